From an optimization exercise on the open Yosys and OpenROAD flow, aimed at small area; shortcuts taken in it are not production practice. The RTL was checked by simulation tests, not by an equivalence proof against the original design. The runs stand in the order in which they began. Some may have run side by side, so a run need not build on the results above it, and the first need not be the original design. Not every run is shown, and edits may drop behaviour that the tests do not exercise. No activity file was given, so power comes from the tool's default toggle rates.

==> flow/design.v <==
package rgb_conv_pkg;
  localparam int DATA_WIDTH   = 8;
  localparam int WEIGHT_WIDTH = 8;
  localparam int ACC_WIDTH    = 24;
  localparam int NUM_TAPS     = 27;
  localparam int BIAS_ADDR    = 27;
  function automatic integer tap_idx(input integer ch, input integer ky, input integer kx);
    tap_idx = ch * 9 + ky * 3 + kx;
  endfunction
endpackage
module conv3x3_channel_mac
#(
  parameter int DATA_WIDTH   = rgb_conv_pkg::DATA_WIDTH,
  parameter int WEIGHT_WIDTH = rgb_conv_pkg::WEIGHT_WIDTH,
  parameter int ACC_WIDTH    = rgb_conv_pkg::ACC_WIDTH
) (
  input  logic                          clk,
  input  logic                          rst,
  input  logic [9*DATA_WIDTH-1:0]       pix_i,
  input  logic [9*WEIGHT_WIDTH-1:0]     wt_i,
  output logic signed [ACC_WIDTH-1:0]   sum_o
);
  localparam int PW = DATA_WIDTH + WEIGHT_WIDTH;
  logic signed [PW-1:0]        prod_d [9];
  logic signed [PW-1:0]        prod_q [9];
  logic signed [ACC_WIDTH-1:0] sum_d;
  logic signed [ACC_WIDTH-1:0] sum_q;
  always_comb begin
    for (int k = 0; k < 9; k++) begin
      prod_d[k] = $signed({1'b0, pix_i[k*DATA_WIDTH +: DATA_WIDTH]}) *
                  $signed(wt_i[k*WEIGHT_WIDTH +: WEIGHT_WIDTH]);
    end
  end
  always_comb begin
    sum_d = '0;
    for (int k = 0; k < 9; k++) begin
      sum_d = sum_d + ACC_WIDTH'(prod_q[k]);
    end
  end
  always_ff @(posedge clk) begin
    if (rst) begin
      for (int k = 0; k < 9; k++) prod_q[k] <= '0;
      sum_q <= '0;
    end else begin
      for (int k = 0; k < 9; k++) prod_q[k] <= prod_d[k];
      sum_q <= sum_d;
    end
  end
  assign sum_o = sum_q;
endmodule
module rgb_conv3x3_engine
#(
  parameter int DATA_WIDTH   = rgb_conv_pkg::DATA_WIDTH,
  parameter int WEIGHT_WIDTH = rgb_conv_pkg::WEIGHT_WIDTH,
  parameter int ACC_WIDTH    = rgb_conv_pkg::ACC_WIDTH,
  parameter int IMAGE_SIZE   = 224
) (
  input  logic                         clk,
  input  logic                         rst,
  input  logic                         col_valid,
  input  logic [3*DATA_WIDTH-1:0]      col_r,
  input  logic [3*DATA_WIDTH-1:0]      col_g,
  input  logic [3*DATA_WIDTH-1:0]      col_b,
  input  logic                         wt_we,
  input  logic [4:0]                   wt_addr,
  input  logic [ACC_WIDTH-1:0]         wt_data,
  output logic signed [ACC_WIDTH-1:0]  conv_out,
  output logic                         conv_valid,
  output logic [7:0]                   out_row,
  output logic [7:0]                   out_col,
  output logic                         frame_done
);
  localparam logic [7:0] LAST_COL = 8'(IMAGE_SIZE - 1);
  localparam logic [7:0] LAST_ROW = 8'(IMAGE_SIZE - 3);
  logic [2:0][3*DATA_WIDTH-1:0] win_r_q, win_g_q, win_b_q;
  logic [7:0] in_col_q, in_col_d;
  logic [7:0] in_row_q, in_row_d;
  logic       eligible;
  logic signed [WEIGHT_WIDTH-1:0] wt_q [rgb_conv_pkg::NUM_TAPS];
  logic signed [ACC_WIDTH-1:0]    bias_q;
  logic                 wp_we_q;
  logic [4:0]           wp_addr_q;
  logic [ACC_WIDTH-1:0] wp_data_q;
  logic       tag_v_q   [3];
  logic [7:0] tag_row_q [3];
  logic [7:0] tag_col_q [3];
  logic signed [ACC_WIDTH-1:0] bias_p_q [2];
  logic signed [ACC_WIDTH-1:0] conv_out_q;
  logic       conv_valid_q, frame_done_q;
  logic [7:0] out_row_q, out_col_q;
  logic [9*DATA_WIDTH-1:0]   pix_r, pix_g, pix_b;
  logic [9*WEIGHT_WIDTH-1:0] wv_r, wv_g, wv_b;
  logic signed [ACC_WIDTH-1:0] sum_r, sum_g, sum_b;
  assign eligible = col_valid && (in_col_q >= 8'd2);
  always_comb begin
    in_col_d = in_col_q;
    in_row_d = in_row_q;
    if (col_valid) begin
      if (in_col_q == LAST_COL) begin
        in_col_d = '0;
        in_row_d = (in_row_q == LAST_ROW) ? 8'd0 : in_row_q + 8'd1;
      end else begin
        in_col_d = in_col_q + 8'd1;
      end
    end
  end
  always_comb begin
    pix_r = '0;
    pix_g = '0;
    pix_b = '0;
    wv_r  = '0;
    wv_g  = '0;
    wv_b  = '0;
    for (int ky = 0; ky < 3; ky++) begin
      for (int kx = 0; kx < 3; kx++) begin
        pix_r[(ky*3+kx)*DATA_WIDTH +: DATA_WIDTH] = win_r_q[kx][ky*DATA_WIDTH +: DATA_WIDTH];
        pix_g[(ky*3+kx)*DATA_WIDTH +: DATA_WIDTH] = win_g_q[kx][ky*DATA_WIDTH +: DATA_WIDTH];
        pix_b[(ky*3+kx)*DATA_WIDTH +: DATA_WIDTH] = win_b_q[kx][ky*DATA_WIDTH +: DATA_WIDTH];
        wv_r[(ky*3+kx)*WEIGHT_WIDTH +: WEIGHT_WIDTH] = wt_q[rgb_conv_pkg::tap_idx(0, ky, kx)];
        wv_g[(ky*3+kx)*WEIGHT_WIDTH +: WEIGHT_WIDTH] = wt_q[rgb_conv_pkg::tap_idx(1, ky, kx)];
        wv_b[(ky*3+kx)*WEIGHT_WIDTH +: WEIGHT_WIDTH] = wt_q[rgb_conv_pkg::tap_idx(2, ky, kx)];
      end
    end
  end
  conv3x3_channel_mac #(
    .DATA_WIDTH(DATA_WIDTH), .WEIGHT_WIDTH(WEIGHT_WIDTH), .ACC_WIDTH(ACC_WIDTH)
  ) u_mac_r (.clk(clk), .rst(rst), .pix_i(pix_r), .wt_i(wv_r), .sum_o(sum_r));
  conv3x3_channel_mac #(
    .DATA_WIDTH(DATA_WIDTH), .WEIGHT_WIDTH(WEIGHT_WIDTH), .ACC_WIDTH(ACC_WIDTH)
  ) u_mac_g (.clk(clk), .rst(rst), .pix_i(pix_g), .wt_i(wv_g), .sum_o(sum_g));
  conv3x3_channel_mac #(
    .DATA_WIDTH(DATA_WIDTH), .WEIGHT_WIDTH(WEIGHT_WIDTH), .ACC_WIDTH(ACC_WIDTH)
  ) u_mac_b (.clk(clk), .rst(rst), .pix_i(pix_b), .wt_i(wv_b), .sum_o(sum_b));
  always_ff @(posedge clk) begin
    if (rst) begin
      win_r_q      <= '0;
      win_g_q      <= '0;
      win_b_q      <= '0;
      in_col_q     <= '0;
      in_row_q     <= '0;
      for (int t = 0; t < rgb_conv_pkg::NUM_TAPS; t++) wt_q[t] <= '0;
      bias_q       <= '0;
      wp_we_q      <= 1'b0;
      wp_addr_q    <= '0;
      wp_data_q    <= '0;
      for (int s = 0; s < 3; s++) begin
        tag_v_q[s]   <= 1'b0;
        tag_row_q[s] <= '0;
        tag_col_q[s] <= '0;
      end
      bias_p_q[0]  <= '0;
      bias_p_q[1]  <= '0;
      conv_out_q   <= '0;
      conv_valid_q <= 1'b0;
      out_row_q    <= '0;
      out_col_q    <= '0;
      frame_done_q <= 1'b0;
    end else begin
      if (col_valid) begin
        win_r_q <= {col_r, win_r_q[2], win_r_q[1]};
        win_g_q <= {col_g, win_g_q[2], win_g_q[1]};
        win_b_q <= {col_b, win_b_q[2], win_b_q[1]};
      end
      in_col_q <= in_col_d;
      in_row_q <= in_row_d;
      wp_we_q   <= wt_we;
      wp_addr_q <= wt_addr;
      wp_data_q <= wt_data;
      if (wp_we_q) begin
        for (int t = 0; t < rgb_conv_pkg::NUM_TAPS; t++) begin
          if (wp_addr_q == 5'(t)) wt_q[t] <= wp_data_q[WEIGHT_WIDTH-1:0];
        end
        if (wp_addr_q == 5'(rgb_conv_pkg::BIAS_ADDR)) bias_q <= wp_data_q;
      end
      tag_v_q[0]   <= eligible;
      tag_row_q[0] <= in_row_q;
      tag_col_q[0] <= in_col_q - 8'd2;
      for (int s = 1; s < 3; s++) begin
        tag_v_q[s]   <= tag_v_q[s-1];
        tag_row_q[s] <= tag_row_q[s-1];
        tag_col_q[s] <= tag_col_q[s-1];
      end
      bias_p_q[0] <= bias_q;
      bias_p_q[1] <= bias_p_q[0];
      conv_out_q   <= sum_r + sum_g + sum_b + bias_p_q[1];
      conv_valid_q <= tag_v_q[2];
      out_row_q    <= tag_row_q[2];
      out_col_q    <= tag_col_q[2];
      frame_done_q <= tag_v_q[2] && (tag_row_q[2] == LAST_ROW) && (tag_col_q[2] == LAST_ROW);
    end
  end
  assign conv_out   = conv_out_q;
  assign conv_valid = conv_valid_q;
  assign out_row    = out_row_q;
  assign out_col    = out_col_q;
  assign frame_done = frame_done_q;
endmodule
==> flow/run.sh <==
#!/bin/bash
# synth_recipe.tcl (not shown) runs the flow's synth.tcl, then flattens the netlist and writes it again
# the make line also repeats each setting of config.mk as NAME=value (left out here)
make -C /OpenROAD-flow-scripts/flow DESIGN_CONFIG=/design/flow/config.mk WORK_HOME=/design/flow/orfs CLKGATE_MAP_FILE= SYNTH_SCRIPT=/design/flow/synth_recipe.tcl finish
==> flow/config.mk <==
export PLATFORM = sky130hd
export DESIGN_NAME = rgb_conv3x3_engine
export DESIGN_NICKNAME = rgb_conv3x3_engine
export VERILOG_FILES = /design/flow/design.v
export SDC_FILE = /design/flow/constraint.sdc
export NUM_CORES = 4
export LEC_CHECK = 0
export CAP_MARGIN = 20
export CORE_MARGIN = 2
export CORE_UTILIZATION = 45
export PLACE_DENSITY = 0.6
export SLEW_MARGIN = 20
==> flow/constraint.sdc <==
create_clock -name core_clock -period 10.0 [get_ports {clk}]
set_input_delay 2.0000 -clock core_clock [delete_from_list [all_inputs] [get_ports {clk}]]
set_output_delay 2.0000 -clock core_clock [all_outputs]
set_load 0.01 [all_outputs]
==> flow_results.org, run 1 <==
** Setup path
- STA classifies the critical path startpoint as a flip-flop.
- The worst setup path is captured at a flip-flop.
- Critical path required time :: 10.75 ns
- In this run the critical register-to-register path is launched from u_mac_r.prod_q[2][1].
- Across all register-to-register paths, the minimum setup slack is 3.05 ns.
- Cells on worst reg2reg path :: 25
- Slowest stage cell on the critical path :: sky130_fd_sc_hd__or4b_2
- Among the stages of the critical path, the cell type that occurs most often is sky130_fd_sc_hd__fa_1.
- The setup path with the least slack is of type flip-flop to flip-flop.
- For this run, the slowest stage of the critical path takes 0.60 ns.
- In this run the worst path has a maximum fanout of 6.
- At the worst endpoint, the arrival time is 7.69 ns.
- End of the worst register-to-register path :: u_mac_r.sum_q[19]

** Worst hold path
- Destination of the worst hold path :: tag_row_q[1][4]
- Worst hold path type :: flip-flop to flip-flop
- Along the worst hold path, the cell count comes to 1.
- The startpoint identified for the worst hold timing path is tag_row_q[0][4].

** Placement
- Cell Count Post-Placement :: 14000
- Post-DP HPWL :: 202000 um
- # port buffers :: 146
- After detailed placement, the total cell area comes to 109000 um2.
- The congestion estimate from routability-driven global placement came to 0.899.

** Cells and area
- Most common cell after layout, fill and taps aside :: sky130_fd_sc_hd__inv_1
- Summing all flip-flop and latch instances after layout gives 23000 um2.
- Cells with a size suffix above 1 make up 3.08% of the layout.
- Commonest cells after routing, fill and taps aside :: sky130_fd_sc_hd__inv_1 (1822), sky130_fd_sc_hd__fa_1 (1369), sky130_fd_sc_hd__ha_1 (1229)
- Synth-to-Final Area Change :: 8.53%
- Combined area of the multi-input logic cells :: 73500 um2
- Total Nets Final :: 13800
- Design Area, Final :: 114000 um2
- After filler insertion, the fill cell instance count of the layout stands at 21600.
- The finished layout holds 14300 standard cells, fillers aside.

** Timing
- Slew @ Worst Pin :: 1.13 ns
- Dividing the final minimum period by the clock period gives 69.5%.
- Setup violations remaining at the end of the flow were counted as 0.
- Total negative slack for setup checks :: 0 ns
- RSZ-0062 raised after global routing :: no
- Worst clock skew on the final layout :: 0.0343 ns
- Worst slew slack as a fraction of its limit :: 24.6%
- Derived from the worst setup path, the maximum achievable clock frequency is 144 MHz.
- Subtracting the final worst setup slack from the clock period gives 6.95 ns.
- Number of endpoints with negative hold slack in the final report :: 0
- The final max-slew violation count was 0.

** Clock tree
- Clock-pin slew was measured on the worst setup and hold paths at 0.06 ns.
- Clk root buf :: sky130_fd_sc_hd__clkbuf_16
- For this design, the CTS-stage hold fixing added 0 buffers.
- CTS Buffer Depth :: 3
- In this run the number of H-tree levels came out at 4.
- Post_cts resized :: 0
- The later pin in the worst-skew pair is clocked with a latency of 0.81 ns.
- Number of sinks handled by clock tree synthesis :: 1147
- Post-CTS Repair Setup Buffers :: 0
- TritonCTS built the clock tree.
- Total CTS buffers :: 143

** Detailed routing
- For this run, design rule violations remaining after detail routing come to 0.
- The detail route stage leaves a number of antenna-violating nets equal to 0.
- Routed wirelength normalized by instance count :: 18.2 um
- The pre-antenna-repair detailed-routing pass consisted of 6 iterations.
- Sum of routed wire length over all layers :: 259000 um
- Total vias in the final route :: 72200
- Iteration-0 DRC count of the detailed router :: 3797
- Via density per instance :: 5.06

** Die
- Row generation in the floorplan step produced 177 rows.
- Pin placement for this block handled 147 I/O pins.
- For this configuration, the core starts out at a cell density of 45.2%.
- Placeable core region :: 232000 um2
- Die Wd :: 487 um
- In this run the vertical extent of the chip is 487 um.
- Die area :: 237000 um2

** Synth
- The Yosys step of the flow raised 9 warnings.
- Summing every instance area after synthesis gives 105000 um2.
- Mapped Avg Cell Area :: 9.35 um2
- The largest total area in the synthesized netlist belongs to sky130_fd_sc_hd__fa_1.
- The netlist uses 85 different library cells.
- Number of enable flip-flop cells after synthesis :: 0
- Cells after synthesis :: 11200
- Share of the yosys chip area belonging to registers :: 21.9%
- After synthesis the netlist holds a flip-flop and latch count of 1147.
- The share of synthesized area in the top cell type comes to 26.1%.
- Proportion of register bits with asynchronous set or reset after synthesis :: 0%
- Dominant register cell in the synthesized netlist :: sky130_fd_sc_hd__dfxtp_1
- After synthesis, the cell types taking the most area are sky130_fd_sc_hd__fa_1 (26%), sky130_fd_sc_hd__dfxtp_1 (22%), sky130_fd_sc_hd__ha_1 (15%), sky130_fd_sc_hd__inv_1 (6.5%), sky130_fd_sc_hd__and2_1 (5.3%).

** Global routing
- The via count of the first global-routing pass came to 75900.
- Entering global routing, the biggest net connects 214 pins.
- Total grt overflow :: 0
- For this run, the total global-route usage over all layers was measured as 22.4%.
- First-pass GRT wire length :: 421000 um
- Initial antenna violation count :: 7

** Pwr
- Power spread over the standard cell area amounts to 93.6 nW/um2.
- Across the VDD grid, the largest voltage drop is 179 uV.
- The analysis attributes to cell leakage a power of 56.1 nW.
- Final Power :: 10.7 mW

** Run
- The tool flagged a number of max-cap violations equal to 0.

** Outcome
- Result of the run :: no timing/DRC/antenna violations
==> worst max-delay path: cells and delay by family (launching register included) <==
family	cells	cell delay [ns]
compound gates	9	1.82
simple gates	5	1.08
fa+ha+maj	8	3.54
buf+inv	3	0.17
flops	1	0.32
==> power breakdown <==
group | leakage [nW] | internal [mW] | switching [mW]
Clock | 2.41 | 3.31 | 2.21
Sequential | 9.27 | 4.63 | 0.141
Combinational | 44.5 | 0.145 | 0.239
==> kinds of logic after synthesis <==
| family | after synthesis | synth area share (%) |
|---|---|---|
| xor gates and xnor gates | 406 | 3.39 |
| and+or+nand+nor | 3548 | 16.9 |
| buffers and inverters | 2275 | 8.14 |
| muxes | 400 | 3.82 |
| adders and majority gates | 2598 | 40.7 |
| AOI/OAI and AO/OA | 860 | 5.16 |
| DFF | 1147 | 21.9 |
==> worst max path at each step <==
stage / startpoint / to / slack, ns / depth (start not counted)
2_1_floorplan: u_mac_r.prod_q[2][1] / u_mac_r.sum_q[19] / 3.57 / 25
3_3_place_gp: u_mac_r.prod_q[2][1] / u_mac_r.sum_q[19] / 3.03 / 25
3_5_place_dp: u_mac_r.prod_q[2][1] / u_mac_r.sum_q[19] / 3.06 / 25
4_1_cts: u_mac_r.prod_q[2][1] / u_mac_r.sum_q[19] / 3.03 / 25
5_1_grt: u_mac_r.prod_q[1][1] / u_mac_r.sum_q[23] / 2.72 / 26
6_report: u_mac_r.prod_q[2][1] / u_mac_r.sum_q[19] / 3.05 / 25
==> cell type report <==
cell class,count,area share [%]
multi-input cells,7812,64.5
flip-flops and latches,1147,20.2
inverters,1823,6.00
clock buffers,190,3.57
well taps,3043,3.34
repair buffers,175,1.55
clock inverters,72,0.844
diodes,3,0.00659
==> cells in the mapped netlist, drive strengths merged (6+ instances only) <==
library cell / instances
nor4: 7
or3: 44
inv: 1822
a21boi: 24
and2: 895
clkbuf: 417
nor2b: 330
a21oi: 285
nand2b: 232
xnor2: 231
fa: 1369
nand2: 826
nand4b: 9
a2111oi: 8
xor2: 175
a31oi: 59
a211oi: 19
o21ai: 180
nand3: 52
nor3b: 10
and3: 19
nor2: 916
dfxtp: 1147
o211ai: 6
ha: 1229
o21bai: 16
nor3: 159
buf: 35
or2: 18
nand4: 21
mux2i: 396
a21o: 173
a311oi: 6
o31ai: 11
o21a: 37
==> metrics by stage <==
stage	hold WS, ns	worst slack [ns]	utilization, %
after CTS	0.427	3.03	49.0
final	0.429	3.05	49.1
after global placement	0.418	3.03	46.9
after global routing	0.445	2.72	49.0
after floorplan	0.414	3.57	-
after detailed placement	0.421	3.06	46.9
==> state kept, by name, summed over array words and instances (netlist names), 48 cells and up <==
signal	flops
wt_q	216
win_g_q	72
u_mac_r.prod_q	144
bias_p_q	48
u_mac_g.prod_q	144
win_b_q	72
win_r_q	72
u_mac_b.prod_q	144
==> metal layers <==
layer | share of wire [%] | vias up | global-route usage (%)
li1 | - | 34600 | -
met1 | 46 | 36000 | 30.6
met2 | 47 | 1311 | 36.9
met3 | 4.0 | 370 | 2.64
met4 | 3.4 | 0 | 7.30
met5 | 0 | - | 0
==> run 2: too many edits to list; what changed since run 1 <==
flow/design.v: 197 -> 3836 lines; modules unchanged: 0
  conv3x3_channel_mac: edited, 40 -> 1963 lines, shown in part
  conv3x3_pp: new, 1734 lines, not shown
  conv3x3_fa: new, 9 lines
  rgb_conv3x3_engine: edited, 147 -> 120 lines
==> module conv3x3_channel_mac, changes in run 2, first 49 of 2002 lines <==
@@ -1,40 +1,1963 @@
-module conv3x3_channel_mac
-#(
-  parameter int DATA_WIDTH   = rgb_conv_pkg::DATA_WIDTH,
-  parameter int WEIGHT_WIDTH = rgb_conv_pkg::WEIGHT_WIDTH,
-  parameter int ACC_WIDTH    = rgb_conv_pkg::ACC_WIDTH
-) (
-  input  logic                          clk,
-  input  logic                          rst,
-  input  logic [9*DATA_WIDTH-1:0]       pix_i,
-  input  logic [9*WEIGHT_WIDTH-1:0]     wt_i,
-  output logic signed [ACC_WIDTH-1:0]   sum_o
+module conv3x3_channel_mac (
+  input  logic [215:0] pix_i,
+  input  logic [215:0] wt_i,
+  input  logic [23:0]  bias_n_i,
+  output logic [23:0]  row_a_o,
+  output logic [23:0]  row_b_o
 );
-  localparam int PW = DATA_WIDTH + WEIGHT_WIDTH;
-  logic signed [PW-1:0]        prod_d [9];
-  logic signed [PW-1:0]        prod_q [9];
-  logic signed [ACC_WIDTH-1:0] sum_d;
-  logic signed [ACC_WIDTH-1:0] sum_q;
-  always_comb begin
-    for (int k = 0; k < 9; k++) begin
-      prod_d[k] = $signed({1'b0, pix_i[k*DATA_WIDTH +: DATA_WIDTH]}) *
-                  $signed(wt_i[k*WEIGHT_WIDTH +: WEIGHT_WIDTH]);
-    end
-  end
-  always_comb begin
-    sum_d = '0;
-    for (int k = 0; k < 9; k++) begin
-      sum_d = sum_d + ACC_WIDTH'(prod_q[k]);
-    end
-  end
-  always_ff @(posedge clk) begin
-    if (rst) begin
-      for (int k = 0; k < 9; k++) prod_q[k] <= '0;
-      sum_q <= '0;
-    end else begin
-      for (int k = 0; k < 9; k++) prod_q[k] <= prod_d[k];
-      sum_q <= sum_d;
-    end
-  end
-  assign sum_o = sum_q;
+  wire [1727:0] pp;
+  conv3x3_pp u_pp (.pix_i(pix_i), .wt_i(wt_i), .pp_o(pp));
+  wire s1729, c1730, s1731, c1732, s1733, c1734, s1735, c1736, s1737, c1738, s1739, c1740, s1741, c1742, s1743, c1744;
==> module conv3x3_fa as of run 2 <==
module conv3x3_fa (
  input  logic a,
  input  logic b,
  input  logic c,
  output logic s,
  output logic co
);
  assign {co, s} = a + b + c;
endmodule
==> module rgb_conv3x3_engine as of run 2 <==
module rgb_conv3x3_engine
#(
  parameter int DATA_WIDTH   = rgb_conv_pkg::DATA_WIDTH,
  parameter int WEIGHT_WIDTH = rgb_conv_pkg::WEIGHT_WIDTH,
  parameter int ACC_WIDTH    = rgb_conv_pkg::ACC_WIDTH,
  parameter int IMAGE_SIZE   = 224
) (
  input  logic                         clk,
  input  logic                         rst,
  input  logic                         col_valid,
  input  logic [3*DATA_WIDTH-1:0]      col_r,
  input  logic [3*DATA_WIDTH-1:0]      col_g,
  input  logic [3*DATA_WIDTH-1:0]      col_b,
  input  logic                         wt_we,
  input  logic [4:0]                   wt_addr,
  input  logic [ACC_WIDTH-1:0]         wt_data,
  output logic signed [ACC_WIDTH-1:0]  conv_out,
  output logic                         conv_valid,
  output logic [7:0]                   out_row,
  output logic [7:0]                   out_col,
  output logic                         frame_done
);
  localparam logic [7:0] LAST_COL = 8'(IMAGE_SIZE - 1);
  localparam logic [7:0] LAST_OUT = 8'(IMAGE_SIZE - 3);
  logic [3*DATA_WIDTH-1:0] col0_r_q, col0_g_q, col0_b_q;
  logic [3*DATA_WIDTH-1:0] col1_r_q, col1_g_q, col1_b_q;
  logic [7:0] in_col_q;
  logic       eligible;
  logic [WEIGHT_WIDTH-1:0] wt_q [rgb_conv_pkg::NUM_TAPS];
  logic [ACC_WIDTH-1:0]    bias_n_q;      
  logic [rgb_conv_pkg::NUM_TAPS*DATA_WIDTH-1:0]   pix;
  logic [rgb_conv_pkg::NUM_TAPS*WEIGHT_WIDTH-1:0] wv;
  logic [ACC_WIDTH-1:0] mac_a, mac_b;
  logic [ACC_WIDTH-1:0] cs_a_q, cs_b_q;
  logic [ACC_WIDTH-1:0] res_q [1:3];
  logic [3:0]           vld_q;
  logic [7:0]           out_row_q, out_col_q;
  assign eligible = col_valid && (in_col_q >= 8'd2);
  always_comb begin
    for (int ch = 0; ch < 3; ch++) begin
      for (int ky = 0; ky < 3; ky++) begin
        for (int kx = 0; kx < 3; kx++) begin
          wv[rgb_conv_pkg::tap_idx(ch, ky, kx)*WEIGHT_WIDTH +: WEIGHT_WIDTH] =
            wt_q[rgb_conv_pkg::tap_idx(ch, ky, kx)];
        end
      end
    end
    for (int ky = 0; ky < 3; ky++) begin
      pix[rgb_conv_pkg::tap_idx(0, ky, 0)*DATA_WIDTH +: DATA_WIDTH] = col0_r_q[ky*DATA_WIDTH +: DATA_WIDTH];
      pix[rgb_conv_pkg::tap_idx(0, ky, 1)*DATA_WIDTH +: DATA_WIDTH] = col1_r_q[ky*DATA_WIDTH +: DATA_WIDTH];
      pix[rgb_conv_pkg::tap_idx(0, ky, 2)*DATA_WIDTH +: DATA_WIDTH] = col_r[ky*DATA_WIDTH +: DATA_WIDTH];
      pix[rgb_conv_pkg::tap_idx(1, ky, 0)*DATA_WIDTH +: DATA_WIDTH] = col0_g_q[ky*DATA_WIDTH +: DATA_WIDTH];
      pix[rgb_conv_pkg::tap_idx(1, ky, 1)*DATA_WIDTH +: DATA_WIDTH] = col1_g_q[ky*DATA_WIDTH +: DATA_WIDTH];
      pix[rgb_conv_pkg::tap_idx(1, ky, 2)*DATA_WIDTH +: DATA_WIDTH] = col_g[ky*DATA_WIDTH +: DATA_WIDTH];
      pix[rgb_conv_pkg::tap_idx(2, ky, 0)*DATA_WIDTH +: DATA_WIDTH] = col0_b_q[ky*DATA_WIDTH +: DATA_WIDTH];
      pix[rgb_conv_pkg::tap_idx(2, ky, 1)*DATA_WIDTH +: DATA_WIDTH] = col1_b_q[ky*DATA_WIDTH +: DATA_WIDTH];
      pix[rgb_conv_pkg::tap_idx(2, ky, 2)*DATA_WIDTH +: DATA_WIDTH] = col_b[ky*DATA_WIDTH +: DATA_WIDTH];
    end
  end
  conv3x3_channel_mac u_mac (.pix_i(pix), .wt_i(wv), .bias_n_i(bias_n_q),
                          .row_a_o(mac_a), .row_b_o(mac_b));
  always_ff @(posedge clk) begin
    if (col_valid) begin
      col0_r_q <= col1_r_q;
      col0_g_q <= col1_g_q;
      col0_b_q <= col1_b_q;
      col1_r_q <= col_r;
      col1_g_q <= col_g;
      col1_b_q <= col_b;
    end
  end
  logic [ACC_WIDTH-1:0] wdat;
  logic [rgb_conv_pkg::NUM_TAPS:0] wen;
  assign wdat = wt_data & {ACC_WIDTH{~rst}};
  always_comb begin
    for (int t = 0; t <= rgb_conv_pkg::NUM_TAPS; t++) wen[t] = rst || (wt_we && wt_addr == 5'(t));
  end
  always_ff @(posedge clk) begin
    for (int t = 0; t < rgb_conv_pkg::NUM_TAPS; t++) begin
      if (wen[t]) wt_q[t] <= wdat[WEIGHT_WIDTH-1:0];
    end
    if (wen[rgb_conv_pkg::BIAS_ADDR]) bias_n_q <= ~wdat;
  end
  always_ff @(posedge clk) begin
    if (rst) begin
      in_col_q <= '0;
    end else if (col_valid) begin
      in_col_q <= (in_col_q == LAST_COL) ? 8'd0 : in_col_q + 8'd1;
    end
  end
  always_ff @(posedge clk) begin
    cs_a_q   <= mac_a;
    cs_b_q   <= mac_b;
    res_q[1] <= ~(cs_a_q + cs_b_q + ACC_WIDTH'(1));
    res_q[2] <= res_q[1];
    res_q[3] <= res_q[2];
  end
  always_ff @(posedge clk) begin
    if (rst) vld_q <= '0;
    else     vld_q <= {vld_q[2:0], eligible};
  end
  always_ff @(posedge clk) begin
    if (rst) begin
      out_row_q <= LAST_OUT;
      out_col_q <= LAST_OUT;
    end else if (vld_q[2]) begin
      if (out_col_q == LAST_OUT) begin
        out_col_q <= '0;
        out_row_q <= (out_row_q == LAST_OUT) ? 8'd0 : out_row_q + 8'd1;
      end else begin
        out_col_q <= out_col_q + 8'd1;
      end
    end
  end
  assign conv_out   = res_q[3];
  assign conv_valid = vld_q[3];
  assign out_row    = out_row_q;
  assign out_col    = out_col_q;
  assign frame_done = vld_q[3] && (out_row_q == LAST_OUT) && (out_col_q == LAST_OUT);
endmodule
--- a/flow/config.mk
+++ b/flow/config.mk
@@ -10,3 +10,5 @@
 export CORE_UTILIZATION = 45
 export PLACE_DENSITY = 0.6
 export SLEW_MARGIN = 20
+export SYNTH_HIERARCHICAL = 1
+export SYNTH_MINIMUM_KEEP_SIZE = 0
==> flow_results.org, run 2 <==
** Outcome
- Result of the run :: no timing/DRC/antenna violations (unchanged)

** Run
- The max-cap violation count came to 0 (unchanged).

** Timing
- Highest achievable clock rate :: 110 MHz (was 144 MHz)
- The clock skew after layout came to 0.0497 ns (was 0.0343 ns).
- Fraction of the cycle the final worst path needs :: 90.6% (was 69.5%)
- Final count of pins violating max slew :: 0 (unchanged)
- The number of failing setup endpoints in the final timing report came to 0 (unchanged).
- The transition time at the pin with the least slew margin is 1.24 ns (was 1.13 ns).
- Worst slew slack as a fraction of its limit :: 16.9% (was 24.6%)
- Number of endpoints with negative hold slack in the final report :: 0 (unchanged)
- RSZ-0062 raised after global routing: no (unchanged).
- Total negative slack for setup checks :: 0 ns (unchanged)
- The final critical-path required period was 9.06 ns (was 6.95 ns).

** Cells and area
- The most flop-heavy register is wt_q (unchanged).
- The largest registers in the layout are wt_q x216, res_q x72.
- The share of cells above drive strength 1 was 4.56% (was 3.08%).
- The flip-flop count of the largest register, all copies and words added is 216 (unchanged).
- The leading cell type in the layout, fill and taps excluded was sky130_fd_sc_hd__fa_1 (was sky130_fd_sc_hd__inv_1).
- Synth-to-Final Area Change :: 9.02% (was 8.53%)
- Commonest cells after routing, fill and taps aside: sky130_fd_sc_hd__fa_1 (1715), sky130_fd_sc_hd__nand2_1 (1592), sky130_fd_sc_hd__edfxtp_1 (384) (was sky130_fd_sc_hd__inv_1 (1822), sky130_fd_sc_hd__fa_1 (1369), sky130_fd_sc_hd__ha_1 (1229)).
- Total Nets Final :: 6512 (was 13800)

** Synth
- Mapped Avg Cell Area :: 13.0 um2 (was 9.35 um2)
- Post-synthesis register bit count :: 532 (was 1147)
- Top-area cell type share of the netlist area :: 57.6% (was 26.1%)
- The number of warnings issued by yosys is 9 (unchanged).
- Number of distinct library cells after synthesis :: 58 (was 85)
- The library cell with the largest summed area after synthesis is sky130_fd_sc_hd__fa_1 (unchanged).
- Proportion of register bits with asynchronous set or reset after synthesis :: 0% (unchanged)
- The post-synthesis sequential area ratio was 24.3% (was 21.9%).
- Number of enable flip-flop cells after synthesis :: 384 (was 0)
- Most used standard cells in the synthesized netlist :: sky130_fd_sc_hd__fa_1 (1715), sky130_fd_sc_hd__nand2_1 (1592), sky130_fd_sc_hd__edfxtp_1 (384) (was sky130_fd_sc_hd__inv_1 (1822), sky130_fd_sc_hd__fa_1 (1369), sky130_fd_sc_hd__ha_1 (1229))
- Area of the mapped netlist :: 59700 um2 (was 105000 um2)
- The most frequently used cell type in the post-synthesis netlist is sky130_fd_sc_hd__fa_1 (was sky130_fd_sc_hd__inv_1).
- Area contributors post-synth: sky130_fd_sc_hd__fa_1 (58%), sky130_fd_sc_hd__edfxtp_1 (19%), sky130_fd_sc_hd__nand2_1 (10%), sky130_fd_sc_hd__dfxtp_1 (5.0%), sky130_fd_sc_hd__and2_1 (2.3%) (was sky130_fd_sc_hd__fa_1 (26%), sky130_fd_sc_hd__dfxtp_1 (22%), sky130_fd_sc_hd__ha_1 (15%), sky130_fd_sc_hd__inv_1 (6.5%), sky130_fd_sc_hd__and2_1 (5.3%)).
- The most instantiated flip-flop cell in the synthesis netlist is sky130_fd_sc_hd__edfxtp_1 (was sky130_fd_sc_hd__dfxtp_1).
- The synthesized instance count was 4601 (was 11200).

** Global routing
- Total grt overflow :: 0 (unchanged)
- The pin count of the biggest net entering global routing was 47 (was 214).
- Global routing usage summed across all routing layers :: 42.9% (was 22.4%)
- The via count of the first global-routing pass was 42000 (was 75900).
- Initial antenna violation count :: 18 (was 7)
- The global-route wire length before repair came to 380000 um (was 421000 um).

** Clock tree
- The clock root buffer is sky130_fd_sc_hd__clkbuf_16 (unchanged).
- The TritonCTS buffer count is 69 (was 143).
- The clock network latency to the later pin of the worst-skew pair came to 0.72 ns (was 0.81 ns).
- The clock tree from TritonCTS is done (unchanged).
- The clock-pin slew on the worst setup and hold paths was 0.07 ns (was 0.06 ns).
- Number of sinks handled by clock tree synthesis :: 532 (was 1147)
- Post-CTS Repair Setup Buffers :: 0 (unchanged)
- Level count of the clock H-tree :: 3 (was 4)
- CTS Hold Bufs :: 0 (unchanged)
- CTS Buffer Depth :: 3 (unchanged)
- The quantity of gates resized following cts was 0 (unchanged).

** Setup path
- Signal arrival time at the worst endpoint :: 9.66 ns (was 7.69 ns)
- The kind of end point of the critical path is a flip-flop (unchanged).
- The cell with the largest stage delay on the worst path is sky130_fd_sc_hd__fa_1 (was sky130_fd_sc_hd__or4b_2).
- The dominant cell type by count on the critical path was sky130_fd_sc_hd__fa_1 (unchanged).
- Critical path required time :: 10.60 ns (was 10.75 ns)
- Largest stage delay on the critical path :: 0.72 ns (was 0.60 ns)
- Ordered cell list for the critical path :: and2_1 > fa_1 > fa_1 > fa_1 > fa_1 > fa_1 > fa_1 > fa_1 > fa_1 > fa_1 > fa_1 > fa_1 > fa_1 > fa_1 > fa_1 > fa_1
- The maximum fanout count along the critical path is 8 (was 6).
- CP Launch Type :: flip-flop (unchanged)
- Path type of the worst setup path :: flip-flop to flip-flop (unchanged)

** Placement
- Post-DP HPWL :: 243000 um (was 202000 um)
- The count of input and output buffers came to 146 (unchanged).
- The final weighted congestion in routability-driven placement is 1.07 (was 0.899).

** Detailed routing
- Total vias in the final route :: 40000 (was 72200)
- Post-detailed-route DRC marker count :: 0 (unchanged)
- The post-detailed-route via-to-cell ratio came to 6.19 (was 5.06).
- The starting DRC count in detailed routing came to 5795 (was 3797).
- The routed length per placed instance was 43.7 um (was 18.2 um).
- The residual antenna-violating net count after detailed routing is 0 (unchanged).
- First-pass iteration count of the detailed router :: 5 (was 6)
- Sum of routed wire length over all layers :: 283000 um (was 259000 um)

** Die
- The die boundary height is 368 um (was 487 um).
- Number of top-level design ports :: 147 (unchanged)
- Placeable core region :: 131000 um2 (was 232000 um2)
- Die Wd :: 368 um (was 487 um)
- The area enclosed by the die boundary came to 136000 um2 (was 237000 um2).
- Effective utilization at floorplan :: 45.4% (was 45.2%)
- Rows :: 133 (was 177)

** Worst hold path
- The type of the worst min-delay path is flip-flop to flip-flop (unchanged).
## run 2: path summary, 6_finish.rpt
kind,slack (ns),startpoint,to,cells after the start
hold reg to reg,0.33,res_q[1][3],res_q[2][3],0
setup / recovery,0.94,wt_q[12][7],cs_a_q[15],16
hold / removal,0.33,res_q[1][3],res_q[2][3],0
setup reg to reg,0.94,wt_q[12][7],cs_a_q[15],16
## run 2: layout make-up
| cell class | count | area [um2] |
|---|---|---|
| Antenna cell | 6 | 15.0 |
| Fill cell | 11600 | 66400 |
| Timing Repair Buffer | 225 | 2050 |
| Sequential cell | 532 | 14500 |
| Clock buffer | 76 | 1770 |
| Clock inverter | 52 | 663 |
| Tap cell | 1755 | 2200 |
| Inverter | 24 | 90.1 |
| Multi-Input combinational cell | 3802 | 43800 |
## run 2: critical path: cells and delay by family (launching register included)
family | cells | cell delay (ns)
adder cells (fa/ha/maj) | 15 | 8.05
flip-flops | 1 | 0.62
AND/OR/NAND/NOR | 1 | 0.27
## run 2: cell families (layout without fill, tap and decap cells)
logic type / after synthesis / after routing / synth area share, %
flip-flops: 532 / 532 / 24.3
AND/OR/NAND/NOR: 1907 / 1907 / 13.2
other: 1 / 17 / 0.00629
XOR/XNOR: 32 / 32 / 0.470
adder cells (fa/ha/maj): 1753 / 1753 / 58.3
multiplexers: 2 / 2 / 0.0357
AO/OA/AOI/OAI: 97 / 97 / 1.18
buffers and inverters: 277 / 377 / 2.45
## run 2: per-stage QoR
step	area [um2]	std cells	utilization, %	hold slack [ns]	worst slack (ns)
after floorplan	59700	4611	-	0.310	1.99
after global placement	62600	6338	47.6	0.310	0.824
after detailed placement	62600	6338	47.6	0.312	0.850
after CTS	65000	6466	49.5	0.326	1.02
after global routing	65000	6466	49.5	0.328	0.872
final	65000	6472	49.5	0.325	0.943
## run 2: routing by layer
| layer | up-vias | wire length, um | global-route usage (%) |
|---|---|---|---|
| met4 | 14 | 16200 | 20.0 |
| met1 | 22100 | 109000 | 60.4 |
| met2 | 3098 | 121000 | 60.8 |
| met5 | - | 89 | 0 |
| met3 | 527 | 36000 | 13.6 |
| li1 | 14400 | - | - |
## run 2: Yosys stat by module, one instance, submodules excluded
module | cells inside | copies in the design | area (um2)
conv3x3_channel_mac | 59 | 1 | 485
conv3x3_fa | 1 | 1714 | 20.0
conv3x3_pp | 1918 | 1 | 7980
rgb_conv3x3_engine | 910 | 1 | 16900
Power of run 2 is left out: the tool's default activity adds up to more than one toggle a clock period on the data nets, which glitch-free logic cannot reach.
==> run 3: changes to the inputs <==
--- a/flow/config.mk
+++ b/flow/config.mk
@@ -7,8 +7,10 @@
 export LEC_CHECK = 0
 export CAP_MARGIN = 20
 export CORE_MARGIN = 2
-export CORE_UTILIZATION = 45
-export PLACE_DENSITY = 0.6
+export CORE_UTILIZATION = 65
+export CTS_BUF_LIST = sky130_fd_sc_hd__clkbuf_4 sky130_fd_sc_hd__clkbuf_8
+export GPL_TIMING_DRIVEN = 0
+export PLACE_DENSITY = 0.75
 export SLEW_MARGIN = 20
 export SYNTH_HIERARCHICAL = 1
 export SYNTH_MINIMUM_KEEP_SIZE = 0
==> flow_results.org, run 3 <==
** Detailed routing
- The total length of routed wires is 249000 um (was 283000 um).
- The starting DRC count in detailed routing came to 7414 (was 5795).
- The routed metal-1 wirelength is 80200 um (was 109000 um).
- The routed length per placed instance is 40.5 um (was 43.7 um).
- The detailed-routed wire length on met3 came to 45100 um (was 36000 um).
- The total met2 wirelength after detailed routing came to 100000 um (was 121000 um).
- The first-pass detailed-route iteration total is 10 (was 5).
- The post-detailed-route via-to-cell ratio is 6.98 (was 6.19).
- The residual DRC count is 0 (unchanged).
- Post-route antenna net violation count :: 0 (unchanged)
- The vias after detailed routing was 42900 (was 40000).
- The top layer reached by signal wires was met5 (unchanged).

** Synth
- Combinational family with the most area after synthesis :: adder cells (unchanged)
- Most used standard cells in the synthesized netlist :: sky130_fd_sc_hd__fa_1 (1715), sky130_fd_sc_hd__nand2_1 (1592), sky130_fd_sc_hd__edfxtp_1 (384) (unchanged)
- Number of enable flip-flop cells after synthesis :: 384 (unchanged)
- Post-synthesis register bit count :: 532 (unchanged)
- The most frequently used cell type in the post-synthesis netlist was sky130_fd_sc_hd__fa_1 (unchanged).
- The post-synthesis sequential area ratio was 24.3% (unchanged).
- Cell type with the highest aggregate area in the netlist :: sky130_fd_sc_hd__fa_1 (unchanged)
- The share of synthesized flip-flops with an asynchronous set or reset came to 0% (unchanged).
- The synthesized area divided by synthesized cell count came to 13.0 um2 (unchanged).
- Area of the mapped netlist :: 59700 um2 (unchanged)
- Xor-xnor portion of the synthesized cell area :: 0.470% (unchanged)
- Top-area cell type share of the netlist area :: 57.6% (unchanged)
- Multiplexer area fraction after synthesis :: 0.0357% (unchanged)
- Area contributors post-synth: sky130_fd_sc_hd__fa_1 (58%), sky130_fd_sc_hd__edfxtp_1 (19%), sky130_fd_sc_hd__nand2_1 (10%), sky130_fd_sc_hd__dfxtp_1 (5.0%), sky130_fd_sc_hd__and2_1 (2.3%) (unchanged).
- The post-synthesis adder-cell area fraction is 58.3% (unchanged).
- Fraction of the mapped netlist area in simple logic gates :: 13.2% (unchanged)
- Yosys warnings :: 9 (unchanged)
- Number of distinct library cells after synthesis :: 58 (unchanged)
- Dominant register cell in the synthesized netlist :: sky130_fd_sc_hd__edfxtp_1 (unchanged)
- The compound-gate portion of the synthesized area was 1.18% (unchanged).
- The synthesized instance count is 4601 (unchanged).

** Clock tree
- Total CTS buffers :: 91 (was 69)
- The H-tree depth is 3 (unchanged).
- The clock tree from TritonCTS was done (unchanged).
- The hold buffer count at CTS is 0 (unchanged).
- The CTS sink count came to 532 (unchanged).
- Post_cts resized :: 0 (unchanged)
- Post-CTS Repair Setup Buffers :: 0 (unchanged)
- Clock slew at reported path FFs :: 0.06 ns (was 0.07 ns)
- The clock network latency to the later pin of the worst-skew pair came to 0.84 ns (was 0.72 ns).
- The clock root buffer is sky130_fd_sc_hd__clkbuf_8 (was sky130_fd_sc_hd__clkbuf_16).
- The deepest clock path buffer count is 3 (unchanged).

** Timing
- The normalized max-slew margin came to 17.1% (was 16.9%).
- Min cycle time layout :: 9.25 ns (was 9.06 ns)
- The worst path setup slack after routing was 0.749 ns (was 0.943 ns).
- Final count of pins violating max slew :: 0 (unchanged)
- Number of endpoints with negative hold slack in the final report :: 0 (unchanged)
- The portion of the clock cycle consumed by the worst path in the final layout is 92.5% (was 90.6%).
- The transition time at the pin with the least slew margin was 1.24 ns (about the same).
- The aggregate negative setup slack came to 0 ns (unchanged).
- Highest achievable clock rate :: 108 MHz (was 110 MHz)
- The number of failing setup endpoints in the final timing report was 0 (unchanged).
- Worst clock skew on the final layout :: 0.0511 ns (was 0.0497 ns)
- RSZ-0062 raised after global routing :: no (unchanged)

** Die
- Rows :: 111 (was 133)
- Placeable core region :: 91200 um2 (was 131000 um2)
- The area enclosed by the die boundary came to 94200 um2 (was 136000 um2).
- The die boundary height is 307 um (was 368 um).
- Effective utilization at floorplan :: 65.4% (was 45.4%)
- The boundary pin count is 147 (unchanged).
- Die Wd :: 307 um (was 368 um)

** Placement
- The count of input and output buffers came to 144 (was 146).
- Post-DP HPWL :: 208000 um (was 243000 um)
- The final weighted congestion in routability-driven placement came to 1.12 (was 1.07).
- The worst-case setup slack after placement is 0.877 ns (was 0.850 ns).
- The instance area at placement came to 62900 um2 (was 62600 um2).

** Cells and area
- Total Nets Final :: 6720 (was 6512)
- The utilization after layout was 71.3% (was 49.5%).
- Top Registers :: wt_q x216, res_q x72 (unchanged)
- Fraction of layout instances using a drive strength above 1 :: 8.95% (was 4.56%)
- The leading cell type in the layout, fill and taps excluded is sky130_fd_sc_hd__fa_1 (unchanged).
- The signed area change from the synthesized netlist to the final layout was 9.02% (unchanged).
- Design Area, Final :: 65000 um2 (unchanged)
- Commonest cells after routing, fill and taps aside: sky130_fd_sc_hd__fa_1 (1715), sky130_fd_sc_hd__nand2_1 (1592), sky130_fd_sc_hd__edfxtp_1 (384) (unchanged).
- The flip-flop count of the largest register, all copies and words added was 216 (unchanged).
- The most flop-heavy register is wt_q (unchanged).

** Setup path
- The critical path data arrival time came to 9.94 ns (was 9.66 ns).
- Critical path required time :: 10.69 ns (was 10.60 ns)
- Path type of the worst setup path :: flip-flop to flip-flop (unchanged)
- Worst flop-to-flop path startpoint :: col1_r_q[16] (was wt_q[12][7])
- The number of cell instances on the worst register-to-register path came to 18 (was 16).
- The kind of end point of the critical path is a flip-flop (unchanged).
- The launching element type of the critical path is a flip-flop (unchanged).
- End of the worst register-to-register path :: cs_a_q[15] (unchanged)
- The slack of the worst reg-to-reg path came to 0.75 ns (was 0.94 ns).
- The maximum fanout count along the critical path came to 9 (was 8).

** Global routing
- The total global routing track utilization was 55.0% (was 42.9%).
- Via count of the first global-routing pass :: 45800 (was 42000)
- Largest net degree at the start of global routing :: 90 (was 47)
- First-pass GRT wire length :: 343000 um (was 380000 um)
- The residual overflow from global routing is 0 (unchanged).
- Initial antenna violation count :: 18 (unchanged)

** Worst hold path
- Destination of the worst hold path :: res_q[3][17] (was res_q[2][3])
- Worst hold path type :: flip-flop to flip-flop (unchanged)
- The worst hold path startpoint is res_q[2][17] (was res_q[1][3]).
- Hold Path Cell Cnt :: 0 (unchanged)

** Run
- Count of max-cap constraint violations :: 0 (unchanged)

** Outcome
- Result of the run: no timing/DRC/antenna violations (unchanged).
==> run 3: kinds of logic (layout without fill, tap and decap cells) <==
logic type,after synthesis,count (layout)
other cells,1,31
compound gates,97,97
mux,2,2
flops,532,532
xor+xnor,32,32
buf+inv,277,603
simple gates,1907,1907
fa+ha+maj,1753,1753
==> run 3: per-stage QoR <==
step	instances	hold WS, ns
finish	6143	0.295
global placement	5941	0.310
detailed placement	5955	0.312
global route	6124	0.327
CTS	6123	0.309
floorplan	4611	0.310
==> run 3: layout make-up <==
| type | instances | area [um2] |
|---|---|---|
| Sequential cell | 532 | 14500 |
| Fill cell | 6127 | 26200 |
| Clock inverter | 43 | 474 |
| Tap cell | 1186 | 1480 |
| Timing Repair Buffer | 158 | 1700 |
| Multi-Input combinational cell | 3802 | 43800 |
| Clock buffer | 125 | 1610 |
| Buffer | 253 | 1370 |
| Antenna cell | 20 | 50.0 |
| Inverter | 24 | 90.1 |
==> run 3: per-layer routing <==
metal	up-vias	global-route usage, %
met1	22200	70.1
met5	-	1.09
met3	1150	28.3
met4	14	34.6
li1	14800	-
met2	4739	74.8
==> run 3: worst max path at each step <==
stage                       from           to  slack (ns)  cells past startpoint
CTS                 col1_r_q[16]   cs_a_q[15]        0.85                     18
detailed placement  col1_r_q[16]   cs_a_q[15]        0.88                     18
finish              col1_r_q[16]   cs_a_q[15]        0.75                     18
floorplan            col0_g_q[8]   cs_a_q[15]        1.99                     18
global route         col1_b_q[3]   cs_a_q[15]        0.74                     18
global placement       col_valid  in_col_q[7]       -0.28                      4
==> run 3: critical path: stages (launching register included) <==
cell	delay (ns)
sky130_fd_sc_hd__edfxtp_1	0.67
sky130_fd_sc_hd__and2_1	0.32
sky130_fd_sc_hd__fa_1	0.52
sky130_fd_sc_hd__fa_1	0.50
sky130_fd_sc_hd__fa_1	0.75
sky130_fd_sc_hd__fa_1	0.51
sky130_fd_sc_hd__fa_1	0.58
sky130_fd_sc_hd__fa_1	0.52
sky130_fd_sc_hd__fa_1	0.48
sky130_fd_sc_hd__fa_1	0.44
sky130_fd_sc_hd__fa_1	0.57
sky130_fd_sc_hd__fa_1	0.46
sky130_fd_sc_hd__fa_1	0.42
sky130_fd_sc_hd__fa_1	0.40
sky130_fd_sc_hd__fa_1	0.49
sky130_fd_sc_hd__fa_1	0.41
sky130_fd_sc_hd__fa_1	0.41
sky130_fd_sc_hd__fa_1	0.50
sky130_fd_sc_hd__buf_4	0.16
==> run 3: Yosys stat by module, one instance, submodules excluded <==
module,times used,area (um2)
conv3x3_pp,1,7980
conv3x3_fa,1714,20.0
conv3x3_channel_mac,1,485
rgb_conv3x3_engine,1,16900
Power of run 3 is left out for the same reason.
--- run 4: outline of the changes from run 3 ---
flow/design.v: 3836 -> 3877 lines; modules unchanged: 2
  conv3x3_channel_mac: edited, 1963 -> 1981 lines, shown in part
  conv3x3_final_add: new, 23 lines
  rgb_conv3x3_engine: edited, 120 -> 119 lines
  code outside the modules changed too, not shown
==> module conv3x3_channel_mac, changes in run 4, first 25 of 3729 lines <==
@@ -2,11 +2,118 @@
   input  logic [215:0] pix_i,
   input  logic [215:0] wt_i,
   input  logic [23:0]  bias_n_i,
-  output logic [23:0]  row_a_o,
-  output logic [23:0]  row_b_o
+  output logic [28:0]  cs_o
 );
   wire [1727:0] pp;
   conv3x3_pp u_pp (.pix_i(pix_i), .wt_i(wt_i), .pp_o(pp));
+  wire s1, c2, s3, c4, s5, c6, s7, c8, s9, c10, s11, c12, s13, c14, s15, c16;
+  wire s17, c18, s19, c20, s21, c22, s23, c24, s25, c26, s27, c28, s29, c30, s31, c32;
+  wire s33, c34, s35, c36, s37, c38, s39, c40, s41, c42, s43, c44, s45, c46, s47, c48;
+  wire s49, c50, s51, c52, s53, c54, s55, c56, s57, c58, s59, c60, s61, c62, s63, c64;
+  wire s65, c66, s67, c68, s69, c70, s71, c72, s73, c74, s75, c76, s77, c78, s79, c80;
+  wire s81, c82, s83, c84, s85, c86, s87, c88, s89, c90, s91, c92, s93, c94, s95, c96;
+  wire s97, c98, s99, c100, s101, c102, s103, c104, s105, c106, s107, c108, s109, c110, s111, c112;
+  wire s113, c114, s115, c116, s117, c118, s119, c120, s121, c122, s123, c124, s125, c126, s127, c128;
+  wire s129, c130, s131, c132, s133, c134, s135, c136, s137, c138, s139, c140, s141, c142, s143, c144;
+  wire s145, c146, s147, c148, s149, c150, s151, c152, s153, c154, s155, c156, s157, c158, s159, c160;
+  wire s161, c162, s163, c164, s165, c166, s167, c168, s169, c170, s171, c172, s173, c174, s175, c176;
+  wire s177, c178, s179, c180, s181, c182, s183, c184, s185, c186, s187, c188, s189, c190, s191, c192;
+  wire s193, c194, s195, c196, s197, c198, s199, c200, s201, c202, s203, c204, s205, c206, s207, c208;
+  wire s209, c210, s211, c212, s213, c214, s215, c216, s217, c218, s219, c220, s221, c222, s223, c224;
+  wire s225, c226, s227, c228, s229, c230, s231, c232, s233, c234, s235, c236, s237, c238, s239, c240;
==> module conv3x3_final_add as of run 4 <==
module conv3x3_final_add (
  input  logic [28:0] cs_i,
  output logic [23:0] sum_o
);
  wire hs0, hc0, hs1, hc1, hs2, hc2, hs3, hc3, hs4, hc4, hs5, hc5, hs6, hc6, hs7, hc7;
  wire hs8, hc8, hs9;
  conv3x3_fa u_hs0 (.a(cs_i[14]), .b(cs_i[24]), .c(cs_i[28]), .s(hs0), .co(hc0));
  assign hs1 = ~(cs_i[15] ^ hc0);
  assign hc1 = cs_i[15] | hc0;
  conv3x3_fa u_hs2 (.a(cs_i[16]), .b(cs_i[25]), .c(hc1), .s(hs2), .co(hc2));
  assign hs3 = ~(cs_i[17] ^ hc2);
  assign hc3 = cs_i[17] | hc2;
  conv3x3_fa u_hs4 (.a(cs_i[18]), .b(cs_i[26]), .c(hc3), .s(hs4), .co(hc4));
  conv3x3_fa u_hs5 (.a(cs_i[19]), .b(cs_i[27]), .c(hc4), .s(hs5), .co(hc5));
  assign hs6 = ~(cs_i[20] ^ hc5);
  assign hc6 = cs_i[20] | hc5;
  assign hs7 = ~(cs_i[21] ^ hc6);
  assign hc7 = cs_i[21] | hc6;
  assign hs8 = ~(cs_i[22] ^ hc7);
  assign hc8 = cs_i[22] | hc7;
  assign hs9 = ~(cs_i[23] ^ hc8);
  assign sum_o = ~{hs9, hs8, hs7, hs6, hs5, hs4, hs3, hs2, hs1, hs0, cs_i[13:0]};
endmodule
==> module rgb_conv3x3_engine, changes in run 4 <==
@@ -30,8 +30,8 @@
   logic [ACC_WIDTH-1:0]    bias_n_q;      
   logic [rgb_conv_pkg::NUM_TAPS*DATA_WIDTH-1:0]   pix;
   logic [rgb_conv_pkg::NUM_TAPS*WEIGHT_WIDTH-1:0] wv;
-  logic [ACC_WIDTH-1:0] mac_a, mac_b;
-  logic [ACC_WIDTH-1:0] cs_a_q, cs_b_q;
+  logic [rgb_conv_pkg::CS_WIDTH-1:0] mac_cs, cs_q;
+  logic [ACC_WIDTH-1:0] mac_sum;
   logic [ACC_WIDTH-1:0] res_q [1:3];
   logic [3:0]           vld_q;
   logic [7:0]           out_row_q, out_col_q;
@@ -57,8 +57,8 @@
       pix[rgb_conv_pkg::tap_idx(2, ky, 2)*DATA_WIDTH +: DATA_WIDTH] = col_b[ky*DATA_WIDTH +: DATA_WIDTH];
     end
   end
-  conv3x3_channel_mac u_mac (.pix_i(pix), .wt_i(wv), .bias_n_i(bias_n_q),
-                          .row_a_o(mac_a), .row_b_o(mac_b));
+  conv3x3_channel_mac u_mac (.pix_i(pix), .wt_i(wv), .bias_n_i(bias_n_q), .cs_o(mac_cs));
+  conv3x3_final_add u_add (.cs_i(cs_q), .sum_o(mac_sum));
   always_ff @(posedge clk) begin
     if (col_valid) begin
       col0_r_q <= col1_r_q;
@@ -89,9 +89,8 @@
     end
   end
   always_ff @(posedge clk) begin
-    cs_a_q   <= mac_a;
-    cs_b_q   <= mac_b;
-    res_q[1] <= ~(cs_a_q + cs_b_q + ACC_WIDTH'(1));
+    cs_q     <= mac_cs;
+    res_q[1] <= mac_sum;
     res_q[2] <= res_q[1];
     res_q[3] <= res_q[2];
   end
==> flow/config.mk (replaced) <==
export PLATFORM = sky130hd
export DESIGN_NAME = rgb_conv3x3_engine
export DESIGN_NICKNAME = rgb_conv3x3_engine
export VERILOG_FILES = /design/flow/design.v
export SDC_FILE = /design/flow/constraint.sdc
export NUM_CORES = 4
export LEC_CHECK = 0
export CAP_MARGIN = 20
export CORE_MARGIN = 2
export CORE_UTILIZATION = 45
export PLACE_DENSITY = 0.6
export SLEW_MARGIN = 20
export SYNTH_HIERARCHICAL = 1
export SYNTH_MINIMUM_KEEP_SIZE = 0
==> flow_results.org, run 4 <==
** Synth
- The synthesized instance count was 4479 (was 4601).
- Top-area cell type share of the netlist area :: 59.1% (was 57.6%)
- Mapped Avg Cell Area :: 13.1 um2 (was 13.0 um2)
- The number of warnings issued by yosys came to 9 (unchanged).
- The most instantiated flip-flop cell in the synthesis netlist is sky130_fd_sc_hd__edfxtp_1 (unchanged).
- Area contributors post-synth: sky130_fd_sc_hd__fa_1 (59%), sky130_fd_sc_hd__edfxtp_1 (20%), sky130_fd_sc_hd__nand2_1 (10%), sky130_fd_sc_hd__dfxtp_1 (4.4%), sky130_fd_sc_hd__and2_1 (2.3%) (was sky130_fd_sc_hd__fa_1 (58%), sky130_fd_sc_hd__edfxtp_1 (19%), sky130_fd_sc_hd__nand2_1 (10%), sky130_fd_sc_hd__dfxtp_1 (5.0%), sky130_fd_sc_hd__and2_1 (2.3%)).
- Cell type with the highest aggregate area in the netlist :: sky130_fd_sc_hd__fa_1 (unchanged)
- Most used standard cells in the synthesized netlist :: sky130_fd_sc_hd__fa_1 (1726), sky130_fd_sc_hd__nand2_1 (1578), sky130_fd_sc_hd__edfxtp_1 (384) (was sky130_fd_sc_hd__fa_1 (1715), sky130_fd_sc_hd__nand2_1 (1592), sky130_fd_sc_hd__edfxtp_1 (384))
- The flop and latch count out of synthesis is 513 (was 532).
- The post-synthesis cell area was 58500 um2 (was 59700 um2).
- The share of synthesized flip-flops with an asynchronous set or reset was 0% (unchanged).
- The most frequently used cell type in the post-synthesis netlist is sky130_fd_sc_hd__fa_1 (unchanged).
- Number of enable flip-flop cells after synthesis :: 384 (unchanged)
- The number of distinct library cells after synthesis is 38 (was 58).
- The post-synthesis sequential area ratio was 24.1% (was 24.3%).

** Die
- The die boundary height was 365 um (was 307 um).
- The number of core rows is 132 (was 111).
- The width of the die was 365 um (was 307 um).
- Number of top-level design ports :: 147 (unchanged)
- Effective utilization at floorplan :: 45.2% (was 65.4%)
- The area enclosed by the die boundary came to 133000 um2 (was 94200 um2).
- The placeable core area was 129000 um2 (was 91200 um2).

** Detailed routing
- Routed wirelength normalized by instance count :: 42.2 um (was 40.5 um)
- The residual DRC count is 0 (unchanged).
- The vias after detailed routing is 39800 (was 42900).
- The residual antenna-violating net count after detailed routing is 0 (unchanged).
- The first-pass detailed-route iteration total was 6 (was 10).
- The post-detailed-route via-to-cell ratio is 6.04 (was 6.98).
- The total length of routed wires is 278000 um (was 249000 um).
- Iteration-0 DRC count of the detailed router :: 5827 (was 7414)

** Cells and area
- Top Registers: wt_q x216, res_q x72, cs_q x29 (was wt_q x216, res_q x72).
- Fraction of layout instances using a drive strength above 1 :: 9.02% (was 8.95%)
- The post-route standard cell area excluding fillers came to 65900 um2 (was 65000 um2).
- The total number of nets in the final design is 6637 (was 6720).
- Commonest cells after routing, fill and taps aside: sky130_fd_sc_hd__fa_1 (1725), sky130_fd_sc_hd__nand2_1 (1578), sky130_fd_sc_hd__edfxtp_1 (384) (was sky130_fd_sc_hd__fa_1 (1715), sky130_fd_sc_hd__nand2_1 (1592), sky130_fd_sc_hd__edfxtp_1 (384)).
- The signed area change from the synthesized netlist to the final layout was 12.7% (was 9.02%).
- The flip-flop count of the largest register, all copies and words added is 216 (unchanged).
- Layout fillers :: 11300 (was 6127)
- Register ranked first by flip-flop count :: wt_q (unchanged)
- Most common cell after layout, fill and taps aside :: sky130_fd_sc_hd__fa_1 (unchanged)

** Timing
- The final critical-path required period is 9.83 ns (was 9.25 ns).
- The clock skew after layout is 0.0314 ns (was 0.0511 ns).
- Slew @ Worst Pin :: 1.15 ns (was 1.24 ns)
- The worst path setup slack after routing came to 0.174 ns (was 0.749 ns).
- Setup violators final :: 0 (unchanged)
- The hold slack came to 0.324 ns (was 0.295 ns).
- Number of endpoints with negative hold slack in the final report :: 0 (unchanged)
- The normalized max-slew margin came to 22.6% (was 17.1%).
- Final count of pins violating max slew :: 0 (unchanged)
- RSZ-0062 raised after global routing :: no (unchanged)
- The highest attainable clock frequency was 102 MHz (was 108 MHz).
- Fraction of the cycle the final worst path needs :: 98.3% (was 92.5%)

** Clock tree
- Level count of the clock H-tree :: 3 (unchanged)
- The deepest clock path buffer count is 3 (unchanged).
- The clock root buffer is sky130_fd_sc_hd__clkbuf_16 (was sky130_fd_sc_hd__clkbuf_8).
- The hold buffer count at CTS is 0 (unchanged).
- Number of sinks handled by clock tree synthesis :: 513 (was 532)
- CTS tree :: done (unchanged)
- Worst-Skew Late Latency :: 0.70 ns (was 0.84 ns)
- Clock slew at reported path FFs :: 0.07 ns (was 0.06 ns)
- Total CTS buffers :: 66 (was 91)

** Placement
- The count of input and output buffers is 146 (was 144).
- The worst-case setup slack after placement was -0.297 ns (was 0.877 ns).
- The final weighted congestion in routability-driven placement was 1.09 (was 1.12).
- Placed cell area :: 63600 um2 (was 62900 um2)
- Post-DP HPWL :: 240000 um (was 208000 um)

** Run
- The max-cap violation count came to 0 (unchanged).

** Global routing
- The residual overflow from global routing is 0 (unchanged).
- The global-route wire length before repair was 373000 um (was 343000 um).
- The pin count of the biggest net entering global routing is 45 (was 90).
- Via count of the first global-routing pass :: 42600 (was 45800)
- The number of antenna violations at the first check in global routing was 15 (was 18).
- Global routing usage summed across all routing layers :: 43.3% (was 55.0%)

** Outcome
- Result of the run :: no timing/DRC/antenna violations (unchanged)

** Setup path
- CP max FO :: 8 (was 9)
- The critical path data arrival time came to 10.47 ns (was 9.94 ns).
- Critical path required time :: 10.64 ns (was 10.69 ns)
- CP Launch Type :: flip-flop (unchanged)
- The kind of end point of the critical path was a flip-flop (unchanged).
- Path type of the worst setup path :: flip-flop to flip-flop (unchanged)

** Worst hold path
- Worst hold path type :: flip-flop to flip-flop (unchanged)
==> run 4: cell count changes after synthesis, moves of 7 or more <==
cell / previous run / this run
sky130_fd_sc_hd__buf_4: 49 / 30
sky130_fd_sc_hd__nor2b_1: 11 / 4
sky130_fd_sc_hd__dfxtp_1: 148 / 129
sky130_fd_sc_hd__nand2_1: 1592 / 1578
sky130_fd_sc_hd__xor2_1: 14 / 6
sky130_fd_sc_hd__inv_1: 24 / 64
sky130_fd_sc_hd__a21oi_1: 25 / 5
sky130_fd_sc_hd__a21o_1: 15 / 0
sky130_fd_sc_hd__ha_1: 38 / 26
sky130_fd_sc_hd__fa_1: 1715 / 1726
sky130_fd_sc_hd__nor2_1: 28 / 13
sky130_fd_sc_hd__xnor2_1: 18 / 4
==> run 4: path summary, 6_finish.rpt <==
check,slack [ns],cells past startpoint,end,start
hold / removal,0.32,0,res_q[3][14],res_q[2][14]
setup reg to reg,0.17,26,cs_q[13],wt_q[6][0]
setup / recovery,0.17,26,cs_q[13],wt_q[6][0]
hold reg to reg,0.32,0,res_q[3][14],res_q[2][14]
==> run 4: area by class of cell <==
cell class | count | area (um2) | share of cell area [%]
clock inverters | 40 | 427 | 0.647
inverters | 64 | 240 | 0.364
diodes | 12 | 30.0 | 0.0455
multi-input cells | 3670 | 43000 | 65.1
flip-flops and latches | 513 | 14100 | 21.4
repair buffers | 465 | 4200 | 6.36
clock buffers | 82 | 1800 | 2.74
well taps | 1742 | 2180 | 3.31
==> run 4: cells by family after synthesis <==
family,synth area share [%]
XOR/XNOR,0.150
adder cells (fa/ha/maj),59.6
buffers and inverters,2.50
flip-flops,24.1
AND/OR/NAND/NOR,13.1
AO/OA/AOI/OAI,0.468
==> run 4: worst max-delay path, cell delays in order (launching register included) <==
cell and delay [ns]:
sky130_fd_sc_hd__edfxtp_1 0.58, sky130_fd_sc_hd__nand2_1 0.13, sky130_fd_sc_hd__fa_1 0.53, sky130_fd_sc_hd__fa_1 0.82, sky130_fd_sc_hd__fa_1 0.57, sky130_fd_sc_hd__fa_1 0.49, sky130_fd_sc_hd__fa_1 0.58, sky130_fd_sc_hd__fa_1 0.47
sky130_fd_sc_hd__fa_1 0.57, sky130_fd_sc_hd__fa_1 0.59, sky130_fd_sc_hd__fa_1 0.44, sky130_fd_sc_hd__fa_1 0.44, sky130_fd_sc_hd__fa_1 0.48, sky130_fd_sc_hd__inv_1 0.07, sky130_fd_sc_hd__ha_1 0.19, sky130_fd_sc_hd__inv_1 0.08
sky130_fd_sc_hd__fa_1 0.41, sky130_fd_sc_hd__fa_1 0.44, sky130_fd_sc_hd__fa_1 0.43, sky130_fd_sc_hd__fa_1 0.40, sky130_fd_sc_hd__inv_1 0.08, sky130_fd_sc_hd__ha_1 0.16, sky130_fd_sc_hd__inv_1 0.06, sky130_fd_sc_hd__fa_1 0.39
sky130_fd_sc_hd__inv_1 0.07, sky130_fd_sc_hd__ha_1 0.22, sky130_fd_sc_hd__inv_1 0.06
==> run 4: repair_timing <==
action | CTS | global route
endpoints found under the setup margin | 0 | 2
resized for setup | 0 | 1
setup buffers | 0 | 13
==> run 4: stage by stage <==
| stage | util [%] | TNS [ns] | instances |
|---|---|---|---|
| 6_report | 51.0 | 0 | 6588 |
| 5_1_grt | 51.0 | 0 | 6576 |
| 4_1_cts | 50.9 | 0 | 6563 |
| 3_5_place_dp | 49.2 | -0.678 | 6441 |
| 3_3_place_gp | 49.2 | -0.847 | 6441 |
| 2_1_floorplan | - | 0 | 4479 |
==> run 4: modules after synthesis, one instance, submodules excluded <==
| module | cells inside | flops+latches |
|---|---|---|
| conv3x3_pp | 1918 | 0 |
| conv3x3_fa | 1 | 0 |
| conv3x3_final_add | 34 | 0 |
| rgb_conv3x3_engine | 734 | 513 |
| conv3x3_channel_mac | 67 | 0 |
==> run 4: metal layers <==
metal  routed length [um]  GRT usage (%)
met3                38400           16.6
met4                16700           21.0
met5                   68              0
met1               105000           58.8
met2               118000           61.4
Power of run 4 is left out for the same reason.
==> run 5: changes to the inputs <==
==> flow/flow/run.sh (new file) <==
#!/bin/bash
# Layout flow: the standard ORFS flow (standard.sh, synthesis included,
# unchanged), with two changes to how the layout is made:
#   - each input and output port still gets its own buffer, but the smallest
#     buffer cell instead of a delay buffer;
#   - clock tree synthesis without dummy loads.
# make's full output goes to flow_make.log here; ORFS keeps each step's log
# under orfs/logs/.
set -euo pipefail
export BUFFER_PORTS_ARGS="-buffer_cell sky130_fd_sc_hd__buf_1"
export CTS_ARGS="-sink_clustering_enable -repair_clock_nets -dont_use_dummy_load"
bash standard.sh > flow_make.log 2>&1
==> flow/standard.sh (new file) <==
#!/bin/bash
# synth_recipe.tcl (not shown) runs the flow's synth.tcl, then flattens the netlist and writes it again
# the make line also repeats each setting of config.mk as NAME=value (left out here)
make -C /OpenROAD-flow-scripts/flow DESIGN_CONFIG=/design/flow/config.mk WORK_HOME=/design/flow/orfs CLKGATE_MAP_FILE= SYNTH_SCRIPT=/design/flow/synth_recipe.tcl "${@:-finish}"
removed: flow/run.sh
==> flow_results.org, run 5 <==
** Clock tree
- The clock network latency to the later pin of the worst-skew pair was 0.70 ns (about the same).
- Level count of the clock H-tree :: 3 (unchanged)
- Total CTS buffers :: 67 (was 66)
- Post-CTS Repair Setup Buffers :: 0 (unchanged)
- The quantity of gates resized following cts was 0 (unchanged).
- Clock slew at reported path FFs :: 0.06 ns (was 0.07 ns)
- The clock tree from TritonCTS was done (unchanged).
- The clock root buffer is sky130_fd_sc_hd__clkbuf_16 (unchanged).
- Number of sinks handled by clock tree synthesis :: 513 (unchanged)
- CTS Hold Bufs :: 0 (unchanged)
- The deepest clock path buffer count is 3 (unchanged).

** Timing
- Fraction of the cycle the final worst path needs :: 98.0% (was 98.3%)
- The aggregate negative setup slack came to 0 ns (unchanged).
- The final number of hold-violating endpoints was 0 (unchanged).
- Slew @ Worst Pin :: 1.09 ns (was 1.15 ns)
- The clock skew after layout is 0.0712 ns (was 0.0314 ns).
- RSZ-0062 raised after global routing: no (unchanged).
- The highest attainable clock frequency came to 102 MHz (about the same).
- Min cycle time layout :: 9.80 ns (was 9.83 ns)
- The normalized max-slew margin came to 27.5% (was 22.6%).
- The final max-slew violation count was 0 (unchanged).
- Setup violators final :: 0 (unchanged)

** Worst hold path
- The type of the worst min-delay path is flip-flop to flip-flop (unchanged).

** Setup path
- Ordered cell list for the critical path :: buf_4 > nand2_1 > fa_1 > fa_1 > fa_1 > fa_1 > fa_1 > fa_1 > fa_1 > fa_1 > fa_1 > fa_1 > fa_1 > fa_1 > fa_1 > fa_1 > fa_1 > inv_1 > ha_1 > inv_1 > fa_1 > inv_1 > ha_1 > inv_1
- The kind of end point of the critical path is a flip-flop (unchanged).
- The cell with the largest stage delay on the worst path is sky130_fd_sc_hd__fa_1 (unchanged).
- Cell class contributing the biggest share of worst-path delay :: adder cells (unchanged)
- Worst path bufs/invs :: 5 (was 6)
- Signal arrival time at the worst endpoint :: 10.40 ns (was 10.47 ns)
- Largest stage delay on the critical path :: 0.76 ns (was 0.82 ns)
- Most common cell on crit path :: sky130_fd_sc_hd__fa_1 (unchanged)
- Critical path required time :: 10.59 ns (was 10.64 ns)
- CP Launch Type :: flip-flop (unchanged)
- The critical path class was flip-flop to flip-flop (unchanged).
- CP max FO :: 7 (was 8)

** Detailed routing
- The vias after detailed routing came to 39500 (was 39800).
- Post-detailed-route DRC marker count :: 0 (unchanged)
- The residual antenna-violating net count after detailed routing is 0 (unchanged).
- The starting DRC count in detailed routing is 5745 (was 5827).
- Sum of routed wire length over all layers :: 280000 um (was 278000 um)
- The post-detailed-route via-to-cell ratio came to 6.09 (was 6.04).
- The routed length per placed instance came to 43.1 um (was 42.2 um).
- The first-pass detailed-route iteration total was 6 (unchanged).

** Synth
- The post-synthesis sequential area ratio came to 24.1% (unchanged).
- The number of warnings issued by yosys is 9 (unchanged).
- Cells after synthesis :: 4479 (unchanged)
- Top-area cell type share of the netlist area :: 59.1% (unchanged)
- The most frequently used cell type in the post-synthesis netlist is sky130_fd_sc_hd__fa_1 (unchanged).
- The share of synthesized flip-flops with an asynchronous set or reset is 0% (unchanged).
- Most used standard cells in the synthesized netlist: sky130_fd_sc_hd__fa_1 (1726), sky130_fd_sc_hd__nand2_1 (1578), sky130_fd_sc_hd__edfxtp_1 (384) (unchanged).
- The flop and latch count out of synthesis came to 513 (unchanged).
- Cell type with the highest aggregate area in the netlist :: sky130_fd_sc_hd__fa_1 (unchanged)
- The most instantiated flip-flop cell in the synthesis netlist is sky130_fd_sc_hd__edfxtp_1 (unchanged).
- Number of distinct library cells after synthesis :: 38 (unchanged)
- The post-synthesis cell area is 58500 um2 (unchanged).
- Area contributors post-synth :: sky130_fd_sc_hd__fa_1 (59%), sky130_fd_sc_hd__edfxtp_1 (20%), sky130_fd_sc_hd__nand2_1 (10%), sky130_fd_sc_hd__dfxtp_1 (4.4%), sky130_fd_sc_hd__and2_1 (2.3%) (unchanged)
- The number of synthesized flops with an enable pin was 384 (unchanged).
- Mapped Avg Cell Area :: 13.1 um2 (unchanged)

** Die
- Effective utilization at floorplan :: 45.2% (unchanged)
- Die area :: 133000 um2 (unchanged)
- Placeable core region :: 129000 um2 (unchanged)
- The boundary pin count was 147 (unchanged).
- The width of the die is 365 um (unchanged).
- The number of core rows is 132 (unchanged).
- The die boundary height is 365 um (unchanged).

** Global routing
- First-pass GRT wire length :: 374000 um (was 373000 um)
- Initial antenna violation count :: 12 (was 15)
- Largest net degree at the start of global routing :: 57 (was 45)
- The residual overflow from global routing is 0 (unchanged).
- Via count of the first global-routing pass :: 42100 (was 42600)
- Global routing usage summed across all routing layers :: 43.5% (was 43.3%)

** Placement
- The final weighted congestion in routability-driven placement came to 1.07 (was 1.09).
- # port buffers :: 146 (unchanged)
- Post-DP HPWL :: 243000 um (was 240000 um)

** Cells and area
- Fraction of layout instances using a drive strength above 1 :: 7.55% (was 9.02%)
- Total Nets Final :: 6603 (was 6637)
- The signed area change from the synthesized netlist to the final layout was 9.67% (was 12.7%).
- Commonest cells after routing, fill and taps aside: sky130_fd_sc_hd__fa_1 (1726), sky130_fd_sc_hd__nand2_1 (1578), sky130_fd_sc_hd__edfxtp_1 (384) (was sky130_fd_sc_hd__fa_1 (1725), sky130_fd_sc_hd__nand2_1 (1578), sky130_fd_sc_hd__edfxtp_1 (384)).
- Top Registers: wt_q x216, res_q x72, cs_q x29 (unchanged).
- The flip-flop count of the largest register, all copies and words added was 216 (unchanged).
- Register ranked first by flip-flop count :: wt_q (unchanged)
- Most common cell after layout, fill and taps aside :: sky130_fd_sc_hd__fa_1 (unchanged)

** Outcome
- Result of the run: no timing/DRC/antenna violations (unchanged).

** Run
- Count of max-cap constraint violations :: 0 (unchanged)
[run 5: cell types whose count changed in the layout (fill, tap and decap cells not counted), sizes merged]
cell           before  now
clkdlybuf4s50     145    0
buf               320  429
clkinv             22    0
clkbuf             82   68
inv                77   64
diode              12    2
clkinvlp            3    0
bufinv              2    0
[run 5: area by class of cell]
class | instances | area, um2
multi-input combinational | 3670 | 43000
timing repair buffer | 430 | 2980
fill | 11400 | 65200
inverter | 64 | 240
sequential | 513 | 14100
tap | 1742 | 2180
clock buffer | 67 | 1680
antenna | 2 | 5.00
[run 5: final timing paths]
path | from | to | slack (ns) | depth (start not counted)
setup / recovery | col1_r_q[2] | cs_q[13] | 0.20 | 24
hold / removal | res_q[2][16] | res_q[3][16] | 0.32 | 0
setup reg to reg | col1_r_q[2] | cs_q[13] | 0.20 | 24
hold reg to reg | res_q[2][16] | res_q[3][16] | 0.32 | 0
[run 5: kinds of logic (layout without fill, tap and decap cells)]
logic type | after synthesis | count (layout) | share of synthesized area [%]
AOI/OAI and AO/OA | 43 | 43 | 0.468
and+or+nand+nor | 1865 | 1865 | 13.1
DFF | 513 | 513 | 24.1
other | 0 | 2 | 0
xor gates and xnor gates | 10 | 10 | 0.150
buffers and inverters | 296 | 561 | 2.50
adders and majority gates | 1752 | 1752 | 59.6
[run 5: per-module statistics from Yosys, one instance, submodules excluded]
module	cells inside	flops+latches	cell area [um2]	times used
conv3x3_channel_mac	67	0	497	1
conv3x3_fa	1	0	20.0	1726
rgb_conv3x3_engine	734	513	15300	1
conv3x3_final_add	34	0	176	1
conv3x3_pp	1918	0	7980	1
[run 5: metrics by stage]
stage	setup slack [ns]	instance area (um2)	utilization, %	hold WS (ns)	instances
6_report	0.195	64200	49.6	0.321	6488
5_1_grt	0.0758	64200	49.6	0.324	6486
4_1_cts	0.175	64100	49.6	0.323	6485
3_5_place_dp	0.106	62500	48.3	0.312	6418
3_3_place_gp	0.153	62400	48.3	0.310	6418
2_1_floorplan	0.845	58500	-	0.310	4479
[run 5: routing by layer]
layer	vias up	part of all wire [%]	track usage, %
li1	14300	-	-
met1	21800	38	59.8
met2	3007	42	62.0
met3	490	13	15.3
met4	8	5.9	20.7
met5	-	0.022	0
Power of run 5 is left out for the same reason.
==> run 6: changes to the inputs <==
--- a/flow/design.v
+++ b/flow/design.v
@@ -4,7 +4,7 @@
   localparam int ACC_WIDTH    = 24;
   localparam int NUM_TAPS     = 27;
   localparam int BIAS_ADDR    = 27;
-  localparam int CS_WIDTH     = 29;
+  localparam int CS_WIDTH     = 32;
   function automatic integer tap_idx(input integer ch, input integer ky, input integer kx);
     tap_idx = ch * 9 + ky * 3 + kx;
   endfunction
@@ -13,7 +13,7 @@
   input  logic [215:0] pix_i,
   input  logic [215:0] wt_i,
   input  logic [23:0]  bias_n_i,
-  output logic [28:0]  cs_o
+  output logic [31:0]  cs_o
 );
   wire [1727:0] pp;
   conv3x3_pp u_pp (.pix_i(pix_i), .wt_i(wt_i), .pp_o(pp));
@@ -233,8 +233,7 @@
   wire s3409, c3410, s3411, c3412, s3413, c3414, s3415, c3416, s3417, c3418, s3419, c3420, s3421, c3422, s3423, c3424;
   wire s3425, c3426, s3427, c3428, s3429, c3430, s3431, c3432, s3433, c3434, s3435, c3436, s3437, c3438, s3439, c3440;
   wire s3441, c3442, s3443, c3444, s3445, c3446, s3447, s3448, c3449, s3450, c3451, s3452, c3453, s3454, c3455, s3456;
-  wire c3457, s3458, c3459, s3460, c3461, s3462, c3463, s3464, c3465, s3466, c3467, s3468, c3469, s3470, c3471, s3472;
-  wire c3473, s3474, c3475;
+  wire c3457, s3458, c3459, s3460, c3461, s3462, c3463, s3464, c3465;
   conv3x3_fa u_s1 (.a(pp[0]), .b(pp[64]), .c(bias_n_i[0]), .s(s1), .co(c2));
   conv3x3_fa u_s3 (.a(pp[256]), .b(pp[384]), .c(pp[192]), .s(s3), .co(c4));
   conv3x3_fa u_s5 (.a(pp[576]), .b(pp[640]), .c(pp[448]), .s(s5), .co(c6));
@@ -1981,37 +1980,37 @@
   assign c3461 = c3459 | s1179;
   conv3x3_fa u_s3462 (.a(s1557), .b(c3461), .c(c1180), .s(s3462), .co(c3463));
   conv3x3_fa u_s3464 (.a(s1935), .b(c3463), .c(c1558), .s(s3464), .co(c3465));
-  conv3x3_fa u_s3466 (.a(s2285), .b(c3465), .c(c1936), .s(s3466), .co(c3467));
-  conv3x3_fa u_s3468 (.a(s2595), .b(c3467), .c(c2286), .s(s3468), .co(c3469));
-  assign s3470 = ~(s2859 ^ c3469);
-  assign c3471 = s2859 | c3469;
-  conv3x3_fa u_s3472 (.a(c2860), .b(c3471), .c(s3071), .s(s3472), .co(c3473));
-  assign s3474 = ~(s3231 ^ c3473);
-  assign c3475 = s3231 | c3473;
-  assign cs_o = {c3475, s3439, s3437, s3417, s3337, s3447, s3445, s3443, s3441, c3438, c3432, s3431, c3392, s3391, c3232, s3474, s3472, s3470, s3468, s3466, s3464, s3462, s3460, s3458, s3456, s3454, s3452, s3450, s3448};
+  assign cs_o = {c3465, s3439, s3437, s3417, s3337, s3071, s2595, s2285, s3447, s3445, s3443, s3441, c3438, c3432, s3431, c3392, s3391, c3232, s3231, c2860, s2859, c2286, c1936, s3464, s3462, s3460, s3458, s3456, s3454, s3452, s3450, s3448};
 endmodule
 module conv3x3_final_add (
-  input  logic [28:0] cs_i,
+  input  logic [31:0] cs_i,
   output logic [23:0] sum_o
 );
   wire hs0, hc0, hs1, hc1, hs2, hc2, hs3, hc3, hs4, hc4, hs5, hc5, hs6, hc6, hs7, hc7;
-  wire hs8, hc8, hs9;
-  conv3x3_fa u_hs0 (.a(cs_i[14]), .b(cs_i[24]), .c(cs_i[28]), .s(hs0), .co(hc0));
-  assign hs1 = ~(cs_i[15] ^ hc0);
-  assign hc1 = cs_i[15] | hc0;
-  conv3x3_fa u_hs2 (.a(cs_i[16]), .b(cs_i[25]), .c(hc1), .s(hs2), .co(hc2));
-  assign hs3 = ~(cs_i[17] ^ hc2);
-  assign hc3 = cs_i[17] | hc2;
-  conv3x3_fa u_hs4 (.a(cs_i[18]), .b(cs_i[26]), .c(hc3), .s(hs4), .co(hc4));
-  conv3x3_fa u_hs5 (.a(cs_i[19]), .b(cs_i[27]), .c(hc4), .s(hs5), .co(hc5));
-  assign hs6 = ~(cs_i[20] ^ hc5);
-  assign hc6 = cs_i[20] | hc5;
-  assign hs7 = ~(cs_i[21] ^ hc6);
-  assign hc7 = cs_i[21] | hc6;
-  assign hs8 = ~(cs_i[22] ^ hc7);
-  assign hc8 = cs_i[22] | hc7;
-  assign hs9 = ~(cs_i[23] ^ hc8);
-  assign sum_o = ~{hs9, hs8, hs7, hs6, hs5, hs4, hs3, hs2, hs1, hs0, cs_i[13:0]};
+  wire hs8, hc8, hs9, hc9, hs10, hc10, hs11, hc11, hs12, hc12, hs13, hc13, hs14;
+  conv3x3_fa u_hs0 (.a(cs_i[9]), .b(cs_i[24]), .c(cs_i[31]), .s(hs0), .co(hc0));
+  conv3x3_fa u_hs1 (.a(cs_i[10]), .b(cs_i[25]), .c(hc0), .s(hs1), .co(hc1));
+  assign hs2 = ~(cs_i[11] ^ hc1);
+  assign hc2 = cs_i[11] | hc1;
+  conv3x3_fa u_hs3 (.a(cs_i[12]), .b(cs_i[26]), .c(hc2), .s(hs3), .co(hc3));
+  assign hs4 = ~(cs_i[13] ^ hc3);
+  assign hc4 = cs_i[13] | hc3;
+  conv3x3_fa u_hs5 (.a(cs_i[14]), .b(cs_i[27]), .c(hc4), .s(hs5), .co(hc5));
+  assign hs6 = ~(cs_i[15] ^ hc5);
+  assign hc6 = cs_i[15] | hc5;
+  conv3x3_fa u_hs7 (.a(cs_i[16]), .b(cs_i[28]), .c(hc6), .s(hs7), .co(hc7));
+  assign hs8 = ~(cs_i[17] ^ hc7);
+  assign hc8 = cs_i[17] | hc7;
+  conv3x3_fa u_hs9 (.a(cs_i[18]), .b(cs_i[29]), .c(hc8), .s(hs9), .co(hc9));
+  conv3x3_fa u_hs10 (.a(cs_i[19]), .b(cs_i[30]), .c(hc9), .s(hs10), .co(hc10));
+  assign hs11 = ~(cs_i[20] ^ hc10);
+  assign hc11 = cs_i[20] | hc10;
+  assign hs12 = ~(cs_i[21] ^ hc11);
+  assign hc12 = cs_i[21] | hc11;
+  assign hs13 = ~(cs_i[22] ^ hc12);
+  assign hc13 = cs_i[22] | hc12;
+  assign hs14 = ~(cs_i[23] ^ hc13);
+  assign sum_o = ~{hs14, hs13, hs12, hs11, hs10, hs9, hs8, hs7, hs6, hs5, hs4, hs3, hs2, hs1, hs0, cs_i[8:0]};
 endmodule
 module conv3x3_pp (
   input  logic [215:0] pix_i,
==> flow/run.sh (new file) <==
#!/bin/bash
# synth_recipe.tcl (not shown) runs the flow's synth.tcl, then flattens the netlist and writes it again
# the make line also repeats each setting of config.mk as NAME=value (left out here)
make -C /OpenROAD-flow-scripts/flow DESIGN_CONFIG=/design/flow/config.mk WORK_HOME=/design/flow/orfs CLKGATE_MAP_FILE= SYNTH_SCRIPT=/design/flow/synth_recipe.tcl finish
removed: flow/flow/run.sh
removed: flow/standard.sh
==> flow_results.org, run 6 <==
** Worst hold path
- The number of instances on the worst hold path came to 0 (unchanged).
- Destination of the worst hold path :: res_q[3][23] (was res_q[3][16])
- Hold wc startpoint :: res_q[2][23] (was res_q[2][16])
- Worst hold path type :: flip-flop to flip-flop (unchanged)

** Synth
- The synthesized area divided by synthesized cell count came to 13.1 um2 (about the same).
- The library cell with the largest summed area after synthesis is sky130_fd_sc_hd__fa_1 (unchanged).
- Number of enable flip-flop cells after synthesis :: 384 (unchanged)
- The number of distinct library cells after synthesis is 38 (unchanged).
- Cells after synthesis :: 4482 (was 4479)
- The fraction of synthesized area in multiplexers is 0% (unchanged).
- The most instantiated flip-flop cell in the synthesis netlist is sky130_fd_sc_hd__edfxtp_1 (unchanged).
- Post-synthesis register bit count :: 516 (was 513)
- The post-synthesis sequential area ratio was 24.2% (was 24.1%).
- The compound-gate portion of the synthesized area is 0.468% (about the same).
- The number of warnings issued by yosys was 9 (unchanged).
- Fraction of the mapped netlist area in simple logic gates :: 13.1% (about the same)
- The most frequently used cell type in the post-synthesis netlist was sky130_fd_sc_hd__fa_1 (unchanged).
- The post-synthesis adder-cell area fraction was 59.5% (was 59.6%).
- Combinational family with the most area after synthesis :: adder cells (unchanged)
- Xor-xnor portion of the synthesized cell area :: 0.135% (was 0.150%)
- Area contributors post-synth: sky130_fd_sc_hd__fa_1 (59%), sky130_fd_sc_hd__edfxtp_1 (20%), sky130_fd_sc_hd__nand2_1 (10%), sky130_fd_sc_hd__dfxtp_1 (4.5%), sky130_fd_sc_hd__and2_1 (2.3%) (was sky130_fd_sc_hd__fa_1 (59%), sky130_fd_sc_hd__edfxtp_1 (20%), sky130_fd_sc_hd__nand2_1 (10%), sky130_fd_sc_hd__dfxtp_1 (4.4%), sky130_fd_sc_hd__and2_1 (2.3%)).
- The post-synthesis cell area came to 58600 um2 (was 58500 um2).
- Most used standard cells in the synthesized netlist :: sky130_fd_sc_hd__fa_1 (1726), sky130_fd_sc_hd__nand2_1 (1580), sky130_fd_sc_hd__edfxtp_1 (384) (was sky130_fd_sc_hd__fa_1 (1726), sky130_fd_sc_hd__nand2_1 (1578), sky130_fd_sc_hd__edfxtp_1 (384))
- Proportion of register bits with asynchronous set or reset after synthesis :: 0% (unchanged)
- Top-area cell type share of the netlist area :: 59.0% (was 59.1%)

** Global routing
- The total global routing track utilization was 45.0% (was 43.5%).
- Via count of the first global-routing pass :: 41500 (was 42100)
- The number of antenna violations at the first check in global routing came to 19 (was 12).
- The global-route wire length before repair came to 385000 um (was 374000 um).
- Largest net degree at the start of global routing :: 46 (was 57)
- Total grt overflow :: 0 (unchanged)

** Placement
- Cell Count Post-Placement :: 6179 (was 6418)
- The count of input and output buffers is 146 (unchanged).
- Worst slack at placement :: 0.696 ns (was 0.106 ns)
- The post-detailed-placement half-perimeter wirelength was 249000 um (was 243000 um).
- The instance area at placement was 61300 um2 (was 62500 um2).
- RD Place Congestion :: 1.08 (was 1.07)

** Setup path
- The cell class contributing the biggest share of worst-path delay is adder cells (unchanged).
- The kind of end point of the critical path was a flip-flop (unchanged).
- The maximum fanout count along the critical path was 9 (was 7).
- Critical path required time :: 10.59 ns (about the same)
- The number of cell instances on the worst register-to-register path is 16 (was 24).
- The count of buffer and inverter cells on the critical path is 0 (was 5).
- The critical path class is flip-flop to flip-flop (unchanged).
- CP Launch Type :: flip-flop (unchanged)
- FF-to-FF setup slack :: 1.24 ns (was 0.20 ns)
- Ordered cell list for the critical path :: nand2_1 > fa_1 > fa_1 > fa_1 > fa_1 > fa_1 > fa_1 > fa_1 > fa_1 > fa_1 > fa_1 > fa_1 > fa_1 > fa_1 > fa_1 > fa_1 (was buf_4 > nand2_1 > fa_1 > fa_1 > fa_1 > fa_1 > fa_1 > fa_1 > fa_1 > fa_1 > fa_1 > fa_1 > fa_1 > fa_1 > fa_1 > fa_1 > fa_1 > inv_1 > ha_1 > inv_1 > fa_1 > inv_1 > ha_1 > inv_1)
- The startpoint of the worst register-to-register path is col1_r_q[9] (was col1_r_q[2]).
- The maximum single-stage delay on the critical path was 0.81 ns (was 0.76 ns).
- Signal arrival time at the worst endpoint :: 9.35 ns (was 10.40 ns)
- Most common cell on crit path :: sky130_fd_sc_hd__fa_1 (unchanged)
- Slowest stage cell on the critical path :: sky130_fd_sc_hd__edfxtp_1 (was sky130_fd_sc_hd__fa_1)
- End of the worst register-to-register path :: cs_q[15] (was cs_q[13])

** Clock tree
- The total setup buffers inserted after CTS was 0 (unchanged).
- The CTS sink count was 516 (was 513).
- CTS Hold Bufs :: 0 (unchanged)
- Worst-Skew Late Latency :: 0.75 ns (was 0.70 ns)
- The quantity of gates resized following cts was 0 (unchanged).
- The clock tree from TritonCTS is done (unchanged).
- The clock-pin slew on the worst setup and hold paths is 0.06 ns (about the same).
- The H-tree depth came to 2 (was 3).
- The TritonCTS buffer count came to 61 (was 67).
- The clock root buffer was sky130_fd_sc_hd__clkbuf_16 (unchanged).
- The deepest clock path buffer count was 3 (unchanged).

** Timing
- Worst clock skew on the final layout :: 0.0733 ns (was 0.0712 ns)
- Final count of pins violating max slew :: 0 (unchanged)
- Total negative slack for setup checks :: 0 ns (unchanged)
- The final number of hold-violating endpoints was 0 (unchanged).
- Worst slew slack as a fraction of its limit :: 24.7% (was 27.5%)
- Setup violators final :: 0 (unchanged)
- Final setup slack of the worst path :: 1.24 ns (was 0.195 ns)
- Fraction of the cycle the final worst path needs :: 87.6% (was 98.0%)
- RSZ-0062 raised after global routing: no (unchanged).
- The highest attainable clock frequency came to 114 MHz (was 102 MHz).
- The final critical-path required period is 8.76 ns (was 9.80 ns).
- Slew @ Worst Pin :: 1.12 ns (was 1.09 ns)

** Cells and area
- The final cell count without fillers was 6303 (was 6488).
- Commonest cells after routing, fill and taps aside :: sky130_fd_sc_hd__fa_1 (1726), sky130_fd_sc_hd__nand2_1 (1580), sky130_fd_sc_hd__edfxtp_1 (384) (was sky130_fd_sc_hd__fa_1 (1726), sky130_fd_sc_hd__nand2_1 (1578), sky130_fd_sc_hd__edfxtp_1 (384))
- Top Registers :: wt_q x216, res_q x72, cs_q x32 (was wt_q x216, res_q x72, cs_q x29)
- Synth-to-Final Area Change :: 8.34% (was 9.67%)
- Number of flip-flops under the largest register name :: 216 (unchanged)
- Fraction of layout instances using a drive strength above 1 :: 3.49% (was 7.55%)
- The leading cell type in the layout, fill and taps excluded was sky130_fd_sc_hd__fa_1 (unchanged).
- Total Nets Final :: 6357 (was 6603)
- Design Area, Final :: 63500 um2 (was 64200 um2)
- The most flop-heavy register was wt_q (unchanged).
- The count of filler cells inserted in the layout is 11400 (about the same).

** Die
- The boundary pin count is 147 (unchanged).
- Rows :: 132 (unchanged)
- The effective utilization at floorplan was 45.3% (was 45.2%).
- Placeable core region :: 129000 um2 (unchanged)
- Die area :: 133000 um2 (about the same)
- The die boundary height came to 365 um (about the same).
- Die Wd :: 365 um (about the same)

** Detailed routing
- The residual DRC count is 0 (unchanged).
- The routed length per placed instance is 46.0 um (was 43.1 um).
- The vias after detailed routing came to 38900 (was 39500).
- Via density per instance :: 6.18 (was 6.09)
- Sum of routed wire length over all layers :: 290000 um (was 280000 um)
- The first-pass detailed-route iteration total is 5 (was 6).
- The starting DRC count in detailed routing is 5494 (was 5745).
- The residual antenna-violating net count after detailed routing came to 0 (unchanged).

** Run
- The max-cap violation count came to 0 (unchanged).

** Outcome
- Result of the run: no timing/DRC/antenna violations (unchanged).
run 6: per-module statistics from Yosys, one instance, submodules excluded:
| module | copies in the design | area (um2) | cells |
|---|---|---|---|
| conv3x3_channel_mac | 1 | 464 | 60 |
| rgb_conv3x3_engine | 1 | 15400 | 738 |
| conv3x3_pp | 1 | 7980 | 1918 |
| conv3x3_final_add | 1 | 216 | 40 |
| conv3x3_fa | 1726 | 20.0 | 1 |
run 6: worst max path at each step:
stage,depth (start not counted),end,slack (ns),startpoint
2_1_floorplan,14,cs_q[15],2.03,col_b[2]
3_3_place_gp,14,cs_q[15],0.74,col_b[5]
3_5_place_dp,14,cs_q[15],0.70,col_r[1]
4_1_cts,16,cs_q[15],1.30,col1_r_q[8]
5_1_grt,16,cs_q[15],1.07,col1_r_q[8]
6_report,16,cs_q[15],1.24,col1_r_q[9]
run 6: cell type report:
class	count	area, um2	share of cell area (%)
diodes	9	22.5	0.0355
clock buffers	75	1710	2.70
clock inverters	40	408	0.643
inverters	61	229	0.361
multi-input cells	3671	42900	67.7
flip-flops and latches	516	14200	22.3
well taps	1742	2180	3.43
repair buffers	189	1790	2.82
run 6: metrics by stage:
step | utilization [%] | hold slack (ns)
floorplan | - | 0.310
finish | 49.1 | 0.325
global placement | 47.4 | 0.310
CTS | 49.1 | 0.327
detailed placement | 47.4 | 0.312
global route | 49.1 | 0.330
run 6: logic make-up (layout without fill, tap and decap cells):
family / Yosys count / after routing
AOI/OAI and AO/OA: 44 / 44
DFF: 516 / 516
adders and majority gates: 1752 / 1752
xor gates and xnor gates: 9 / 9
other: 0 / 9
buffers and inverters: 295 / 365
and+or+nand+nor: 1866 / 1866
run 6: per-layer routing:
layer  track usage [%]  up-vias  wire [um]
met5                 0        -         69
met2              63.9     2984     123000
li1                  -    13800          -
met4              21.8       10      17900
met1              62.4    21600     113000
met3              15.1      531      36100
Power of run 6 is left out for the same reason.
==> run 7: changes to the inputs <==
==> flow/flow/run.sh (new file) <==
#!/bin/bash
# Layout flow: the standard ORFS flow (standard.sh, synthesis included,
# unchanged), with two changes to how the layout is made:
#   - each input and output port still gets its own buffer, but the smallest
#     buffer cell instead of a delay buffer;
#   - clock tree synthesis without dummy loads.
# make's full output goes to flow_make.log here; ORFS keeps each step's log
# under orfs/logs/.
set -euo pipefail
export BUFFER_PORTS_ARGS="-buffer_cell sky130_fd_sc_hd__buf_1"
export CTS_ARGS="-sink_clustering_enable -repair_clock_nets -dont_use_dummy_load"
bash standard.sh > flow_make.log 2>&1
==> flow/standard.sh (new file) <==
#!/bin/bash
# synth_recipe.tcl (not shown) runs the flow's synth.tcl, then flattens the netlist and writes it again
# the make line also repeats each setting of config.mk as NAME=value (left out here)
make -C /OpenROAD-flow-scripts/flow DESIGN_CONFIG=/design/flow/config.mk WORK_HOME=/design/flow/orfs CLKGATE_MAP_FILE= SYNTH_SCRIPT=/design/flow/synth_recipe.tcl "${@:-finish}"
removed: flow/run.sh
==> flow_results.org, run 7 <==
** Synth
- Xor-xnor portion of the synthesized cell area :: 0.135% (unchanged)
- The compound-gate portion of the synthesized area was 0.468% (unchanged).
- The share of synthesized flip-flops with an asynchronous set or reset was 0% (unchanged).
- Adder and majority gate portion of the synthesized area :: 59.5% (unchanged)
- Yosys warnings :: 9 (unchanged)
- Area of the mapped netlist :: 58600 um2 (unchanged)
- Combinational family with the most area after synthesis :: adder cells (unchanged)
- Fraction of the mapped netlist area in simple logic gates :: 13.1% (unchanged)
- The post-synthesis sequential area ratio is 24.2% (unchanged).
- The number of synthesized flops with an enable pin was 384 (unchanged).
- Most frequent cell after synthesis :: sky130_fd_sc_hd__fa_1 (unchanged)
- The flop and latch count out of synthesis is 516 (unchanged).
- The synthesized area divided by synthesized cell count is 13.1 um2 (unchanged).
- The most instantiated flip-flop cell in the synthesis netlist was sky130_fd_sc_hd__edfxtp_1 (unchanged).
- The synthesized instance count was 4482 (unchanged).
- The fraction of synthesized area in multiplexers is 0% (unchanged).
- Cell type with the highest aggregate area in the netlist :: sky130_fd_sc_hd__fa_1 (unchanged)
- Number of distinct library cells after synthesis :: 38 (unchanged)
- Area contributors post-synth: sky130_fd_sc_hd__fa_1 (59%), sky130_fd_sc_hd__edfxtp_1 (20%), sky130_fd_sc_hd__nand2_1 (10%), sky130_fd_sc_hd__dfxtp_1 (4.5%), sky130_fd_sc_hd__and2_1 (2.3%) (unchanged).
- Most used standard cells in the synthesized netlist: sky130_fd_sc_hd__fa_1 (1726), sky130_fd_sc_hd__nand2_1 (1580), sky130_fd_sc_hd__edfxtp_1 (384) (unchanged).
- The area share of the largest cell type after synthesis is 59.0% (unchanged).

** Setup path
- CP Launch Type :: flip-flop (unchanged)
- The maximum fanout count along the critical path came to 9 (unchanged).
- The endpoint of the lowest-slack register-to-register path was cs_q[15] (unchanged).
- The critical path class was flip-flop to flip-flop (unchanged).
- The startpoint of the worst register-to-register path was col1_r_q[21] (was col1_r_q[9]).
- The termination of the worst setup path was cs_q[15] (unchanged).
- FF-to-FF setup slack :: 1.29 ns (was 1.24 ns)
- The kind of end point of the critical path was a flip-flop (unchanged).
- The critical path data arrival time is 9.28 ns (was 9.35 ns).
- The data required time of the critical path was 10.57 ns (was 10.59 ns).
- The source of the critical timing path was col1_r_q[21] (was col1_r_q[9]).
- The number of cell instances on the worst register-to-register path came to 16 (unchanged).

** Cells and area
- Combined area of the multi-input logic cells :: 42900 um2 (about the same)
- The register area is 14200 um2 (unchanged).
- Design Area, Final :: 61900 um2 (was 63500 um2)
- Commonest cells after routing, fill and taps aside :: sky130_fd_sc_hd__fa_1 (1726), sky130_fd_sc_hd__nand2_1 (1580), sky130_fd_sc_hd__edfxtp_1 (384) (unchanged)
- Top Registers :: wt_q x216, res_q x72, cs_q x32 (unchanged)
- Layout fillers :: 11600 (was 11400)
- Total Nets Final :: 6352 (was 6357)
- The flip-flop count of the largest register, all copies and words added was 216 (unchanged).
- The share of cells above drive strength 1 was 2.38% (was 3.49%).
- Synth-to-Final Area Change :: 5.69% (was 8.34%)
- The most flop-heavy register is wt_q (unchanged).
- Most common cell after layout, fill and taps aside :: sky130_fd_sc_hd__fa_1 (unchanged)

** Clock tree
- The clock root buffer was sky130_fd_sc_hd__clkbuf_16 (unchanged).
- The total setup buffers inserted after CTS was 0 (unchanged).
- The CTS sink count came to 516 (unchanged).
- Total CTS buffers :: 60 (was 61)
- CTS Buffer Depth :: 3 (unchanged)
- CTS tree :: done (unchanged)
- CTS Hold Bufs :: 0 (unchanged)
- The clock-pin slew on the worst setup and hold paths came to 0.06 ns (about the same).
- Level count of the clock H-tree :: 2 (unchanged)
- Worst-Skew Late Latency :: 0.72 ns (was 0.75 ns)
- The quantity of gates resized following cts came to 0 (unchanged).

** Global routing
- The total global routing track utilization is 43.7% (was 45.0%).
- Via count of the first global-routing pass :: 41300 (was 41500)
- The pin count of the biggest net entering global routing is 46 (unchanged).
- The number of antenna violations at the first check in global routing was 24 (was 19).
- The global-route wire length before repair was 376000 um (was 385000 um).
- Total grt overflow :: 0 (unchanged)

** Worst hold path
- Worst hold path type :: flip-flop to flip-flop (unchanged)
- The worst hold path startpoint is res_q[1][19] (was res_q[2][23]).

** Outcome
- Result of the run: no timing/DRC/antenna violations (unchanged).

** Detailed routing
- The total length of routed wires was 280000 um (was 290000 um).
- First-pass iteration count of the detailed router :: 6 (was 5)
- Post-route antenna net violation count :: 0 (unchanged)
- The starting DRC count in detailed routing came to 5829 (was 5494).
- Post-detailed-route DRC marker count :: 0 (unchanged)
- Total vias in the final route :: 38800 (was 38900)
- Via density per instance :: 6.21 (was 6.18)
- The routed length per placed instance is 44.8 um (was 46.0 um).

** Placement
- The count of input and output buffers is 146 (unchanged).
- RD Place Congestion :: 1.08 (about the same)
- Post-DP HPWL :: 241000 um (was 249000 um)
- The instance area at placement is 60400 um2 (was 61300 um2).

** Die
- Rows :: 132 (unchanged)
- Number of top-level design ports :: 147 (unchanged)
- Die area :: 133000 um2 (unchanged)
- Die Wd :: 365 um (unchanged)
- Placeable core region :: 129000 um2 (unchanged)
- Die span in y :: 365 um (unchanged)
- Effective utilization at floorplan :: 45.3% (unchanged)

** Timing
- Highest achievable clock rate :: 115 MHz (was 114 MHz)
- Setup violators final :: 0 (unchanged)
- Worst slew slack as a fraction of its limit :: 22.4% (was 24.7%)
- The final max-slew violation count was 0 (unchanged).
- Worst clock skew on the final layout :: 0.132 ns (was 0.0733 ns)
- The portion of the clock cycle consumed by the worst path in the final layout was 87.1% (was 87.6%).
- The transition time at the pin with the least slew margin is 1.16 ns (was 1.12 ns).
- RSZ-0062 raised after global routing: no (unchanged).
- The final number of hold-violating endpoints is 0 (unchanged).
- The aggregate negative setup slack came to 0 ns (unchanged).
- The final critical-path required period came to 8.71 ns (was 8.76 ns).

** Run
- The max-cap violation count came to 0 (unchanged).
-- run 7: logic make-up after synthesis --
group	after synthesis
compound gates	44
xor+xnor	9
fa+ha+maj	1752
buf+inv	295
flops	516
simple gates	1866
-- run 7: metrics by stage --
step                std cells  worst slack, ns  hold WS (ns)  util [%]
floorplan                4482             2.03         0.310         -
global placement         6174            0.704         0.311      46.7
detailed placement       6175            0.933         0.312      46.7
CTS                      6235             1.39         0.320      47.8
global route             6239             1.13         0.325      47.9
finish                   6250             1.29         0.315      47.9
-- run 7: per-layer routing --
layer / GRT usage (%) / up-vias / wire, um
met2: 62.1 / 3097 / 120000
li1: - / 13800 / -
met5: 0 / - / 98
met1: 60.4 / 21400 / 108000
met3: 14.1 / 550 / 35100
met4: 22.0 / 16 / 17800
-- run 7: layout make-up --
type	count	share of cell area, %
diodes	15	0.0606
clock buffers	60	2.43
multi-input cells	3671	69.4
flip-flops and latches	516	22.9
well taps	1742	3.52
repair buffers	185	1.38
inverters	61	0.370
-- run 7: how the worst min path moves through the flow --
stage,end,depth (start not counted)
finish,res_q[2][19],0
global route,res_q[3][20],0
CTS,res_q[2][19],0
detailed placement,res_q[2][3],0
global placement,res_q[2][7],0
floorplan,res_q[2][0],0
-- run 7: critical path, cell delays in order, from the launching register on --
cell and delay (ns):
sky130_fd_sc_hd__edfxtp_1 0.77, sky130_fd_sc_hd__nand2_1 0.16, sky130_fd_sc_hd__fa_1 0.47, sky130_fd_sc_hd__fa_1 0.81
sky130_fd_sc_hd__fa_1 0.57, sky130_fd_sc_hd__fa_1 0.47, sky130_fd_sc_hd__fa_1 0.51, sky130_fd_sc_hd__fa_1 0.51
sky130_fd_sc_hd__fa_1 0.52, sky130_fd_sc_hd__fa_1 0.55, sky130_fd_sc_hd__fa_1 0.47, sky130_fd_sc_hd__fa_1 0.46
sky130_fd_sc_hd__fa_1 0.45, sky130_fd_sc_hd__fa_1 0.50, sky130_fd_sc_hd__fa_1 0.43, sky130_fd_sc_hd__fa_1 0.43
sky130_fd_sc_hd__fa_1 0.45
-- run 7: Yosys stat by module, one instance, submodules excluded --
module	copies in the design	cell area (um2)	flops+latches	cells inside
rgb_conv3x3_engine	1	15400	516	738
conv3x3_fa	1726	20.0	0	1
conv3x3_final_add	1	216	0	40
conv3x3_channel_mac	1	464	0	60
conv3x3_pp	1	7980	0	1918
Power of run 7 is left out for the same reason.
==> run 8: changes to the inputs <==
==> flow/flow/run.sh (replaced) <==
#!/bin/bash
set -euo pipefail
export BUFFER_PORTS_ARGS="-buffer_cell sky130_fd_sc_hd__buf_1"
export CTS_ARGS="-sink_clustering_enable -repair_clock_nets -dont_use_dummy_load -buf_list sky130_fd_sc_hd__clkbuf_8 -sink_clustering_size 12 -sink_clustering_max_diameter 70"
bash standard.sh > flow_make.log 2>&1
==> flow_results.org, run 8 <==
** Global routing
- The residual overflow from global routing was 0 (unchanged).
- Via count of the first global-routing pass :: 41300 (about the same)
- The number of antenna violations at the first check in global routing is 25 (was 24).
- The pin count of the biggest net entering global routing was 46 (unchanged).
- The global-route wire length before repair came to 376000 um (about the same).
- The total global routing track utilization was 43.7% (about the same).

** Timing
- Highest achievable clock rate :: 115 MHz (about the same)
- Setup violators final :: 0 (unchanged)
- The portion of the clock cycle consumed by the worst path in the final layout was 86.7% (was 87.1%).
- Worst clock skew on the final layout :: 0.161 ns (was 0.132 ns)
- The final max-slew violation count is 0 (unchanged).
- The final critical-path required period was 8.67 ns (was 8.71 ns).
- The final number of hold-violating endpoints came to 0 (unchanged).
- Minimum hold slack :: 0.327 ns (was 0.315 ns)
- Worst slew slack as a fraction of its limit :: 23.0% (was 22.4%)
- RSZ-0062 raised after global routing: no (unchanged).
- Slew @ Worst Pin :: 1.15 ns (was 1.16 ns)
- Total negative slack for setup checks :: 0 ns (unchanged)

** Synth
- Share of the yosys chip area belonging to registers :: 24.2% (unchanged)
- The post-synthesis cell area is 58600 um2 (unchanged).
- Post-synthesis register bit count :: 516 (unchanged)
- The xor and xnor area share after synthesis came to 0.135% (unchanged).
- Area contributors post-synth :: sky130_fd_sc_hd__fa_1 (59%), sky130_fd_sc_hd__edfxtp_1 (20%), sky130_fd_sc_hd__nand2_1 (10%), sky130_fd_sc_hd__dfxtp_1 (4.5%), sky130_fd_sc_hd__and2_1 (2.3%) (unchanged)
- The post-synthesis adder-cell area fraction came to 59.5% (unchanged).
- The compound-gate portion of the synthesized area was 0.468% (unchanged).
- Multiplexer area fraction after synthesis :: 0% (unchanged)
- The synthesized area divided by synthesized cell count came to 13.1 um2 (unchanged).
- Top-area cell type share of the netlist area :: 59.0% (unchanged)
- Number of enable flip-flop cells after synthesis :: 384 (unchanged)
- Dominant register cell in the synthesized netlist :: sky130_fd_sc_hd__edfxtp_1 (unchanged)
- Combinational family with the most area after synthesis :: adder cells (unchanged)
- The synthesized instance count came to 4482 (unchanged).
- Most used standard cells in the synthesized netlist: sky130_fd_sc_hd__fa_1 (1726), sky130_fd_sc_hd__nand2_1 (1580), sky130_fd_sc_hd__edfxtp_1 (384) (unchanged).
- Cell type with the highest aggregate area in the netlist :: sky130_fd_sc_hd__fa_1 (unchanged)
- Yosys warnings :: 9 (unchanged)
- The most frequently used cell type in the post-synthesis netlist is sky130_fd_sc_hd__fa_1 (unchanged).
- The share of synthesized flip-flops with an asynchronous set or reset is 0% (unchanged).
- The post-synthesis simple-gate area fraction was 13.1% (unchanged).
- The number of distinct library cells after synthesis is 38 (unchanged).

** Setup path
- Cells on worst reg2reg path :: 16 (unchanged)
- The cell with the largest stage delay on the worst path was sky130_fd_sc_hd__edfxtp_1 (was sky130_fd_sc_hd__fa_1).
- The endpoint of the lowest-slack register-to-register path is cs_q[15] (unchanged).
- The data required time of the critical path came to 10.68 ns (was 10.57 ns).
- Most common cell on crit path :: sky130_fd_sc_hd__fa_1 (unchanged)
- CP Launch Type :: flip-flop (unchanged)
- Ordered cell list for the critical path: nand2_1 > fa_1 > fa_1 > fa_1 > fa_1 > fa_1 > fa_1 > fa_1 > fa_1 > fa_1 > fa_1 > fa_1 > fa_1 > fa_1 > fa_1 > fa_1 (unchanged).
- The critical path class is flip-flop to flip-flop (unchanged).
- FF-to-FF setup slack :: 1.33 ns (was 1.29 ns)
- The startpoint of the worst register-to-register path is col1_r_q[21] (unchanged).
- The kind of end point of the critical path is a flip-flop (unchanged).
- The maximum fanout count along the critical path was 9 (unchanged).
- Signal arrival time at the worst endpoint :: 9.35 ns (was 9.28 ns)
- Largest stage delay on the critical path :: 0.77 ns (was 0.81 ns)

** Clock tree
- CTS tree :: done (unchanged)
- The CTS sink count came to 516 (unchanged).
- The TritonCTS buffer count was 61 (was 60).
- CTS Buffer Depth :: 3 (unchanged)
- Post_cts resized :: 0 (unchanged)
- The clock root buffer was sky130_fd_sc_hd__clkbuf_8 (was sky130_fd_sc_hd__clkbuf_16).
- CTS Hold Bufs :: 0 (unchanged)
- The clock-pin slew on the worst setup and hold paths is 0.08 ns (was 0.06 ns).
- The clock network latency to the later pin of the worst-skew pair came to 0.84 ns (was 0.72 ns).
- The total setup buffers inserted after CTS came to 0 (unchanged).
- Level count of the clock H-tree :: 2 (unchanged)

** Detailed routing
- The residual DRC count came to 0 (unchanged).
- Iteration-0 DRC count of the detailed router :: 5877 (was 5829)
- Sum of routed wire length over all layers :: 280000 um (about the same)
- Post-route antenna net violation count :: 0 (unchanged)
- Total vias in the final route :: 38700 (was 38800)
- Via density per instance :: 6.19 (was 6.21)
- First-pass iteration count of the detailed router :: 5 (was 6)
- Routed wirelength normalized by instance count :: 44.8 um (about the same)

** Cells and area
- Number of flip-flops under the largest register name :: 216 (unchanged)
- Top Registers :: wt_q x216, res_q x72, cs_q x32 (unchanged)
- The most flop-heavy register is wt_q (unchanged).
- Commonest cells after routing, fill and taps aside: sky130_fd_sc_hd__fa_1 (1726), sky130_fd_sc_hd__nand2_1 (1580), sky130_fd_sc_hd__edfxtp_1 (384) (unchanged).
- The share of cells above drive strength 1 came to 2.40% (was 2.38%).
- The leading cell type in the layout, fill and taps excluded was sky130_fd_sc_hd__fa_1 (unchanged).
- Layout fillers :: 11700 (was 11600)
- Combined area of the multi-input logic cells :: 42900 um2 (unchanged)
- Total Nets Final :: 6353 (was 6352)
- Synth-to-Final Area Change :: 4.56% (was 5.69%)
- Total area of sequential cells :: 14200 um2 (unchanged)

** Worst hold path
- Hold Path Cell Cnt :: 0 (unchanged)
- Destination of the worst hold path :: res_q[2][19] (unchanged)
- The type of the worst min-delay path was flip-flop to flip-flop (unchanged).
- Hold wc startpoint :: res_q[1][19] (unchanged)

** Die
- Effective utilization at floorplan :: 45.3% (unchanged)
- The number of core rows came to 132 (unchanged).
- The area enclosed by the die boundary was 133000 um2 (unchanged).
- Die Wd :: 365 um (unchanged)
- The die boundary height is 365 um (unchanged).
- The placeable core area came to 129000 um2 (unchanged).
- The boundary pin count was 147 (unchanged).

** Outcome
- Result of the run :: no timing/DRC/antenna violations (unchanged)

** Placement
- RD Place Congestion :: 1.08 (unchanged)
- The count of input and output buffers was 146 (unchanged).
- The post-detailed-placement half-perimeter wirelength came to 241000 um (unchanged).

** Run
- Count of max-cap constraint violations :: 0 (unchanged)
==> run 8: cell counts after synthesis <==
Identical to the previous run, type by type.
==> run 8: critical path: cells and delay by family, from the launching register on <==
| family | cells | cell delay (ns) |
|---|---|---|
| adders and majority gates | 15 | 7.56 |
| and+or+nand+nor | 1 | 0.16 |
| DFF | 1 | 0.77 |
==> run 8: layer usage <==
metal	share of wire [%]	track usage, %	vias to the layer above
li1	-	-	13700
met1	39	60.4	21300
met2	42	61.7	3073
met3	12	14.1	536
met4	6.7	23.0	10
met5	0.021	0	-
==> run 8: cells by family (layout without fill, tap and decap cells) <==
family,after synthesis,in the layout
AND/OR/NAND/NOR,1866,1866
other,0,15
AO/OA/AOI/OAI,44,44
flip-flops,516,516
buffers and inverters,295,307
adder cells (fa/ha/maj),1752,1752
XOR/XNOR,9,9
==> run 8: per-module statistics from Yosys (local to each module, per instance) <==
module	area, um2	copies in the design
conv3x3_pp	7980	1
conv3x3_final_add	216	1
rgb_conv3x3_engine	15400	1
conv3x3_fa	20.0	1726
conv3x3_channel_mac	464	1
==> run 8: final cells by class <==
| type | instances | area share [%] |
|---|---|---|
| well taps | 1742 | 3.56 |
| inverters | 61 | 0.374 |
| repair buffers | 185 | 1.39 |
| flip-flops and latches | 516 | 23.1 |
| clock buffers | 61 | 1.37 |
| multi-input cells | 3671 | 70.1 |
| diodes | 15 | 0.0613 |
==> run 8: worst max path at each step <==
stage | start | to | slack (ns) | depth (start not counted)
finish | col1_r_q[21] | cs_q[15] | 1.33 | 16
global route | col1_r_q[21] | cs_q[15] | 1.17 | 16
CTS | col1_r_q[21] | cs_q[15] | 1.37 | 16
detailed placement | col_r[19] | cs_q[13] | 0.93 | 14
global placement | col_r[0] | cs_q[13] | 0.70 | 14
floorplan | col_b[2] | cs_q[15] | 2.03 | 14
==> run 8: through the flow <==
| stage | setup WS, ns | std cells | area (um2) | util [%] |
|---|---|---|---|---|
| after detailed placement | 0.933 | 6175 | 60400 | 46.7 |
| after global routing | 1.17 | 6242 | 61200 | 47.3 |
| after floorplan | 2.03 | 4482 | 58600 | - |
| after global placement | 0.704 | 6174 | 60400 | 46.7 |
| after CTS | 1.37 | 6236 | 61200 | 47.3 |
| final | 1.33 | 6251 | 61200 | 47.4 |
Power of run 8 is left out for the same reason.
==> run 9: changes to the inputs <==
==> flow/flow/run.sh (replaced) <==
#!/bin/bash
set -euo pipefail
export BUFFER_PORTS_ARGS="-buffer_cell sky130_fd_sc_hd__buf_1"
export CTS_ARGS="-sink_clustering_enable -repair_clock_nets -dont_use_dummy_load -buf_list sky130_fd_sc_hd__clkbuf_8 -sink_clustering_size 14 -sink_clustering_max_diameter 80"
bash standard.sh > flow_make.log 2>&1
==> flow_results.org, run 9 <==
** Outcome
- Result of the run :: no timing/DRC/antenna violations (unchanged)

** Synth
- Xor-xnor portion of the synthesized cell area :: 0.135% (unchanged)
- The post-synthesis adder-cell area fraction is 59.5% (unchanged).
- The area share of the largest cell type after synthesis was 59.0% (unchanged).
- Cells after synthesis :: 4482 (unchanged)
- Most used standard cells in the synthesized netlist: sky130_fd_sc_hd__fa_1 (1726), sky130_fd_sc_hd__nand2_1 (1580), sky130_fd_sc_hd__edfxtp_1 (384) (unchanged).
- The flop and latch count out of synthesis came to 516 (unchanged).
- Number of enable flip-flop cells after synthesis :: 384 (unchanged)
- Dominant register cell in the synthesized netlist :: sky130_fd_sc_hd__edfxtp_1 (unchanged)
- Most frequent cell after synthesis :: sky130_fd_sc_hd__fa_1 (unchanged)
- The fraction of synthesized area in multiplexers was 0% (unchanged).
- The library cell with the largest summed area after synthesis is sky130_fd_sc_hd__fa_1 (unchanged).
- The post-synthesis cell area was 58600 um2 (unchanged).
- The share of synthesized flip-flops with an asynchronous set or reset came to 0% (unchanged).
- Area contributors post-synth :: sky130_fd_sc_hd__fa_1 (59%), sky130_fd_sc_hd__edfxtp_1 (20%), sky130_fd_sc_hd__nand2_1 (10%), sky130_fd_sc_hd__dfxtp_1 (4.5%), sky130_fd_sc_hd__and2_1 (2.3%) (unchanged)
- The compound-gate portion of the synthesized area is 0.468% (unchanged).
- Mapped Avg Cell Area :: 13.1 um2 (unchanged)
- The post-synthesis sequential area ratio came to 24.2% (unchanged).
- The number of warnings issued by yosys is 9 (unchanged).
- Number of distinct library cells after synthesis :: 38 (unchanged)
- The post-synthesis simple-gate area fraction came to 13.1% (unchanged).
- Combinational family with the most area after synthesis :: adder cells (unchanged)

** Timing
- The aggregate negative setup slack was 0 ns (unchanged).
- The final number of hold-violating endpoints came to 0 (unchanged).
- RSZ-0062 raised after global routing: no (unchanged).
- Min cycle time layout :: 8.70 ns (was 8.67 ns)
- Fraction of the cycle the final worst path needs :: 87.0% (was 86.7%)
- Worst slew slack as a fraction of its limit :: 22.0% (was 23.0%)
- Highest achievable clock rate :: 115 MHz (about the same)
- The transition time at the pin with the least slew margin was 1.17 ns (was 1.15 ns).
- The number of failing setup endpoints in the final timing report is 0 (unchanged).
- The final max-slew violation count is 0 (unchanged).
- Worst clock skew on the final layout :: 0.139 ns (was 0.161 ns)

** Setup path
- Slowest stage cell on the critical path :: sky130_fd_sc_hd__fa_1 (was sky130_fd_sc_hd__edfxtp_1)
- Largest stage delay on the critical path :: 0.81 ns (was 0.77 ns)
- Critical path required time :: 10.67 ns (was 10.68 ns)
- Setup crit end kind :: flip-flop (unchanged)
- The critical path class is flip-flop to flip-flop (unchanged).
- The number of cell instances on the worst register-to-register path came to 16 (unchanged).
- Signal arrival time at the worst endpoint :: 9.37 ns (was 9.35 ns)
- The maximum fanout count along the critical path is 9 (unchanged).
- Ordered cell list for the critical path :: nand2_1 > fa_1 > fa_1 > fa_1 > fa_1 > fa_1 > fa_1 > fa_1 > fa_1 > fa_1 > fa_1 > fa_1 > fa_1 > fa_1 > fa_1 > fa_1 (unchanged)
- CP Launch Type :: flip-flop (unchanged)
- Most common cell on crit path :: sky130_fd_sc_hd__fa_1 (unchanged)

** Clock tree
- Total CTS buffers :: 52 (was 61)
- The total setup buffers inserted after CTS was 0 (unchanged).
- CTS tree :: done (unchanged)
- CTS Hold Bufs :: 0 (unchanged)
- Post_cts resized :: 0 (unchanged)
- CTS Buffer Depth :: 3 (unchanged)
- Number of sinks handled by clock tree synthesis :: 516 (unchanged)
- Level count of the clock H-tree :: 2 (unchanged)
- The clock-pin slew on the worst setup and hold paths was 0.10 ns (was 0.08 ns).
- The clock network latency to the later pin of the worst-skew pair came to 0.82 ns (was 0.84 ns).
- The clock root buffer is sky130_fd_sc_hd__clkbuf_8 (unchanged).

** Worst hold path
- The number of instances on the worst hold path was 0 (unchanged).
- Worst hold path type :: flip-flop to flip-flop (unchanged)

** Die
- Die area :: 133000 um2 (unchanged)
- The placeable core area is 129000 um2 (unchanged).
- Number of top-level design ports :: 147 (unchanged)
- The number of core rows was 132 (unchanged).
- The width of the die was 365 um (unchanged).
- The die boundary height came to 365 um (unchanged).
- Effective utilization at floorplan :: 45.3% (unchanged)

** Cells and area
- Number of flip-flops under the largest register name :: 216 (unchanged)
- Most common cell after layout, fill and taps aside :: sky130_fd_sc_hd__fa_1 (unchanged)
- Top Registers :: wt_q x216, res_q x72, cs_q x32 (unchanged)
- Total Nets Final :: 6344 (was 6353)
- The share of cells above drive strength 1 is 2.21% (was 2.40%).
- Register ranked first by flip-flop count :: wt_q (unchanged)
- Commonest cells after routing, fill and taps aside :: sky130_fd_sc_hd__fa_1 (1726), sky130_fd_sc_hd__nand2_1 (1580), sky130_fd_sc_hd__edfxtp_1 (384) (unchanged)
- The signed area change from the synthesized netlist to the final layout is 4.36% (was 4.56%).

** Placement
- Post-DP HPWL :: 241000 um (unchanged)
- The count of input and output buffers was 146 (unchanged).
- RD Place Congestion :: 1.08 (unchanged)

** Detailed routing
- Iteration-0 DRC count of the detailed router :: 6123 (was 5877)
- First-pass iteration count of the detailed router :: 5 (unchanged)
- Sum of routed wire length over all layers :: 280000 um (about the same)
- The residual antenna-violating net count after detailed routing is 0 (unchanged).
- Total vias in the final route :: 38700 (about the same)
- The routed length per placed instance was 44.8 um (about the same).
- The residual DRC count is 0 (unchanged).
- Via density per instance :: 6.20 (was 6.19)

** Global routing
- The total global routing track utilization came to 43.7% (about the same).
- Largest net degree at the start of global routing :: 46 (unchanged)
- The residual overflow from global routing is 0 (unchanged).
- Initial antenna violation count :: 25 (unchanged)
- The via count of the first global-routing pass is 41200 (was 41300).
- First-pass GRT wire length :: 376000 um (about the same)

** Run
- Count of max-cap constraint violations :: 0 (unchanged)
==> run 9: changes by cell type in the layout (fill, tap and decap cells not counted) <==
cell,change
sky130_fd_sc_hd__diode_2,+3
sky130_fd_sc_hd__clkbuf_8,-9
==> run 9: layout make-up <==
| cell class | count | area (um2) |
|---|---|---|
| fill | 11700 | 68200 |
| multi-input combinational | 3671 | 42900 |
| sequential | 516 | 14200 |
| tap | 1742 | 2180 |
| timing repair buffer | 185 | 852 |
| clock buffer | 52 | 716 |
| inverter | 61 | 229 |
| antenna | 18 | 45.0 |
==> run 9: critical path, delay by kind of cell, from the launching register on <==
kind | cells | cell delay (ns)
flip-flops | 1 | 0.77
AND/OR/NAND/NOR | 1 | 0.16
adder cells (fa/ha/maj) | 15 | 7.59
==> run 9: final timing paths <==
kind,startpoint,end,slack (ns)
setup / recovery,col1_r_q[21],cs_q[15],1.30
hold / removal,res_q[2][21],res_q[3][21],0.32
setup reg to reg,col1_r_q[21],cs_q[15],1.30
hold reg to reg,res_q[2][21],res_q[3][21],0.32
==> run 9: logic make-up after synthesis <==
family / after synthesis
AND/OR/NAND/NOR: 1866
adder cells (fa/ha/maj): 1752
flip-flops: 516
buffers and inverters: 295
AO/OA/AOI/OAI: 44
XOR/XNOR: 9
==> run 9: per-layer routing <==
metal,track usage [%],share of wire [%],vias to the layer above
met2,62.1,43,3051
met4,22.1,6.5,10
met3,13.8,12,548
li1,-,-,13700
met5,0,0.021,-
met1,60.6,39,21400
==> run 9: through the flow <==
| step | hold slack [ns] | util (%) | setup slack, ns | area [um2] | cells |
|---|---|---|---|---|---|
| 2_1_floorplan | 0.310 | - | 2.03 | 58600 | 4482 |
| 3_3_place_gp | 0.311 | 46.7 | 0.704 | 60400 | 6174 |
| 3_5_place_dp | 0.312 | 46.7 | 0.933 | 60400 | 6175 |
| 4_1_cts | 0.324 | 47.2 | 1.37 | 61100 | 6227 |
| 5_1_grt | 0.332 | 47.2 | 1.18 | 61100 | 6233 |
| 6_report | 0.323 | 47.3 | 1.30 | 61100 | 6245 |
==> run 9: per-module statistics from Yosys, one instance, submodules excluded <==
| module | cells inside | cell area (um2) | copies in the design | flops+latches |
|---|---|---|---|---|
| conv3x3_final_add | 40 | 216 | 1 | 0 |
| conv3x3_fa | 1 | 20.0 | 1726 | 0 |
| conv3x3_channel_mac | 60 | 464 | 1 | 0 |
| conv3x3_pp | 1918 | 7980 | 1 | 0 |
| rgb_conv3x3_engine | 738 | 15400 | 1 | 516 |
Power of run 9 is left out for the same reason.
==> run 10: changes to the inputs <==
--- a/flow/config.mk
+++ b/flow/config.mk
@@ -5,6 +5,7 @@
 export SDC_FILE = /design/flow/constraint.sdc
 export NUM_CORES = 4
 export LEC_CHECK = 0
+export ABC_AREA = 1
 export CAP_MARGIN = 20
 export CORE_MARGIN = 2
 export CORE_UTILIZATION = 45
==> flow_results.org, run 10 <==
** Outcome
- Result of the run: no timing/DRC/antenna violations (unchanged).

** Clock tree
- CTS Hold Bufs :: 0 (unchanged)
- Post_cts resized :: 0 (unchanged)
- Clock slew at reported path FFs :: 0.09 ns (was 0.10 ns)
- The CTS sink count was 516 (unchanged).
- Post-CTS Repair Setup Buffers :: 0 (unchanged)
- The clock tree from TritonCTS is done (unchanged).
- The H-tree depth came to 2 (unchanged).
- CTS Buffer Depth :: 3 (unchanged)
- The clock network latency to the later pin of the worst-skew pair came to 0.83 ns (was 0.82 ns).
- Total CTS buffers :: 54 (was 52)
- The clock root buffer is sky130_fd_sc_hd__clkbuf_8 (unchanged).

** Placement
- # port buffers :: 146 (unchanged)
- The post-detailed-placement half-perimeter wirelength is 229000 um (was 241000 um).
- The final weighted congestion in routability-driven placement is 1.10 (was 1.08).

** Synth
- The post-synthesis adder-cell area fraction came to 56.5% (was 59.5%).
- Area of the mapped netlist :: 61700 um2 (was 58600 um2)
- Area contributors post-synth: sky130_fd_sc_hd__fa_1 (56%), sky130_fd_sc_hd__edfxtp_1 (19%), sky130_fd_sc_hd__nand2_1 (11%), sky130_fd_sc_hd__buf_4 (4.4%), sky130_fd_sc_hd__dfxtp_1 (4.3%) (was sky130_fd_sc_hd__fa_1 (59%), sky130_fd_sc_hd__edfxtp_1 (20%), sky130_fd_sc_hd__nand2_1 (10%), sky130_fd_sc_hd__dfxtp_1 (4.5%), sky130_fd_sc_hd__and2_1 (2.3%)).
- The combinational family with the most area after synthesis is adder cells (unchanged).
- The xor and xnor area share after synthesis came to 0.0568% (was 0.135%).
- Complex-gate fraction of the synthesized area :: 0.389% (was 0.468%)
- Most used standard cells in the synthesized netlist :: sky130_fd_sc_hd__nand2_1 (1826), sky130_fd_sc_hd__fa_1 (1726), sky130_fd_sc_hd__edfxtp_1 (384) (was sky130_fd_sc_hd__fa_1 (1726), sky130_fd_sc_hd__nand2_1 (1580), sky130_fd_sc_hd__edfxtp_1 (384))
- The post-synthesis sequential area ratio came to 23.0% (was 24.2%).
- The library cell with the largest summed area after synthesis is sky130_fd_sc_hd__fa_1 (unchanged).
- The most instantiated flip-flop cell in the synthesis netlist was sky130_fd_sc_hd__edfxtp_1 (unchanged).
- The flop and latch count out of synthesis is 516 (unchanged).
- The fraction of synthesized area in multiplexers is 0% (unchanged).
- Number of enable flip-flop cells after synthesis :: 384 (unchanged)
- Mapped Avg Cell Area :: 12.3 um2 (was 13.1 um2)
- Cells after synthesis :: 5004 (was 4482)
- Number of distinct library cells after synthesis :: 34 (was 38)
- The most frequently used cell type in the post-synthesis netlist is sky130_fd_sc_hd__nand2_1 (was sky130_fd_sc_hd__fa_1).
- The post-synthesis simple-gate area fraction came to 11.8% (was 13.1%).
- Yosys warnings :: 9 (unchanged)
- Proportion of register bits with asynchronous set or reset after synthesis :: 0% (unchanged)
- Top-area cell type share of the netlist area :: 56.0% (was 59.0%)

** Cells and area
- Fraction of layout instances using a drive strength above 1 :: 2.98% (was 2.21%)
- Commonest cells after routing, fill and taps aside: sky130_fd_sc_hd__nand2_1 (1826), sky130_fd_sc_hd__fa_1 (1726), sky130_fd_sc_hd__edfxtp_1 (384) (was sky130_fd_sc_hd__fa_1 (1726), sky130_fd_sc_hd__nand2_1 (1580), sky130_fd_sc_hd__edfxtp_1 (384)).
- Most common cell after layout, fill and taps aside :: sky130_fd_sc_hd__nand2_1 (was sky130_fd_sc_hd__fa_1)
- Total Nets Final :: 6651 (was 6344)
- The flip-flop count of the largest register, all copies and words added was 216 (unchanged).
- Register ranked first by flip-flop count :: wt_q (unchanged)
- The count of filler cells inserted in the layout came to 12500 (was 11700).
- The utilization after layout came to 45.6% (was 47.3%).
- The signed area change from the synthesized netlist to the final layout came to 0.284% (was 4.36%).
- Top Registers: wt_q x216, res_q x72, cs_q x32 (unchanged).

** Timing
- Highest achievable clock rate :: 114 MHz (was 115 MHz)
- Worst clock skew on the final layout :: 0.151 ns (was 0.139 ns)
- RSZ-0062 raised after global routing: no (unchanged).
- The aggregate negative setup slack is 0 ns (unchanged).
- Slew @ Worst Pin :: 1.25 ns (was 1.17 ns)
- Final count of pins violating max slew :: 0 (unchanged)
- Fraction of the cycle the final worst path needs :: 87.6% (was 87.0%)
- The final critical-path required period was 8.76 ns (was 8.70 ns).
- The final number of hold-violating endpoints came to 0 (unchanged).
- The number of failing setup endpoints in the final timing report came to 0 (unchanged).
- The normalized max-slew margin came to 17.0% (was 22.0%).

** Setup path
- End of the worst register-to-register path :: cs_q[15] (unchanged)
- The termination of the worst setup path is cs_q[15] (unchanged).
- Worst flop-to-flop path startpoint :: col1_g_q[20] (was col1_r_q[21])
- CP Launch Type :: flip-flop (unchanged)
- FF-to-FF setup slack :: 1.24 ns (was 1.30 ns)
- The source of the critical timing path was col1_g_q[20] (was col1_r_q[21]).
- The maximum single-stage delay on the critical path was 0.79 ns (was 0.81 ns).
- The kind of end point of the critical path was a flip-flop (unchanged).
- Ordered cell list for the critical path: nand2_1 > fa_1 > fa_1 > fa_1 > fa_1 > fa_1 > fa_1 > fa_1 > fa_1 > fa_1 > fa_1 > fa_1 > fa_1 > fa_1 > fa_1 (was nand2_1 > fa_1 > fa_1 > fa_1 > fa_1 > fa_1 > fa_1 > fa_1 > fa_1 > fa_1 > fa_1 > fa_1 > fa_1 > fa_1 > fa_1 > fa_1).
- Signal arrival time at the worst endpoint :: 9.42 ns (was 9.37 ns)
- Cells on worst reg2reg path :: 15 (was 16)
- The maximum fanout count along the critical path came to 9 (unchanged).
- Critical path required time :: 10.66 ns (was 10.67 ns)
- Path type of the worst setup path :: flip-flop to flip-flop (unchanged)
- The cell with the largest stage delay on the worst path is sky130_fd_sc_hd__edfxtp_1 (was sky130_fd_sc_hd__fa_1).
- The dominant cell type by count on the critical path is sky130_fd_sc_hd__fa_1 (unchanged).

** Die
- Die span in y :: 374 um (was 365 um)
- Rows :: 135 (was 132)
- Number of top-level design ports :: 147 (unchanged)
- The effective utilization at floorplan is 45.4% (was 45.3%).
- The area enclosed by the die boundary came to 140000 um2 (was 133000 um2).
- Placeable core region :: 136000 um2 (was 129000 um2)
- The width of the die is 374 um (was 365 um).

** Global routing
- Largest net degree at the start of global routing :: 68 (was 46)
- First-pass GRT wire length :: 367000 um (was 376000 um)
- Via count of the first global-routing pass :: 41700 (was 41200)
- Initial antenna violation count :: 10 (was 25)
- The total global routing track utilization came to 39.6% (was 43.7%).
- Total grt overflow :: 0 (unchanged)

** Detailed routing
- Via density per instance :: 6.01 (was 6.20)
- Sum of routed wire length over all layers :: 270000 um (was 280000 um)
- Post-route antenna net violation count :: 0 (unchanged)
- Post-detailed-route DRC marker count :: 0 (unchanged)
- The routed length per placed instance was 41.0 um (was 44.8 um).
- The first-pass detailed-route iteration total came to 6 (was 5).
- Total vias in the final route :: 39500 (was 38700)
- Iteration-0 DRC count of the detailed router :: 6063 (was 6123)

** Worst hold path
- The type of the worst min-delay path is flip-flop to flip-flop (unchanged).

** Run
- The max-cap violation count was 0 (unchanged).
[run 10: cell count changes after synthesis, moves of 9 or more]
| cell | previous run | this run |
|---|---|---|
| sky130_fd_sc_hd__nor3_1 | 9 | 0 |
| sky130_fd_sc_hd__nand2_1 | 1580 | 1826 |
| sky130_fd_sc_hd__and2_1 | 216 | 0 |
| sky130_fd_sc_hd__buf_6 | 0 | 105 |
| sky130_fd_sc_hd__buf_4 | 33 | 360 |
| sky130_fd_sc_hd__inv_1 | 61 | 304 |
| sky130_fd_sc_hd__buf_2 | 190 | 5 |
| sky130_fd_sc_hd__nor2_1 | 10 | 37 |
| sky130_fd_sc_hd__nand3_1 | 7 | 19 |
[run 10: kinds of logic (layout without fill, tap and decap cells)]
logic type / after synthesis / after routing
AO/OA/AOI/OAI: 44 / 44
XOR/XNOR: 4 / 4
adder cells (fa/ha/maj): 1752 / 1752
buffers and inverters: 781 / 569
flip-flops: 516 / 516
other: 0 / 5
AND/OR/NAND/NOR: 1907 / 1907
[run 10: per-module statistics from Yosys (local to each module, per instance)]
module	times used	flops+latches
conv3x3_pp	1	0
conv3x3_final_add	1	0
rgb_conv3x3_engine	1	516
conv3x3_channel_mac	1	0
conv3x3_fa	1726	0
[run 10: final cells by class]
type                            instances  area (um2)  share of cell area [%]
Timing Repair Buffer                  209        1030                    1.67
Multi-Input combinational cell       3707       42500                    68.7
Sequential cell                       516       14200                    22.9
Antenna cell                            5        12.5                  0.0202
Tap cell                             1781        2230                    3.60
Clock buffer                           54         743                    1.20
Inverter                              306        1150                    1.86
[run 10: worst min path at each step]
stage	depth (start not counted)	end	start
after global placement	0	res_q[3][6]	res_q[2][6]
after detailed placement	0	res_q[2][18]	res_q[1][18]
after floorplan	0	res_q[2][0]	res_q[1][0]
after CTS	0	res_q[3][19]	res_q[2][19]
final	0	res_q[3][19]	res_q[2][19]
after global routing	0	res_q[3][19]	res_q[2][19]
[run 10: critical path, delay by kind of cell, from the launching register on]
| kind | cells | cell delay, ns |
|---|---|---|
| AND/OR/NAND/NOR | 1 | 0.17 |
| adder cells (fa/ha/maj) | 14 | 7.61 |
| flip-flops | 1 | 0.79 |
[run 10: stage by stage]
| stage | instance area, um2 | hold slack, ns | instances | setup WS [ns] |
|---|---|---|---|---|
| floorplan | 61700 | 0.310 | 5004 | 1.95 |
| global placement | 61100 | 0.310 | 6518 | 0.948 |
| detailed placement | 61100 | 0.312 | 6518 | 0.910 |
| CTS | 61800 | 0.314 | 6572 | 1.31 |
| global route | 61900 | 0.317 | 6574 | 1.05 |
| finish | 61900 | 0.306 | 6578 | 1.24 |
[run 10: per-layer routing]
metal | GRT usage (%) | vias up | routed length, um
met5 | 0.412 | - | 80
met4 | 19.1 | 2 | 16400
met3 | 16.7 | 525 | 40400
met2 | 54.1 | 3152 | 111000
met1 | 54.4 | 21500 | 102000
li1 | - | 14300 | -
Power of run 10 is left out for the same reason.
==> run 11: changes to the inputs <==
--- a/flow/config.mk
+++ b/flow/config.mk
@@ -8,8 +8,8 @@
 export ABC_AREA = 1
 export CAP_MARGIN = 20
 export CORE_MARGIN = 2
-export CORE_UTILIZATION = 45
-export PLACE_DENSITY = 0.6
+export CORE_UTILIZATION = 60
+export PLACE_DENSITY = 0.7
 export SLEW_MARGIN = 20
 export SYNTH_HIERARCHICAL = 1
 export SYNTH_MINIMUM_KEEP_SIZE = 0
==> flow_results.org, run 11 <==
** Clock tree
- Clock slew at reported path FFs :: 0.10 ns (was 0.09 ns)
- CTS Buffer Depth :: 3 (unchanged)
- The hold buffer count at CTS was 0 (unchanged).
- CTS tree :: done (unchanged)
- The clock network latency to the later pin of the worst-skew pair was 0.81 ns (was 0.83 ns).
- The quantity of gates resized following cts was 0 (unchanged).
- Level count of the clock H-tree :: 2 (unchanged)
- The TritonCTS buffer count is 50 (was 54).
- Number of sinks handled by clock tree synthesis :: 516 (unchanged)
- Clk root buf :: sky130_fd_sc_hd__clkbuf_8 (unchanged)
- The total setup buffers inserted after CTS is 0 (unchanged).

** Synth
- Most used standard cells in the synthesized netlist :: sky130_fd_sc_hd__nand2_1 (1826), sky130_fd_sc_hd__fa_1 (1726), sky130_fd_sc_hd__edfxtp_1 (384) (unchanged)
- Area contributors post-synth :: sky130_fd_sc_hd__fa_1 (56%), sky130_fd_sc_hd__edfxtp_1 (19%), sky130_fd_sc_hd__nand2_1 (11%), sky130_fd_sc_hd__buf_4 (4.4%), sky130_fd_sc_hd__dfxtp_1 (4.3%) (unchanged)
- Number of enable flip-flop cells after synthesis :: 384 (unchanged)
- The number of warnings issued by yosys came to 9 (unchanged).
- Number of distinct library cells after synthesis :: 34 (unchanged)
- The share of synthesized flip-flops with an asynchronous set or reset came to 0% (unchanged).
- Share of the yosys chip area belonging to registers :: 23.0% (unchanged)
- The post-synthesis cell area is 61700 um2 (unchanged).
- The most instantiated flip-flop cell in the synthesis netlist is sky130_fd_sc_hd__edfxtp_1 (unchanged).
- The most frequently used cell type in the post-synthesis netlist is sky130_fd_sc_hd__nand2_1 (unchanged).
- The area share of the largest cell type after synthesis is 56.0% (unchanged).
- Cell type with the highest aggregate area in the netlist :: sky130_fd_sc_hd__fa_1 (unchanged)
- Cells after synthesis :: 5004 (unchanged)
- Post-synthesis register bit count :: 516 (unchanged)
- Mapped Avg Cell Area :: 12.3 um2 (unchanged)

** Die
- The number of core rows is 117 (was 135).
- Number of top-level design ports :: 147 (unchanged)
- The die boundary height was 325 um (was 374 um).
- The effective utilization at floorplan came to 60.6% (was 45.4%).
- The placeable core area was 102000 um2 (was 136000 um2).
- Die Wd :: 325 um (was 374 um)
- Die area :: 105000 um2 (was 140000 um2)

** Global routing
- The number of antenna violations at the first check in global routing came to 16 (was 10).
- The total global routing track utilization was 50.1% (was 39.6%).
- The via count of the first global-routing pass came to 41900 (was 41700).
- The residual overflow from global routing came to 0 (unchanged).
- The pin count of the biggest net entering global routing came to 68 (unchanged).
- The global-route wire length before repair came to 349000 um (was 367000 um).

** Detailed routing
- The starting DRC count in detailed routing is 6844 (was 6063).
- The residual antenna-violating net count after detailed routing was 0 (unchanged).
- Via density per instance :: 6.50 (was 6.01)
- The vias after detailed routing came to 40000 (was 39500).
- Routed wirelength normalized by instance count :: 41.4 um (was 41.0 um)
- Post-detailed-route DRC marker count :: 0 (unchanged)
- Sum of routed wire length over all layers :: 254000 um (was 270000 um)
- First-pass iteration count of the detailed router :: 7 (was 6)

** Setup path
- The kind of end point of the critical path was a flip-flop (unchanged).
- CP Launch Type :: flip-flop (unchanged)
- The data required time of the critical path is 10.63 ns (was 10.66 ns).
- Signal arrival time at the worst endpoint :: 9.46 ns (was 9.42 ns)
- The maximum fanout count along the critical path is 9 (unchanged).
- FF-to-FF setup slack :: 1.17 ns (was 1.24 ns)
- Path type of the worst setup path :: flip-flop to flip-flop (unchanged)

** Cells and area
- The share of cells above drive strength 1 came to 2.55% (was 2.98%).
- Total Nets Final :: 6634 (was 6651)
- The count of filler cells inserted in the layout came to 8246 (was 12500).
- The leading cell type in the layout, fill and taps excluded is sky130_fd_sc_hd__nand2_1 (unchanged).
- Number of flip-flops under the largest register name :: 216 (unchanged)
- Commonest cells after routing, fill and taps aside :: sky130_fd_sc_hd__nand2_1 (1826), sky130_fd_sc_hd__fa_1 (1726), sky130_fd_sc_hd__edfxtp_1 (384) (unchanged)
- The register area came to 14200 um2 (unchanged).
- The multi-input gate area in the final layout is 42500 um2 (about the same).
- Synth-to-Final Area Change :: -0.819% (was 0.284%)
- Top Registers: wt_q x216, res_q x72, cs_q x32 (unchanged).
- The most flop-heavy register was wt_q (unchanged).
- Final core utilization :: 60.1% (was 45.6%)

** Timing
- Total negative slack for setup checks :: 0 ns (unchanged)
- Final count of pins violating max slew :: 0 (unchanged)
- The clock skew after layout came to 0.122 ns (was 0.151 ns).
- Final setup slack of the worst path :: 1.17 ns (was 1.24 ns)
- Highest achievable clock rate :: 113 MHz (was 114 MHz)
- The number of failing setup endpoints in the final timing report is 0 (unchanged).
- The transition time at the pin with the least slew margin is 1.32 ns (was 1.25 ns).
- RSZ-0062 raised after global routing :: no (unchanged)
- The final critical-path required period came to 8.83 ns (was 8.76 ns).
- The portion of the clock cycle consumed by the worst path in the final layout was 88.3% (was 87.6%).
- Number of endpoints with negative hold slack in the final report :: 0 (unchanged)
- Worst slew slack as a fraction of its limit :: 12.0% (was 17.0%)

** Run
- The max-cap violation count was 0 (unchanged).

** Placement
- RD Place Congestion :: 1.15 (was 1.10)
- # port buffers :: 146 (unchanged)
- Worst slack at placement :: 0.999 ns (was 0.910 ns)
- Post-DP HPWL :: 215000 um (was 229000 um)

** Outcome
- Result of the run :: no timing/DRC/antenna violations (unchanged)

** Worst hold path
- The type of the worst min-delay path is flip-flop to flip-flop (unchanged).
==> run 11: cell types whose count changed in the layout (fill, tap and decap cells not counted), sizes merged <==
cell	before	now
clkinv	0	1
diode	5	9
inv	306	305
clkbuf	55	51
buf	208	195
==> run 11: kinds of logic (layout without fill, tap and decap cells) <==
group	after synthesis	count (layout)	synth area share [%]
fa+ha+maj	1752	1752	56.5
compound gates	44	44	0.389
buf+inv	781	552	8.23
other cells	0	9	0
flops	516	516	23.0
simple gates	1907	1907	11.8
xor+xnor	4	4	0.0568
==> run 11: critical path, cell delays in order, from the launching register on <==
cell                       delay (ns)
sky130_fd_sc_hd__edfxtp_1        0.90
sky130_fd_sc_hd__nand2_1         0.15
sky130_fd_sc_hd__fa_1            0.50
sky130_fd_sc_hd__fa_1            0.58
sky130_fd_sc_hd__fa_1            1.10
sky130_fd_sc_hd__fa_1            0.60
sky130_fd_sc_hd__fa_1            0.44
sky130_fd_sc_hd__fa_1            0.49
sky130_fd_sc_hd__fa_1            0.51
sky130_fd_sc_hd__fa_1            0.55
sky130_fd_sc_hd__fa_1            0.47
sky130_fd_sc_hd__fa_1            0.47
sky130_fd_sc_hd__fa_1            0.50
sky130_fd_sc_hd__fa_1            0.46
sky130_fd_sc_hd__fa_1            0.46
sky130_fd_sc_hd__fa_1            0.46
==> run 11: Yosys stat by module, one instance, submodules excluded <==
module	cells	flip-flops and latches	area [um2]	times used
conv3x3_channel_mac	64	0	474	1
conv3x3_fa	1	0	20.0	1726
conv3x3_final_add	44	0	226	1
conv3x3_pp	2376	0	10900	1
rgb_conv3x3_engine	794	516	15500	1
==> run 11: per-layer routing <==
layer / track usage [%] / part of all wire (%)
met1: 65.5 / 34
met2: 65.4 / 39
met3: 28.7 / 19
met4: 27.9 / 7.6
met5: 0.861 / 0.077
==> run 11: path summary, 6_finish.rpt <==
check / startpoint / end / depth (start not counted)
setup / recovery: col1_g_q[15] / cs_q[15] / 15
hold / removal: res_q[2][16] / res_q[3][16] / 0
setup reg to reg: col1_g_q[15] / cs_q[15] / 15
hold reg to reg: res_q[2][16] / res_q[3][16] / 0
==> run 11: cell type report <==
| cell class | instances | area share, % |
|---|---|---|
| flip-flops and latches | 516 | 23.2 |
| repair buffers | 196 | 1.52 |
| inverters | 306 | 1.88 |
| multi-input cells | 3707 | 69.5 |
| diodes | 9 | 0.0368 |
| well taps | 1368 | 2.80 |
| clock buffers | 50 | 1.12 |
==> run 11: stage by stage <==
| stage | hold WS (ns) | instances | cell area, um2 |
|---|---|---|---|
| after floorplan | 0.310 | 5004 | 61700 |
| after global placement | 0.310 | 6091 | 60500 |
| after detailed placement | 0.312 | 6092 | 60500 |
| after CTS | 0.312 | 6142 | 61100 |
| after global routing | 0.317 | 6145 | 61200 |
| final | 0.311 | 6152 | 61200 |
Power of run 11 is left out for the same reason.
==> run 12: changes to the inputs <==
--- a/flow/config.mk
+++ b/flow/config.mk
@@ -5,7 +5,6 @@
 export SDC_FILE = /design/flow/constraint.sdc
 export NUM_CORES = 4
 export LEC_CHECK = 0
-export ABC_AREA = 1
 export CAP_MARGIN = 20
 export CORE_MARGIN = 2
 export CORE_UTILIZATION = 60
==> flow_results.org, run 12 <==
** Outcome
- Result of the run: no timing/DRC/antenna violations (unchanged).

** Detailed routing
- Post-detailed-route DRC marker count :: 0 (unchanged)
- The first-pass detailed-route iteration total is 7 (unchanged).
- The routed length per placed instance came to 45.1 um (was 41.4 um).
- The total length of routed wires was 262000 um (was 254000 um).
- The vias after detailed routing is 40200 (was 40000).
- Via density per instance :: 6.93 (was 6.50)
- Iteration-0 DRC count of the detailed router :: 7169 (was 6844)
- Post-route antenna net violation count :: 0 (unchanged)

** Synth
- Adder and majority gate portion of the synthesized area :: 59.5% (was 56.5%)
- Complex-gate fraction of the synthesized area :: 0.468% (was 0.389%)
- Number of distinct library cells after synthesis :: 38 (was 34)
- The combinational family with the most area after synthesis is adder cells (unchanged).
- Area contributors post-synth: sky130_fd_sc_hd__fa_1 (59%), sky130_fd_sc_hd__edfxtp_1 (20%), sky130_fd_sc_hd__nand2_1 (10%), sky130_fd_sc_hd__dfxtp_1 (4.5%), sky130_fd_sc_hd__and2_1 (2.3%) (was sky130_fd_sc_hd__fa_1 (56%), sky130_fd_sc_hd__edfxtp_1 (19%), sky130_fd_sc_hd__nand2_1 (11%), sky130_fd_sc_hd__buf_4 (4.4%), sky130_fd_sc_hd__dfxtp_1 (4.3%)).
- The library cell with the largest summed area after synthesis is sky130_fd_sc_hd__fa_1 (unchanged).
- The flop and latch count out of synthesis came to 516 (unchanged).
- The fraction of synthesized area in multiplexers is 0% (unchanged).
- The synthesized instance count was 4482 (was 5004).
- Dominant register cell in the synthesized netlist :: sky130_fd_sc_hd__edfxtp_1 (unchanged)
- The area share of the largest cell type after synthesis is 59.0% (was 56.0%).
- Area of the mapped netlist :: 58600 um2 (was 61700 um2)
- The synthesized area divided by synthesized cell count was 13.1 um2 (was 12.3 um2).
- The share of synthesized flip-flops with an asynchronous set or reset was 0% (unchanged).
- Share of the yosys chip area belonging to registers :: 24.2% (was 23.0%)
- The post-synthesis simple-gate area fraction is 13.1% (was 11.8%).
- The number of warnings issued by yosys is 9 (unchanged).
- Most used standard cells in the synthesized netlist :: sky130_fd_sc_hd__fa_1 (1726), sky130_fd_sc_hd__nand2_1 (1580), sky130_fd_sc_hd__edfxtp_1 (384) (was sky130_fd_sc_hd__nand2_1 (1826), sky130_fd_sc_hd__fa_1 (1726), sky130_fd_sc_hd__edfxtp_1 (384))
- Xor-xnor portion of the synthesized cell area :: 0.135% (was 0.0568%)
- The most frequently used cell type in the post-synthesis netlist was sky130_fd_sc_hd__fa_1 (was sky130_fd_sc_hd__nand2_1).
- Number of enable flip-flop cells after synthesis :: 384 (unchanged)

** Setup path
- Signal arrival time at the worst endpoint :: 9.46 ns (about the same)
- The data required time of the critical path was 10.67 ns (was 10.63 ns).
- Setup crit end kind :: flip-flop (unchanged)
- The maximum fanout count along the critical path was 9 (unchanged).
- The critical path class is flip-flop to flip-flop (unchanged).
- CP Launch Type :: flip-flop (unchanged)

** Clock tree
- Level count of the clock H-tree :: 2 (unchanged)
- CTS tree :: done (unchanged)
- The clock root buffer is sky130_fd_sc_hd__clkbuf_8 (unchanged).
- The quantity of gates resized following cts is 0 (unchanged).
- CTS Buffer Depth :: 3 (unchanged)
- Number of sinks handled by clock tree synthesis :: 516 (unchanged)
- The TritonCTS buffer count was 51 (was 50).
- The clock-pin slew on the worst setup and hold paths is 0.11 ns (was 0.10 ns).
- The clock network latency to the later pin of the worst-skew pair was 0.82 ns (was 0.81 ns).
- The hold buffer count at CTS was 0 (unchanged).
- Post-CTS Repair Setup Buffers :: 0 (unchanged)

** Cells and area
- Register ranked first by flip-flop count :: wt_q (unchanged)
- Number of flip-flops under the largest register name :: 216 (unchanged)
- Total Nets Final :: 6367 (was 6634)
- The utilization after layout was 62.8% (was 60.1%).
- Layout fillers :: 7423 (was 8246)
- The multi-input gate area in the final layout is 42900 um2 (was 42500 um2).
- The post-route standard cell area excluding fillers came to 60700 um2 (was 61200 um2).
- Fraction of layout instances using a drive strength above 1 :: 2.80% (was 2.55%)
- Synth-to-Final Area Change :: 3.69% (was -0.819%)
- The register area came to 14200 um2 (unchanged).
- Top Registers: wt_q x216, res_q x72, cs_q x32 (unchanged).
- The leading cell type in the layout, fill and taps excluded is sky130_fd_sc_hd__fa_1 (was sky130_fd_sc_hd__nand2_1).
- Commonest cells after routing, fill and taps aside :: sky130_fd_sc_hd__fa_1 (1726), sky130_fd_sc_hd__nand2_1 (1580), sky130_fd_sc_hd__edfxtp_1 (384) (was sky130_fd_sc_hd__nand2_1 (1826), sky130_fd_sc_hd__fa_1 (1726), sky130_fd_sc_hd__edfxtp_1 (384))

** Worst hold path
- Worst hold path type :: flip-flop to flip-flop (unchanged)

** Global routing
- First-pass GRT wire length :: 356000 um (was 349000 um)
- Initial antenna violation count :: 22 (was 16)
- The via count of the first global-routing pass was 43300 (was 41900).
- Global routing usage summed across all routing layers :: 54.6% (was 50.1%)
- The pin count of the biggest net entering global routing was 106 (was 68).
- Total grt overflow :: 0 (unchanged)

** Timing
- Setup violators final :: 0 (unchanged)
- RSZ-0062 raised after global routing :: no (unchanged)
- The final critical-path required period came to 8.79 ns (was 8.83 ns).
- The final number of hold-violating endpoints was 0 (unchanged).
- The portion of the clock cycle consumed by the worst path in the final layout is 87.9% (was 88.3%).
- Highest achievable clock rate :: 114 MHz (was 113 MHz)
- The normalized max-slew margin is 10.1% (was 12.0%).
- Final setup slack of the worst path :: 1.21 ns (was 1.17 ns)
- The aggregate negative setup slack came to 0 ns (unchanged).
- Final count of pins violating max slew :: 0 (unchanged)
- The clock skew after layout came to 0.139 ns (was 0.122 ns).
- The transition time at the pin with the least slew margin was 1.35 ns (was 1.32 ns).

** Placement
- The instance area at placement is 60000 um2 (was 60500 um2).
- The final weighted congestion in routability-driven placement is 1.16 (was 1.15).
- # port buffers :: 146 (unchanged)
- The worst-case setup slack after placement was 0.808 ns (was 0.999 ns).
- The post-detailed-placement half-perimeter wirelength is 223000 um (was 215000 um).

** Die
- The number of core rows was 114 (was 117).
- Die area :: 100000 um2 (was 105000 um2)
- The die boundary height is 316 um (was 325 um).
- Die Wd :: 316 um (was 325 um)
- Placeable core region :: 96700 um2 (was 102000 um2)
- Number of top-level design ports :: 147 (unchanged)
- Effective utilization at floorplan :: 60.6% (about the same)

** Run
- The max-cap violation count is 0 (unchanged).
run 12: changes by cell type in the layout (fill, tap and decap cells not counted), moves of 8 or more:
cell / previous run / this run
sky130_fd_sc_hd__nor3_1: 0 / 9
sky130_fd_sc_hd__and2_1: 0 / 216
sky130_fd_sc_hd__nor2_1: 37 / 10
sky130_fd_sc_hd__nand2_1: 1826 / 1580
sky130_fd_sc_hd__buf_4: 48 / 61
sky130_fd_sc_hd__o21ai_1: 9 / 1
sky130_fd_sc_hd__inv_1: 303 / 59
sky130_fd_sc_hd__nand3_1: 19 / 7
run 12: kinds of logic after synthesis:
logic type                 Yosys count
AOI/OAI and AO/OA                   44
xor gates and xnor gates             9
adders and majority gates         1752
buffers and inverters              295
DFF                                516
and+or+nand+nor                   1866
run 12: final cells by class:
type / instances / area share [%]
diodes: 16 / 0.0659
repair buffers: 209 / 1.73
flip-flops and latches: 516 / 23.3
multi-input cells: 3671 / 70.7
inverters: 61 / 0.377
clock buffers: 51 / 1.16
well taps: 1276 / 2.63
run 12: critical path: stages, from the launching register on:
cell	delay (ns)
sky130_fd_sc_hd__edfxtp_1	0.84
sky130_fd_sc_hd__nand2_1	0.15
sky130_fd_sc_hd__fa_1	0.52
sky130_fd_sc_hd__fa_1	0.50
sky130_fd_sc_hd__fa_1	0.54
sky130_fd_sc_hd__fa_1	0.60
sky130_fd_sc_hd__fa_1	0.72
sky130_fd_sc_hd__fa_1	0.64
sky130_fd_sc_hd__fa_1	0.65
sky130_fd_sc_hd__fa_1	0.46
sky130_fd_sc_hd__fa_1	0.60
sky130_fd_sc_hd__fa_1	0.46
sky130_fd_sc_hd__fa_1	0.50
sky130_fd_sc_hd__fa_1	0.45
sky130_fd_sc_hd__fa_1	0.48
sky130_fd_sc_hd__fa_1	0.49
run 12: modules after synthesis (local to each module, per instance):
module | flip-flops and latches | area [um2] | cells inside
conv3x3_pp | 0 | 7980 | 1918
rgb_conv3x3_engine | 516 | 15400 | 738
conv3x3_final_add | 0 | 216 | 40
conv3x3_fa | 0 | 20.0 | 1
conv3x3_channel_mac | 0 | 464 | 60
run 12: path summary, 6_finish.rpt:
kind | from | endpoint | slack, ns | cells after the start
setup / recovery | col1_r_q[4] | cs_q[13] | 1.21 | 15
hold / removal | res_q[1][19] | res_q[2][19] | 0.31 | 0
setup reg to reg | col1_r_q[4] | cs_q[13] | 1.21 | 15
hold reg to reg | res_q[1][19] | res_q[2][19] | 0.31 | 0
run 12: routing by layer:
metal / up-vias / global-route usage, % / part of all wire [%]
li1: 13800 / - / -
met1: 21000 / 69.0 / 32
met2: 4370 / 74.1 / 41
met3: 969 / 27.1 / 18
met4: 14 / 37.1 / 9.3
met5: - / 2.04 / 0.14
run 12: stage by stage:
stage / hold WS, ns / instances
after floorplan: 0.310 / 4482
after global placement: 0.309 / 5732
after global routing: 0.323 / 5793
final: 0.310 / 5800
after detailed placement: 0.313 / 5732
after CTS: 0.319 / 5783
Power of run 12 is left out for the same reason.
==> run 13: changes to the inputs <==
--- a/flow/config.mk
+++ b/flow/config.mk
@@ -7,8 +7,8 @@
 export LEC_CHECK = 0
 export CAP_MARGIN = 20
 export CORE_MARGIN = 2
-export CORE_UTILIZATION = 60
-export PLACE_DENSITY = 0.7
+export CORE_UTILIZATION = 70
+export PLACE_DENSITY = 0.8
 export SLEW_MARGIN = 20
 export SYNTH_HIERARCHICAL = 1
 export SYNTH_MINIMUM_KEEP_SIZE = 0
==> flow_results.org, run 13 <==
** Detailed routing
- The vias after detailed routing is 40100 (was 40200).
- Post-detailed-route DRC marker count :: 0 (unchanged)
- The starting DRC count in detailed routing was 6900 (was 7169).
- First-pass iteration count of the detailed router :: 9 (was 7)
- The residual antenna-violating net count after detailed routing came to 0 (unchanged).
- Via density per instance :: 7.21 (was 6.93)
- Routed wirelength normalized by instance count :: 42.9 um (was 45.1 um)
- Sum of routed wire length over all layers :: 239000 um (was 262000 um)

** Synth
- The library cell with the largest summed area after synthesis is sky130_fd_sc_hd__fa_1 (unchanged).
- Most used standard cells in the synthesized netlist :: sky130_fd_sc_hd__fa_1 (1726), sky130_fd_sc_hd__nand2_1 (1580), sky130_fd_sc_hd__edfxtp_1 (384) (unchanged)
- Number of distinct library cells after synthesis :: 38 (unchanged)
- The flop and latch count out of synthesis came to 516 (unchanged).
- Cells after synthesis :: 4482 (unchanged)
- Mapped Avg Cell Area :: 13.1 um2 (unchanged)
- The post-synthesis cell area was 58600 um2 (unchanged).
- Area contributors post-synth: sky130_fd_sc_hd__fa_1 (59%), sky130_fd_sc_hd__edfxtp_1 (20%), sky130_fd_sc_hd__nand2_1 (10%), sky130_fd_sc_hd__dfxtp_1 (4.5%), sky130_fd_sc_hd__and2_1 (2.3%) (unchanged).
- The number of warnings issued by yosys is 9 (unchanged).
- Share of the yosys chip area belonging to registers :: 24.2% (unchanged)
- The number of synthesized flops with an enable pin was 384 (unchanged).
- The area share of the largest cell type after synthesis is 59.0% (unchanged).
- The most frequently used cell type in the post-synthesis netlist was sky130_fd_sc_hd__fa_1 (unchanged).
- The share of synthesized flip-flops with an asynchronous set or reset is 0% (unchanged).
- Dominant register cell in the synthesized netlist :: sky130_fd_sc_hd__edfxtp_1 (unchanged)

** Cells and area
- Number of flip-flops under the largest register name :: 216 (unchanged)
- The utilization after layout came to 72.2% (was 62.8%).
- The count of filler cells inserted in the layout was 5550 (was 7423).
- Total Nets Final :: 6322 (was 6367)
- Synth-to-Final Area Change :: 2.67% (was 3.69%)
- Register ranked first by flip-flop count :: wt_q (unchanged)
- The leading cell type in the layout, fill and taps excluded is sky130_fd_sc_hd__fa_1 (unchanged).
- Commonest cells after routing, fill and taps aside :: sky130_fd_sc_hd__fa_1 (1726), sky130_fd_sc_hd__nand2_1 (1580), sky130_fd_sc_hd__edfxtp_1 (384) (unchanged)
- Top Registers :: wt_q x216, res_q x72, cs_q x32 (unchanged)
- The share of cells above drive strength 1 came to 1.88% (was 2.80%).

** Clock tree
- The clock tree from TritonCTS was done (unchanged).
- Clock slew at reported path FFs :: 0.10 ns (was 0.11 ns)
- CTS Buffer Depth :: 3 (unchanged)
- The CTS sink count was 516 (unchanged).
- Clk root buf :: sky130_fd_sc_hd__clkbuf_8 (unchanged)
- The H-tree depth came to 2 (unchanged).
- Post-CTS Repair Setup Buffers :: 0 (unchanged)
- Total CTS buffers :: 51 (unchanged)
- Worst-Skew Late Latency :: 0.80 ns (was 0.82 ns)
- The hold buffer count at CTS was 0 (unchanged).
- Post_cts resized :: 0 (unchanged)

** Die
- The placeable core area was 83300 um2 (was 96700 um2).
- The area enclosed by the die boundary came to 86000 um2 (was 100000 um2).
- The boundary pin count is 147 (unchanged).
- Die Wd :: 293 um (was 316 um)
- Effective utilization at floorplan :: 70.3% (was 60.6%)
- The number of core rows came to 106 (was 114).
- Die span in y :: 293 um (was 316 um)

** Setup path
- Slowest stage cell on the critical path :: sky130_fd_sc_hd__edfxtp_1 (unchanged)
- The endpoint of the lowest-slack register-to-register path is cs_q[15] (was cs_q[13]).
- Worst flop-to-flop path startpoint :: col1_g_q[13] (was col1_r_q[4])
- The slack of the worst reg-to-reg path came to 1.25 ns (was 1.21 ns).
- CP max FO :: 9 (unchanged)
- The kind of end point of the critical path is a flip-flop (unchanged).
- The critical path class is flip-flop to flip-flop (unchanged).
- The termination of the worst setup path is cs_q[15] (was cs_q[13]).
- The number of cell instances on the worst register-to-register path came to 16 (was 15).
- CP Launch Type :: flip-flop (unchanged)
- Origin of the worst setup path :: col1_g_q[13] (was col1_r_q[4])
- Ordered cell list for the critical path: nand2_1 > fa_1 > fa_1 > fa_1 > fa_1 > fa_1 > fa_1 > fa_1 > fa_1 > fa_1 > fa_1 > fa_1 > fa_1 > fa_1 > fa_1 > fa_1 (was nand2_1 > fa_1 > fa_1 > fa_1 > fa_1 > fa_1 > fa_1 > fa_1 > fa_1 > fa_1 > fa_1 > fa_1 > fa_1 > fa_1 > fa_1).
- The maximum single-stage delay on the critical path came to 0.88 ns (was 0.84 ns).
- The dominant cell type by count on the critical path is sky130_fd_sc_hd__fa_1 (unchanged).
- The critical path data arrival time was 9.37 ns (was 9.46 ns).
- Critical path required time :: 10.61 ns (was 10.67 ns)

** Placement
- The post-detailed-placement half-perimeter wirelength came to 203000 um (was 223000 um).
- The count of input and output buffers was 146 (unchanged).
- RD Place Congestion :: 1.17 (was 1.16)

** Timing
- The hold slack was 0.330 ns (was 0.310 ns).
- The final critical-path required period is 8.75 ns (was 8.79 ns).
- The aggregate negative setup slack came to 0 ns (unchanged).
- The clock skew after layout was 0.103 ns (was 0.139 ns).
- The normalized max-slew margin came to 18.3% (was 10.1%).
- Highest achievable clock rate :: 114 MHz (about the same)
- The final max-slew violation count came to 0 (unchanged).
- The portion of the clock cycle consumed by the worst path in the final layout is 87.5% (was 87.9%).
- The transition time at the pin with the least slew margin is 1.22 ns (was 1.35 ns).
- The final number of hold-violating endpoints came to 0 (unchanged).
- RSZ-0062 raised after global routing :: no (unchanged)
- Setup violators final :: 0 (unchanged)

** Worst hold path
- Worst hold path type :: flip-flop to flip-flop (unchanged)
- The number of instances on the worst hold path was 0 (unchanged).
- The worst hold path startpoint was res_q[2][10] (was res_q[1][19]).

** Global routing
- Global routing usage summed across all routing layers :: 58.4% (was 54.6%)
- The pin count of the biggest net entering global routing is 51 (was 106).
- The residual overflow from global routing is 0 (unchanged).
- Initial antenna violation count :: 15 (was 22)
- The via count of the first global-routing pass is 42800 (was 43300).
- The global-route wire length before repair was 328000 um (was 356000 um).

** Outcome
- Result of the run :: no timing/DRC/antenna violations (unchanged)

** Run
- Count of max-cap constraint violations :: 0 (unchanged)
-- run 13: modules after synthesis, one instance, submodules excluded --
| module | copies in the design | flip-flops and latches | cell area, um2 | cells inside |
|---|---|---|---|---|
| conv3x3_pp | 1 | 0 | 7980 | 1918 |
| conv3x3_final_add | 1 | 0 | 216 | 40 |
| rgb_conv3x3_engine | 1 | 516 | 15400 | 738 |
| conv3x3_fa | 1726 | 0 | 20.0 | 1 |
| conv3x3_channel_mac | 1 | 0 | 464 | 60 |
-- run 13: how the worst min path moves through the flow --
| stage | endpoint |
|---|---|
| 2_1_floorplan | res_q[2][0] |
| 3_3_place_gp | res_q[3][12] |
| 3_5_place_dp | res_q[2][4] |
| 4_1_cts | res_q[2][0] |
| 5_1_grt | res_q[2][0] |
| 6_report | res_q[3][10] |
-- run 13: layout make-up --
class | count | area, um2 | area share (%)
clock buffers | 51 | 702 | 1.17
flip-flops and latches | 516 | 14200 | 23.6
repair buffers | 164 | 687 | 1.14
diodes | 20 | 50.0 | 0.0832
multi-input cells | 3671 | 42900 | 71.4
well taps | 1080 | 1350 | 2.25
inverters | 61 | 229 | 0.381
-- run 13: cells by family after synthesis --
family / count (synthesis) / synth area share (%)
buf+inv: 295 / 2.51
simple gates: 1866 / 13.1
fa+ha+maj: 1752 / 59.5
compound gates: 44 / 0.468
xor+xnor: 9 / 0.135
flops: 516 / 24.2
-- run 13: metal layers --
metal	share of wire (%)	vias to the layer above	GRT usage (%)
met1	30	20600	71.7
met3	20	1069	33.3
met4	11	16	46.3
met5	0.20	-	2.44
met2	39	4774	75.3
li1	-	13700	-
-- run 13: through the flow --
| step | cell area, um2 | setup WS [ns] | cells |
|---|---|---|---|
| after CTS | 60100 | 1.40 | 5543 |
| after global routing | 60100 | 1.16 | 5549 |
| final | 60100 | 1.25 | 5563 |
| after floorplan | 58600 | 2.03 | 4482 |
| after global placement | 59400 | 1.29 | 5492 |
| after detailed placement | 59400 | 1.24 | 5492 |
-- run 13: worst max-delay path: cells and delay by family (launching register included) --
family | cells | cell delay (ns)
flip-flops | 1 | 0.88
AND/OR/NAND/NOR | 1 | 0.36
adder cells (fa/ha/maj) | 15 | 7.30
Power of run 13 is left out for the same reason.
==> run 14: changes to the inputs <==
--- a/flow/design.v
+++ b/flow/design.v
@@ -1967,17 +1967,17 @@
   assign s3445 = bias_n_i[22] ^ c3444;
   assign c3446 = bias_n_i[22] & c3444;
   assign s3447 = 1'b0 ^ bias_n_i[23] ^ c3446;
-  assign s3448 = ~(s23 ^ s25);
-  assign c3449 = s23 | s25;
+  conv3x3_xnor u_s3448 (.a(s23), .b(s25), .y(s3448));
+  conv3x3_or u_c3449 (.a(s23), .b(s25), .y(c3449));
   conv3x3_fa u_s3450 (.a(s89), .b(s91), .c(c3449), .s(s3450), .co(c3451));
-  assign s3452 = ~(c3451 ^ s205);
-  assign c3453 = c3451 | s205;
+  conv3x3_xnor u_s3452 (.a(c3451), .b(s205), .y(s3452));
+  conv3x3_or u_c3453 (.a(c3451), .b(s205), .y(c3453));
   conv3x3_fa u_s3454 (.a(c3453), .b(s369), .c(s367), .s(s3454), .co(c3455));
   conv3x3_fa u_s3456 (.a(s585), .b(c3455), .c(s583), .s(s3456), .co(c3457));
-  assign s3458 = ~(c3457 ^ s855);
-  assign c3459 = c3457 | s855;
-  assign s3460 = ~(c3459 ^ s1179);
-  assign c3461 = c3459 | s1179;
+  conv3x3_xnor u_s3458 (.a(c3457), .b(s855), .y(s3458));
+  conv3x3_or u_c3459 (.a(c3457), .b(s855), .y(c3459));
+  conv3x3_xnor u_s3460 (.a(c3459), .b(s1179), .y(s3460));
+  conv3x3_or u_c3461 (.a(c3459), .b(s1179), .y(c3461));
   conv3x3_fa u_s3462 (.a(s1557), .b(c3461), .c(c1180), .s(s3462), .co(c3463));
   conv3x3_fa u_s3464 (.a(s1935), .b(c3463), .c(c1558), .s(s3464), .co(c3465));
   assign cs_o = {c3465, s3439, s3437, s3417, s3337, s3071, s2595, s2285, s3447, s3445, s3443, s3441, c3438, c3432, s3431, c3392, s3391, c3232, s3231, c2860, s2859, c2286, c1936, s3464, s3462, s3460, s3458, s3456, s3454, s3452, s3450, s3448};
@@ -1990,27 +1990,27 @@
   wire hs8, hc8, hs9, hc9, hs10, hc10, hs11, hc11, hs12, hc12, hs13, hc13, hs14;
   conv3x3_fa u_hs0 (.a(cs_i[9]), .b(cs_i[24]), .c(cs_i[31]), .s(hs0), .co(hc0));
   conv3x3_fa u_hs1 (.a(cs_i[10]), .b(cs_i[25]), .c(hc0), .s(hs1), .co(hc1));
-  assign hs2 = ~(cs_i[11] ^ hc1);
-  assign hc2 = cs_i[11] | hc1;
+  conv3x3_xor u_hs2 (.a(cs_i[11]), .b(hc1), .y(hs2));
+  conv3x3_or u_hc2 (.a(cs_i[11]), .b(hc1), .y(hc2));
   conv3x3_fa u_hs3 (.a(cs_i[12]), .b(cs_i[26]), .c(hc2), .s(hs3), .co(hc3));
-  assign hs4 = ~(cs_i[13] ^ hc3);
-  assign hc4 = cs_i[13] | hc3;
+  conv3x3_xor u_hs4 (.a(cs_i[13]), .b(hc3), .y(hs4));
+  conv3x3_or u_hc4 (.a(cs_i[13]), .b(hc3), .y(hc4));
   conv3x3_fa u_hs5 (.a(cs_i[14]), .b(cs_i[27]), .c(hc4), .s(hs5), .co(hc5));
-  assign hs6 = ~(cs_i[15] ^ hc5);
-  assign hc6 = cs_i[15] | hc5;
+  conv3x3_xor u_hs6 (.a(cs_i[15]), .b(hc5), .y(hs6));
+  conv3x3_or u_hc6 (.a(cs_i[15]), .b(hc5), .y(hc6));
   conv3x3_fa u_hs7 (.a(cs_i[16]), .b(cs_i[28]), .c(hc6), .s(hs7), .co(hc7));
-  assign hs8 = ~(cs_i[17] ^ hc7);
-  assign hc8 = cs_i[17] | hc7;
+  conv3x3_xor u_hs8 (.a(cs_i[17]), .b(hc7), .y(hs8));
+  conv3x3_or u_hc8 (.a(cs_i[17]), .b(hc7), .y(hc8));
   conv3x3_fa u_hs9 (.a(cs_i[18]), .b(cs_i[29]), .c(hc8), .s(hs9), .co(hc9));
   conv3x3_fa u_hs10 (.a(cs_i[19]), .b(cs_i[30]), .c(hc9), .s(hs10), .co(hc10));
-  assign hs11 = ~(cs_i[20] ^ hc10);
-  assign hc11 = cs_i[20] | hc10;
-  assign hs12 = ~(cs_i[21] ^ hc11);
-  assign hc12 = cs_i[21] | hc11;
-  assign hs13 = ~(cs_i[22] ^ hc12);
-  assign hc13 = cs_i[22] | hc12;
-  assign hs14 = ~(cs_i[23] ^ hc13);
-  assign sum_o = ~{hs14, hs13, hs12, hs11, hs10, hs9, hs8, hs7, hs6, hs5, hs4, hs3, hs2, hs1, hs0, cs_i[8:0]};
+  conv3x3_xor u_hs11 (.a(cs_i[20]), .b(hc10), .y(hs11));
+  conv3x3_or u_hc11 (.a(cs_i[20]), .b(hc10), .y(hc11));
+  conv3x3_xor u_hs12 (.a(cs_i[21]), .b(hc11), .y(hs12));
+  conv3x3_or u_hc12 (.a(cs_i[21]), .b(hc11), .y(hc12));
+  conv3x3_xor u_hs13 (.a(cs_i[22]), .b(hc12), .y(hs13));
+  conv3x3_or u_hc13 (.a(cs_i[22]), .b(hc12), .y(hc13));
+  conv3x3_xor u_hs14 (.a(cs_i[23]), .b(hc13), .y(hs14));
+  assign sum_o = {hs14, hs13, hs12, hs11, ~hs10, ~hs9, hs8, ~hs7, hs6, ~hs5, hs4, ~hs3, hs2, ~hs1, ~hs0, ~cs_i[8:0]};
 endmodule
 module conv3x3_pp (
   input  logic [215:0] pix_i,
@@ -3755,6 +3755,15 @@
 );
   assign {co, s} = a + b + c;
 endmodule
+module conv3x3_xor (input logic a, input logic b, output logic y);
+  assign y = a ^ b;
+endmodule
+module conv3x3_xnor (input logic a, input logic b, output logic y);
+  assign y = ~(a ^ b);
+endmodule
+module conv3x3_or (input logic a, input logic b, output logic y);
+  assign y = a | b;
+endmodule
 module rgb_conv3x3_engine
 #(
   parameter int DATA_WIDTH   = rgb_conv_pkg::DATA_WIDTH,
--- a/flow/config.mk
+++ b/flow/config.mk
@@ -7,8 +7,8 @@
 export LEC_CHECK = 0
 export CAP_MARGIN = 20
 export CORE_MARGIN = 2
-export CORE_UTILIZATION = 70
-export PLACE_DENSITY = 0.8
+export CORE_UTILIZATION = 45
+export PLACE_DENSITY = 0.6
 export SLEW_MARGIN = 20
 export SYNTH_HIERARCHICAL = 1
 export SYNTH_MINIMUM_KEEP_SIZE = 0
==> flow_results.org, run 14 <==
** Synth
- The synthesized instance count was 4471 (was 4482).
- The most frequently used cell type in the post-synthesis netlist was sky130_fd_sc_hd__fa_1 (unchanged).
- The most instantiated flip-flop cell in the synthesis netlist is sky130_fd_sc_hd__edfxtp_1 (unchanged).
- Most used standard cells in the synthesized netlist: sky130_fd_sc_hd__fa_1 (1726), sky130_fd_sc_hd__nand2_1 (1580), sky130_fd_sc_hd__edfxtp_1 (384) (unchanged).
- The synthesized area divided by synthesized cell count is 13.1 um2 (about the same).
- The number of distinct library cells after synthesis is 39 (was 38).
- The area share of the largest cell type after synthesis was 59.0% (about the same).
- Area of the mapped netlist :: 58500 um2 (was 58600 um2)
- Cell type with the highest aggregate area in the netlist :: sky130_fd_sc_hd__fa_1 (unchanged)
- Share of the yosys chip area belonging to registers :: 24.2% (about the same)
- The number of warnings issued by yosys is 9 (unchanged).
- Post-synthesis register bit count :: 516 (unchanged)
- Area contributors post-synth: sky130_fd_sc_hd__fa_1 (59%), sky130_fd_sc_hd__edfxtp_1 (20%), sky130_fd_sc_hd__nand2_1 (10%), sky130_fd_sc_hd__dfxtp_1 (4.5%), sky130_fd_sc_hd__and2_1 (2.3%) (unchanged).
- The share of synthesized flip-flops with an asynchronous set or reset is 0% (unchanged).
- Number of enable flip-flop cells after synthesis :: 384 (unchanged)

** Global routing
- The number of antenna violations at the first check in global routing came to 17 (was 15).
- Largest net degree at the start of global routing :: 75 (was 51)
- Global routing usage summed across all routing layers :: 41.5% (was 58.4%)
- The global-route wire length before repair came to 361000 um (was 328000 um).
- Via count of the first global-routing pass :: 41400 (was 42800)
- Total grt overflow :: 0 (unchanged)

** Placement
- RD Place Congestion :: 1.14 (was 1.17)
- The cell count after placement came to 6154 (was 5492).
- The post-detailed-placement half-perimeter wirelength came to 228000 um (was 203000 um).
- Worst slack at placement :: 0.903 ns (was 1.24 ns)
- # port buffers :: 146 (unchanged)

** Timing
- The hold slack was 0.326 ns (was 0.330 ns).
- The number of failing setup endpoints in the final timing report is 0 (unchanged).
- Worst clock skew on the final layout :: 0.163 ns (was 0.103 ns)
- Worst slew slack as a fraction of its limit :: 15.1% (was 18.3%)
- Final count of pins violating max slew :: 0 (unchanged)
- The transition time at the pin with the least slew margin came to 1.27 ns (was 1.22 ns).
- Min cycle time layout :: 8.70 ns (was 8.75 ns)
- RSZ-0062 raised after global routing: no (unchanged).
- Total negative slack for setup checks :: 0 ns (unchanged)
- Fraction of the cycle the final worst path needs :: 87.0% (was 87.5%)
- Final setup slack of the worst path :: 1.30 ns (was 1.25 ns)
- Number of endpoints with negative hold slack in the final report :: 0 (unchanged)
- The highest attainable clock frequency came to 115 MHz (was 114 MHz).

** Clock tree
- Post-CTS Repair Setup Buffers :: 0 (unchanged)
- Number of sinks handled by clock tree synthesis :: 516 (unchanged)
- CTS Buffer Depth :: 3 (unchanged)
- The hold buffer count at CTS is 0 (unchanged).
- The clock network latency to the later pin of the worst-skew pair was 0.80 ns (about the same).
- Clock slew at reported path FFs :: 0.09 ns (was 0.10 ns)
- The clock tree from TritonCTS was done (unchanged).
- The clock root buffer is sky130_fd_sc_hd__clkbuf_8 (unchanged).
- Post_cts resized :: 0 (unchanged)
- Total CTS buffers :: 49 (was 51)
- Level count of the clock H-tree :: 2 (unchanged)

** Cells and area
- The most flop-heavy register is wt_q (unchanged).
- The leading cell type in the layout, fill and taps excluded is sky130_fd_sc_hd__fa_1 (unchanged).
- The flip-flop count of the largest register, all copies and words added came to 216 (unchanged).
- Commonest cells after routing, fill and taps aside :: sky130_fd_sc_hd__fa_1 (1726), sky130_fd_sc_hd__nand2_1 (1580), sky130_fd_sc_hd__edfxtp_1 (384) (unchanged)
- The count of filler cells inserted in the layout was 11600 (was 5550).
- Top Registers: wt_q x216, res_q x72, cs_q x32 (unchanged).
- The final cell count without fillers came to 6214 (was 5563).
- Fraction of layout instances using a drive strength above 1 :: 2.06% (was 1.88%)
- The signed area change from the synthesized netlist to the final layout was 4.15% (was 2.67%).
- Total Nets Final :: 6309 (was 6322)

** Worst hold path
- The number of instances on the worst hold path is 0 (unchanged).
- Hold wc startpoint :: res_q[1][15] (was res_q[2][10])
- Destination of the worst hold path :: res_q[2][15] (was res_q[3][10])
- The type of the worst min-delay path is flip-flop to flip-flop (unchanged).

** Setup path
- The data required time of the critical path came to 10.63 ns (was 10.61 ns).
- The dominant cell type by count on the critical path is sky130_fd_sc_hd__fa_1 (unchanged).
- The number of cell instances on the worst register-to-register path came to 15 (was 16).
- The launching element type of the critical path is a flip-flop (unchanged).
- The kind of end point of the critical path was a flip-flop (unchanged).
- Slowest stage cell on the critical path :: sky130_fd_sc_hd__edfxtp_1 (unchanged)
- Largest stage delay on the critical path :: 0.94 ns (was 0.88 ns)
- FF-to-FF setup slack :: 1.30 ns (was 1.25 ns)
- CP max FO :: 10 (was 9)
- Worst flop-to-flop path startpoint :: col1_g_q[13] (unchanged)
- Ordered cell list for the critical path :: nand2_1 > fa_1 > fa_1 > fa_1 > fa_1 > fa_1 > fa_1 > fa_1 > fa_1 > fa_1 > fa_1 > fa_1 > fa_1 > fa_1 > fa_1 (was nand2_1 > fa_1 > fa_1 > fa_1 > fa_1 > fa_1 > fa_1 > fa_1 > fa_1 > fa_1 > fa_1 > fa_1 > fa_1 > fa_1 > fa_1 > fa_1)
- End of the worst register-to-register path :: cs_q[15] (unchanged)
- Path type of the worst setup path :: flip-flop to flip-flop (unchanged)
- The critical path data arrival time came to 9.32 ns (was 9.37 ns).

** Die
- Die span in y :: 365 um (was 293 um)
- Placeable core region :: 129000 um2 (was 83300 um2)
- Rows :: 132 (was 106)
- The effective utilization at floorplan is 45.3% (was 70.3%).
- Die Wd :: 365 um (was 293 um)
- Die area :: 133000 um2 (was 86000 um2)
- Number of top-level design ports :: 147 (unchanged)

** Detailed routing
- The residual DRC count was 0 (unchanged).
- The residual antenna-violating net count after detailed routing is 0 (unchanged).
- Total vias in the final route :: 39000 (was 40100)
- First-pass iteration count of the detailed router :: 7 (was 9)
- Via density per instance :: 6.28 (was 7.21)
- The starting DRC count in detailed routing came to 6068 (was 6900).
- Routed wirelength normalized by instance count :: 42.9 um (about the same)
- The total length of routed wires came to 267000 um (was 239000 um).

** Outcome
- Result of the run :: no timing/DRC/antenna violations (unchanged)

** Run
- Count of max-cap constraint violations :: 0 (unchanged)
run 14: changes by cell type after synthesis:
cell / delta
sky130_fd_sc_hd__xnor2_1: +3
sky130_fd_sc_hd__inv_1: -30
sky130_fd_sc_hd__ha_1: -11
sky130_fd_sc_hd__buf_4: +8
sky130_fd_sc_hd__or2_1: +11
sky130_fd_sc_hd__xor2_1: +8
run 14: per-stage QoR:
stage	instance area (um2)	util, %
4_1_cts	61000	47.1
5_1_grt	61000	47.1
3_3_place_gp	60300	46.6
6_report	61000	47.2
2_1_floorplan	58500	-
3_5_place_dp	60300	46.6
run 14: critical path: cells and delay by family, from the launching register on:
family,cells,cell delay (ns)
flops,1,0.94
simple gates,1,0.18
fa+ha+maj,14,7.40
run 14: how the worst max path moves through the flow:
stage	start	to	slack, ns	depth (start not counted)
3_5_place_dp	col_g[0]	cs_q[13]	0.90	14
4_1_cts	col1_r_q[21]	cs_q[15]	1.36	16
2_1_floorplan	col_b[2]	cs_q[15]	2.03	14
6_report	col1_g_q[13]	cs_q[15]	1.30	15
5_1_grt	col1_g_q[5]	cs_q[15]	1.16	16
3_3_place_gp	col_g[0]	cs_q[13]	0.88	14
run 14: routing by layer:
layer | share of wire [%] | vias up | wire, um | global-route usage, %
met3 | 15 | 585 | 39800 | 17.0
met5 | 0.043 | - | 115 | 0
met2 | 42 | 3346 | 112000 | 58.1
met1 | 37 | 21400 | 97800 | 55.7
li1 | - | 13700 | - | -
met4 | 6.4 | 16 | 17200 | 21.1
run 14: layout make-up:
class,count,area [um2],area share (%)
well taps,1742,2180,3.57
inverters,31,116,0.191
flip-flops and latches,516,14200,23.2
clock buffers,49,674,1.11
diodes,11,27.5,0.0451
repair buffers,183,842,1.38
multi-input cells,3682,43000,70.5
run 14: kinds of logic after synthesis:
kind of cell | share of synthesized area, %
AO/OA/AOI/OAI | 0.468
buffers and inverters | 2.42
adder cells (fa/ha/maj) | 59.3
XOR/XNOR | 0.299
flip-flops | 24.2
AND/OR/NAND/NOR | 13.3
run 14: per-module statistics from Yosys, one instance, submodules excluded:
module	flip-flops and latches	copies in the design	cell area, um2	cells
conv3x3_xor	0	8	8.76	1
conv3x3_xnor	0	4	8.76	1
conv3x3_final_add	0	1	120	24
conv3x3_fa	0	1726	20.0	1
conv3x3_pp	0	1	7980	1918
conv3x3_or	0	11	6.26	1
rgb_conv3x3_engine	516	1	15400	738
conv3x3_channel_mac	0	1	362	42
Power of run 14 is left out for the same reason.
==> run 15: changes to the inputs <==
--- a/flow/config.mk
+++ b/flow/config.mk
@@ -7,8 +7,8 @@
 export LEC_CHECK = 0
 export CAP_MARGIN = 20
 export CORE_MARGIN = 2
-export CORE_UTILIZATION = 45
-export PLACE_DENSITY = 0.6
+export CORE_UTILIZATION = 70
+export PLACE_DENSITY = 0.8
 export SLEW_MARGIN = 20
 export SYNTH_HIERARCHICAL = 1
 export SYNTH_MINIMUM_KEEP_SIZE = 0
==> flow_results.org, run 15 <==
** Synth
- Area contributors post-synth: sky130_fd_sc_hd__fa_1 (59%), sky130_fd_sc_hd__edfxtp_1 (20%), sky130_fd_sc_hd__nand2_1 (10%), sky130_fd_sc_hd__dfxtp_1 (4.5%), sky130_fd_sc_hd__and2_1 (2.3%) (unchanged).
- The synthesized instance count was 4471 (unchanged).
- The synthesized area divided by synthesized cell count was 13.1 um2 (unchanged).
- The most frequently used cell type in the post-synthesis netlist is sky130_fd_sc_hd__fa_1 (unchanged).
- The number of warnings issued by yosys was 9 (unchanged).
- Top-area cell type share of the netlist area :: 59.0% (unchanged)
- The share of synthesized flip-flops with an asynchronous set or reset is 0% (unchanged).
- Most used standard cells in the synthesized netlist: sky130_fd_sc_hd__fa_1 (1726), sky130_fd_sc_hd__nand2_1 (1580), sky130_fd_sc_hd__edfxtp_1 (384) (unchanged).
- Post-synthesis register bit count :: 516 (unchanged)
- Dominant register cell in the synthesized netlist :: sky130_fd_sc_hd__edfxtp_1 (unchanged)
- Cell type with the highest aggregate area in the netlist :: sky130_fd_sc_hd__fa_1 (unchanged)
- The post-synthesis cell area was 58500 um2 (unchanged).
- Share of the yosys chip area belonging to registers :: 24.2% (unchanged)
- Number of distinct library cells after synthesis :: 39 (unchanged)
- Number of enable flip-flop cells after synthesis :: 384 (unchanged)

** Setup path
- The data required time of the critical path was 10.71 ns (was 10.63 ns).
- The number of logic stages on the critical path including buffering came to 16 (was 15).
- The launching element type of the critical path is a flip-flop (unchanged).
- Origin of the worst setup path :: col1_g_q[13] (unchanged)
- Path type of the worst setup path :: flip-flop to flip-flop (unchanged)
- The dominant cell type by count on the critical path is sky130_fd_sc_hd__fa_1 (unchanged).
- The slack of the worst reg-to-reg path is 1.34 ns (was 1.30 ns).
- CP max FO :: 9 (was 10)
- The startpoint of the worst register-to-register path is col1_g_q[13] (unchanged).
- The number of cell instances on the worst register-to-register path came to 16 (was 15).
- Ordered cell list for the critical path :: nand2_1 > fa_1 > fa_1 > fa_1 > fa_1 > fa_1 > fa_1 > fa_1 > fa_1 > fa_1 > fa_1 > fa_1 > fa_1 > fa_1 > fa_1 > fa_1 (was nand2_1 > fa_1 > fa_1 > fa_1 > fa_1 > fa_1 > fa_1 > fa_1 > fa_1 > fa_1 > fa_1 > fa_1 > fa_1 > fa_1 > fa_1)
- End of the worst register-to-register path :: cs_q[15] (unchanged)
- The cell class contributing the biggest share of worst-path delay was adder cells (unchanged).
- The count of buffer and inverter cells on the critical path was 0 (unchanged).
- The critical path data arrival time is 9.36 ns (was 9.32 ns).
- The kind of end point of the critical path is a flip-flop (unchanged).
- Endpoint of the worst setup timing path :: cs_q[15] (unchanged)
- Slowest stage cell on the critical path :: sky130_fd_sc_hd__edfxtp_1 (unchanged)
- The maximum single-stage delay on the critical path came to 0.96 ns (was 0.94 ns).

** Die
- Rows :: 106 (was 132)
- Die span in y :: 293 um (was 365 um)
- Die Wd :: 293 um (was 365 um)
- Die area :: 86000 um2 (was 133000 um2)
- The effective utilization at floorplan came to 70.3% (was 45.3%).
- Number of top-level design ports :: 147 (unchanged)
- The placeable core area is 83300 um2 (was 129000 um2).

** Timing
- Final count of pins violating max slew :: 0 (unchanged)
- Highest achievable clock rate :: 116 MHz (was 115 MHz)
- The transition time at the pin with the least slew margin came to 1.34 ns (was 1.27 ns).
- Number of endpoints with negative hold slack in the final report :: 0 (unchanged)
- Worst clock skew on the final layout :: 0.121 ns (was 0.163 ns)
- RSZ-0062 raised after global routing: no (unchanged).
- Worst slew slack as a fraction of its limit :: 10.9% (was 15.1%)
- The aggregate negative setup slack came to 0 ns (unchanged).
- The final critical-path required period was 8.66 ns (was 8.70 ns).
- Fraction of the cycle the final worst path needs :: 86.6% (was 87.0%)
- Setup violators final :: 0 (unchanged)

** Detailed routing
- The residual DRC count is 0 (unchanged).
- The first-pass detailed-route iteration total was 7 (unchanged).
- Total vias in the final route :: 40800 (was 39000)
- The residual antenna-violating net count after detailed routing is 0 (unchanged).
- The routed length per placed instance is 44.3 um (was 42.9 um).
- The total length of routed wires is 245000 um (was 267000 um).
- Via density per instance :: 7.35 (was 6.28)
- Iteration-0 DRC count of the detailed router :: 6966 (was 6068)

** Cells and area
- Fraction of layout instances using a drive strength above 1 :: 1.89% (was 2.06%)
- The flip-flop count of the largest register, all copies and words added is 216 (unchanged).
- The total number of nets in the final design is 6291 (was 6309).
- Commonest cells after routing, fill and taps aside :: sky130_fd_sc_hd__fa_1 (1726), sky130_fd_sc_hd__nand2_1 (1580), sky130_fd_sc_hd__edfxtp_1 (384) (unchanged)
- Top Registers: wt_q x216, res_q x72, cs_q x32 (unchanged).
- Synth-to-Final Area Change :: 2.59% (was 4.15%)
- Register ranked first by flip-flop count :: wt_q (unchanged)
- Most common cell after layout, fill and taps aside :: sky130_fd_sc_hd__fa_1 (unchanged)

** Clock tree
- The clock-pin slew on the worst setup and hold paths was 0.11 ns (was 0.09 ns).
- The deepest clock path buffer count came to 3 (unchanged).
- The hold buffer count at CTS was 0 (unchanged).
- The clock network latency to the later pin of the worst-skew pair is 0.85 ns (was 0.80 ns).
- The quantity of gates resized following cts is 0 (unchanged).
- The clock tree from TritonCTS is done (unchanged).
- The CTS sink count is 516 (unchanged).
- The total setup buffers inserted after CTS came to 0 (unchanged).
- Level count of the clock H-tree :: 2 (unchanged)
- The TritonCTS buffer count came to 52 (was 49).
- Clk root buf :: sky130_fd_sc_hd__clkbuf_8 (unchanged)

** Worst hold path
- The type of the worst min-delay path is flip-flop to flip-flop (unchanged).

** Global routing
- First-pass GRT wire length :: 337000 um (was 361000 um)
- Via count of the first global-routing pass :: 43600 (was 41400)
- The residual overflow from global routing was 0 (unchanged).
- Global routing usage summed across all routing layers :: 59.9% (was 41.5%)
- Initial antenna violation count :: 21 (was 17)
- The pin count of the biggest net entering global routing was 70 (was 75).

** Outcome
- Result of the run :: no timing/DRC/antenna violations (unchanged)

** Run
- The max-cap violation count is 0 (unchanged).

** Placement
- RD Place Congestion :: 1.17 (was 1.14)
- The post-detailed-placement half-perimeter wirelength is 205000 um (was 228000 um).
- # port buffers :: 146 (unchanged)
[run 15: cell families after synthesis]
group,after synthesis,synth area share (%)
simple gates,1877,13.3
fa+ha+maj,1741,59.3
flops,516,24.2
buf+inv,273,2.42
compound gates,44,0.468
xor+xnor,20,0.299
[run 15: final cells by class]
type	instances	area, um2
Antenna cell	21	52.6
Clock buffer	52	716
Fill cell	5570	23200
Inverter	31	120
Multi-Input combinational cell	3682	43000
Sequential cell	516	14200
Tap cell	1080	1350
Timing Repair Buffer	162	673
[run 15: worst min path at each step]
stage                     slack, ns         start           end  cells after the start
final                          0.31  res_q[1][16]  res_q[2][16]                      0
after global routing           0.33  res_q[1][16]  res_q[2][16]                      0
after CTS                      0.31  res_q[1][16]  res_q[2][16]                      0
after detailed placement       0.31  res_q[2][17]  res_q[3][17]                      0
after global placement         0.31  res_q[1][13]  res_q[2][13]                      0
after floorplan                0.31   res_q[1][0]   res_q[2][0]                      0
[run 15: per-stage QoR]
stage          hold WS [ns]  cell area, um2  util, %  cells  setup slack (ns)
6_report              0.307           60100     72.1   5544              1.34
5_1_grt               0.325           60000     72.1   5529              1.26
4_1_cts               0.310           60000     72.0   5523              1.47
3_5_place_dp          0.312           59300     71.2   5471              1.14
3_3_place_gp          0.310           59300     71.2   5471              1.15
2_1_floorplan         0.310           58500        -   4471              2.03
[run 15: layer usage]
layer / routed length (um) / global-route usage [%]
met5: 769 / 5.62
met2: 96100 / 77.3
met4: 27200 / 48.3
met1: 71500 / 71.6
met3: 49800 / 36.0
[run 15: per-module statistics from Yosys, one instance, submodules excluded]
module | cells | flip-flops and latches
conv3x3_channel_mac | 42 | 0
conv3x3_fa | 1 | 0
conv3x3_final_add | 24 | 0
conv3x3_or | 1 | 0
conv3x3_pp | 1918 | 0
conv3x3_xnor | 1 | 0
conv3x3_xor | 1 | 0
rgb_conv3x3_engine | 738 | 516
Power of run 15 is left out for the same reason.
==> run 16: changes to the inputs <==
==> flow/flow/run.sh (replaced) <==
#!/bin/bash
set -euo pipefail
export BUFFER_PORTS_ARGS="-buffer_cell sky130_fd_sc_hd__buf_1"
export CTS_ARGS="-sink_clustering_enable -repair_clock_nets -dont_use_dummy_load -buf_list sky130_fd_sc_hd__clkbuf_8 -sink_clustering_size 12 -sink_clustering_max_diameter 70"
bash standard.sh > flow_make.log 2>&1
==> flow_results.org, run 16 <==
** Detailed routing
- The residual antenna-violating net count after detailed routing is 0 (unchanged).
- The first-pass detailed-route iteration total came to 7 (unchanged).
- The total met2 wirelength after detailed routing is 96000 um (was 96100 um).
- The routed metal-1 wirelength was 72300 um (was 71500 um).
- Via density per instance :: 7.39 (was 7.35)
- Routed wirelength normalized by instance count :: 44.3 um (about the same)
- Iteration-0 DRC count of the detailed router :: 7289 (was 6966)
- The detailed-routed wire length on met3 came to 49400 um (was 49800 um).
- The top layer reached by signal wires is met5 (unchanged).
- Post-detailed-route DRC marker count :: 0 (unchanged)
- Sum of routed wire length over all layers :: 246000 um (was 245000 um)
- The vias after detailed routing came to 41000 (was 40800).

** Global routing
- The total global routing track utilization was 59.9% (about the same).
- The number of antenna violations at the first check in global routing was 17 (was 21).
- First-pass GRT wire length :: 338000 um (was 337000 um)
- Total grt overflow :: 0 (unchanged)
- Via count of the first global-routing pass :: 43600 (about the same)
- The pin count of the biggest net entering global routing came to 70 (unchanged).

** Die
- The boundary pin count is 147 (unchanged).
- Die area :: 86000 um2 (unchanged)
- The effective utilization at floorplan came to 70.3% (unchanged).
- The number of core rows came to 106 (unchanged).
- The width of the die came to 293 um (unchanged).
- Placeable core region :: 83300 um2 (unchanged)
- Die span in y :: 293 um (unchanged)

** Run
- Count of max-cap constraint violations :: 0 (unchanged)

** Cells and area
- Number of flip-flops under the largest register name :: 216 (unchanged)
- Top Registers: wt_q x216, res_q x72, cs_q x32 (unchanged).
- Synth-to-Final Area Change :: 2.80% (was 2.59%)
- The most flop-heavy register is wt_q (unchanged).
- Combined area of the multi-input logic cells :: 43000 um2 (unchanged)
- Most common cell after layout, fill and taps aside :: sky130_fd_sc_hd__fa_1 (unchanged)
- The share of cells above drive strength 1 was 2.09% (was 1.89%).
- The utilization after layout is 72.3% (was 72.1%).
- The count of filler cells inserted in the layout is 5550 (was 5570).
- Total area of sequential cells :: 14200 um2 (unchanged)
- Total Nets Final :: 6300 (was 6291)
- Commonest cells after routing, fill and taps aside :: sky130_fd_sc_hd__fa_1 (1726), sky130_fd_sc_hd__nand2_1 (1580), sky130_fd_sc_hd__edfxtp_1 (384) (unchanged)

** Synth
- Most used standard cells in the synthesized netlist: sky130_fd_sc_hd__fa_1 (1726), sky130_fd_sc_hd__nand2_1 (1580), sky130_fd_sc_hd__edfxtp_1 (384) (unchanged).
- Post-synthesis register bit count :: 516 (unchanged)
- The most frequently used cell type in the post-synthesis netlist is sky130_fd_sc_hd__fa_1 (unchanged).
- Cell type with the highest aggregate area in the netlist :: sky130_fd_sc_hd__fa_1 (unchanged)
- The area share of the largest cell type after synthesis came to 59.0% (unchanged).
- The number of distinct library cells after synthesis came to 39 (unchanged).
- The number of synthesized flops with an enable pin came to 384 (unchanged).
- Area contributors post-synth: sky130_fd_sc_hd__fa_1 (59%), sky130_fd_sc_hd__edfxtp_1 (20%), sky130_fd_sc_hd__nand2_1 (10%), sky130_fd_sc_hd__dfxtp_1 (4.5%), sky130_fd_sc_hd__and2_1 (2.3%) (unchanged).
- The post-synthesis cell area came to 58500 um2 (unchanged).
- The post-synthesis sequential area ratio is 24.2% (unchanged).
- The share of synthesized flip-flops with an asynchronous set or reset came to 0% (unchanged).
- Mapped Avg Cell Area :: 13.1 um2 (unchanged)
- Dominant register cell in the synthesized netlist :: sky130_fd_sc_hd__edfxtp_1 (unchanged)
- Cells after synthesis :: 4471 (unchanged)
- The number of warnings issued by yosys came to 9 (unchanged).

** Setup path
- CP max FO :: 9 (unchanged)
- End of the worst register-to-register path :: cs_q[15] (unchanged)
- Endpoint of the worst setup timing path :: cs_q[15] (unchanged)
- The number of cell instances on the worst register-to-register path was 16 (unchanged).
- The critical path class is flip-flop to flip-flop (unchanged).
- Ordered cell list for the critical path: nand2_1 > fa_1 > fa_1 > fa_1 > fa_1 > fa_1 > fa_1 > fa_1 > fa_1 > fa_1 > fa_1 > fa_1 > fa_1 > fa_1 > fa_1 > fa_1 (unchanged).
- The slack of the worst reg-to-reg path is 1.36 ns (was 1.34 ns).
- The launching element type of the critical path is a flip-flop (unchanged).
- Setup crit end kind :: flip-flop (unchanged)
- Origin of the worst setup path :: col1_r_q[9] (was col1_g_q[13])
- The startpoint of the worst register-to-register path is col1_r_q[9] (was col1_g_q[13]).
- The data required time of the critical path is 10.69 ns (was 10.71 ns).
- The dominant cell type by count on the critical path is sky130_fd_sc_hd__fa_1 (unchanged).
- The cell with the largest stage delay on the worst path was sky130_fd_sc_hd__edfxtp_1 (unchanged).
- Signal arrival time at the worst endpoint :: 9.33 ns (was 9.36 ns)
- Largest stage delay on the critical path :: 0.83 ns (was 0.96 ns)

** Placement
- The post-detailed-placement half-perimeter wirelength is 205000 um (unchanged).
- The count of input and output buffers was 146 (unchanged).
- RD Place Congestion :: 1.17 (unchanged)

** Timing
- The highest attainable clock frequency is 116 MHz (about the same).
- Fraction of the cycle the final worst path needs :: 86.4% (was 86.6%)
- Min cycle time layout :: 8.64 ns (was 8.66 ns)
- Total negative slack for setup checks :: 0 ns (unchanged)
- The final number of hold-violating endpoints was 0 (unchanged).
- Worst clock skew on the final layout :: 0.109 ns (was 0.121 ns)
- The number of failing setup endpoints in the final timing report was 0 (unchanged).
- Final count of pins violating max slew :: 0 (unchanged)
- Worst slew slack as a fraction of its limit :: 11.9% (was 10.9%)
- RSZ-0062 raised after global routing: no (unchanged).
- Slew @ Worst Pin :: 1.32 ns (was 1.34 ns)
- Minimum hold slack :: 0.278 ns (was 0.307 ns)

** Clock tree
- Number of sinks handled by clock tree synthesis :: 516 (unchanged)
- Worst-Skew Late Latency :: 0.83 ns (was 0.85 ns)
- Clk root buf :: sky130_fd_sc_hd__clkbuf_8 (unchanged)
- The H-tree depth came to 2 (unchanged).
- Total CTS buffers :: 59 (was 52)
- The total setup buffers inserted after CTS is 0 (unchanged).
- The clock-pin slew on the worst setup and hold paths was 0.10 ns (was 0.11 ns).
- The quantity of gates resized following cts is 0 (unchanged).
- CTS Hold Bufs :: 0 (unchanged)
- CTS tree :: done (unchanged)
- The deepest clock path buffer count came to 3 (unchanged).

** Outcome
- Result of the run :: no timing/DRC/antenna violations (unchanged)

** Worst hold path
- Worst hold path type :: flip-flop to flip-flop (unchanged)
- The number of instances on the worst hold path was 0 (unchanged).
## run 16: cell counts after synthesis
Identical to the previous run, type by type.
## run 16: logic make-up after synthesis
| family | count (synthesis) | share of synthesized area (%) |
|---|---|---|
| AND/OR/NAND/NOR | 1877 | 13.3 |
| AO/OA/AOI/OAI | 44 | 0.468 |
| buffers and inverters | 273 | 2.42 |
| XOR/XNOR | 20 | 0.299 |
| adder cells (fa/ha/maj) | 1741 | 59.3 |
| flip-flops | 516 | 24.2 |
## run 16: metal layers
layer	vias up	track usage [%]
li1	13700	-
met5	-	3.23
met1	20900	72.3
met2	5194	77.3
met3	1249	35.3
met4	12	48.3
## run 16: final cells by class
| cell class | count | area share, % |
|---|---|---|
| multi-input combinational | 3682 | 71.4 |
| sequential | 516 | 23.6 |
| tap | 1080 | 2.25 |
| clock buffer | 59 | 1.35 |
| timing repair buffer | 164 | 1.19 |
| inverter | 31 | 0.200 |
| antenna | 14 | 0.0582 |
## run 16: metrics by stage
| stage | instances | cell area, um2 | setup WS [ns] |
|---|---|---|---|
| finish | 5546 | 60200 | 1.36 |
| global route | 5540 | 60200 | 1.30 |
| CTS | 5530 | 60100 | 1.48 |
| detailed placement | 5471 | 59300 | 1.14 |
| global placement | 5471 | 59300 | 1.15 |
| floorplan | 4471 | 58500 | 2.03 |
## run 16: modules after synthesis, one instance, submodules excluded, excerpt
module / flip-flops and latches / area, um2 / copies in the design
conv3x3_pp: 0 / 7980 / 1
conv3x3_final_add: 0 / 120 / 1
conv3x3_or: 0 / 6.26 / 11
conv3x3_fa: 0 / 20.0 / 1726
conv3x3_xor: 0 / 8.76 / 8
conv3x3_xnor: 0 / 8.76 / 4
## run 16: how the worst min path moves through the flow
stage                  from           end
2_1_floorplan   res_q[1][0]   res_q[2][0]
3_3_place_gp   res_q[1][13]  res_q[2][13]
3_5_place_dp   res_q[2][17]  res_q[3][17]
4_1_cts         res_q[1][0]   res_q[2][0]
5_1_grt         res_q[1][0]   res_q[2][0]
6_report        res_q[1][0]   res_q[2][0]
## run 16: critical path, delay by kind of cell, from the launching register on
| kind | cells | cell delay, ns |
|---|---|---|
| and+or+nand+nor | 1 | 0.19 |
| DFF | 1 | 0.83 |
| adders and majority gates | 15 | 7.45 |
Power of run 16 is left out for the same reason.
==> run 17: changes to the inputs <==
==> flow/flow/run.sh (replaced) <==
#!/bin/bash
set -euo pipefail
export BUFFER_PORTS_ARGS="-buffer_cell sky130_fd_sc_hd__buf_1"
export CTS_ARGS="-sink_clustering_enable -repair_clock_nets -dont_use_dummy_load -buf_list sky130_fd_sc_hd__clkbuf_8 -sink_clustering_size 14 -sink_clustering_max_diameter 80"
bash standard.sh > flow_make.log 2>&1
--- a/flow/config.mk
+++ b/flow/config.mk
@@ -7,8 +7,8 @@
 export LEC_CHECK = 0
 export CAP_MARGIN = 20
 export CORE_MARGIN = 2
-export CORE_UTILIZATION = 70
-export PLACE_DENSITY = 0.8
+export CORE_UTILIZATION = 80
+export PLACE_DENSITY = 0.88
 export SLEW_MARGIN = 20
 export SYNTH_HIERARCHICAL = 1
 export SYNTH_MINIMUM_KEEP_SIZE = 0
==> flow_results.org, run 17 <==
** Timing
- Worst slew slack as a fraction of its limit :: 18.3% (was 11.9%)
- Number of endpoints with negative hold slack in the final report :: 0 (unchanged)
- The portion of the clock cycle consumed by the worst path in the final layout came to 89.2% (was 86.4%).
- Highest achievable clock rate :: 112 MHz (was 116 MHz)
- Slew @ Worst Pin :: 1.23 ns (was 1.32 ns)
- RSZ-0062 raised after global routing :: no (unchanged)
- Total negative slack for setup checks :: 0 ns (unchanged)
- Worst clock skew on the final layout :: 0.107 ns (was 0.109 ns)
- The final max-slew violation count is 0 (unchanged).
- The number of failing setup endpoints in the final timing report is 0 (unchanged).
- Min cycle time layout :: 8.92 ns (was 8.64 ns)

** Global routing
- Initial antenna violation count :: 16 (was 17)
- The via count of the first global-routing pass is 45000 (was 43600).
- Total grt overflow :: 0 (unchanged)
- Largest net degree at the start of global routing :: 60 (was 70)
- The total global routing track utilization was 65.9% (was 59.9%).
- First-pass GRT wire length :: 326000 um (was 338000 um)

** Placement
- The instance area at placement came to 59100 um2 (was 59300 um2).
- RD Place Congestion :: 1.21 (was 1.17)
- Post-DP HPWL :: 190000 um (was 205000 um)
- # port buffers :: 146 (unchanged)

** Setup path
- FF-to-FF setup slack :: 1.08 ns (was 1.36 ns)
- End of the worst register-to-register path :: cs_q[15] (unchanged)
- CP max FO :: 9 (unchanged)
- Critical path required time :: 10.56 ns (was 10.69 ns)
- The number of cell instances on the worst register-to-register path is 16 (unchanged).
- The startpoint of the worst register-to-register path was col1_g_q[9] (was col1_r_q[9]).
- Setup crit end kind :: flip-flop (unchanged)
- Path type of the worst setup path :: flip-flop to flip-flop (unchanged)
- Signal arrival time at the worst endpoint :: 9.48 ns (was 9.33 ns)
- The launching element type of the critical path was a flip-flop (unchanged).

** Clock tree
- The CTS sink count came to 516 (unchanged).
- Worst-Skew Late Latency :: 0.76 ns (was 0.83 ns)
- The hold buffer count at CTS came to 0 (unchanged).
- The clock root buffer is sky130_fd_sc_hd__clkbuf_8 (unchanged).
- The H-tree depth was 2 (unchanged).
- Post-CTS Repair Setup Buffers :: 0 (unchanged)
- Post_cts resized :: 0 (unchanged)
- The deepest clock path buffer count came to 3 (unchanged).
- Clock slew at reported path FFs :: 0.10 ns (about the same)
- CTS tree :: done (unchanged)
- Total CTS buffers :: 46 (was 59)

** Die
- Placeable core region :: 72700 um2 (was 83300 um2)
- Die span in y :: 275 um (was 293 um)
- Effective utilization at floorplan :: 80.5% (was 70.3%)
- The area enclosed by the die boundary was 75400 um2 (was 86000 um2).
- The width of the die is 275 um (was 293 um).
- The number of core rows came to 99 (was 106).
- The boundary pin count is 147 (unchanged).

** Cells and area
- The total number of nets in the final design is 6284 (was 6300).
- Total area of sequential cells :: 14200 um2 (unchanged)
- Register ranked first by flip-flop count :: wt_q (unchanged)
- The post-route standard cell area excluding fillers is 59800 um2 (was 60200 um2).
- The signed area change from the synthesized netlist to the final layout is 2.19% (was 2.80%).
- Commonest cells after routing, fill and taps aside :: sky130_fd_sc_hd__fa_1 (1726), sky130_fd_sc_hd__nand2_1 (1580), sky130_fd_sc_hd__edfxtp_1 (384) (unchanged)
- Layout fillers :: 3871 (was 5550)
- The share of cells above drive strength 1 is 1.69% (was 2.09%).
- Top Registers: wt_q x216, res_q x72, cs_q x32 (unchanged).
- Combined area of the multi-input logic cells :: 43000 um2 (about the same)
- The utilization after layout was 82.3% (was 72.3%).
- Most common cell after layout, fill and taps aside :: sky130_fd_sc_hd__fa_1 (unchanged)
- The flip-flop count of the largest register, all copies and words added was 216 (unchanged).

** Worst hold path
- The hold path endpoint is res_q[3][2] (was res_q[2][0]).
- The worst hold path startpoint was res_q[2][2] (was res_q[1][0]).
- Hold Path Cell Cnt :: 0 (unchanged)
- The type of the worst min-delay path was flip-flop to flip-flop (unchanged).

** Detailed routing
- Sum of routed wire length over all layers :: 232000 um (was 246000 um)
- The residual antenna-violating net count after detailed routing was 0 (unchanged).
- The post-detailed-route via-to-cell ratio is 7.79 (was 7.39).
- Iteration-0 DRC count of the detailed router :: 8829 (was 7289)
- First-pass iteration count of the detailed router :: 13 (was 7)
- Post-detailed-route DRC marker count :: 0 (unchanged)
- Routed wirelength normalized by instance count :: 42.9 um (was 44.3 um)
- Total vias in the final route :: 42200 (was 41000)

** Synth
- The share of synthesized flip-flops with an asynchronous set or reset is 0% (unchanged).
- Dominant register cell in the synthesized netlist :: sky130_fd_sc_hd__edfxtp_1 (unchanged)
- The number of synthesized flops with an enable pin came to 384 (unchanged).
- Area of the mapped netlist :: 58500 um2 (unchanged)
- Area contributors post-synth: sky130_fd_sc_hd__fa_1 (59%), sky130_fd_sc_hd__edfxtp_1 (20%), sky130_fd_sc_hd__nand2_1 (10%), sky130_fd_sc_hd__dfxtp_1 (4.5%), sky130_fd_sc_hd__and2_1 (2.3%) (unchanged).
- The synthesized instance count came to 4471 (unchanged).
- Mapped Avg Cell Area :: 13.1 um2 (unchanged)
- The area share of the largest cell type after synthesis came to 59.0% (unchanged).
- Number of distinct library cells after synthesis :: 39 (unchanged)
- The library cell with the largest summed area after synthesis is sky130_fd_sc_hd__fa_1 (unchanged).
- The most frequently used cell type in the post-synthesis netlist is sky130_fd_sc_hd__fa_1 (unchanged).
- The number of warnings issued by yosys came to 9 (unchanged).
- Post-synthesis register bit count :: 516 (unchanged)
- Most used standard cells in the synthesized netlist :: sky130_fd_sc_hd__fa_1 (1726), sky130_fd_sc_hd__nand2_1 (1580), sky130_fd_sc_hd__edfxtp_1 (384) (unchanged)
- Share of the yosys chip area belonging to registers :: 24.2% (unchanged)

** Run
- The max-cap violation count was 0 (unchanged).

** Outcome
- Result of the run :: no timing/DRC/antenna violations (unchanged)
run 17: cell counts after synthesis:
Identical to the previous run, type by type.
run 17: stage by stage:
step,instances,hold WS (ns),setup WS (ns)
floorplan,4471,0.310,2.03
global placement,5348,0.310,1.30
detailed placement,5348,0.313,1.21
CTS,5394,0.311,1.46
global route,5402,0.333,0.993
finish,5414,0.320,1.08
run 17: layout make-up:
cell class / count / share of cell area, %
Tap cell: 959 / 2.01
Timing Repair Buffer: 161 / 1.13
Multi-Input combinational cell: 3682 / 71.8
Antenna cell: 19 / 0.0795
Sequential cell: 516 / 23.7
Inverter: 31 / 0.209
Clock buffer: 46 / 1.06
run 17: kinds of logic (layout without fill, tap and decap cells):
group	count (synthesis)	after routing	synth area share, %
xor+xnor	20	20	0.299
flops	516	516	24.2
compound gates	44	44	0.468
other cells	0	19	0
fa+ha+maj	1741	1741	59.3
buf+inv	273	238	2.42
simple gates	1877	1877	13.3
run 17: modules after synthesis, one instance, submodules excluded:
module	times used	cells inside	area [um2]	flops+latches
conv3x3_pp	1	1918	7980	0
conv3x3_fa	1726	1	20.0	0
conv3x3_channel_mac	1	42	362	0
conv3x3_xnor	4	1	8.76	0
rgb_conv3x3_engine	1	738	15400	516
conv3x3_or	11	1	6.26	0
conv3x3_final_add	1	24	120	0
conv3x3_xor	8	1	8.76	0
run 17: routing by layer:
metal	part of all wire (%)	vias up	global-route usage (%)
li1	-	13600	-
met1	27	20800	74.2
met2	37	5841	81.1
met3	22	1839	48.6
met4	13	44	55.2
met5	0.82	-	15.7
run 17: worst max-delay path by stage:
stage / slack (ns) / depth (start not counted) / startpoint / endpoint
after detailed placement: 1.21 / 14 / col_g[3] / cs_q[15]
after CTS: 1.46 / 16 / col1_g_q[11] / cs_q[15]
after global placement: 1.30 / 14 / col_g[3] / cs_q[13]
after floorplan: 2.03 / 14 / col_b[2] / cs_q[15]
after global routing: 0.99 / 16 / col1_g_q[9] / cs_q[15]
final: 1.08 / 16 / col1_g_q[9] / cs_q[15]
run 17: critical path: stages (launching register included):
cell                       delay [ns]
sky130_fd_sc_hd__edfxtp_1        1.03
sky130_fd_sc_hd__nand2_1         0.20
sky130_fd_sc_hd__fa_1            0.54
sky130_fd_sc_hd__fa_1            0.58
sky130_fd_sc_hd__fa_1            0.64
sky130_fd_sc_hd__fa_1            0.47
sky130_fd_sc_hd__fa_1            0.46
sky130_fd_sc_hd__fa_1            0.57
sky130_fd_sc_hd__fa_1            0.50
sky130_fd_sc_hd__fa_1            0.54
sky130_fd_sc_hd__fa_1            0.44
sky130_fd_sc_hd__fa_1            0.43
sky130_fd_sc_hd__fa_1            0.45
sky130_fd_sc_hd__fa_1            0.49
sky130_fd_sc_hd__fa_1            0.44
sky130_fd_sc_hd__fa_1            0.45
sky130_fd_sc_hd__fa_1            0.47
Power of run 17 is left out for the same reason.
==> run 18: changes to the inputs <==
==> flow/flow/run.sh (replaced) <==
#!/bin/bash
set -euo pipefail
export BUFFER_PORTS_ARGS="-buffer_cell sky130_fd_sc_hd__buf_1"
export CTS_ARGS="-sink_clustering_enable -repair_clock_nets -dont_use_dummy_load -buf_list sky130_fd_sc_hd__clkbuf_16 -sink_clustering_size 25 -sink_clustering_max_diameter 120"
bash standard.sh > flow_make.log 2>&1
--- a/flow/config.mk
+++ b/flow/config.mk
@@ -7,8 +7,8 @@
 export LEC_CHECK = 0
 export CAP_MARGIN = 20
 export CORE_MARGIN = 2
-export CORE_UTILIZATION = 80
-export PLACE_DENSITY = 0.88
+export CORE_UTILIZATION = 70
+export PLACE_DENSITY = 0.8
 export SLEW_MARGIN = 20
 export SYNTH_HIERARCHICAL = 1
 export SYNTH_MINIMUM_KEEP_SIZE = 0
==> flow_results.org, run 18 <==
** Outcome
- Result of the run: no timing/DRC/antenna violations (unchanged).

** Cells and area
- The final cell count without fillers came to 5520 (was 5414).
- The leading cell type in the layout, fill and taps excluded is sky130_fd_sc_hd__fa_1 (unchanged).
- Register ranked first by flip-flop count :: wt_q (unchanged)
- Fraction of layout instances using a drive strength above 1 :: 1.38% (was 1.69%)
- Commonest cells after routing, fill and taps aside: sky130_fd_sc_hd__fa_1 (1726), sky130_fd_sc_hd__nand2_1 (1580), sky130_fd_sc_hd__edfxtp_1 (384) (unchanged).
- The signed area change from the synthesized netlist to the final layout is 2.59% (was 2.19%).
- Layout fillers :: 5562 (was 3871)
- Number of flip-flops under the largest register name :: 216 (unchanged)
- Top Registers: wt_q x216, res_q x72, cs_q x32 (unchanged).
- Total area of sequential cells :: 14200 um2 (unchanged)
- The multi-input gate area in the final layout is 43000 um2 (about the same).
- Total Nets Final :: 6268 (was 6284)

** Synth
- Post-synthesis register bit count :: 516 (unchanged)
- The number of distinct library cells after synthesis was 39 (unchanged).
- The post-synthesis cell area is 58500 um2 (unchanged).
- Dominant register cell in the synthesized netlist :: sky130_fd_sc_hd__edfxtp_1 (unchanged)
- Proportion of register bits with asynchronous set or reset after synthesis :: 0% (unchanged)
- The synthesized instance count came to 4471 (unchanged).
- Number of enable flip-flop cells after synthesis :: 384 (unchanged)
- Yosys warnings :: 9 (unchanged)
- Cell type with the highest aggregate area in the netlist :: sky130_fd_sc_hd__fa_1 (unchanged)
- Most frequent cell after synthesis :: sky130_fd_sc_hd__fa_1 (unchanged)
- Area contributors post-synth :: sky130_fd_sc_hd__fa_1 (59%), sky130_fd_sc_hd__edfxtp_1 (20%), sky130_fd_sc_hd__nand2_1 (10%), sky130_fd_sc_hd__dfxtp_1 (4.5%), sky130_fd_sc_hd__and2_1 (2.3%) (unchanged)
- Top-area cell type share of the netlist area :: 59.0% (unchanged)
- Most used standard cells in the synthesized netlist :: sky130_fd_sc_hd__fa_1 (1726), sky130_fd_sc_hd__nand2_1 (1580), sky130_fd_sc_hd__edfxtp_1 (384) (unchanged)
- Share of the yosys chip area belonging to registers :: 24.2% (unchanged)
- The synthesized area divided by synthesized cell count came to 13.1 um2 (unchanged).

** Detailed routing
- Wl on met1 :: 71500 um (was 61600 um)
- Routed wirelength normalized by instance count :: 44.4 um (was 42.9 um)
- Iteration-0 DRC count of the detailed router :: 7431 (was 8829)
- The residual antenna-violating net count after detailed routing came to 0 (unchanged).
- The top layer reached by signal wires is met5 (unchanged).
- DR WL met2 :: 96400 um (was 86800 um)
- First-pass iteration count of the detailed router :: 9 (was 13)
- Sum of routed wire length over all layers :: 245000 um (was 232000 um)
- Total vias in the final route :: 40700 (was 42200)
- Via density per instance :: 7.37 (was 7.79)
- Metal3 WL :: 49600 um (was 51900 um)
- Post-detailed-route DRC marker count :: 0 (unchanged)

** Global routing
- The via count of the first global-routing pass came to 43500 (was 45000).
- The pin count of the biggest net entering global routing came to 70 (was 60).
- First-pass GRT wire length :: 336000 um (was 326000 um)
- Global routing usage summed across all routing layers :: 59.6% (was 65.9%)
- The residual overflow from global routing was 0 (unchanged).
- Initial antenna violation count :: 19 (was 16)

** Setup path
- Setup crit end kind :: flip-flop (unchanged)
- Signal arrival time at the worst endpoint :: 9.16 ns (was 9.48 ns)
- Critical path required time :: 10.56 ns (about the same)
- The maximum fanout count along the critical path is 9 (unchanged).
- CP Launch Type :: flip-flop (unchanged)
- The critical path class is flip-flop to flip-flop (unchanged).

** Timing
- The final critical-path required period was 8.60 ns (was 8.92 ns).
- The normalized max-slew margin was 12.3% (was 18.3%).
- Highest achievable clock rate :: 116 MHz (was 112 MHz)
- Setup violators final :: 0 (unchanged)
- The transition time at the pin with the least slew margin was 1.32 ns (was 1.23 ns).
- Final count of pins violating max slew :: 0 (unchanged)
- The clock skew after layout is 0.0567 ns (was 0.107 ns).
- Fraction of the cycle the final worst path needs :: 86.0% (was 89.2%)
- Number of endpoints with negative hold slack in the final report :: 0 (unchanged)
- Total negative slack for setup checks :: 0 ns (unchanged)
- RSZ-0062 raised after global routing: no (unchanged).

** Die
- Die Wd :: 293 um (was 275 um)
- Die area :: 86000 um2 (was 75400 um2)
- The number of core rows came to 106 (was 99).
- Placeable core region :: 83300 um2 (was 72700 um2)
- Die span in y :: 293 um (was 275 um)
- Number of top-level design ports :: 147 (unchanged)
- Effective utilization at floorplan :: 70.3% (was 80.5%)

** Run
- The max-cap violation count came to 0 (unchanged).

** Clock tree
- Number of sinks handled by clock tree synthesis :: 516 (unchanged)
- CTS tree :: done (unchanged)
- The deepest clock path buffer count came to 3 (unchanged).
- CTS Hold Bufs :: 0 (unchanged)
- Level count of the clock H-tree :: 1 (was 2)
- The quantity of gates resized following cts was 0 (unchanged).
- Post-CTS Repair Setup Buffers :: 0 (unchanged)
- Total CTS buffers :: 27 (was 46)
- Worst-Skew Late Latency :: 0.68 ns (was 0.76 ns)
- The clock-pin slew on the worst setup and hold paths came to 0.10 ns (about the same).
- Clk root buf :: sky130_fd_sc_hd__clkbuf_16 (was sky130_fd_sc_hd__clkbuf_8)

** Worst hold path
- Worst hold path type :: flip-flop to flip-flop (unchanged)

** Placement
- The cell count after placement was 5471 (was 5348).
- # port buffers :: 146 (unchanged)
- The final weighted congestion in routability-driven placement was 1.17 (was 1.21).
- Post-DP HPWL :: 205000 um (was 190000 um)
==> run 18: per-layer routing <==
layer | vias up | track usage [%]
met3 | 1229 | 34.4
met5 | - | 3.69
met1 | 20800 | 72.4
met4 | 18 | 47.2
li1 | 13600 | -
met2 | 5042 | 77.5
==> run 18: cell families after synthesis <==
kind of cell / Yosys count / share of synthesized area, %
simple gates: 1877 / 13.3
fa+ha+maj: 1741 / 59.3
flops: 516 / 24.2
buf+inv: 273 / 2.42
compound gates: 44 / 0.468
xor+xnor: 20 / 0.299
==> run 18: final cells by class <==
type	instances	share of cell area (%)
multi-input cells	3682	71.6
flip-flops and latches	516	23.6
well taps	1080	2.25
repair buffers	164	1.19
clock buffers	27	1.12
inverters	31	0.200
diodes	20	0.0833
==> run 18: worst paths after layout <==
kind                                   start      endpoint  slack (ns)  cells after the start
worst max register to register   col1_r_q[5]      cs_q[15]        1.40                     16
worst max-delay path             col1_r_q[5]      cs_q[15]        1.40                     16
worst min-delay path            res_q[1][22]  res_q[2][22]        0.29                      0
worst min register to register  res_q[1][22]  res_q[2][22]        0.29                      0
==> run 18: Yosys stat by module (local to each module, per instance) <==
module	flops+latches	area, um2
conv3x3_or	0	6.26
conv3x3_fa	0	20.0
conv3x3_pp	0	7980
conv3x3_final_add	0	120
conv3x3_channel_mac	0	362
rgb_conv3x3_engine	516	15400
conv3x3_xor	0	8.76
conv3x3_xnor	0	8.76
==> run 18: per-stage QoR <==
stage          utilization [%]  instance area, um2  worst slack (ns)  hold WS (ns)
6_report                  72.1               60100              1.40         0.292
5_1_grt                   72.1               60000              1.32         0.296
4_1_cts                   72.0               60000              1.49         0.295
3_5_place_dp              71.2               59300              1.14         0.312
3_3_place_gp              71.2               59300              1.15         0.310
2_1_floorplan                -               58500              2.03         0.310
==> run 18: worst max-delay path, stage by stage, from the launching register on <==
cell and delay (ns):
sky130_fd_sc_hd__edfxtp_1 0.84, sky130_fd_sc_hd__nand2_1 0.21, sky130_fd_sc_hd__fa_1 0.50, sky130_fd_sc_hd__fa_1 0.53
sky130_fd_sc_hd__fa_1 0.71, sky130_fd_sc_hd__fa_1 0.53, sky130_fd_sc_hd__fa_1 0.54, sky130_fd_sc_hd__fa_1 0.43
sky130_fd_sc_hd__fa_1 0.55, sky130_fd_sc_hd__fa_1 0.54, sky130_fd_sc_hd__fa_1 0.43, sky130_fd_sc_hd__fa_1 0.42
sky130_fd_sc_hd__fa_1 0.43, sky130_fd_sc_hd__fa_1 0.50, sky130_fd_sc_hd__fa_1 0.43, sky130_fd_sc_hd__fa_1 0.43
sky130_fd_sc_hd__fa_1 0.45
Power of run 18 is left out for the same reason.
==> run 19: changes to the inputs <==
--- a/flow/design.v
+++ b/flow/design.v
@@ -3798,7 +3798,7 @@
   logic [rgb_conv_pkg::NUM_TAPS*WEIGHT_WIDTH-1:0] wv;
   logic [rgb_conv_pkg::CS_WIDTH-1:0] mac_cs, cs_q;
   logic [ACC_WIDTH-1:0] mac_sum;
-  logic [ACC_WIDTH-1:0] res_q [1:3];
+  logic [ACC_WIDTH-1:0] res1_q, res2_q, res3_q;
   logic [3:0]           vld_q;
   logic [7:0]           out_row_q, out_col_q;
   assign eligible = col_valid && (in_col_q >= 8'd2);
@@ -3856,9 +3856,9 @@
   end
   always_ff @(posedge clk) begin
     cs_q     <= mac_cs;
-    res_q[1] <= mac_sum;
-    res_q[2] <= res_q[1];
-    res_q[3] <= res_q[2];
+    res1_q   <= mac_sum;
+    res2_q   <= res1_q;
+    res3_q   <= res2_q;
   end
   always_ff @(posedge clk) begin
     if (rst) vld_q <= '0;
@@ -3877,7 +3877,7 @@
       end
     end
   end
-  assign conv_out   = res_q[3];
+  assign conv_out   = res3_q;
   assign conv_valid = vld_q[3];
   assign out_row    = out_row_q;
   assign out_col    = out_col_q;
==> flow/flow/run.sh (replaced) <==
#!/bin/bash
set -euo pipefail
export BUFFER_PORTS_ARGS="-buffer_cell sky130_fd_sc_hd__buf_1"
export CTS_ARGS="-sink_clustering_enable -repair_clock_nets -dont_use_dummy_load -buf_list sky130_fd_sc_hd__clkbuf_8 -sink_clustering_size 14 -sink_clustering_max_diameter 80"
bash standard.sh > flow_make.log 2>&1
--- a/flow/config.mk
+++ b/flow/config.mk
@@ -7,8 +7,8 @@
 export LEC_CHECK = 0
 export CAP_MARGIN = 20
 export CORE_MARGIN = 2
-export CORE_UTILIZATION = 70
-export PLACE_DENSITY = 0.8
+export CORE_UTILIZATION = 80
+export PLACE_DENSITY = 0.88
 export SLEW_MARGIN = 20
 export SYNTH_HIERARCHICAL = 1
 export SYNTH_MINIMUM_KEEP_SIZE = 0
==> flow_results.org, run 19 <==
** Setup path
- The critical path class is flip-flop to flip-flop (unchanged).
- Worst flop-to-flop path startpoint :: col1_g_q[9] (was col1_r_q[5])
- The data required time of the critical path came to 10.56 ns (about the same).
- The kind of end point of the critical path was a flip-flop (unchanged).
- CP max FO :: 9 (unchanged)
- End of the worst register-to-register path :: cs_q[15] (unchanged)
- The critical path data arrival time is 9.48 ns (was 9.16 ns).
- Endpoint of the worst setup timing path :: cs_q[15] (unchanged)
- Origin of the worst setup path :: col1_g_q[9] (was col1_r_q[5])
- The number of cell instances on the worst register-to-register path is 16 (unchanged).
- The launching element type of the critical path is a flip-flop (unchanged).
- The slack of the worst reg-to-reg path came to 1.08 ns (was 1.40 ns).

** Timing
- The highest attainable clock frequency was 112 MHz (was 116 MHz).
- The final critical-path required period was 8.92 ns (was 8.60 ns).
- Setup violators final :: 0 (unchanged)
- Number of endpoints with negative hold slack in the final report :: 0 (unchanged)
- Worst slew slack as a fraction of its limit :: 18.3% (was 12.3%)
- The clock skew after layout is 0.107 ns (was 0.0567 ns).
- RSZ-0062 raised after global routing :: no (unchanged)
- Slew @ Worst Pin :: 1.23 ns (was 1.32 ns)
- The final max-slew violation count is 0 (unchanged).
- Fraction of the cycle the final worst path needs :: 89.2% (was 86.0%)
- The aggregate negative setup slack came to 0 ns (unchanged).

** Die
- Effective utilization at floorplan :: 80.5% (was 70.3%)
- The placeable core area is 72700 um2 (was 83300 um2).
- The die boundary height is 275 um (was 293 um).
- The number of core rows is 99 (was 106).
- Number of top-level design ports :: 147 (unchanged)
- Die area :: 75400 um2 (was 86000 um2)
- Die Wd :: 275 um (was 293 um)

** Clock tree
- Level count of the clock H-tree :: 2 (was 1)
- Worst-Skew Late Latency :: 0.76 ns (was 0.68 ns)
- The hold buffer count at CTS was 0 (unchanged).
- Number of sinks handled by clock tree synthesis :: 516 (unchanged)
- The quantity of gates resized following cts was 0 (unchanged).
- Total CTS buffers :: 46 (was 27)
- Post-CTS Repair Setup Buffers :: 0 (unchanged)
- Clock slew at reported path FFs :: 0.10 ns (about the same)
- CTS tree :: done (unchanged)
- CTS Buffer Depth :: 3 (unchanged)
- Clk root buf :: sky130_fd_sc_hd__clkbuf_8 (was sky130_fd_sc_hd__clkbuf_16)

** Synth
- Fraction of the mapped netlist area in simple logic gates :: 13.3% (unchanged)
- The post-synthesis adder-cell area fraction was 59.3% (unchanged).
- Complex-gate fraction of the synthesized area :: 0.468% (unchanged)
- Top-area cell type share of the netlist area :: 59.0% (unchanged)
- Area contributors post-synth: sky130_fd_sc_hd__fa_1 (59%), sky130_fd_sc_hd__edfxtp_1 (20%), sky130_fd_sc_hd__nand2_1 (10%), sky130_fd_sc_hd__dfxtp_1 (4.5%), sky130_fd_sc_hd__and2_1 (2.3%) (unchanged).
- The synthesized area divided by synthesized cell count was 13.1 um2 (unchanged).
- Multiplexer area fraction after synthesis :: 0% (unchanged)
- Most used standard cells in the synthesized netlist :: sky130_fd_sc_hd__fa_1 (1726), sky130_fd_sc_hd__nand2_1 (1580), sky130_fd_sc_hd__edfxtp_1 (384) (unchanged)
- Area of the mapped netlist :: 58500 um2 (unchanged)
- Number of distinct library cells after synthesis :: 39 (unchanged)
- The post-synthesis sequential area ratio is 24.2% (unchanged).
- The library cell with the largest summed area after synthesis was sky130_fd_sc_hd__fa_1 (unchanged).
- The number of synthesized flops with an enable pin came to 384 (unchanged).
- The most frequently used cell type in the post-synthesis netlist is sky130_fd_sc_hd__fa_1 (unchanged).
- Proportion of register bits with asynchronous set or reset after synthesis :: 0% (unchanged)
- Combinational family with the most area after synthesis :: adder cells (unchanged)
- Yosys warnings :: 8 (was 9)
- Dominant register cell in the synthesized netlist :: sky130_fd_sc_hd__edfxtp_1 (unchanged)
- Post-synthesis register bit count :: 516 (unchanged)
- Cells after synthesis :: 4471 (unchanged)
- Xor-xnor portion of the synthesized cell area :: 0.299% (unchanged)

** Detailed routing
- The residual antenna-violating net count after detailed routing was 0 (unchanged).
- The first-pass detailed-route iteration total came to 13 (was 9).
- The routed length per placed instance was 42.9 um (was 44.4 um).
- Total vias in the final route :: 42200 (was 40700)
- Sum of routed wire length over all layers :: 232000 um (was 245000 um)
- The residual DRC count was 0 (unchanged).
- The post-detailed-route via-to-cell ratio came to 7.79 (was 7.37).
- Iteration-0 DRC count of the detailed router :: 8829 (was 7431)

** Cells and area
- Design Area, Final :: 59800 um2 (was 60100 um2)
- The flip-flop count of the largest register, all copies and words added came to 216 (unchanged).
- Top Registers :: wt_q x216, cs_q x32 (was wt_q x216, res_q x72, cs_q x32)
- The share of cells above drive strength 1 came to 1.69% (was 1.38%).
- Total Nets Final :: 6284 (was 6268)
- Most common cell after layout, fill and taps aside :: sky130_fd_sc_hd__fa_1 (unchanged)
- The signed area change from the synthesized netlist to the final layout was 2.19% (was 2.59%).
- Register ranked first by flip-flop count :: wt_q (unchanged)
- Commonest cells after routing, fill and taps aside: sky130_fd_sc_hd__fa_1 (1726), sky130_fd_sc_hd__nand2_1 (1580), sky130_fd_sc_hd__edfxtp_1 (384) (unchanged).

** Global routing
- The via count of the first global-routing pass is 45000 (was 43500).
- The number of antenna violations at the first check in global routing was 16 (was 19).
- Largest net degree at the start of global routing :: 60 (was 70)
- The total global routing track utilization came to 65.9% (was 59.6%).
- The residual overflow from global routing came to 0 (unchanged).
- The global-route wire length before repair is 326000 um (was 336000 um).

** Placement
- Placed cell area :: 59100 um2 (was 59300 um2)
- # port buffers :: 146 (unchanged)
- The final weighted congestion in routability-driven placement was 1.21 (was 1.17).
- The post-detailed-placement half-perimeter wirelength is 190000 um (was 205000 um).

** Worst hold path
- Worst hold path type :: flip-flop to flip-flop (unchanged)
- Hold Path Cell Cnt :: 0 (unchanged)

** Outcome
- Result of the run :: no timing/DRC/antenna violations (unchanged)

** Run
- Count of max-cap constraint violations :: 0 (unchanged)
## run 19: how the worst min path moves through the flow
stage,start,end
global placement,res2_q[17],res3_q[17]
detailed placement,res2_q[6],res3_q[6]
floorplan,res1_q[0],res2_q[0]
global route,res1_q[0],res2_q[0]
finish,res2_q[2],res3_q[2]
CTS,res2_q[2],res3_q[2]
## run 19: cell families after synthesis
| family | Yosys count |
|---|---|
| simple gates | 1877 |
| xor+xnor | 20 |
| buf+inv | 273 |
| compound gates | 44 |
| fa+ha+maj | 1741 |
| flops | 516 |
## run 19: modules after synthesis, one instance, submodules excluded
module	cells inside	area, um2	flops+latches
conv3x3_fa	1	20.0	0
conv3x3_xnor	1	8.76	0
conv3x3_pp	1918	7980	0
conv3x3_final_add	24	120	0
conv3x3_xor	1	8.76	0
rgb_conv3x3_engine	738	15400	516
conv3x3_channel_mac	42	362	0
conv3x3_or	1	6.26	0
## run 19: routing by layer
layer	vias to the layer above	wire, um	GRT usage (%)
met5	-	1900	15.7
met4	44	30000	55.2
met3	1839	51900	48.6
met2	5841	86800	81.1
met1	20800	61600	74.2
li1	13600	-	-
## run 19: worst max-delay path: stages (launching register included)
cell	delay [ns]
sky130_fd_sc_hd__edfxtp_1	1.03
sky130_fd_sc_hd__nand2_1	0.20
sky130_fd_sc_hd__fa_1	0.54
sky130_fd_sc_hd__fa_1	0.58
sky130_fd_sc_hd__fa_1	0.64
sky130_fd_sc_hd__fa_1	0.47
sky130_fd_sc_hd__fa_1	0.46
sky130_fd_sc_hd__fa_1	0.57
sky130_fd_sc_hd__fa_1	0.50
sky130_fd_sc_hd__fa_1	0.54
sky130_fd_sc_hd__fa_1	0.44
sky130_fd_sc_hd__fa_1	0.43
sky130_fd_sc_hd__fa_1	0.45
sky130_fd_sc_hd__fa_1	0.49
sky130_fd_sc_hd__fa_1	0.44
sky130_fd_sc_hd__fa_1	0.45
sky130_fd_sc_hd__fa_1	0.47
## run 19: cell type report
class | count | area (um2)
multi-input cells | 3682 | 43000
diodes | 19 | 47.5
flip-flops and latches | 516 | 14200
well taps | 959 | 1200
clock buffers | 46 | 633
inverters | 31 | 125
fillers | 3871 | 12900
repair buffers | 161 | 677
## run 19: stage by stage
step / std cells / hold WS, ns / utilization [%] / setup slack (ns)
floorplan: 4471 / 0.310 / - / 2.03
detailed placement: 5348 / 0.313 / 81.3 / 1.21
CTS: 5394 / 0.311 / 82.2 / 1.46
global route: 5402 / 0.333 / 82.2 / 0.993
global placement: 5348 / 0.310 / 81.3 / 1.30
finish: 5414 / 0.320 / 82.3 / 1.08
Power of run 19 is left out for the same reason.
==> run 20: changes to the inputs <==
==> flow/flow/run.sh (replaced) <==
#!/bin/bash
set -euo pipefail
export BUFFER_PORTS_ARGS="-buffer_cell sky130_fd_sc_hd__buf_1"
export CTS_ARGS="-sink_clustering_enable -repair_clock_nets -dont_use_dummy_load -buf_list sky130_fd_sc_hd__clkbuf_8 -sink_clustering_size 12 -sink_clustering_max_diameter 70"
bash standard.sh > flow_make.log 2>&1
--- a/flow/config.mk
+++ b/flow/config.mk
@@ -7,8 +7,8 @@
 export LEC_CHECK = 0
 export CAP_MARGIN = 20
 export CORE_MARGIN = 2
-export CORE_UTILIZATION = 80
-export PLACE_DENSITY = 0.88
+export CORE_UTILIZATION = 70
+export PLACE_DENSITY = 0.8
 export SLEW_MARGIN = 20
 export SYNTH_HIERARCHICAL = 1
 export SYNTH_MINIMUM_KEEP_SIZE = 0
==> flow_results.org, run 20 <==
** Synth
- Most used standard cells in the synthesized netlist: sky130_fd_sc_hd__fa_1 (1726), sky130_fd_sc_hd__nand2_1 (1580), sky130_fd_sc_hd__edfxtp_1 (384) (unchanged).
- The flop and latch count out of synthesis was 516 (unchanged).
- Proportion of register bits with asynchronous set or reset after synthesis :: 0% (unchanged)
- Cells after synthesis :: 4471 (unchanged)
- Area contributors post-synth :: sky130_fd_sc_hd__fa_1 (59%), sky130_fd_sc_hd__edfxtp_1 (20%), sky130_fd_sc_hd__nand2_1 (10%), sky130_fd_sc_hd__dfxtp_1 (4.5%), sky130_fd_sc_hd__and2_1 (2.3%) (unchanged)
- Top-area cell type share of the netlist area :: 59.0% (unchanged)
- Cell type with the highest aggregate area in the netlist :: sky130_fd_sc_hd__fa_1 (unchanged)
- Yosys warnings :: 8 (unchanged)
- Area of the mapped netlist :: 58500 um2 (unchanged)
- The synthesized area divided by synthesized cell count was 13.1 um2 (unchanged).
- The number of synthesized flops with an enable pin is 384 (unchanged).
- The post-synthesis sequential area ratio was 24.2% (unchanged).
- Dominant register cell in the synthesized netlist :: sky130_fd_sc_hd__edfxtp_1 (unchanged)
- The number of distinct library cells after synthesis is 39 (unchanged).
- Most frequent cell after synthesis :: sky130_fd_sc_hd__fa_1 (unchanged)

** Setup path
- The critical path class is flip-flop to flip-flop (unchanged).
- Origin of the worst setup path :: col1_r_q[9] (was col1_g_q[9])
- The critical path data arrival time is 9.33 ns (was 9.48 ns).
- The kind of end point of the critical path was a flip-flop (unchanged).
- The maximum single-stage delay on the critical path was 0.83 ns (was 1.03 ns).
- The termination of the worst setup path was cs_q[15] (unchanged).
- The slack of the worst reg-to-reg path came to 1.36 ns (was 1.08 ns).
- Most common cell on crit path :: sky130_fd_sc_hd__fa_1 (unchanged)
- CP max FO :: 9 (unchanged)
- The launching element type of the critical path is a flip-flop (unchanged).
- Slowest stage cell on the critical path :: sky130_fd_sc_hd__edfxtp_1 (unchanged)
- The startpoint of the worst register-to-register path is col1_r_q[9] (was col1_g_q[9]).
- Ordered cell list for the critical path: nand2_1 > fa_1 > fa_1 > fa_1 > fa_1 > fa_1 > fa_1 > fa_1 > fa_1 > fa_1 > fa_1 > fa_1 > fa_1 > fa_1 > fa_1 > fa_1 (unchanged).
- The endpoint of the lowest-slack register-to-register path is cs_q[15] (unchanged).
- Critical path required time :: 10.69 ns (was 10.56 ns)
- Cells on worst reg2reg path :: 16 (unchanged)

** Timing
- Number of endpoints with negative hold slack in the final report :: 0 (unchanged)
- The highest attainable clock frequency is 116 MHz (was 112 MHz).
- The aggregate negative setup slack was 0 ns (unchanged).
- The worst path setup slack after routing was 1.36 ns (was 1.08 ns).
- Final count of pins violating max slew :: 0 (unchanged)
- The number of failing setup endpoints in the final timing report came to 0 (unchanged).
- The normalized max-slew margin came to 11.9% (was 18.3%).
- The transition time at the pin with the least slew margin came to 1.32 ns (was 1.23 ns).
- RSZ-0062 raised after global routing: no (unchanged).
- The final critical-path required period is 8.64 ns (was 8.92 ns).
- The clock skew after layout was 0.109 ns (was 0.107 ns).
- The portion of the clock cycle consumed by the worst path in the final layout was 86.4% (was 89.2%).

** Worst hold path
- Worst hold path type :: flip-flop to flip-flop (unchanged)

** Clock tree
- CTS tree :: done (unchanged)
- Post-CTS Repair Setup Buffers :: 0 (unchanged)
- CTS Buffer Depth :: 3 (unchanged)
- Level count of the clock H-tree :: 2 (unchanged)
- The clock root buffer is sky130_fd_sc_hd__clkbuf_8 (unchanged).
- The clock network latency to the later pin of the worst-skew pair came to 0.83 ns (was 0.76 ns).
- Clock slew at reported path FFs :: 0.10 ns (about the same)
- CTS Hold Bufs :: 0 (unchanged)
- Number of sinks handled by clock tree synthesis :: 516 (unchanged)
- The quantity of gates resized following cts came to 0 (unchanged).
- Total CTS buffers :: 59 (was 46)

** Placement
- The cell count after placement was 5471 (was 5348).
- The final weighted congestion in routability-driven placement came to 1.17 (was 1.21).
- The worst-case setup slack after placement came to 1.14 ns (was 1.21 ns).
- # port buffers :: 146 (unchanged)
- Post-DP HPWL :: 205000 um (was 190000 um)

** Outcome
- Result of the run :: no timing/DRC/antenna violations (unchanged)

** Cells and area
- The utilization after layout came to 72.3% (was 82.3%).
- Fraction of layout instances using a drive strength above 1 :: 2.09% (was 1.69%)
- The most flop-heavy register is wt_q (unchanged).
- Top Registers: wt_q x216, cs_q x32 (unchanged).
- The leading cell type in the layout, fill and taps excluded was sky130_fd_sc_hd__fa_1 (unchanged).
- The total number of nets in the final design is 6300 (was 6284).
- Count of placed standard cells in the final layout, fillers left out :: 5546 (was 5414)
- Commonest cells after routing, fill and taps aside :: sky130_fd_sc_hd__fa_1 (1726), sky130_fd_sc_hd__nand2_1 (1580), sky130_fd_sc_hd__edfxtp_1 (384) (unchanged)
- The signed area change from the synthesized netlist to the final layout is 2.80% (was 2.19%).
- Number of flip-flops under the largest register name :: 216 (unchanged)

** Die
- Die span in y :: 293 um (was 275 um)
- Die area :: 86000 um2 (was 75400 um2)
- Die Wd :: 293 um (was 275 um)
- The number of core rows was 106 (was 99).
- The effective utilization at floorplan is 70.3% (was 80.5%).
- The boundary pin count is 147 (unchanged).
- The placeable core area came to 83300 um2 (was 72700 um2).

** Global routing
- The total global routing track utilization came to 59.9% (was 65.9%).
- The global-route wire length before repair is 338000 um (was 326000 um).
- Total grt overflow :: 0 (unchanged)
- Largest net degree at the start of global routing :: 70 (was 60)
- Initial antenna violation count :: 17 (was 16)
- Via count of the first global-routing pass :: 43600 (was 45000)

** Detailed routing
- The starting DRC count in detailed routing was 7289 (was 8829).
- Via density per instance :: 7.39 (was 7.79)
- The residual DRC count is 0 (unchanged).
- Routed wirelength normalized by instance count :: 44.3 um (was 42.9 um)
- Total vias in the final route :: 41000 (was 42200)
- The total length of routed wires was 246000 um (was 232000 um).
- The residual antenna-violating net count after detailed routing is 0 (unchanged).
- The first-pass detailed-route iteration total is 7 (was 13).

** Run
- The max-cap violation count is 0 (unchanged).
[run 20: how the worst min path moves through the flow]
| stage | startpoint | endpoint | slack, ns | depth (start not counted) |
|---|---|---|---|---|
| floorplan | res1_q[0] | res2_q[0] | 0.31 | 0 |
| global placement | res1_q[13] | res2_q[13] | 0.31 | 0 |
| detailed placement | res2_q[17] | res3_q[17] | 0.31 | 0 |
| CTS | res1_q[0] | res2_q[0] | 0.28 | 0 |
| global route | res1_q[0] | res2_q[0] | 0.27 | 0 |
| finish | res1_q[0] | res2_q[0] | 0.28 | 0 |
[run 20: cell type report]
type	instances	area [um2]
antenna	14	35.0
clock buffer	59	812
fill	5550	23100
inverter	31	120
multi-input combinational	3682	43000
sequential	516	14200
tap	1080	1350
timing repair buffer	164	713
[run 20: kinds of logic (layout without fill, tap and decap cells)]
group	Yosys count	in the layout	synth area share, %
AO/OA/AOI/OAI	44	44	0.468
XOR/XNOR	20	20	0.299
adder cells (fa/ha/maj)	1741	1741	59.3
buffers and inverters	273	254	2.42
flip-flops	516	516	24.2
other	0	14	0
AND/OR/NAND/NOR	1877	1877	13.3
[run 20: modules after synthesis (local to each module, per instance)]
module | flip-flops and latches | copies in the design | cells inside | area (um2)
conv3x3_pp | 0 | 1 | 1918 | 7980
conv3x3_xnor | 0 | 4 | 1 | 8.76
conv3x3_channel_mac | 0 | 1 | 42 | 362
conv3x3_final_add | 0 | 1 | 24 | 120
conv3x3_fa | 0 | 1726 | 1 | 20.0
conv3x3_or | 0 | 11 | 1 | 6.26
conv3x3_xor | 0 | 8 | 1 | 8.76
rgb_conv3x3_engine | 516 | 1 | 738 | 15400
[run 20: routing by layer]
| metal | share of wire, % | global-route usage, % | up-vias | wire length, um |
|---|---|---|---|---|
| met1 | 29 | 72.3 | 20900 | 72300 |
| met5 | 0.17 | 3.23 | - | 413 |
| met4 | 11 | 48.3 | 12 | 27500 |
| li1 | - | - | 13700 | - |
| met3 | 20 | 35.3 | 1249 | 49400 |
| met2 | 39 | 77.3 | 5194 | 96000 |
[run 20: stage by stage]
stage	area, um2	hold WS [ns]
after floorplan	58500	0.310
after global placement	59300	0.310
after detailed placement	59300	0.312
after CTS	60100	0.280
after global routing	60200	0.274
final	60200	0.278
[run 20: critical path: cells and delay by family (launching register included)]
family                   cells  cell delay [ns]
adder cells (fa/ha/maj)     15             7.45
flip-flops                   1             0.83
AND/OR/NAND/NOR              1             0.19
Power of run 20 is left out for the same reason.

==> separate check: timing with driven ports <==
Ports are ideal in the flow. The routed layouts listed here were re-timed in OpenROAD.
Step 1, drivers: a clkbuf_16 drives clk and a buf_2 each remaining input, both assumed.
Step 2 times the ports against the registers' clock, not the clock port: input delays grow and output delays shrink by t, the midpoint of the rising clock arrivals with the driver on.
Slacks: ideal ports / drivers / drivers and shift; pairs: ideal ports / drivers.
run | t, ns | slack for setup (ns) | worst setup path after step 2
run 1 | 0.880 | 3.054 / 3.054 / 3.054 | register to register
run 2 | 0.769 | 0.943 / 0.943 / 0.782 | input to register
run 3 | 0.894 | 0.749 / 0.749 / 0.714 | input to register
run 4 | 0.772 | 0.174 / 0.174 / -0.421 | input to register
run 5 | 0.754 | 0.195 / 0.195 / -0.017 | input to register
run 6 | 0.804 | 1.241 / 1.241 / 0.613 | input to register
run 7 | 0.741 | 1.288 / 1.288 / 0.866 | input to register
run 8 | 0.839 | 1.333 / 1.333 / 0.914 | input to register
run 9 | 0.833 | 1.303 / 1.303 / 0.875 | input to register
run 10 | 0.836 | 1.237 / 1.237 / 0.851 | input to register
run 11 | 0.829 | 1.168 / 1.168 / 0.737 | input to register
run 12 | 0.834 | 1.212 / 1.212 / 0.687 | input to register
run 13 | 0.831 | 1.248 / 1.248 / 1.089 | input to register
run 14 | 0.810 | 1.302 / 1.302 / 0.805 | input to register
run 15 | 0.871 | 1.344 / 1.344 / 1.003 | input to register
run 16 | 0.853 | 1.359 / 1.359 / 1.009 | input to register
run 17 | 0.781 | 1.080 / 1.080 / 0.990 | input to register
run 18 | 0.730 | 1.403 / 1.403 / 1.006 | input to register
run 19 | 0.781 | 1.080 / 1.080 / 0.990 | input to register
run 20 | 0.853 | 1.359 / 1.359 / 1.009 | input to register
With both steps, setup timing fails in run 4 and run 5, where it was met with ideal ports. For run 6, which loses most, drivers alone change the setup slack by 0.000 ns; drivers and shift together by -0.628 ns.
